This is an optimization exercise on Yosys and OpenROAD, whose aim is small area, a short achievable clock period and few clock cycles per item, not a production implementation. RTL that was checked went through simulation tests only; none was proved equivalent to the original. Runs are listed by start time; runs that overlapped did not see each other's results, and the first one shown may already differ from the original design. Not every run is shown, and edits may drop behaviour that the tests do not exercise. For runs 2 to 7 and 10, only the layout was checked, not whether the RTL still works. Power and IR drop assume default switching activity.

==> flow/design.v <==
package mpsra_pkg;
   localparam int DIM_W = 13;
   localparam int PAGE_W = 6;
   localparam int RECT_W = 11;
   localparam int PSUM_W = 12;
   localparam int POS_W = 10;
   localparam int PIDX_W = 3;
   localparam int TOTAL_W = 24;
   localparam logic [1:0] STATUS_PLACED = 2'd0;
   localparam logic [1:0] STATUS_EMPTY = 2'd1;
   localparam logic [1:0] STATUS_TOO_BIG = 2'd2;
   localparam logic [1:0] STATUS_FULL = 2'd3;
   typedef enum logic [1:0] {
      ST_IDLE,
      ST_CHECK,
      ST_RUN,
      ST_HOLD
   } state_type;
   typedef struct packed {
      logic              valid;
      logic              done;
      logic [DIM_W-1:0]  pw;
      logic [DIM_W-1:0]  ph;
      logic [PAGE_W-1:0] page;
      logic [POS_W-1:0]  px;
      logic [POS_W-1:0]  py;
   } token_type;
   localparam int TOKEN_W = 2 + 2 * DIM_W + PAGE_W + 2 * POS_W;
endpackage
module mpsra_cell #(
   parameter int PAGE_SIZE = 1024,
   parameter int INDEX = 0
) (
   input  logic                  clock,
   input  logic                  reset,
   input  logic [3:0]            pad,
   input  logic [mpsra_pkg::TOKEN_W-1:0] tok_in_bits,
   output logic [mpsra_pkg::TOKEN_W-1:0] tok_out_bits
);
   localparam int CW = $clog2(PAGE_SIZE + 1);
   localparam int XW = (CW + 1 > mpsra_pkg::POS_W) ? CW + 1 : mpsra_pkg::POS_W;
   localparam int PGW = mpsra_pkg::PAGE_W;
   localparam logic [CW:0] LIMIT = (CW + 1)'(PAGE_SIZE);
   logic [CW-1:0] cursor_ff, cursor_in;
   logic [CW-1:0] top_ff, top_in;
   logic [CW-1:0] tall_ff, tall_in;
   mpsra_pkg::token_type tok_ff, tok_in_next;
   logic          attempt;
   logic [CW-1:0] pw_c, ph_c;
   logic          shelf_ok, page_ok;
   logic [CW-1:0] cur0, top0, tall0;
   logic [XW-1:0] px_sum, py_sum;
   mpsra_pkg::token_type tok_in, tok_out;
   assign tok_in = tok_in_bits;
   assign tok_out_bits = tok_out;
   always_comb begin
      attempt = tok_in.valid && !tok_in.done;
      pw_c = tok_in.pw[CW-1:0];
      ph_c = tok_in.ph[CW-1:0];
      shelf_ok = ({1'b0, cursor_ff} + {1'b0, pw_c}) <= LIMIT;
      cur0 = shelf_ok ? cursor_ff : '0;
      top0 = shelf_ok ? top_ff : CW'({1'b0, top_ff} + {1'b0, tall_ff});
      tall0 = shelf_ok ? tall_ff : '0;
      page_ok = ({1'b0, top0} + {1'b0, ph_c}) <= LIMIT;
      px_sum = XW'(cur0) + XW'(pad);
      py_sum = XW'(top0) + XW'(pad);
   end
   always_comb begin
      cursor_in = cursor_ff;
      top_in = top_ff;
      tall_in = tall_ff;
      tok_in_next = tok_in;
      if (attempt) begin
         top_in = top0;
         cursor_in = page_ok ? CW'({1'b0, cur0} + {1'b0, pw_c}) : cur0;
         tall_in = (page_ok && (ph_c > tall0)) ? ph_c : tall0;
         if (page_ok) begin
            tok_in_next.done = 1'b1;
            tok_in_next.page = PGW'(INDEX);
            tok_in_next.px = px_sum[mpsra_pkg::POS_W-1:0];
            tok_in_next.py = py_sum[mpsra_pkg::POS_W-1:0];
         end
      end
   end
   always_ff @(posedge clock) begin
      if (reset) begin
         cursor_ff <= '0;
         top_ff <= '0;
         tall_ff <= '0;
         tok_ff <= '0;
      end else begin
         cursor_ff <= cursor_in;
         top_ff <= top_in;
         tall_ff <= tall_in;
         tok_ff <= tok_in_next;
      end
   end
   assign tok_out = tok_ff;
endmodule
module multi_page_shelf_rect_allocator #(
   parameter int PAGE_SIZE = 1024,
   parameter int MAX_PAGES = 8
) (
   input  logic        clock,
   input  logic        reset,
   input  logic        req_tvalid,
   output logic        req_tready,
   input  logic [23:0] req_tdata,
   output logic        rsp_tvalid,
   input  logic        rsp_tready,
   output logic [47:0] rsp_tdata,
   output logic [1:0]  rsp_tuser,
   input  logic        csr_tvalid,
   output logic        csr_tready,
   input  logic [7:0]  csr_tdata
);
   localparam int DW = mpsra_pkg::DIM_W;
   localparam int RW = mpsra_pkg::RECT_W;
   localparam int SW = mpsra_pkg::PSUM_W;
   localparam int TW = mpsra_pkg::TOTAL_W;
   localparam logic [SW:0] LIMIT = (SW + 1)'(PAGE_SIZE);
   mpsra_pkg::state_type state_ff, state_in;
   logic [3:0]    pad_ff;
   logic [RW-1:0] width_ff, height_ff;
   logic [DW-1:0] pw_ff, ph_ff;
   logic [2*DW-1:0] area_ff;
   logic [TW-1:0] total_ff;
   mpsra_pkg::token_type inject_ff, inject_in;
   logic [1:0]    res_status_ff;
   logic [mpsra_pkg::PIDX_W-1:0] res_page_ff;
   logic [mpsra_pkg::POS_W-1:0]  res_x_ff, res_y_ff;
   logic          rsp_valid_ff;
   logic [47:0]   rsp_data_ff;
   logic [1:0]    rsp_user_ff;
   logic [SW-1:0] pw_sum, ph_sum;
   logic          empty, too_big;
   logic          launch, finish, deliver;
   logic [(MAX_PAGES+1)*mpsra_pkg::TOKEN_W-1:0] tok_link;
   mpsra_pkg::token_type chain_end;
   always_comb begin
      pw_sum = SW'(width_ff) + SW'({pad_ff, 1'b0});
      ph_sum = SW'(height_ff) + SW'({pad_ff, 1'b0});
      empty = (width_ff == '0) || (height_ff == '0);
      too_big = ({1'b0, pw_sum} > LIMIT) || ({1'b0, ph_sum} > LIMIT);
   end
   assign chain_end = tok_link[MAX_PAGES*mpsra_pkg::TOKEN_W +: mpsra_pkg::TOKEN_W];
   always_comb begin
      state_in = state_ff;
      case (state_ff)
         mpsra_pkg::ST_IDLE: begin
            if (req_tvalid) state_in = mpsra_pkg::ST_CHECK;
         end
         mpsra_pkg::ST_CHECK: begin
            state_in = (empty || too_big) ? mpsra_pkg::ST_HOLD : mpsra_pkg::ST_RUN;
         end
         mpsra_pkg::ST_RUN: begin
            if (chain_end.valid) state_in = mpsra_pkg::ST_HOLD;
         end
         mpsra_pkg::ST_HOLD: begin
            if (!rsp_valid_ff || rsp_tready) state_in = mpsra_pkg::ST_IDLE;
         end
         default: state_in = mpsra_pkg::ST_IDLE;
      endcase
   end
   always_comb begin
      req_tready = 1'b0;
      launch = 1'b0;
      finish = 1'b0;
      deliver = 1'b0;
      case (state_ff)
         mpsra_pkg::ST_IDLE: req_tready = 1'b1;
         mpsra_pkg::ST_CHECK: launch = !empty && !too_big;
         mpsra_pkg::ST_RUN: finish = chain_end.valid;
         mpsra_pkg::ST_HOLD: deliver = !rsp_valid_ff || rsp_tready;
         default: req_tready = 1'b0;
      endcase
   end
   always_comb begin
      inject_in = '0;
      inject_in.valid = launch;
      inject_in.pw = DW'(pw_sum);
      inject_in.ph = DW'(ph_sum);
   end
   always_ff @(posedge clock) begin
      if (reset) begin
         state_ff <= mpsra_pkg::ST_IDLE;
         pad_ff <= 4'd1;
         inject_ff <= '0;
         total_ff <= '0;
         rsp_valid_ff <= 1'b0;
      end else begin
         state_ff <= state_in;
         if (csr_tvalid) pad_ff <= csr_tdata[3:0];
         inject_ff <= inject_in;
         if (finish && chain_end.done) total_ff <= total_ff + area_ff[TW-1:0];
         if (deliver) begin
            rsp_valid_ff <= 1'b1;
         end else if (rsp_tready) begin
            rsp_valid_ff <= 1'b0;
         end
      end
   end
   always_ff @(posedge clock) begin
      if (req_tvalid && req_tready) begin
         width_ff <= req_tdata[RW-1:0];
         height_ff <= req_tdata[2*RW-1:RW];
      end
      if (state_ff == mpsra_pkg::ST_CHECK) begin
         pw_ff <= DW'(pw_sum);
         ph_ff <= DW'(ph_sum);
         res_status_ff <= empty ? mpsra_pkg::STATUS_EMPTY : mpsra_pkg::STATUS_TOO_BIG;
         res_page_ff <= '0;
         res_x_ff <= '0;
         res_y_ff <= '0;
      end
      area_ff <= pw_ff * ph_ff;
      if (finish) begin
         res_status_ff <= chain_end.done ? mpsra_pkg::STATUS_PLACED
                                         : mpsra_pkg::STATUS_FULL;
         res_page_ff <= chain_end.page[mpsra_pkg::PIDX_W-1:0];
         res_x_ff <= chain_end.px;
         res_y_ff <= chain_end.py;
      end
      if (deliver) begin
         rsp_data_ff <= {1'b0, total_ff, res_y_ff, res_x_ff, res_page_ff};
         rsp_user_ff <= res_status_ff;
      end
   end
   assign tok_link[0 +: mpsra_pkg::TOKEN_W] = inject_ff;
   for (genvar gi = 0; gi < MAX_PAGES; gi++) begin : g_page
      mpsra_cell #(
         .PAGE_SIZE(PAGE_SIZE),
         .INDEX(gi)
      ) u_cell (
         .clock(clock),
         .reset(reset),
         .pad(pad_ff),
         .tok_in_bits(tok_link[gi*mpsra_pkg::TOKEN_W +: mpsra_pkg::TOKEN_W]),
         .tok_out_bits(tok_link[(gi+1)*mpsra_pkg::TOKEN_W +: mpsra_pkg::TOKEN_W])
      );
   end
   assign csr_tready = 1'b1;
   assign rsp_tvalid = rsp_valid_ff;
   assign rsp_tdata = rsp_data_ff;
   assign rsp_tuser = rsp_user_ff;
endmodule
==> flow/run.sh <==
#!/bin/bash
# synth_recipe.tcl (not shown) runs the flow's synth.tcl, then flattens the netlist and writes it again
# the make line also repeats each setting of config.mk as NAME=value (left out here)
make -C /OpenROAD-flow-scripts/flow DESIGN_CONFIG=/design/flow/config.mk WORK_HOME=/design/flow/orfs CLKGATE_MAP_FILE= SYNTH_SCRIPT=/design/flow/synth_recipe.tcl finish
==> flow/config.mk <==
export PLATFORM = sky130hd
export DESIGN_NAME = multi_page_shelf_rect_allocator
export DESIGN_NICKNAME = multi_page_shelf_rect_allocator
export VERILOG_FILES = /design/flow/design.v
export SDC_FILE = /design/flow/constraint.sdc
export NUM_CORES = 4
export LEC_CHECK = 0
export CAP_MARGIN = 20
export CORE_MARGIN = 2
export CORE_UTILIZATION = 40
export SLEW_MARGIN = 20
==> flow/constraint.sdc <==
create_clock -name core_clock -period 10.0 [get_ports {clock}]
set_input_delay 2.0000 -clock core_clock [delete_from_list [all_inputs] [get_ports {clock}]]
set_output_delay 2.0000 -clock core_clock [all_outputs]
set_load 0.01 [all_outputs]
==> results.toml, run 1 <==
[clock_network]
cts_tree = "built"
hold_buffers = 0
ctsRootBufferMaster = "sky130_fd_sc_hd__clkbuf_16"
cts_buffers = 91
clk_transition_reported_paths_ns = 0.06
cts.sinks = 809
clock_insertion_delay_worst_skew_ns = 0.72
clk_path_buf_depth = 3
ctsResizeCount = 0
cts.repair_timing.setup_buffer_count = 0
cts.htree.levels = 3

[final_layout]
final_layout_size_suffix_gt1_frac = 0.05441
layoutNonFillerInstCount = 7851
nNetsFinal = 6781
diodes = 0
area.growth.synth_to_final_pct = 10.78

[logic_synthesis]
synth.lib_cells_used.distinct = 90
synth_enable_flop_cells = 120
synth-seq-cells = 809
avgSynthCellArea_um2 = 8.983
share_of_the_yosys_chip_area_belonging_to_registers = 0.3225
synthesis.instances = 6005
post_synth_instance_area_mm2 = 0.05395
yosys_warnings = 9
ys_flop_type = "sky130_fd_sc_hd__dfxtp_1"
synthesis.nets = 6779
asyncSetResetFlopFracSynth = 0

[grt]
grt_pass1_wl_um = 221500
global_route_usage_sum = 0.1980
grt_start_max_net_pins = 158
globalRoute.totalOverflow = 0
via_count_of_the_first_global_routing_pass = 41680
antenna_found_initial = 2

[routing]
post_drt_via_cell_ratio = 5.382
dr_total_vias = 42250
routed_len_inst_um = 17.38
postRouteWirelength_um = 136500
antenna_violating_nets_post_route = 0
first_pass_iters = 5
detail_route.iter0.violations = 2713
remaining_drc_errors = 0

[timing]
rsz0062_at_grt = "false"
tightestPinTransition_ns = 1.059
fin_tns_setup_ns = 0
max_freq_mhz = 130.6
finalClockSkew_ns = 0.03942
slew_headroom = 0.2906
final_critical_path_share_of_the_clock_period = 0.7658
timing_max_transition_violations_final = 0
final-setup-viol-count = 0
hold_viol = 0
final.min_clock_period_ns = 7.658

[setup_path]
timing_worst_setup_path_type = "reg -> reg"
timing.critical_path.required_ns = 10.64
path_buf_inv = 2
worst_path_dominant_cell_family = "compound AO/OA/AOI/OAI gates"
crit_path_start_kind = "flop"
kind_of_end_point_of_the_critical_path = "flop"
critPathSlowestCell = "sky130_fd_sc_hd__a2111oi_0"
critical_path_peak_fanout = 43
cp_cell_sequence = "ha_1 -> fa_1 -> xor2_1 -> a2111oi_0 -> o211a_1 -> o2111ai_1 -> or4bb_1 -> a2bb2o_2 -> a32o_2 -> buf_4 -> mux2_2 -> ha_1 -> a21oi_1 -> o221ai_1 -> nor4_1 -> nand3_1 -> a2111oi_0 -> o221ai_1 -> a21o_1 -> buf_4 -> nor2_1 -> a22o_1"
crit_path_max_incr_delay_ns = 0.68
crit_arrival_ns = 8.30

[floorplanning]
fp.dieArea_mm2 = 0.1378
fp.dieW_um = 371.2
std_cell_rows = 134
pin_count = 90
floorplan.die.height_um = 371.2
initial_utilization = 0.4037
floorplan.core_area_mm2 = 0.1336

[power_and_ir_drop]
power.static_leakage_nw = 26.64
pwr_density_cell_mw_per_mm2 = 254.5
fin_total_pwr_mw = 15.21
max-vdd-ir-drop_uv = 535.5

[status]
run_status = "timing/DRC/antenna clean"

[hold_path]
min_path_type = "reg -> reg"

[placed_design]
buffer_ports.inserted = 81
dp_cells = 7682
hpwlAfterDp_um = 103500
place.gp.congestion = 0.8813

[flow_run]
drv_cap = 0
-- cells in the mapped netlist (17+ instances only) --
cell type                   number  area [um^2]
sky130_fd_sc_hd__dfxtp_1       689        13790
sky130_fd_sc_hd__ha_1          586         7332
sky130_fd_sc_hd__nand2_1       545         2046
sky130_fd_sc_hd__nor2_1        473         1775
sky130_fd_sc_hd__a21oi_1       425         2127
sky130_fd_sc_hd__inv_1         353         1325
sky130_fd_sc_hd__xnor2_1       223         1953
sky130_fd_sc_hd__o21ai_0       212         1061
sky130_fd_sc_hd__nor2b_1       211         1320
sky130_fd_sc_hd__a21o_1        165         1239
sky130_fd_sc_hd__clkbuf_1      154        578.1
sky130_fd_sc_hd__and2_1        151        944.7
sky130_fd_sc_hd__fa_1          151         3023
sky130_fd_sc_hd__xor2_1        150         1314
sky130_fd_sc_hd__edfxtp_1      120         3603
sky130_fd_sc_hd__mux2i_1       119         1191
sky130_fd_sc_hd__nand3_1       118        590.6
sky130_fd_sc_hd__a22o_1        105        919.6
sky130_fd_sc_hd__nor3_1         93        465.5
sky130_fd_sc_hd__mux2_2         70        788.3
sky130_fd_sc_hd__nand2b_1       67        419.2
sky130_fd_sc_hd__o21a_1         60        450.4
sky130_fd_sc_hd__nand4_1        58        362.9
sky130_fd_sc_hd__and3_1         56        350.3
sky130_fd_sc_hd__a211oi_1       54        405.4
sky130_fd_sc_hd__o211ai_1       50        375.4
sky130_fd_sc_hd__buf_2          40        200.2
sky130_fd_sc_hd__o21bai_1       40        300.3
sky130_fd_sc_hd__a31oi_1        32        200.2
sky130_fd_sc_hd__or3_1          30        187.7
sky130_fd_sc_hd__nor3b_1        29        217.7
sky130_fd_sc_hd__a22oi_1        27        202.7
sky130_fd_sc_hd__o2bb2ai_1      25        219.0
sky130_fd_sc_hd__a21boi_0       19        142.6
sky130_fd_sc_hd__nor4_1         19        118.9
sky130_fd_sc_hd__o2111ai_1      19        166.4
sky130_fd_sc_hd__o31ai_1        18        135.1
sky130_fd_sc_hd__a211o_1        17        148.9
-- worst register-to-register path, delay by kind of cell (launching register included) --
family	cells	cell delay [ns]
compound gates	11	3.26
xor+xnor	1	0.18
fa+ha+maj	3	1.00
buf+inv	2	0.78
flops	1	0.33
mux	1	0.45
simple gates	4	1.64
-- area by class of cell --
cell class / instances / area [um^2]
clock buffer: 120 / 2529
clock inverter: 49 / 711.9
fill: 12880 / 73870
inverter: 354 / 1329
multi-input combinational: 4627 / 34430
sequential: 809 / 17400
tap: 1768 / 2212
timing repair buffer: 124 / 1151
-- worst paths after layout --
check / startpoint / end / slack (ns) / cells after the start
worst min-delay path: res_x_ff[5] / rsp_data_ff[8] / 0.41 / 0
worst min register to register: res_x_ff[5] / rsp_data_ff[8] / 0.41 / 0
worst max-delay path: g_page[0].u_cell.tok_ff[39] / g_page[1].u_cell.tall_ff[9] / 2.34 / 22
worst max register to register: g_page[0].u_cell.tok_ff[39] / g_page[1].u_cell.tall_ff[9] / 2.34 / 22
-- registers in the layout (all words and copies together) (netlist names), 2 cells and up --
name                     cells
g_page.u_cell.tok_ff       347
g_page.u_cell.cursor_ff     88
g_page.u_cell.tall_ff       88
g_page.u_cell.top_ff        88
rsp_data_ff                 47
area_ff                     24
total_ff                    24
inject_ff                   23
ph_ff                       12
pw_ff                       12
height_ff                   11
width_ff                    11
res_x_ff                    10
res_y_ff                    10
pad_ff                       4
res_page_ff                  3
res_status_ff                2
rsp_user_ff                  2
state_ff                     2
-- layout by cell type, fill, tap and decap left out, types with 60 or more instances in the layout --
| cell type | synthesis | final |
|---|---|---|
| sky130_fd_sc_hd__and2_1 | 151 | 151 |
| sky130_fd_sc_hd__fa_1 | 151 | 151 |
| sky130_fd_sc_hd__nand2_1 | 545 | 545 |
| sky130_fd_sc_hd__a21o_1 | 165 | 165 |
| sky130_fd_sc_hd__inv_1 | 353 | 353 |
| sky130_fd_sc_hd__o21a_1 | 60 | 60 |
| sky130_fd_sc_hd__nor3_1 | 93 | 90 |
| sky130_fd_sc_hd__mux2_2 | 70 | 70 |
| sky130_fd_sc_hd__a21oi_1 | 425 | 424 |
| sky130_fd_sc_hd__a22o_1 | 105 | 105 |
| sky130_fd_sc_hd__dfxtp_1 | 689 | 685 |
| sky130_fd_sc_hd__mux2i_1 | 119 | 119 |
| sky130_fd_sc_hd__o21ai_0 | 212 | 212 |
| sky130_fd_sc_hd__nor2b_1 | 211 | 210 |
| sky130_fd_sc_hd__edfxtp_1 | 120 | 120 |
| sky130_fd_sc_hd__clkbuf_16 | 0 | 93 |
| sky130_fd_sc_hd__xor2_1 | 150 | 150 |
| sky130_fd_sc_hd__clkdlybuf4s50_1 | 0 | 80 |
| sky130_fd_sc_hd__nand2b_1 | 67 | 67 |
| sky130_fd_sc_hd__nand3_1 | 118 | 118 |
| sky130_fd_sc_hd__ha_1 | 586 | 586 |
| sky130_fd_sc_hd__xnor2_1 | 223 | 223 |
| sky130_fd_sc_hd__nor2_1 | 473 | 472 |
-- power by group --
group	leakage (nW)	switching, mW	total, mW	internal, mW
logic	18.4	4.18	7.64	3.46
clock network	1.55	1.47	3.59	2.12
registers	6.69	0.268	3.98	3.71
total	26.6	5.92	15.2	9.29
-- cell families after synthesis --
group	synth area share
mux	0.03690
other cells	0.0001392
fa+ha+maj	0.1920
xor+xnor	0.06056
compound gates	0.1746
simple gates	0.1721
flops	0.3225
buf+inv	0.04128
-- per-layer routing --
| metal | GRT usage | share of wire | vias up |
|---|---|---|---|
| met4 | 0.06641 | 0.030 | 2 |
| met5 | 0 | 0.000095 | - |
| met1 | 0.2678 | 0.48 | 20050 |
| met2 | 0.3280 | 0.46 | 782 |
| met3 | 0.02171 | 0.037 | 206 |
| li1 | - | - | 21220 |
-- per-stage QoR --
stage	setup slack [ns]	hold slack (ns)	util	area (um^2)
floorplan	3.799	0.4003	-	53950
global placement	2.291	0.4010	0.4227	56490
CTS	2.407	0.4157	0.4471	59740
finish	2.342	0.4145	0.4472	59760
global route	1.843	0.4215	0.4472	59760
detailed placement	2.469	0.4045	0.4228	56500
Testbench counts, summed over its fixed seeds: cycles 26,297, items 2,400.
==> run 2, diff against run 1 <==
==> flow/design.v (replaced) <==
package mpsra_pkg;
   localparam int DIM_W = 11;
   localparam int RECT_W = 11;
   localparam int PSUM_W = 12;
   localparam int POS_W = 10;
   localparam int PIDX_W = 3;
   localparam int TOTAL_W = 24;
   localparam int AREA_W = 2 * DIM_W - 1;
   localparam logic [1:0] STATUS_PLACED = 2'd0;
   localparam logic [1:0] STATUS_EMPTY = 2'd1;
   localparam logic [1:0] STATUS_TOO_BIG = 2'd2;
   localparam logic [1:0] STATUS_FULL = 2'd3;
endpackage
module mpsra_cell #(
   parameter int PAGE_SIZE = 1024
) (
   input  logic                          clock,
   input  logic                          reset,
   input  logic [mpsra_pkg::DIM_W-1:0]   pw,
   input  logic [mpsra_pkg::DIM_W-1:0]   ph,
   input  logic                          try_page,
   output logic                          fit,
   output logic [mpsra_pkg::POS_W-1:0]   cur0_pos,
   output logic [mpsra_pkg::POS_W-1:0]   top0_pos
);
   localparam int CW = mpsra_pkg::DIM_W;
   localparam logic [CW:0] LIMIT = (CW + 1)'(PAGE_SIZE);
   logic [CW-1:0] cursor_ff, top_ff, bot_ff;
   logic [CW:0]   cur_sum, top_sum;
   logic          shelf_ok;
   logic [CW-1:0] top0;
   always_comb begin
      cur_sum = {1'b0, cursor_ff} + {1'b0, pw};
      shelf_ok = cur_sum <= LIMIT;
      top0 = shelf_ok ? top_ff : bot_ff;
      top_sum = {1'b0, top0} + {1'b0, ph};
      fit = top_sum <= LIMIT;
   end
   assign cur0_pos = shelf_ok ? cursor_ff[mpsra_pkg::POS_W-1:0] : '0;
   assign top0_pos = top0[mpsra_pkg::POS_W-1:0];
   always_ff @(posedge clock) begin
      if (reset) begin
         cursor_ff <= '0;
         top_ff <= '0;
         bot_ff <= '0;
      end else if (try_page) begin
         top_ff <= top0;
         if (fit) begin
            cursor_ff <= shelf_ok ? cur_sum[CW-1:0] : pw;
            if (top_sum[CW-1:0] > bot_ff) bot_ff <= top_sum[CW-1:0];
         end else if (!shelf_ok) begin
            cursor_ff <= '0;
         end
      end
   end
endmodule
module multi_page_shelf_rect_allocator #(
   parameter int PAGE_SIZE = 1024,
   parameter int MAX_PAGES = 8
) (
   input  logic        clock,
   input  logic        reset,
   input  logic        req_tvalid,
   output logic        req_tready,
   input  logic [23:0] req_tdata,
   output logic        rsp_tvalid,
   input  logic        rsp_tready,
   output logic [47:0] rsp_tdata,
   output logic [1:0]  rsp_tuser,
   input  logic        csr_tvalid,
   output logic        csr_tready,
   input  logic [7:0]  csr_tdata
);
   localparam int DW = mpsra_pkg::DIM_W;
   localparam int RW = mpsra_pkg::RECT_W;
   localparam int SW = mpsra_pkg::PSUM_W;
   localparam int PW = mpsra_pkg::POS_W;
   localparam int IW = mpsra_pkg::PIDX_W;
   localparam int TW = mpsra_pkg::TOTAL_W;
   localparam logic [SW:0] LIMIT = (SW + 1)'(PAGE_SIZE);
   logic [3:0] pad_ff;
   logic       adv;
   logic          v1_ff;
   logic [DW-1:0] pw1_ff, ph1_ff;
   logic [1:0]    cls1_ff;
   logic [RW-1:0] req_w, req_h;
   logic [SW-1:0] pw_sum, ph_sum;
   logic          empty, too_big;
   logic          ov_ff;
   logic [TW-1:0] ot_ff;
   logic [PW-1:0] ox_ff, oy_ff;
   logic [IW-1:0] opg_ff;
   logic [1:0]    ost_ff;
   logic                   go, placed;
   logic [MAX_PAGES-1:0]   fit, try_page, sel;
   logic [PW-1:0]          cur0 [MAX_PAGES];
   logic [PW-1:0]          top0 [MAX_PAGES];
   logic [PW-1:0]          cx_sel, cy_sel;
   logic [IW-1:0]          pg_sel;
   logic [1:0]             st_sel;
   logic [TW-1:0]          n_total;
   assign adv = !ov_ff || rsp_tready;
   assign req_tready = adv;
   assign csr_tready = 1'b1;
   always_ff @(posedge clock) begin
      if (reset) begin
         pad_ff <= 4'd1;
      end else if (csr_tvalid) begin
         pad_ff <= csr_tdata[3:0];
      end
   end
   always_comb begin
      req_w = req_tdata[RW-1:0];
      req_h = req_tdata[2*RW-1:RW];
      pw_sum = SW'(req_w) + SW'({pad_ff, 1'b0});
      ph_sum = SW'(req_h) + SW'({pad_ff, 1'b0});
      empty = (req_w == '0) || (req_h == '0);
      too_big = ({1'b0, pw_sum} > LIMIT) || ({1'b0, ph_sum} > LIMIT);
   end
   always_ff @(posedge clock) begin
      if (reset) begin
         v1_ff <= 1'b0;
      end else if (adv) begin
         v1_ff <= req_tvalid;
      end
      if (adv) begin
         pw1_ff <= pw_sum[DW-1:0];
         ph1_ff <= ph_sum[DW-1:0];
         cls1_ff <= empty ? mpsra_pkg::STATUS_EMPTY
                  : too_big ? mpsra_pkg::STATUS_TOO_BIG
                  : mpsra_pkg::STATUS_PLACED;
      end
   end
   assign go = adv && v1_ff && (cls1_ff == mpsra_pkg::STATUS_PLACED);
   for (genvar gi = 0; gi < MAX_PAGES; gi++) begin : g_page
      if (gi == 0) begin : g_first
         assign try_page[gi] = go;
         assign sel[gi] = fit[gi];
      end else begin : g_rest
         assign try_page[gi] = go && !(|fit[gi-1:0]);
         assign sel[gi] = fit[gi] && !(|fit[gi-1:0]);
      end
      mpsra_cell #(
         .PAGE_SIZE(PAGE_SIZE)
      ) u_cell (
         .clock(clock),
         .reset(reset),
         .pw(pw1_ff),
         .ph(ph1_ff),
         .try_page(try_page[gi]),
         .fit(fit[gi]),
         .cur0_pos(cur0[gi]),
         .top0_pos(top0[gi])
      );
   end
   always_comb begin
      cx_sel = '0;
      cy_sel = '0;
      pg_sel = '0;
      for (int i = 0; i < MAX_PAGES; i++) begin
         if (sel[i]) begin
            cx_sel = cx_sel | cur0[i];
            cy_sel = cy_sel | top0[i];
            pg_sel = pg_sel | IW'(i);
         end
      end
      placed = (cls1_ff == mpsra_pkg::STATUS_PLACED) && (|fit);
      if (cls1_ff != mpsra_pkg::STATUS_PLACED) st_sel = cls1_ff;
      else if (|fit) st_sel = mpsra_pkg::STATUS_PLACED;
      else st_sel = mpsra_pkg::STATUS_FULL;
      n_total = placed ? ot_ff + TW'(pw1_ff * ph1_ff) : ot_ff;
   end
   always_ff @(posedge clock) begin
      if (reset) begin
         ov_ff <= 1'b0;
         ot_ff <= '0;
      end else if (adv) begin
         ov_ff <= v1_ff;
         if (v1_ff) ot_ff <= n_total;
      end
      if (adv && v1_ff) begin
         ox_ff <= cx_sel;
         oy_ff <= cy_sel;
         opg_ff <= placed ? pg_sel : '0;
         ost_ff <= st_sel;
      end
   end
   assign rsp_tvalid = ov_ff;
   logic          oplaced;
   logic [PW-1:0] rsp_x, rsp_y;
   always_comb begin
      oplaced = (ost_ff == mpsra_pkg::STATUS_PLACED);
      rsp_x = oplaced ? ox_ff + PW'(pad_ff) : '0;
      rsp_y = oplaced ? oy_ff + PW'(pad_ff) : '0;
   end
   assign rsp_tdata = {1'b0, ot_ff, rsp_y, rsp_x, opg_ff};
   assign rsp_tuser = ost_ff;
endmodule
==> results.toml, run 2 <==
[routing]
dr_total_vias = 28850
post_drt_via_cell_ratio = 5.849
remaining_drc_errors = 0
postRouteWirelength_um = 103100
first_pass_iters = 6
routed_len_inst_um = 20.90
detail_route.iter0.violations = 2870
antenna_violating_nets_post_route = 0

[placed_design]
hpwlAfterDp_um = 75390
buffer_ports.inserted = 81
place.gp.congestion = 0.9376
pre_cts_slack_ns = 1.304

[clock_network]
clk_transition_reported_paths_ns = 0.06
ctsResizeCount = 0
cts_buffers = 45
cts_tree = "built"
hold_buffers = 0
ctsRootBufferMaster = "sky130_fd_sc_hd__clkbuf_16"
cts.sinks = 343
cts.repair_timing.setup_buffer_count = 0
clk_path_buf_depth = 3
clock_insertion_delay_worst_skew_ns = 0.61
cts.htree.levels = 2

[logic_synthesis]
asyncSetResetFlopFracSynth = 0
yosys.area.top_type_share = 0.1836
avgSynthCellArea_um2 = 8.397
synth.lib_cells_used.distinct = 102
post_synth_instance_area_mm2 = 0.03206
synthesis.nets = 4318
share_of_the_yosys_chip_area_belonging_to_registers = 0.2295
ys_flop_type = "sky130_fd_sc_hd__dfxtp_1"
synth_enable_flop_cells = 49
post_synth_most_frequent_cells = "365 x sky130_fd_sc_hd__nor2_1, 341 x sky130_fd_sc_hd__ha_1, 337 x sky130_fd_sc_hd__inv_1"
synth-seq-cells = 343
yosysMostFrequentCell = "sky130_fd_sc_hd__nor2_1"
yosys_warnings = 4
synth_top_cell_by_area = "sky130_fd_sc_hd__dfxtp_1"
synth.area.top_cells = "sky130_fd_sc_hd__dfxtp_1 18%, sky130_fd_sc_hd__ha_1 13%, sky130_fd_sc_hd__fa_1 7.6%, sky130_fd_sc_hd__edfxtp_1 4.6%, sky130_fd_sc_hd__nor2_1 4.3%"
synthesis.instances = 3818

[setup_path]
path_buf_inv = 2
timing.critical_path.required_ns = 10.24
crit_path_start_kind = "flop"
worst_path_dominant_cell_family = "compound AO/OA/AOI/OAI gates"
critical_path_peak_fanout = 13
crit_arrival_ns = 9.33
worst-path-stages = 24
worstRegToRegCells = 24
kind_of_end_point_of_the_critical_path = "flop"
cp_cell_sequence = "ha_1 -> inv_1 -> fa_1 -> xnor2_1 -> nor4b_1 -> nand3_1 -> or4_1 -> a211o_1 -> nor4_1 -> nor2_2 -> mux2_2 -> ha_1 -> inv_1 -> fa_1 -> nor2b_1 -> o2111ai_1 -> a31o_2 -> o31a_1 -> or3_1 -> o41ai_4 -> a2bb2oi_2 -> and3b_1 -> a2111oi_0 -> o2111ai_1"
critPathSlowestCell = "sky130_fd_sc_hd__a2111oi_0"
worstReg2RegStart = "pw1_ff[0]"
crit_path_max_incr_delay_ns = 1.13
reg2reg_to = "ox_ff[5]"
timing_worst_setup_path_type = "reg -> reg"
reg2reg_slack_ns = 0.91

[timing]
timing.final.ws_setup_ns = 0.9100
final_critical_path_share_of_the_clock_period = 0.9090
fin_tns_setup_ns = 0
max_freq_mhz = 110.0
timing_max_transition_violations_final = 0
slew_headroom = 0.1479
hold_viol = 0
final-setup-viol-count = 0
final.min_clock_period_ns = 9.090
finalClockSkew_ns = 0.02439
rsz0062_at_grt = "false"
tightestPinTransition_ns = 1.246

[grt]
grt_pass1_wl_um = 160900
antenna_found_initial = 3
grt_start_max_net_pins = 187
global_route_usage_sum = 0.2491
via_count_of_the_first_global_routing_pass = 27560
globalRoute.totalOverflow = 0

[floorplanning]
fp.dieArea_mm2 = 0.08243
std_cell_rows = 103
initial_utilization = 0.4051
pin_count = 90
fp.dieW_um = 287.1
floorplan.die.height_um = 287.1
floorplan.core_area_mm2 = 0.07913

[hold_path]
min-delay-start = "g_page[2].u_cell.top_ff[10]"
hold_end = "g_page[2].u_cell.top_ff[10]"
min_path_type = "reg -> reg"
worst_hold_path.num_cells = 2

[flow_run]
drv_cap = 0

[final_layout]
most-common-layout-cells = "364 x sky130_fd_sc_hd__nor2_1, 341 x sky130_fd_sc_hd__ha_1, 337 x sky130_fd_sc_hd__inv_1"
top_regs = "g_page.u_cell.bot_ff (88), g_page.u_cell.cursor_ff (88), g_page.u_cell.top_ff (88)"
nNetsFinal = 4346
final_layout_size_suffix_gt1_frac = 0.08190
diodes = 0
area.growth.synth_to_final_pct = 11.25
layout.cells.most_common = "sky130_fd_sc_hd__nor2_1"

[status]
run_status = "timing/DRC/antenna clean"

[power_and_ir_drop]
max-vdd-ir-drop_uv = 307.8
power.static_leakage_nw = 14.72
pwr_density_cell_mw_per_mm2 = 202.8
-- run 2: changes by cell type in the layout (fill, tap and decap cells not counted), sizes merged, moves of 80 or more --
| cell | change |
|---|---|
| nor2b | -169 |
| nand2 | -339 |
| a22o | -105 |
| xnor2 | -132 |
| ha | -245 |
| and2 | -80 |
| a21oi | -223 |
| dfxtp | -395 |
| xor2 | -100 |
| nor2 | -113 |
| a21o | -102 |
-- run 2: layout make-up --
class | instances | area (um^2)
fillers | 7941 | 43460
multi-input cells | 2948 | 22700
flip-flops and latches | 343 | 7357
repair buffers | 170 | 1496
well taps | 1050 | 1314
inverters | 338 | 1269
clock buffers | 60 | 1234
clock inverters | 24 | 291.5
-- run 2: worst register-to-register path, delay by kind of cell (launching register included) --
kind	cells	cell delay, ns
and+or+nand+nor	8	2.79
DFF	1	0.81
muxes	1	0.37
AOI/OAI and AO/OA	8	3.14
xor gates and xnor gates	1	0.17
buffers and inverters	2	0.13
adders and majority gates	4	1.34
-- run 2: cells by family after synthesis --
group / synth area share
other: 0.0002343
XOR/XNOR: 0.03852
multiplexers: 0.06557
AND/OR/NAND/NOR: 0.1775
buffers and inverters: 0.06424
adder cells (fa/ha/maj): 0.2093
flip-flops: 0.2295
AO/OA/AOI/OAI: 0.2151
-- run 2: worst max-delay path by stage --
stage | from | slack [ns] | endpoint
after floorplan | pw1_ff[1] | 2.86 | ox_ff[3]
after global placement | pw1_ff[0] | 1.34 | ox_ff[5]
after detailed placement | pw1_ff[0] | 1.30 | g_page[7].u_cell.top_ff[5]
after CTS | pw1_ff[0] | 1.25 | g_page[7].u_cell.top_ff[5]
after global routing | pw1_ff[0] | 0.71 | ox_ff[5]
final | pw1_ff[0] | 0.91 | ox_ff[5]
-- run 2: routing by layer --
metal | wire, um | track usage | vias to the layer above
met3 | 8002 | 0.04317 | 182
li1 | - | - | 13940
met5 | 0 | 0 | -
met2 | 44550 | 0.3857 | 934
met1 | 46400 | 0.3440 | 13800
met4 | 4165 | 0.09740 | 0
-- run 2: power by group --
part | switching, mW | internal [mW] | total [mW]
clock network | 0.692 | 1.03 | 1.72
logic | 2.32 | 1.68 | 4.00
registers | 0.0630 | 1.45 | 1.51
total | 3.08 | 4.16 | 7.23
-- run 2: through the flow --
stage / hold slack [ns] / power, mW / area [um^2] / cells / utilization
detailed placement: 0.4500 / 5.467 / 34130 / 4848 / 0.4313
global route: 0.4918 / 7.839 / 35670 / 4933 / 0.4507
global placement: 0.4427 / 5.445 / 34130 / 4848 / 0.4313
finish: 0.4517 / 7.232 / 35670 / 4933 / 0.4507
CTS: 0.4583 / 7.244 / 35650 / 4932 / 0.4505
floorplan: 0.4338 / 4.539 / 32060 / 3818 / -
==> run 3, diff against run 2 <==
--- a/flow/design.v
+++ b/flow/design.v
@@ -20,37 +20,30 @@
    input  logic [mpsra_pkg::DIM_W-1:0]   ph,
    input  logic                          try_page,
    output logic                          fit,
-   output logic [mpsra_pkg::POS_W-1:0]   cur0_pos,
-   output logic [mpsra_pkg::POS_W-1:0]   top0_pos
+   output logic [mpsra_pkg::DIM_W-1:0]   room_x0,
+   output logic [mpsra_pkg::DIM_W-1:0]   room_t0
 );
    localparam int CW = mpsra_pkg::DIM_W;
-   localparam logic [CW:0] LIMIT = (CW + 1)'(PAGE_SIZE);
-   logic [CW-1:0] cursor_ff, top_ff, bot_ff;
-   logic [CW:0]   cur_sum, top_sum;
+   localparam logic [CW-1:0] FULL = CW'(PAGE_SIZE);
+   logic [CW-1:0] room_x_ff, room_t_ff, room_b_ff;
    logic          shelf_ok;
-   logic [CW-1:0] top0;
+   logic [CW-1:0] room_t_left;
    always_comb begin
-      cur_sum = {1'b0, cursor_ff} + {1'b0, pw};
-      shelf_ok = cur_sum <= LIMIT;
-      top0 = shelf_ok ? top_ff : bot_ff;
-      top_sum = {1'b0, top0} + {1'b0, ph};
-      fit = top_sum <= LIMIT;
+      shelf_ok = pw <= room_x_ff;
+      room_x0 = shelf_ok ? room_x_ff : FULL;
+      room_t0 = shelf_ok ? room_t_ff : room_b_ff;
+      fit = shelf_ok ? (ph <= room_t_ff) : (ph <= room_b_ff);
+      room_t_left = room_t0 - ph;
    end
-   assign cur0_pos = shelf_ok ? cursor_ff[mpsra_pkg::POS_W-1:0] : '0;
-   assign top0_pos = top0[mpsra_pkg::POS_W-1:0];
    always_ff @(posedge clock) begin
       if (reset) begin
-         cursor_ff <= '0;
-         top_ff <= '0;
-         bot_ff <= '0;
+         room_x_ff <= FULL;
+         room_t_ff <= FULL;
+         room_b_ff <= FULL;
       end else if (try_page) begin
-         top_ff <= top0;
-         if (fit) begin
-            cursor_ff <= shelf_ok ? cur_sum[CW-1:0] : pw;
-            if (top_sum[CW-1:0] > bot_ff) bot_ff <= top_sum[CW-1:0];
-         end else if (!shelf_ok) begin
-            cursor_ff <= '0;
-         end
+         room_t_ff <= room_t0;
+         room_x_ff <= fit ? room_x0 - pw : room_x0;
+         if (fit && (room_t_left < room_b_ff)) room_b_ff <= room_t_left;
       end
    end
 endmodule
@@ -93,8 +86,8 @@
    logic [1:0]    ost_ff;
    logic                   go, placed;
    logic [MAX_PAGES-1:0]   fit, try_page, sel;
-   logic [PW-1:0]          cur0 [MAX_PAGES];
-   logic [PW-1:0]          top0 [MAX_PAGES];
+   logic [DW-1:0]          room_x0 [MAX_PAGES];
+   logic [DW-1:0]          room_t0 [MAX_PAGES];
    logic [PW-1:0]          cx_sel, cy_sel;
    logic [IW-1:0]          pg_sel;
    logic [1:0]             st_sel;
@@ -149,8 +142,8 @@
          .ph(ph1_ff),
          .try_page(try_page[gi]),
          .fit(fit[gi]),
-         .cur0_pos(cur0[gi]),
-         .top0_pos(top0[gi])
+         .room_x0(room_x0[gi]),
+         .room_t0(room_t0[gi])
       );
    end
    always_comb begin
@@ -159,8 +152,8 @@
       pg_sel = '0;
       for (int i = 0; i < MAX_PAGES; i++) begin
          if (sel[i]) begin
-            cx_sel = cx_sel | cur0[i];
-            cy_sel = cy_sel | top0[i];
+            cx_sel = cx_sel | room_x0[i][PW-1:0];
+            cy_sel = cy_sel | room_t0[i][PW-1:0];
             pg_sel = pg_sel | IW'(i);
          end
       end
@@ -168,7 +161,7 @@
       if (cls1_ff != mpsra_pkg::STATUS_PLACED) st_sel = cls1_ff;
       else if (|fit) st_sel = mpsra_pkg::STATUS_PLACED;
       else st_sel = mpsra_pkg::STATUS_FULL;
-      n_total = placed ? ot_ff + TW'(pw1_ff * ph1_ff) : ot_ff;
+      n_total = placed ? ot_ff + pw1_ff * ph1_ff : ot_ff;
    end
    always_ff @(posedge clock) begin
       if (reset) begin
@@ -190,8 +183,8 @@
    logic [PW-1:0] rsp_x, rsp_y;
    always_comb begin
       oplaced = (ost_ff == mpsra_pkg::STATUS_PLACED);
-      rsp_x = oplaced ? ox_ff + PW'(pad_ff) : '0;
-      rsp_y = oplaced ? oy_ff + PW'(pad_ff) : '0;
+      rsp_x = oplaced ? PW'(pad_ff) - ox_ff : '0;
+      rsp_y = oplaced ? PW'(pad_ff) - oy_ff : '0;
    end
    assign rsp_tdata = {1'b0, ot_ff, rsp_y, rsp_x, opg_ff};
    assign rsp_tuser = ost_ff;
==> results.toml, run 3 <==
[clock_network]
clock_insertion_delay_worst_skew_ns = 0.61
cts_tree = "built"
clk_transition_reported_paths_ns = 0.06
cts.htree.levels = 2
cts.repair_timing.setup_buffer_count = 0
cts.sinks = 343
ctsRootBufferMaster = "sky130_fd_sc_hd__clkbuf_16"
hold_buffers = 0
ctsResizeCount = 0
clk_path_buf_depth = 3
cts_buffers = 47

[routing]
routed_len_inst_um = 20.90
post_drt_via_cell_ratio = 5.676
dr_total_vias = 31960
met2_length_um = 49530
route.met3.wl_um = 10530
first_pass_iters = 7
routedLengthMet1_um = 52800
detail_route.iter0.violations = 2677
remaining_drc_errors = 0
dr.max_layer_used = "met5"
postRouteWirelength_um = 117700
antenna_violating_nets_post_route = 0

[hold_path]
worst_hold_path.num_cells = 1
min-delay-start = "g_page[7].u_cell.room_x_ff[1]"
min_path_type = "reg -> reg"
hold_end = "g_page[7].u_cell.room_x_ff[1]"

[grt]
grt_pass1_wl_um = 177300
antenna_found_initial = 3
global_route_usage_sum = 0.2546
globalRoute.totalOverflow = 0
grt_start_max_net_pins = 74
via_count_of_the_first_global_routing_pass = 29840

[floorplanning]
floorplan.die.height_um = 301.6
floorplan.core_area_mm2 = 0.08810
fp.dieW_um = 301.6
std_cell_rows = 109
pin_count = 90
fp.dieArea_mm2 = 0.09098
initial_utilization = 0.4022

[logic_synthesis]
synthesis.instances = 4378
ys_flop_type = "sky130_fd_sc_hd__dfxtp_1"
yosys.area.top_type_share = 0.2052
synthesis.nets = 5118
share_of_the_yosys_chip_area_belonging_to_registers = 0.2076
synth_top_cell_by_area = "sky130_fd_sc_hd__ha_1"
synth.lib_cells_used.distinct = 95
post_synth_instance_area_mm2 = 0.03543
post_synth_most_frequent_cells = "581 x sky130_fd_sc_hd__ha_1, 572 x sky130_fd_sc_hd__inv_1, 485 x sky130_fd_sc_hd__nor2_1"
synth_enable_flop_cells = 49
synth.area.top_cells = "sky130_fd_sc_hd__ha_1 21%, sky130_fd_sc_hd__dfxtp_1 17%, sky130_fd_sc_hd__fa_1 6.9%, sky130_fd_sc_hd__inv_1 6.1%, sky130_fd_sc_hd__nor2_1 5.1%"
asyncSetResetFlopFracSynth = 0
yosys_warnings = 4
synth-seq-cells = 343
yosysMostFrequentCell = "sky130_fd_sc_hd__ha_1"
avgSynthCellArea_um2 = 8.094

[setup_path]
timing_worst_setup_path_type = "reg -> reg"
reg2reg_slack_ns = 2.61
crit_path_start_kind = "flop"
timing.critical_path.required_ns = 10.46
critical_path_peak_fanout = 23
worstReg2RegStart = "pw1_ff[1]"
kind_of_end_point_of_the_critical_path = "flop"
worstRegToRegCells = 25
crit_arrival_ns = 7.85
reg2reg_to = "g_page[6].u_cell.room_b_ff[2]"

[final_layout]
area.sequential_mm2 = 0.007357
top_regs = "g_page.u_cell.room_b_ff (88), g_page.u_cell.room_t_ff (88), g_page.u_cell.room_x_ff (88)"
layout.cells.most_common = "sky130_fd_sc_hd__ha_1"
fillCellCount = 8943
nNetsFinal = 5170
area.growth.synth_to_final_pct = 10.48
diodes = 0
most-common-layout-cells = "581 x sky130_fd_sc_hd__ha_1, 572 x sky130_fd_sc_hd__inv_1, 483 x sky130_fd_sc_hd__nor2_1"
finish.utilization = 0.4443
multiInputGateArea_mm2 = 0.02533
final_layout_size_suffix_gt1_frac = 0.04278

[placed_design]
buffer_ports.inserted = 81
hpwlAfterDp_um = 87360
pre_cts_slack_ns = 2.708
place.gp.congestion = 0.9229

[timing]
timing_max_transition_violations_final = 0
hold_viol = 0
final_critical_path_share_of_the_clock_period = 0.7386
final.min_clock_period_ns = 7.386
final-setup-viol-count = 0
slew_headroom = 0.2241
rsz0062_at_grt = "false"
tightestPinTransition_ns = 1.160
timing.final.ws_setup_ns = 2.614
max_freq_mhz = 135.4
whs_ns = 0.4537
fin_tns_setup_ns = 0
finalClockSkew_ns = 0.01911

[power_and_ir_drop]
fin_total_pwr_mw = 7.825
pwr_density_cell_mw_per_mm2 = 199.9
max-vdd-ir-drop_uv = 414.7
power.static_leakage_nw = 16.97

[status]
run_status = "timing/DRC/antenna clean"

[flow_run]
drv_cap = 0
-- run 3: worst max-delay path by stage --
stage	from	end	slack, ns	cells past startpoint
after CTS	pw1_ff[1]	g_page[6].u_cell.room_b_ff[2]	2.67	25
after detailed placement	pw1_ff[1]	g_page[6].u_cell.room_b_ff[2]	2.71	25
final	pw1_ff[1]	g_page[6].u_cell.room_b_ff[2]	2.61	25
after global routing	pw1_ff[1]	g_page[6].u_cell.room_b_ff[4]	2.17	25
after global placement	pw1_ff[1]	g_page[6].u_cell.room_b_ff[2]	2.75	25
after floorplan	ph1_ff[10]	ot_ff[23]	3.92	20
-- run 3: routing by layer --
metal,vias to the layer above,GRT usage
met5,-,0
met4,2,0.09771
met3,207,0.05511
met2,1055,0.3852
met1,15220,0.3526
li1,15470,-
-- run 3: area by class of cell --
class,instances,area share
Clock buffer,69,0.03449
Clock inverter,15,0.003612
Inverter,573,0.05494
Multi-Input combinational cell,3311,0.6469
Sequential cell,343,0.1879
Tap cell,1165,0.03724
Timing Repair Buffer,154,0.03484
-- run 3: metrics by stage --
| stage | cell area [um^2] | cells |
|---|---|---|
| 4_1_cts | 39150 | 5630 |
| 2_1_floorplan | 35430 | 4378 |
| 6_report | 39150 | 5630 |
| 3_5_place_dp | 37650 | 5546 |
| 3_3_place_gp | 37650 | 5546 |
| 5_1_grt | 39150 | 5630 |
-- run 3: where the power goes --
group          internal (mW)  leakage, nW  switching (mW)  total [mW]
clock network          0.982        0.737           0.709        1.69
registers               1.46         2.86          0.0553        1.51
logic                   1.90         13.4            2.72        4.62
total                   4.34         17.0            3.48        7.83
-- run 3: cells by family (layout without fill, tap and decap cells) --
kind of cell | count (synthesis) | after routing | synth area share
buffers and inverters | 724 | 811 | 0.08019
other | 2 | 2 | 0.0002119
muxes | 132 | 132 | 0.03789
DFF | 343 | 343 | 0.2076
adders and majority gates | 703 | 703 | 0.2741
AOI/OAI and AO/OA | 1047 | 1047 | 0.1964
xor gates and xnor gates | 138 | 138 | 0.03411
and+or+nand+nor | 1289 | 1289 | 0.1695
-- run 3: worst max-delay path: stages, from the launching register on --
cell	delay, ns
sky130_fd_sc_hd__edfxtp_1	0.78
sky130_fd_sc_hd__buf_4	0.42
sky130_fd_sc_hd__ha_1	0.31
sky130_fd_sc_hd__nand4_1	0.08
sky130_fd_sc_hd__nor2_1	0.05
sky130_fd_sc_hd__a41oi_1	0.24
sky130_fd_sc_hd__o31a_1	0.63
sky130_fd_sc_hd__buf_4	0.40
sky130_fd_sc_hd__nor2_1	0.07
sky130_fd_sc_hd__a21oi_1	0.25
sky130_fd_sc_hd__inv_1	0.10
sky130_fd_sc_hd__ha_1	0.27
sky130_fd_sc_hd__nor2b_1	0.12
sky130_fd_sc_hd__o21ai_0	0.23
sky130_fd_sc_hd__a21boi_0	0.18
sky130_fd_sc_hd__o21ai_0	0.24
sky130_fd_sc_hd__a21oi_1	0.16
sky130_fd_sc_hd__o21a_1	0.22
sky130_fd_sc_hd__o311ai_0	0.46
sky130_fd_sc_hd__ha_1	0.34
sky130_fd_sc_hd__a21oi_1	0.13
sky130_fd_sc_hd__nor2b_1	0.07
sky130_fd_sc_hd__a211oi_1	0.39
sky130_fd_sc_hd__and4_1	0.71
sky130_fd_sc_hd__mux2i_1	0.26
sky130_fd_sc_hd__nor2_1	0.05
==> run 4, diff against run 3 <==
--- a/flow/design.v
+++ b/flow/design.v
@@ -19,22 +19,31 @@
    input  logic [mpsra_pkg::DIM_W-1:0]   pw,
    input  logic [mpsra_pkg::DIM_W-1:0]   ph,
    input  logic                          try_page,
+   input  logic                          place,
+   input  logic [mpsra_pkg::DIM_W-1:0]   new_room_x,
+   input  logic [mpsra_pkg::DIM_W-1:0]   new_room_b,
    output logic                          fit,
    output logic [mpsra_pkg::DIM_W-1:0]   room_x0,
-   output logic [mpsra_pkg::DIM_W-1:0]   room_t0
+   output logic [mpsra_pkg::DIM_W-1:0]   room_t0,
+   output logic [mpsra_pkg::DIM_W-1:0]   room_b
 );
    localparam int CW = mpsra_pkg::DIM_W;
    localparam logic [CW-1:0] FULL = CW'(PAGE_SIZE);
+   function automatic logic le(input logic [CW-1:0] a, input logic [CW-1:0] b);
+      le = 1'b1;
+      for (int i = 0; i < CW; i++) begin
+         if (a[i] != b[i]) le = b[i];
+      end
+   endfunction
    logic [CW-1:0] room_x_ff, room_t_ff, room_b_ff;
    logic          shelf_ok;
-   logic [CW-1:0] room_t_left;
-   always_comb begin
-      shelf_ok = pw <= room_x_ff;
+   always_comb begin
+      shelf_ok = le(pw, room_x_ff);
       room_x0 = shelf_ok ? room_x_ff : FULL;
       room_t0 = shelf_ok ? room_t_ff : room_b_ff;
-      fit = shelf_ok ? (ph <= room_t_ff) : (ph <= room_b_ff);
-      room_t_left = room_t0 - ph;
-   end
+      fit = shelf_ok ? le(ph, room_t_ff) : le(ph, room_b_ff);
+   end
+   assign room_b = room_b_ff;
    always_ff @(posedge clock) begin
       if (reset) begin
          room_x_ff <= FULL;
@@ -42,8 +51,8 @@
          room_b_ff <= FULL;
       end else if (try_page) begin
          room_t_ff <= room_t0;
-         room_x_ff <= fit ? room_x0 - pw : room_x0;
-         if (fit && (room_t_left < room_b_ff)) room_b_ff <= room_t_left;
+         room_x_ff <= place ? new_room_x : room_x0;
+         if (place) room_b_ff <= new_room_b;
       end
    end
 endmodule
@@ -88,6 +97,11 @@
    logic [MAX_PAGES-1:0]   fit, try_page, sel;
    logic [DW-1:0]          room_x0 [MAX_PAGES];
    logic [DW-1:0]          room_t0 [MAX_PAGES];
+   logic [DW-1:0]          room_b [MAX_PAGES];
+   logic [DW-1:0]          rx_sel, rt_sel, rb_sel;
+   logic [DW-1:0]          new_room_x, new_room_t, new_room_b;
+   logic [DW+1:0]          diff3, csa_a, csa_b, csa_c, csa_s, csa_k;
+   logic                   taller;
    logic [PW-1:0]          cx_sel, cy_sel;
    logic [IW-1:0]          pg_sel;
    logic [1:0]             st_sel;
@@ -141,22 +155,41 @@
          .pw(pw1_ff),
          .ph(ph1_ff),
          .try_page(try_page[gi]),
+         .place(sel[gi]),
+         .new_room_x(new_room_x),
+         .new_room_b(new_room_b),
          .fit(fit[gi]),
          .room_x0(room_x0[gi]),
-         .room_t0(room_t0[gi])
+         .room_t0(room_t0[gi]),
+         .room_b(room_b[gi])
       );
    end
    always_comb begin
-      cx_sel = '0;
-      cy_sel = '0;
+      rx_sel = '0;
+      rt_sel = '0;
+      rb_sel = '0;
       pg_sel = '0;
       for (int i = 0; i < MAX_PAGES; i++) begin
          if (sel[i]) begin
-            cx_sel = cx_sel | room_x0[i][PW-1:0];
-            cy_sel = cy_sel | room_t0[i][PW-1:0];
+            rx_sel = rx_sel | room_x0[i];
+            rt_sel = rt_sel | room_t0[i];
+            rb_sel = rb_sel | room_b[i];
             pg_sel = pg_sel | IW'(i);
          end
       end
+      cx_sel = rx_sel[PW-1:0];
+      cy_sel = rt_sel[PW-1:0];
+      new_room_x = rx_sel - pw1_ff;
+      csa_a = {2'b00, rt_sel};
+      csa_b = ~{2'b00, ph1_ff};
+      csa_c = ~{2'b00, rb_sel};
+      csa_s = csa_a ^ csa_b ^ csa_c;
+      csa_k = {(csa_a[DW:0] & csa_b[DW:0]) | (csa_a[DW:0] & csa_c[DW:0])
+               | (csa_b[DW:0] & csa_c[DW:0]), 1'b0};
+      diff3 = csa_s + csa_k + (DW + 2)'(2);
+      new_room_t = rt_sel - ph1_ff;
+      taller = diff3[DW+1];
+      new_room_b = taller ? new_room_t : rb_sel;
       placed = (cls1_ff == mpsra_pkg::STATUS_PLACED) && (|fit);
       if (cls1_ff != mpsra_pkg::STATUS_PLACED) st_sel = cls1_ff;
       else if (|fit) st_sel = mpsra_pkg::STATUS_PLACED;
--- a/flow/config.mk
+++ b/flow/config.mk
@@ -8,4 +8,5 @@
 export CAP_MARGIN = 20
 export CORE_MARGIN = 2
 export CORE_UTILIZATION = 40
+export SETUP_SLACK_MARGIN = 4
 export SLEW_MARGIN = 20
==> results.toml, run 4 <==
[clock_network]
clk_transition_reported_paths_ns = 0.06
cts_buffers = 42
cts.sinks = 343
clock_insertion_delay_worst_skew_ns = 0.61
clk_path_buf_depth = 3
ctsRootBufferMaster = "sky130_fd_sc_hd__clkbuf_16"
cts_tree = "built"
cts.htree.levels = 2

[power_and_ir_drop]
max-vdd-ir-drop_uv = 431.6
power.static_leakage_nw = 13.11
fin_total_pwr_mw = 7.636
pwr_density_cell_mw_per_mm2 = 232.5

[timing]
finalClockSkew_ns = 0.03619
max_freq_mhz = 145.2
timing_max_transition_violations_final = 0
fin_tns_setup_ns = 0
final-setup-viol-count = 0
tightestPinTransition_ns = 1.113
final.min_clock_period_ns = 6.888
slew_headroom = 0.2528
hold_viol = 0
rsz0062_at_grt = "true"
final_critical_path_share_of_the_clock_period = 0.6888

[hold_path]
hold_end = "g_page[4].u_cell.room_x_ff[0]"
worst_hold_path.num_cells = 2
min_path_type = "reg -> reg"
min-delay-start = "g_page[4].u_cell.room_x_ff[0]"

[logic_synthesis]
share_of_the_yosys_chip_area_belonging_to_registers = 0.2836
post_synth_instance_area_mm2 = 0.02594
synthesis.instances = 3135
synth.area.top_cells = "sky130_fd_sc_hd__dfxtp_1 23%, sky130_fd_sc_hd__fa_1 9.1%, sky130_fd_sc_hd__edfxtp_1 5.7%, sky130_fd_sc_hd__ha_1 5.6%, sky130_fd_sc_hd__nor2_1 5.6%"
yosys_warnings = 5
synth_enable_flop_cells = 49
synthesis.nets = 3407
avgSynthCellArea_um2 = 8.275
synth.lib_cells_used.distinct = 95
asyncSetResetFlopFracSynth = 0
yosys.area.top_type_share = 0.2269
ys_flop_type = "sky130_fd_sc_hd__dfxtp_1"
post_synth_most_frequent_cells = "390 x sky130_fd_sc_hd__nor2_1, 294 x sky130_fd_sc_hd__dfxtp_1, 288 x sky130_fd_sc_hd__nand2_1"
synth-seq-cells = 343
yosysMostFrequentCell = "sky130_fd_sc_hd__nor2_1"
synth_top_cell_by_area = "sky130_fd_sc_hd__dfxtp_1"

[setup_path]
critical_path_peak_fanout = 8
timing.critical_path.required_ns = 10.49
kind_of_end_point_of_the_critical_path = "flop"
crit_arrival_ns = 7.38
crit_top_cell = "sky130_fd_sc_hd__a21oi_4"
timing_worst_setup_path_type = "reg -> reg"
reg2reg_slack_ns = 3.11
worstReg2RegStart = "pw1_ff[7]"
worstRegToRegCells = 33
reg2reg_to = "g_page[4].u_cell.room_b_ff[8]"
crit_path_start_kind = "flop"
critPathSlowestCell = "sky130_fd_sc_hd__or4_4"
crit_path_max_incr_delay_ns = 0.59

[placed_design]
hpwlAfterDp_um = 71700
buffer_ports.inserted = 81
place.gp.congestion = 0.9605

[final_layout]
area.growth.synth_to_final_pct = 26.57
most-common-layout-cells = "378 x sky130_fd_sc_hd__nor2_1, 294 x sky130_fd_sc_hd__dfxtp_1, 281 x sky130_fd_sc_hd__nand2_1"
top_regs = "g_page.u_cell.room_b_ff (88), g_page.u_cell.room_t_ff (88), g_page.u_cell.room_x_ff (88)"
layout.cells.most_common = "sky130_fd_sc_hd__nor2_1"
fillCellCount = 5962
nNetsFinal = 3612
diodes = 0
final_layout_size_suffix_gt1_frac = 0.1944

[routing]
postRouteWirelength_um = 102900
remaining_drc_errors = 0
antenna_violating_nets_post_route = 0
post_drt_via_cell_ratio = 6.076
first_pass_iters = 9
dr_total_vias = 25700
detail_route.iter0.violations = 2896
routed_len_inst_um = 24.33

[floorplanning]
initial_utilization = 0.4039
floorplan.core_area_mm2 = 0.06423
fp.dieArea_mm2 = 0.06691
fp.dieW_um = 258.7
floorplan.die.height_um = 258.7
pin_count = 90
std_cell_rows = 93

[grt]
via_count_of_the_first_global_routing_pass = 24630
globalRoute.totalOverflow = 0
grt_pass1_wl_um = 152200
grt_start_max_net_pins = 81
antenna_found_initial = 4
global_route_usage_sum = 0.2973

[status]
run_status = "timing/DRC/antenna clean"

[flow_run]
drv_cap = 0
==> run 4: cell count changes after synthesis, sizes merged, moves of 47 or more <==
cell    before  now
ha         581  117
inv        572  255
o21ai      230  111
a21oi      266  161
nor2       487  391
a22oi       24   91
o21a        60    4
maj3         0   51
xnor2       93   45
nand2b      47   94
==> run 4: cell families (layout without fill, tap and decap cells) <==
group                    count (synthesis)  count (layout)  share of synthesized area
XOR/XNOR                                63              63                    0.02127
other                                    2               2                  0.0002895
multiplexers                           137             137                    0.05460
flip-flops                             343             343                     0.2836
AO/OA/AOI/OAI                          779             780                     0.2131
buffers and inverters                  449             684                    0.06694
adder cells (fa/ha/maj)                286             286                     0.1674
AND/OR/NAND/NOR                       1076            1079                     0.1928
==> run 4: worst max-delay path: cells and delay by family (launching register included) <==
| kind | cells | cell delay [ns] |
|---|---|---|
| AND/OR/NAND/NOR | 10 | 1.80 |
| multiplexers | 2 | 0.66 |
| buffers and inverters | 7 | 1.02 |
| adder cells (fa/ha/maj) | 3 | 0.94 |
| flip-flops | 1 | 0.46 |
| AO/OA/AOI/OAI | 11 | 1.85 |
==> run 4: metal layers <==
metal / track usage / up-vias / wire length, um
met4: 0.1124 / 2 / 4148
li1: - / 11490 / -
met5: 0 / - / 13
met3: 0.06270 / 232 / 11280
met1: 0.4083 / 12650 / 42660
met2: 0.4581 / 1315 / 44790
==> run 4: worst max-delay path by stage <==
stage / startpoint / end / slack, ns / depth (start not counted)
final: pw1_ff[7] / g_page[4].u_cell.room_b_ff[8] / 3.11 / 33
after global routing: pw1_ff[7] / g_page[4].u_cell.room_b_ff[8] / 2.92 / 33
after CTS: ph1_ff[6] / g_page[7].u_cell.room_b_ff[8] / 3.09 / 28
after detailed placement: ph1_ff[2] / g_page[6].u_cell.room_b_ff[9] / 1.69 / 30
after global placement: ph1_ff[2] / g_page[4].u_cell.room_b_ff[9] / 1.69 / 30
after floorplan: ph1_ff[5] / g_page[1].u_cell.room_b_ff[3] / 3.74 / 29
==> run 4: area by class of cell <==
class	count	area [um^2]	share of cell area
flip-flops and latches	343	7357	0.2241
inverters	261	1005	0.03060
multi-input cells	2347	18520	0.5639
clock inverters	28	417.9	0.01273
clock buffers	50	1142	0.03479
well taps	855	1070	0.03258
repair buffers	345	3327	0.1013
==> run 4: stage by stage <==
step	area, um^2	hold slack (ns)	instances	util	setup WS, ns
global placement	28030	0.4551	3989	0.4363	1.690
detailed placement	28030	0.4601	3989	0.4365	1.686
floorplan	26100	0.4401	3135	-	3.744
CTS	31590	0.4697	4164	0.4918	3.094
finish	32840	0.4684	4229	0.5112	3.112
global route	32840	0.4874	4229	0.5112	2.916
==> run 4: repair_timing <==
item,CTS,global route
hold buffers,0,0
setup buffers,93,63
endpoints found under the hold margin,0,0
gates cloned,4,2
gates resized for setup,244,161
pin swaps,93,101
setup endpoints to repair,178,172
==> run 4: report_power, final <==
group	internal [mW]	leakage, nW	total, mW	switching, mW
clock network	1.06	0.759	1.75	0.696
logic	1.90	9.50	4.38	2.48
registers	1.45	2.86	1.50	0.0503
==> run 5, diff against run 4 <==
--- a/flow/config.mk
+++ b/flow/config.mk
@@ -8,5 +8,4 @@
 export CAP_MARGIN = 20
 export CORE_MARGIN = 2
 export CORE_UTILIZATION = 40
-export SETUP_SLACK_MARGIN = 4
 export SLEW_MARGIN = 20
==> results.toml, run 5 <==
[routing]
detail_route.iter0.violations = 2638
antenna_violating_nets_post_route = 0
postRouteWirelength_um = 97060
first_pass_iters = 8
dr_total_vias = 24460
remaining_drc_errors = 0
post_drt_via_cell_ratio = 6.003
routed_len_inst_um = 23.82

[logic_synthesis]
synth.lib_cells_used.distinct = 95
avgSynthCellArea_um2 = 8.275
post_synth_instance_area_mm2 = 0.02594
yosys_warnings = 5
synthesis.instances = 3135
synth-seq-cells = 343
post_synth_most_frequent_cells = "390 x sky130_fd_sc_hd__nor2_1, 294 x sky130_fd_sc_hd__dfxtp_1, 288 x sky130_fd_sc_hd__nand2_1"
synthesis.nets = 3407
asyncSetResetFlopFracSynth = 0
ys_flop_type = "sky130_fd_sc_hd__dfxtp_1"
synth_enable_flop_cells = 49
synth.area.top_cells = "sky130_fd_sc_hd__dfxtp_1 23%, sky130_fd_sc_hd__fa_1 9.1%, sky130_fd_sc_hd__edfxtp_1 5.7%, sky130_fd_sc_hd__ha_1 5.6%, sky130_fd_sc_hd__nor2_1 5.6%"
synth_top_cell_by_area = "sky130_fd_sc_hd__dfxtp_1"
share_of_the_yosys_chip_area_belonging_to_registers = 0.2836
yosys.area.top_type_share = 0.2269
yosysMostFrequentCell = "sky130_fd_sc_hd__nor2_1"

[final_layout]
most-common-layout-cells = "387 x sky130_fd_sc_hd__nor2_1, 294 x sky130_fd_sc_hd__dfxtp_1, 287 x sky130_fd_sc_hd__nand2_1"
nNetsFinal = 3453
layoutNonFillerInstCount = 4074
top_regs = "g_page.u_cell.room_b_ff (88), g_page.u_cell.room_t_ff (88), g_page.u_cell.room_x_ff (88)"
area.growth.synth_to_final_pct = 13.49
layout.cells.most_common = "sky130_fd_sc_hd__nor2_1"
final_layout_size_suffix_gt1_frac = 0.08302

[timing]
final_critical_path_share_of_the_clock_period = 0.8533
max_freq_mhz = 117.2
finalClockSkew_ns = 0.03563
slew_headroom = 0.2510
rsz0062_at_grt = "false"
final.min_clock_period_ns = 8.533
hold_viol = 0
timing_max_transition_violations_final = 0
final-setup-viol-count = 0
whs_ns = 0.4745
timing.final.ws_setup_ns = 1.467
fin_tns_setup_ns = 0
tightestPinTransition_ns = 1.119

[placed_design]
dp_cells = 3990
buffer_ports.inserted = 81
place.gp.congestion = 0.9820
pre_cts_slack_ns = 1.569
hpwlAfterDp_um = 71820

[grt]
antenna_found_initial = 1
via_count_of_the_first_global_routing_pass = 23770
grt_pass1_wl_um = 146900
globalRoute.totalOverflow = 0
global_route_usage_sum = 0.2870
grt_start_max_net_pins = 161
gr-usage-met3 = 0.06103
grt_busiest_layer = "met2"
grt.met1_usage = 0.3983
groute.layer.met2.usage = 0.4415

[flow_run]
drv_cap = 0

[clock_network]
cts.repair_timing.setup_buffer_count = 0
clock_insertion_delay_worst_skew_ns = 0.61
cts.sinks = 343
ctsRootBufferMaster = "sky130_fd_sc_hd__clkbuf_16"
cts_buffers = 44
clk_path_buf_depth = 3
cts.htree.levels = 2
cts_tree = "built"
hold_buffers = 0
clk_transition_reported_paths_ns = 0.06
ctsResizeCount = 0

[setup_path]
critPathSlowestCell = "sky130_fd_sc_hd__edfxtp_1"
kind_of_end_point_of_the_critical_path = "flop"
timing.critical_path.required_ns = 10.48
timing_worst_setup_path_type = "reg -> reg"
critical_path_peak_fanout = 15
crit_arrival_ns = 9.01
crit_path_max_incr_delay_ns = 0.83
crit_path_start_kind = "flop"

[floorplanning]
fp.dieArea_mm2 = 0.06691
pin_count = 90
std_cell_rows = 93
fp.dieW_um = 258.7
floorplan.die.height_um = 258.7
floorplan.core_area_mm2 = 0.06423
initial_utilization = 0.4039

[power_and_ir_drop]
max-vdd-ir-drop_uv = 445.9
fin_total_pwr_mw = 6.802
power.static_leakage_nw = 11.76
pwr_density_cell_mw_per_mm2 = 231.0

[status]
run_status = "timing/DRC/antenna clean"

[hold_path]
min_path_type = "reg -> reg"
==> run 5: cell type report <==
type | count | area (um^2)
well taps | 855 | 1070
repair buffers | 188 | 1632
clock inverters | 21 | 244.0
clock buffers | 60 | 1256
fillers | 6249 | 34790
multi-input cells | 2343 | 16900
inverters | 261 | 979.7
diodes | 3 | 7.507
flip-flops and latches | 343 | 7357
==> run 5: layer usage <==
metal	share of wire	up-vias	routed length, um
met5	0.00013	-	13
met4	0.032	2	3100
met3	0.093	187	9024
met2	0.43	1102	42210
met1	0.44	11990	42710
li1	-	11170	-
==> run 5: metrics by stage <==
step | utilization | area, um^2
detailed placement | 0.4347 | 27920
floorplan | - | 25940
global placement | 0.4347 | 27920
CTS | 0.4580 | 29420
finish | 0.4584 | 29440
global route | 0.4583 | 29430
==> run 5: worst paths after layout <==
path,from,endpoint,slack [ns],depth (start not counted)
worst max-delay path,pw1_ff[9],g_page[7].u_cell.room_b_ff[2],1.47,30
worst min-delay path,ot_ff[21],ot_ff[21],0.47,2
worst max register to register,pw1_ff[9],g_page[7].u_cell.room_b_ff[2],1.47,30
worst min register to register,ot_ff[21],ot_ff[21],0.47,2
==> run 5: power breakdown <==
part           internal (mW)  switching (mW)  leakage [nW]
Sequential              1.45          0.0626          2.86
Clock                  0.989           0.682         0.727
Combinational           1.48            2.14          8.18
Total                   3.92            2.88          11.8
==> run 5: cells by family (layout without fill, tap and decap cells) <==
kind of cell | Yosys count | count (layout) | share of synthesized area
AOI/OAI and AO/OA | 779 | 779 | 0.2131
other | 2 | 5 | 0.0002895
and+or+nand+nor | 1076 | 1076 | 0.1928
DFF | 343 | 343 | 0.2836
muxes | 137 | 137 | 0.05460
adders and majority gates | 286 | 286 | 0.1674
buffers and inverters | 449 | 530 | 0.06694
xor gates and xnor gates | 63 | 63 | 0.02127
==> run 5: worst max-delay path, delay by kind of cell, from the launching register on <==
family	cells	cell delay [ns]
muxes	1	0.50
and+or+nand+nor	10	1.59
DFF	1	0.83
adders and majority gates	4	1.54
buffers and inverters	2	0.53
AOI/OAI and AO/OA	13	3.37
==> run 6, diff against run 5 <==
--- a/flow/design.v
+++ b/flow/design.v
@@ -18,10 +18,11 @@
    input  logic                          reset,
    input  logic [mpsra_pkg::DIM_W-1:0]   pw,
    input  logic [mpsra_pkg::DIM_W-1:0]   ph,
-   input  logic                          try_page,
-   input  logic                          place,
-   input  logic [mpsra_pkg::DIM_W-1:0]   new_room_x,
-   input  logic [mpsra_pkg::DIM_W-1:0]   new_room_b,
+   input  logic                          keep,
+   input  logic                          load,
+   input  logic [mpsra_pkg::DIM_W-1:0]   load_x,
+   input  logic [mpsra_pkg::DIM_W-1:0]   load_t,
+   input  logic [mpsra_pkg::DIM_W-1:0]   load_b,
    output logic                          fit,
    output logic [mpsra_pkg::DIM_W-1:0]   room_x0,
    output logic [mpsra_pkg::DIM_W-1:0]   room_t0,
@@ -49,10 +50,13 @@
          room_x_ff <= FULL;
          room_t_ff <= FULL;
          room_b_ff <= FULL;
-      end else if (try_page) begin
+      end else if (load) begin
+         room_x_ff <= load_x;
+         room_t_ff <= load_t;
+         room_b_ff <= load_b;
+      end else if (keep) begin
+         room_x_ff <= room_x0;
          room_t_ff <= room_t0;
-         room_x_ff <= place ? new_room_x : room_x0;
-         if (place) room_b_ff <= new_room_b;
       end
    end
 endmodule
@@ -79,7 +83,26 @@
    localparam int PW = mpsra_pkg::POS_W;
    localparam int IW = mpsra_pkg::PIDX_W;
    localparam int TW = mpsra_pkg::TOTAL_W;
+   localparam int AW = mpsra_pkg::AREA_W;
    localparam logic [SW:0] LIMIT = (SW + 1)'(PAGE_SIZE);
+   localparam logic [DW-1:0] FULL = DW'(PAGE_SIZE);
+   function automatic logic le(input logic [DW-1:0] a, input logic [DW-1:0] b);
+      le = 1'b1;
+      for (int i = 0; i < DW; i++) begin
+         if (a[i] != b[i]) le = b[i];
+      end
+   endfunction
+   function automatic logic le3(input logic [DW-1:0] a, input logic [DW-1:0] b,
+                                input logic [DW-1:0] c);
+      logic [DW+1:0] x, y, z, s, k, d;
+      x = {2'b00, c};
+      y = ~{2'b00, a};
+      z = ~{2'b00, b};
+      s = x ^ y ^ z;
+      k = {(x[DW:0] & y[DW:0]) | (x[DW:0] & z[DW:0]) | (y[DW:0] & z[DW:0]), 1'b0};
+      d = s + k + (DW + 2)'(2);
+      le3 = !d[DW+1];
+   endfunction
    logic [3:0] pad_ff;
    logic       adv;
    logic          v1_ff;
@@ -88,24 +111,27 @@
    logic [RW-1:0] req_w, req_h;
    logic [SW-1:0] pw_sum, ph_sum;
    logic          empty, too_big;
+   logic [MAX_PAGES-1:0] pend_ff;
+   logic [DW-1:0]        sx_ff, st_ff, sb_ff, sw_ff, sh_ff;
    logic          ov_ff;
-   logic [TW-1:0] ot_ff;
-   logic [PW-1:0] ox_ff, oy_ff;
-   logic [IW-1:0] opg_ff;
+   logic [TW-1:0] acc_ff, total;
+   logic [AW-1:0] oa_ff;
    logic [1:0]    ost_ff;
-   logic                   go, placed;
-   logic [MAX_PAGES-1:0]   fit, try_page, sel;
+   logic          oplaced;
+   logic                   go, placed, pend_any;
+   logic [MAX_PAGES-1:0]   fit, fit_cell, tried, sel, keep, load;
    logic [DW-1:0]          room_x0 [MAX_PAGES];
    logic [DW-1:0]          room_t0 [MAX_PAGES];
    logic [DW-1:0]          room_b [MAX_PAGES];
    logic [DW-1:0]          rx_sel, rt_sel, rb_sel;
-   logic [DW-1:0]          new_room_x, new_room_t, new_room_b;
-   logic [DW+1:0]          diff3, csa_a, csa_b, csa_c, csa_s, csa_k;
-   logic                   taller;
-   logic [PW-1:0]          cx_sel, cy_sel;
-   logic [IW-1:0]          pg_sel;
    logic [1:0]             st_sel;
-   logic [TW-1:0]          n_total;
+   logic [AW-1:0]          n_area;
+   logic [DW-1:0]          p_room_x, p_room_t, p_room_b;
+   logic [DW:0]            p_sum;
+   logic                   p_taller;
+   logic                   p_shelf_ok, p_fit;
+   logic [DW-1:0]          p_room_x0, p_room_t0;
+   logic                   p_tried;
    assign adv = !ov_ff || rsp_tready;
    assign req_tready = adv;
    assign csr_tready = 1'b1;
@@ -138,15 +164,31 @@
                   : mpsra_pkg::STATUS_PLACED;
       end
    end
+   always_comb begin
+      p_room_x = sx_ff - sw_ff;
+      p_room_t = st_ff;
+      p_taller = !le3(sh_ff, sb_ff, st_ff);
+      p_room_b = p_taller ? st_ff - sh_ff : sb_ff;
+   end
+   always_comb begin
+      p_shelf_ok = le3(pw1_ff, sw_ff, sx_ff);
+      p_fit = p_shelf_ok ? le(ph1_ff, st_ff)
+                         : (le(ph1_ff, sb_ff) && le3(ph1_ff, sh_ff, st_ff));
+      p_room_x0 = p_shelf_ok ? p_room_x : FULL;
+      p_room_t0 = p_shelf_ok ? p_room_t : p_room_b;
+   end
    assign go = adv && v1_ff && (cls1_ff == mpsra_pkg::STATUS_PLACED);
+   assign fit = (fit_cell & ~pend_ff) | (pend_ff & {MAX_PAGES{p_fit}});
    for (genvar gi = 0; gi < MAX_PAGES; gi++) begin : g_page
       if (gi == 0) begin : g_first
-         assign try_page[gi] = go;
+         assign tried[gi] = go;
          assign sel[gi] = fit[gi];
       end else begin : g_rest
-         assign try_page[gi] = go && !(|fit[gi-1:0]);
+         assign tried[gi] = go && !(|fit[gi-1:0]);
          assign sel[gi] = fit[gi] && !(|fit[gi-1:0]);
       end
+      assign keep[gi] = tried[gi] && !fit[gi];
+      assign load[gi] = adv && pend_ff[gi] && !(tried[gi] && fit[gi]);
       mpsra_cell #(
          .PAGE_SIZE(PAGE_SIZE)
       ) u_cell (
@@ -154,71 +196,86 @@
          .reset(reset),
          .pw(pw1_ff),
          .ph(ph1_ff),
-         .try_page(try_page[gi]),
-         .place(sel[gi]),
-         .new_room_x(new_room_x),
-         .new_room_b(new_room_b),
-         .fit(fit[gi]),
+         .keep(keep[gi]),
+         .load(load[gi]),
+         .load_x(p_tried ? p_room_x0 : p_room_x),
+         .load_t(p_tried ? p_room_t0 : p_room_t),
+         .load_b(p_room_b),
+         .fit(fit_cell[gi]),
          .room_x0(room_x0[gi]),
          .room_t0(room_t0[gi]),
          .room_b(room_b[gi])
       );
    end
+   assign pend_any = |pend_ff;
+   assign p_tried = |(pend_ff & tried);
    always_comb begin
       rx_sel = '0;
       rt_sel = '0;
       rb_sel = '0;
-      pg_sel = '0;
       for (int i = 0; i < MAX_PAGES; i++) begin
-         if (sel[i]) begin
+         if (sel[i] && !pend_ff[i]) begin
             rx_sel = rx_sel | room_x0[i];
             rt_sel = rt_sel | room_t0[i];
             rb_sel = rb_sel | room_b[i];
-            pg_sel = pg_sel | IW'(i);
          end
       end
-      cx_sel = rx_sel[PW-1:0];
-      cy_sel = rt_sel[PW-1:0];
-      new_room_x = rx_sel - pw1_ff;
-      csa_a = {2'b00, rt_sel};
-      csa_b = ~{2'b00, ph1_ff};
-      csa_c = ~{2'b00, rb_sel};
-      csa_s = csa_a ^ csa_b ^ csa_c;
-      csa_k = {(csa_a[DW:0] & csa_b[DW:0]) | (csa_a[DW:0] & csa_c[DW:0])
-               | (csa_b[DW:0] & csa_c[DW:0]), 1'b0};
-      diff3 = csa_s + csa_k + (DW + 2)'(2);
-      new_room_t = rt_sel - ph1_ff;
-      taller = diff3[DW+1];
-      new_room_b = taller ? new_room_t : rb_sel;
+      if (|(sel & pend_ff)) begin
+         rx_sel = rx_sel | p_room_x0;
+         rt_sel = rt_sel | p_room_t0;
+         rb_sel = rb_sel | p_room_b;
+      end
       placed = (cls1_ff == mpsra_pkg::STATUS_PLACED) && (|fit);
       if (cls1_ff != mpsra_pkg::STATUS_PLACED) st_sel = cls1_ff;
       else if (|fit) st_sel = mpsra_pkg::STATUS_PLACED;
       else st_sel = mpsra_pkg::STATUS_FULL;
-      n_total = placed ? ot_ff + pw1_ff * ph1_ff : ot_ff;
+      if (pw1_ff[PW]) n_area = AW'({ph1_ff, {PW{1'b0}}});
+      else if (ph1_ff[PW]) n_area = AW'({pw1_ff, {PW{1'b0}}});
+      else n_area = AW'(pw1_ff[PW-1:0] * ph1_ff[PW-1:0]);
+   end
+   always_ff @(posedge clock) begin
+      if (reset) begin
+         pend_ff <= '0;
+      end else if (adv) begin
+         pend_ff <= go ? sel : '0;
+      end
+      if (adv) begin
+         sx_ff <= rx_sel;
+         st_ff <= rt_sel;
+         sb_ff <= rb_sel;
+         sw_ff <= pw1_ff;
+         sh_ff <= ph1_ff;
+      end
    end
    always_ff @(posedge clock) begin
       if (reset) begin
          ov_ff <= 1'b0;
-         ot_ff <= '0;
+         acc_ff <= '0;
+         oa_ff <= '0;
       end else if (adv) begin
          ov_ff <= v1_ff;
-         if (v1_ff) ot_ff <= n_total;
+         if (v1_ff) begin
+            acc_ff <= total;
+            oa_ff <= n_area;
+         end
       end
       if (adv && v1_ff) begin
-         ox_ff <= cx_sel;
-         oy_ff <= cy_sel;
-         opg_ff <= placed ? pg_sel : '0;
          ost_ff <= st_sel;
       end
    end
+   logic [PW-1:0] rsp_x, rsp_y;
+   logic [IW-1:0] rsp_pg;
+   assign oplaced = (ost_ff == mpsra_pkg::STATUS_PLACED);
+   assign total = acc_ff + (oplaced ? TW'(oa_ff) : '0);
+   always_comb begin
+      rsp_x = oplaced ? PW'(pad_ff) - sx_ff[PW-1:0] : '0;
+      rsp_y = oplaced ? PW'(pad_ff) - st_ff[PW-1:0] : '0;
+      rsp_pg = '0;
+      for (int i = 0; i < MAX_PAGES; i++) begin
+         if (pend_ff[i]) rsp_pg = rsp_pg | IW'(i);
+      end
+   end
    assign rsp_tvalid = ov_ff;
-   logic          oplaced;
-   logic [PW-1:0] rsp_x, rsp_y;
-   always_comb begin
-      oplaced = (ost_ff == mpsra_pkg::STATUS_PLACED);
-      rsp_x = oplaced ? PW'(pad_ff) - ox_ff : '0;
-      rsp_y = oplaced ? PW'(pad_ff) - oy_ff : '0;
-   end
-   assign rsp_tdata = {1'b0, ot_ff, rsp_y, rsp_x, opg_ff};
+   assign rsp_tdata = {1'b0, total, rsp_y, rsp_x, rsp_pg};
    assign rsp_tuser = ost_ff;
 endmodule
==> results.toml, run 6 <==
[status]
run_status = "timing/DRC/antenna clean"

[logic_synthesis]
post_synth_instance_area_mm2 = 0.03105
avgSynthCellArea_um2 = 8.283
yosys.area.top_type_share = 0.2082
ys_flop_type = "sky130_fd_sc_hd__dfxtp_1"
synth.lib_cells_used.distinct = 100
synth.area.top_cells = "sky130_fd_sc_hd__dfxtp_1 21%, sky130_fd_sc_hd__edfxtp_1 7.8%, sky130_fd_sc_hd__ha_1 7.3%, sky130_fd_sc_hd__fa_1 6.4%, sky130_fd_sc_hd__nand2_1 4.6%"
synth-seq-cells = 404
asyncSetResetFlopFracSynth = 0
synth_top_cell_by_area = "sky130_fd_sc_hd__dfxtp_1"
synthesis.instances = 3749
yosysMostFrequentCell = "sky130_fd_sc_hd__nand2_1"
share_of_the_yosys_chip_area_belonging_to_registers = 0.2866
synth_enable_flop_cells = 81
yosys_warnings = 5
synthesis.nets = 4066
post_synth_most_frequent_cells = "384 x sky130_fd_sc_hd__nand2_1, 323 x sky130_fd_sc_hd__dfxtp_1, 315 x sky130_fd_sc_hd__nor2_1"

[timing]
final.min_clock_period_ns = 7.651
timing_max_transition_violations_final = 0
hold_viol = 0
slew_headroom = 0.2380
final_critical_path_share_of_the_clock_period = 0.7651
max_freq_mhz = 130.7
finalClockSkew_ns = 0.01814
rsz0062_at_grt = "false"
final-setup-viol-count = 0
fin_tns_setup_ns = 0
tightestPinTransition_ns = 1.140

[setup_path]
timing.critical_path.required_ns = 8.00
critical_path_peak_fanout = 17
crit_path_start_kind = "flop"
timing_worst_setup_path_type = "reg -> out"
worstSetupStartpoint = "ost_ff[1]"
crit_arrival_ns = 5.65
kind_of_end_point_of_the_critical_path = "output pin"
worstReg2RegStart = "pw1_ff[2]"

[clock_network]
ctsRootBufferMaster = "sky130_fd_sc_hd__clkbuf_16"
clock_insertion_delay_worst_skew_ns = 0.61
hold_buffers = 0
cts.sinks = 404
ctsResizeCount = 0
cts_tree = "built"
cts.htree.levels = 2
cts_buffers = 49
clk_path_buf_depth = 3
cts.repair_timing.setup_buffer_count = 0
clk_transition_reported_paths_ns = 0.06

[grt]
grt_start_max_net_pins = 81
via_count_of_the_first_global_routing_pass = 27210
globalRoute.totalOverflow = 0
grt_pass1_wl_um = 163500
antenna_found_initial = 2
global_route_usage_sum = 0.2649

[routing]
first_pass_iters = 10
routed_len_inst_um = 22.21
detail_route.iter0.violations = 2681
routedLengthMet1_um = 46050
postRouteWirelength_um = 107100
dr_total_vias = 28820
antenna_violating_nets_post_route = 0
post_drt_via_cell_ratio = 5.977
remaining_drc_errors = 0
met2_length_um = 48100
dr.max_layer_used = "met4"
route.met3.wl_um = 8984

[hold_path]
min-delay-start = "oa_ff[20]"
min_path_type = "reg -> reg"

[final_layout]
area.growth.synth_to_final_pct = 11.59
top_regs = "g_page.u_cell.room_b_ff (88), g_page.u_cell.room_t_ff (88), g_page.u_cell.room_x_ff (88)"
nNetsFinal = 4057
most-common-layout-cells = "383 x sky130_fd_sc_hd__nand2_1, 323 x sky130_fd_sc_hd__dfxtp_1, 313 x sky130_fd_sc_hd__nor2_1"
layout.cells.most_common = "sky130_fd_sc_hd__nand2_1"
fillCellCount = 7670
final_layout_size_suffix_gt1_frac = 0.07882

[floorplanning]
fp.dieArea_mm2 = 0.07987
fp.dieW_um = 282.6
floorplan.core_area_mm2 = 0.07721
std_cell_rows = 102
pin_count = 90
initial_utilization = 0.4022
floorplan.die.height_um = 282.6

[placed_design]
place.gp.congestion = 0.9710
hpwlAfterDp_um = 80780
buffer_ports.inserted = 81

[power_and_ir_drop]
power_frac_seq = 0.260
power.static_leakage_nw = 13.68
intPower_mw = 4.025
power.combinational.fraction = 0.469
pwr_density_cell_mw_per_mm2 = 196.6
p_sw_mw = 2.787
power_switching_share = 0.4092
max-vdd-ir-drop_uv = 209.0
clockPowerShare = 0.271
fin_total_pwr_mw = 6.813

[flow_run]
drv_cap = 0
run 6: stage by stage:
stage | cells | area (um^2) | hold slack, ns | setup slack (ns) | utilization
after floorplan | 3749 | 31050 | 0.4244 | 3.113 | -
after global placement | 4729 | 33010 | 0.4359 | 3.010 | 0.4276
after detailed placement | 4729 | 33020 | 0.4418 | 2.974 | 0.4276
after CTS | 4821 | 34650 | 0.4482 | 2.301 | 0.4488
after global routing | 4821 | 34650 | 0.4720 | 1.873 | 0.4488
final | 4822 | 34650 | 0.4474 | 2.349 | 0.4488
run 6: power groups by stage:
stage	clock network, mW	registers [mW]	logic, mW
floorplan	0	1.80	2.28
global placement	0	1.81	3.12
detailed placement	0	1.81	3.15
CTS	1.87	1.77	3.17
global route	1.93	1.78	3.58
finish	1.84	1.77	3.20
run 6: logic make-up (layout without fill, tap and decap cells):
logic type               Yosys count  after routing  synth area share
multiplexers                     156            156           0.05270
XOR/XNOR                          78             78           0.02200
other                              2              3         0.0002419
AND/OR/NAND/NOR                 1216           1216            0.1863
buffers and inverters            556            588           0.06987
flip-flops                       404            404            0.2866
AO/OA/AOI/OAI                   1012           1012            0.2309
adder cells (fa/ha/maj)          325            325            0.1515
run 6: final timing paths:
check                                                 endpoint  slack [ns]  cells past startpoint
worst max-delay path                             rsp_tdata[45]        2.35                     18
worst max register to register  g_page[6].u_cell.room_x_ff[10]        2.97                     21
worst min-delay path                                 oa_ff[20]        0.45                      2
worst min register to register                       oa_ff[20]        0.45                      2
run 6: worst max-delay path: stages, from the launching register on:
cell and delay (ns):
sky130_fd_sc_hd__edfxtp_1 0.42, sky130_fd_sc_hd__nor2_2 0.82, sky130_fd_sc_hd__and2_1 0.23, sky130_fd_sc_hd__ha_1 0.17
sky130_fd_sc_hd__inv_1 0.06, sky130_fd_sc_hd__fa_1 0.42, sky130_fd_sc_hd__nor2b_1 0.12, sky130_fd_sc_hd__o21ai_0 0.10
sky130_fd_sc_hd__a21boi_0 0.24, sky130_fd_sc_hd__o21ai_0 0.14, sky130_fd_sc_hd__a21boi_0 0.42, sky130_fd_sc_hd__o21ai_0 0.27
sky130_fd_sc_hd__o2111ai_1 0.32, sky130_fd_sc_hd__nand4_1 0.14, sky130_fd_sc_hd__a31oi_1 0.23, sky130_fd_sc_hd__a21o_1 0.17
sky130_fd_sc_hd__nand2_1 0.06, sky130_fd_sc_hd__xnor2_1 0.14, sky130_fd_sc_hd__clkdlybuf4s50_1 0.55
run 6: metal layers:
layer	track usage	vias up
met3	0.03816	192
met2	0.4272	1224
li1	-	13540
met4	0.09958	0
met5	0	-
met1	0.3586	13870
run 6: area by class of cell:
class / instances / area (um^2) / share of cell area
Inverter: 323 / 1215 / 0.03506
Sequential cell: 404 / 8899 / 0.2568
Tap cell: 1040 / 1301 / 0.03755
Antenna cell: 1 / 2.502 / 0.00007222
Clock inverter: 18 / 146.4 / 0.004225
Timing Repair Buffer: 173 / 1503 / 0.04337
Multi-Input combinational cell: 2789 / 20100 / 0.5801
Clock buffer: 74 / 1484 / 0.04282
==> run 7, diff against run 6 <==
--- a/flow/design.v
+++ b/flow/design.v
@@ -95,13 +95,13 @@
    function automatic logic le3(input logic [DW-1:0] a, input logic [DW-1:0] b,
                                 input logic [DW-1:0] c);
       logic [DW+1:0] x, y, z, s, k, d;
-      x = {2'b00, c};
-      y = ~{2'b00, a};
-      z = ~{2'b00, b};
+      x = {2'b00, a};
+      y = {2'b00, b};
+      z = ~{2'b00, c};
       s = x ^ y ^ z;
       k = {(x[DW:0] & y[DW:0]) | (x[DW:0] & z[DW:0]) | (y[DW:0] & z[DW:0]), 1'b0};
-      d = s + k + (DW + 2)'(2);
-      le3 = !d[DW+1];
+      d = s + k;
+      le3 = d[DW+1];
    endfunction
    logic [3:0] pad_ff;
    logic       adv;
@@ -115,7 +115,8 @@
    logic [DW-1:0]        sx_ff, st_ff, sb_ff, sw_ff, sh_ff;
    logic          ov_ff;
    logic [TW-1:0] acc_ff, total;
-   logic [AW-1:0] oa_ff;
+   logic [PW+HW-1:0] olo_ff;
+   logic [DW+HW-1:0] ohi_ff;
    logic [1:0]    ost_ff;
    logic          oplaced;
    logic                   go, placed, pend_any;
@@ -125,7 +126,9 @@
    logic [DW-1:0]          room_b [MAX_PAGES];
    logic [DW-1:0]          rx_sel, rt_sel, rb_sel;
    logic [1:0]             st_sel;
-   logic [AW-1:0]          n_area;
+   localparam int HW = PW / 2;
+   logic [PW+HW-1:0]       n_lo;
+   logic [DW+HW-1:0]       n_hi;
    logic [DW-1:0]          p_room_x, p_room_t, p_room_b;
    logic [DW:0]            p_sum;
    logic                   p_taller;
@@ -229,9 +232,10 @@
       if (cls1_ff != mpsra_pkg::STATUS_PLACED) st_sel = cls1_ff;
       else if (|fit) st_sel = mpsra_pkg::STATUS_PLACED;
       else st_sel = mpsra_pkg::STATUS_FULL;
-      if (pw1_ff[PW]) n_area = AW'({ph1_ff, {PW{1'b0}}});
-      else if (ph1_ff[PW]) n_area = AW'({pw1_ff, {PW{1'b0}}});
-      else n_area = AW'(pw1_ff[PW-1:0] * ph1_ff[PW-1:0]);
+      n_lo = pw1_ff[PW-1:0] * ph1_ff[HW-1:0];
+      if (pw1_ff[PW]) n_hi = {ph1_ff, {HW{1'b0}}};
+      else if (ph1_ff[PW]) n_hi = {pw1_ff, {HW{1'b0}}};
+      else n_hi = (DW + HW)'(pw1_ff[PW-1:0] * ph1_ff[PW-1:HW]);
    end
    always_ff @(posedge clock) begin
       if (reset) begin
@@ -251,12 +255,14 @@
       if (reset) begin
          ov_ff <= 1'b0;
          acc_ff <= '0;
-         oa_ff <= '0;
+         olo_ff <= '0;
+         ohi_ff <= '0;
       end else if (adv) begin
          ov_ff <= v1_ff;
          if (v1_ff) begin
             acc_ff <= total;
-            oa_ff <= n_area;
+            olo_ff <= n_lo;
+            ohi_ff <= n_hi;
          end
       end
       if (adv && v1_ff) begin
@@ -266,7 +272,8 @@
    logic [PW-1:0] rsp_x, rsp_y;
    logic [IW-1:0] rsp_pg;
    assign oplaced = (ost_ff == mpsra_pkg::STATUS_PLACED);
-   assign total = acc_ff + (oplaced ? TW'(oa_ff) : '0);
+   assign total = acc_ff + (oplaced ? TW'(olo_ff) : '0)
+                  + (oplaced ? TW'({ohi_ff, {HW{1'b0}}}) : '0);
    always_comb begin
       rsp_x = oplaced ? PW'(pad_ff) - sx_ff[PW-1:0] : '0;
       rsp_y = oplaced ? PW'(pad_ff) - st_ff[PW-1:0] : '0;
--- a/flow/config.mk
+++ b/flow/config.mk
@@ -8,4 +8,5 @@
 export CAP_MARGIN = 20
 export CORE_MARGIN = 2
 export CORE_UTILIZATION = 40
+export SETUP_SLACK_MARGIN = 4
 export SLEW_MARGIN = 20
==> results.toml, run 7 <==
[power_and_ir_drop]
power.static_leakage_nw = 13.58
pwr_density_cell_mw_per_mm2 = 170.6
max-vdd-ir-drop_uv = 111.1
fin_total_pwr_mw = 5.966

[setup_path]
critical_path_peak_fanout = 11
worstRegToRegCells = 15
critPathCapture = "rsp_tdata[46]"
crit_path_start_kind = "flop"
crit_arrival_ns = 4.12
reg2reg_to = "st_ff[10]"
worstReg2RegStart = "st_ff[7]"
timing.critical_path.required_ns = 8.00
kind_of_end_point_of_the_critical_path = "output pin"
timing_worst_setup_path_type = "reg -> out"
worstSetupStartpoint = "ost_ff[1]"
crit_path_max_incr_delay_ns = 0.42
critPathSlowestCell = "sky130_fd_sc_hd__edfxtp_1"
reg2reg_slack_ns = 4.14
cp_cell_sequence = "nor2_4 -> buf_12 -> and2_1 -> ha_1 -> ha_2 -> fa_2 -> a21o_1 -> a21oi_2 -> nand2b_4 -> a2111o_1 -> a31oi_4 -> a41o_1 -> nand2_1 -> a211oi_2 -> and2_4 -> o21ai_4 -> xnor2_1 -> buf_2"

[clock_network]
cts.htree.levels = 2
cts_buffers = 53
clock_insertion_delay_worst_skew_ns = 0.63
clk_path_buf_depth = 3
cts.sinks = 414
cts_tree = "built"
clk_transition_reported_paths_ns = 0.06
ctsRootBufferMaster = "sky130_fd_sc_hd__clkbuf_16"

[logic_synthesis]
share_of_the_yosys_chip_area_belonging_to_registers = 0.2952
synth.lib_cells_used.distinct = 109
yosysMostFrequentCell = "sky130_fd_sc_hd__nand2_1"
synth_enable_flop_cells = 81
yosys_warnings = 5
avgSynthCellArea_um2 = 8.243
synthesis.nets = 4035
synth.area.top_cells = "sky130_fd_sc_hd__dfxtp_1 22%, sky130_fd_sc_hd__edfxtp_1 7.9%, sky130_fd_sc_hd__ha_1 6.6%, sky130_fd_sc_hd__fa_1 6.2%, sky130_fd_sc_hd__nand2_1 4.9%"
synth-seq-cells = 414
synth_top_cell_by_area = "sky130_fd_sc_hd__dfxtp_1"
synthesis.instances = 3740
asyncSetResetFlopFracSynth = 0
yosys.area.top_type_share = 0.2163
post_synth_most_frequent_cells = "402 x sky130_fd_sc_hd__nand2_1, 341 x sky130_fd_sc_hd__inv_1, 333 x sky130_fd_sc_hd__dfxtp_1"
ys_flop_type = "sky130_fd_sc_hd__dfxtp_1"
post_synth_instance_area_mm2 = 0.03083

[grt]
via_count_of_the_first_global_routing_pass = 27150
antenna_found_initial = 1
grt_pass1_wl_um = 170900
globalRoute.totalOverflow = 0
grt_start_max_net_pins = 81
global_route_usage_sum = 0.2828

[timing]
fin_tns_setup_ns = 0
final-setup-viol-count = 0
whs_ns = 0.4466
tightestPinTransition_ns = 1.190
final_critical_path_share_of_the_clock_period = 0.6115
slew_headroom = 0.2052
hold_viol = 0
final.min_clock_period_ns = 6.115
max_freq_mhz = 163.5
rsz0062_at_grt = "true"
finalClockSkew_ns = 0.03456
timing_max_transition_violations_final = 0

[placed_design]
place.gp.congestion = 0.9576
dp_cells = 4692
buffer_ports.inserted = 81
hpwlAfterDp_um = 81760

[floorplanning]
floorplan.die.height_um = 281.6
fp.dieArea_mm2 = 0.07930
floorplan.core_area_mm2 = 0.07608
pin_count = 90
fp.dieW_um = 281.6
initial_utilization = 0.4052
std_cell_rows = 101

[routing]
routed_len_inst_um = 23.58
first_pass_iters = 9
antenna_violating_nets_post_route = 0
detail_route.iter0.violations = 3163
postRouteWirelength_um = 113600
remaining_drc_errors = 0
post_drt_via_cell_ratio = 6.034
dr_total_vias = 29080

[hold_path]
min_path_type = "reg -> reg"

[final_layout]
finish.utilization = 0.4596
nNetsFinal = 4038
area.growth.synth_to_final_pct = 13.42
layout.cells.most_common = "sky130_fd_sc_hd__nand2_1"
most-common-layout-cells = "400 x sky130_fd_sc_hd__nand2_1, 338 x sky130_fd_sc_hd__inv_1, 333 x sky130_fd_sc_hd__dfxtp_1"
final_layout_size_suffix_gt1_frac = 0.1030
layoutNonFillerInstCount = 4819
top_regs = "g_page.u_cell.room_b_ff (88), g_page.u_cell.room_t_ff (88), g_page.u_cell.room_x_ff (88)"

[status]
run_status = "timing/DRC/antenna clean"

[flow_run]
drv_cap = 0
## run 7: layer usage
metal | track usage | part of all wire
met5 | 0 | 0
met4 | 0.1241 | 0.044
met3 | 0.05055 | 0.095
met2 | 0.4288 | 0.43
met1 | 0.3926 | 0.43
## run 7: repair_timing
item / CTS / global route
gates cloned: 1 / 0
pin swaps: 19 / 11
setup buffers: 14 / 10
gates resized for setup: 81 / 30
hold buffers: 0 / 0
setup endpoints to repair: 238 / 111
## run 7: worst max-delay path: cells and delay by family, from the launching register on
kind	cells	cell delay, ns
compound gates	7	1.17
fa+ha+maj	3	0.77
simple gates	5	0.72
flops	1	0.42
buf+inv	2	0.28
xor+xnor	1	0.12
## run 7: worst min path at each step
| stage | startpoint | endpoint | depth (start not counted) |
|---|---|---|---|
| floorplan | pw1_ff[2] | sw_ff[2] | 0 |
| global placement | ohi_ff[15] | ohi_ff[15] | 2 |
| detailed placement | olo_ff[0] | olo_ff[0] | 2 |
| CTS | olo_ff[0] | olo_ff[0] | 2 |
| global route | olo_ff[12] | olo_ff[12] | 2 |
| finish | olo_ff[0] | olo_ff[0] | 2 |
## run 7: power by group
group | internal (mW) | total, mW | switching (mW)
clock network | 1.17 | 1.98 | 0.811
logic | 0.777 | 2.15 | 1.37
registers | 1.77 | 1.84 | 0.0655
## run 7: kinds of logic (layout without fill, tap and decap cells)
| kind of cell | count (synthesis) | after routing | synth area share |
|---|---|---|---|
| fa+ha+maj | 309 | 309 | 0.1445 |
| mux | 116 | 116 | 0.04010 |
| flops | 414 | 414 | 0.2952 |
| xor+xnor | 82 | 82 | 0.02330 |
| compound gates | 1070 | 1070 | 0.2433 |
| simple gates | 1145 | 1145 | 0.1752 |
| other cells | 2 | 3 | 0.0002436 |
| buf+inv | 602 | 650 | 0.07821 |
## run 7: area by class of cell
type	instances	area (um^2)
Inverter	354	1344
Clock buffer	66	1469
Timing Repair Buffer	196	1712
Antenna cell	1	2.502
Tap cell	1030	1289
Fill cell	7538	41110
Multi-Input combinational cell	2724	19740
Clock inverter	34	315.3
Sequential cell	414	9099
## run 7: stage by stage
stage | area (um^2) | worst slack [ns]
2_1_floorplan | 30830 | 4.359
5_1_grt | 34960 | 3.680
3_5_place_dp | 32590 | 3.111
6_report | 34960 | 3.885
3_3_place_gp | 32590 | 3.146
4_1_cts | 34780 | 3.792
==> run 8, diff against run 7 <==
--- a/flow/design.v
+++ b/flow/design.v
@@ -118,7 +118,6 @@
    logic [PW+HW-1:0] olo_ff;
    logic [DW+HW-1:0] ohi_ff;
    logic [1:0]    ost_ff;
-   logic          oplaced;
    logic                   go, placed, pend_any;
    logic [MAX_PAGES-1:0]   fit, fit_cell, tried, sel, keep, load;
    logic [DW-1:0]          room_x0 [MAX_PAGES];
@@ -244,8 +243,8 @@
          pend_ff <= go ? sel : '0;
       end
       if (adv) begin
-         sx_ff <= rx_sel;
-         st_ff <= rt_sel;
+         sx_ff <= placed ? rx_sel : DW'(pad_ff);
+         st_ff <= placed ? rt_sel : DW'(pad_ff);
          sb_ff <= rb_sel;
          sw_ff <= pw1_ff;
          sh_ff <= ph1_ff;
@@ -261,8 +260,8 @@
          ov_ff <= v1_ff;
          if (v1_ff) begin
             acc_ff <= total;
-            olo_ff <= n_lo;
-            ohi_ff <= n_hi;
+            olo_ff <= placed ? n_lo : '0;
+            ohi_ff <= placed ? n_hi : '0;
          end
       end
       if (adv && v1_ff) begin
@@ -271,12 +270,10 @@
    end
    logic [PW-1:0] rsp_x, rsp_y;
    logic [IW-1:0] rsp_pg;
-   assign oplaced = (ost_ff == mpsra_pkg::STATUS_PLACED);
-   assign total = acc_ff + (oplaced ? TW'(olo_ff) : '0)
-                  + (oplaced ? TW'({ohi_ff, {HW{1'b0}}}) : '0);
-   always_comb begin
-      rsp_x = oplaced ? PW'(pad_ff) - sx_ff[PW-1:0] : '0;
-      rsp_y = oplaced ? PW'(pad_ff) - st_ff[PW-1:0] : '0;
+   assign total = acc_ff + TW'(olo_ff) + TW'({ohi_ff, {HW{1'b0}}});
+   always_comb begin
+      rsp_x = PW'(pad_ff) - sx_ff[PW-1:0];
+      rsp_y = PW'(pad_ff) - st_ff[PW-1:0];
       rsp_pg = '0;
       for (int i = 0; i < MAX_PAGES; i++) begin
          if (pend_ff[i]) rsp_pg = rsp_pg | IW'(i);
--- a/flow/config.mk
+++ b/flow/config.mk
@@ -8,5 +8,5 @@
 export CAP_MARGIN = 20
 export CORE_MARGIN = 2
 export CORE_UTILIZATION = 40
-export SETUP_SLACK_MARGIN = 4
+export SETUP_SLACK_MARGIN = 5
 export SLEW_MARGIN = 20
==> results.toml, run 8 <==
[status]
run_status = "timing/DRC/antenna clean"

[logic_synthesis]
yosys_warnings = 5
yosysMostFrequentCell = "sky130_fd_sc_hd__dfxtp_1"
synth.area.mux_share = 0.04683
synthesis.nets = 3986
avgSynthCellArea_um2 = 8.338
simple_logic_cell_fraction_of_the_synthesized_area = 0.1862
synth_enable_flop_cells = 81
yosys.area.top_type_share = 0.2166
synth_top_cell_by_area = "sky130_fd_sc_hd__dfxtp_1"
synth_fa_ha_area_frac = 0.1453
xor_xnor_fraction_of_synth_area = 0.02134
synth.lib_cells_used.distinct = 103
post_synth_instance_area_mm2 = 0.03078
synth-seq-cells = 414
share_of_the_yosys_chip_area_belonging_to_registers = 0.2956
ys_flop_type = "sky130_fd_sc_hd__dfxtp_1"
synth.area.top_cells = "sky130_fd_sc_hd__dfxtp_1 22%, sky130_fd_sc_hd__edfxtp_1 7.9%, sky130_fd_sc_hd__ha_1 6.6%, sky130_fd_sc_hd__fa_1 6.2%, sky130_fd_sc_hd__nand2_1 4.0%"
largest_family_of_logic_cells_by_synthesized_area = "compound AO/OA/AOI/OAI gates"
post_synth_most_frequent_cells = "333 x sky130_fd_sc_hd__dfxtp_1, 332 x sky130_fd_sc_hd__nand2_1, 321 x sky130_fd_sc_hd__nor2_1"
asyncSetResetFlopFracSynth = 0
synth_compound_gate_area_share = 0.2327
synthesis.instances = 3691

[routing]
detail_route.iter0.violations = 3407
routed_len_inst_um = 23.86
antenna_violating_nets_post_route = 0
post_drt_via_cell_ratio = 6.136
dr_total_vias = 29920
remaining_drc_errors = 0
postRouteWirelength_um = 116300
first_pass_iters = 9

[clock_network]
cts.htree.levels = 2
hold_buffers = 0
cts_buffers = 48
clock_insertion_delay_worst_skew_ns = 0.62
cts_tree = "built"
clk_path_buf_depth = 3
cts.sinks = 414
clk_transition_reported_paths_ns = 0.06
ctsRootBufferMaster = "sky130_fd_sc_hd__clkbuf_16"

[grt]
via_count_of_the_first_global_routing_pass = 28050
globalRoute.totalOverflow = 0
global_route_usage_sum = 0.2829
antenna_found_initial = 1
grt_pass1_wl_um = 172700
grt_start_max_net_pins = 86

[setup_path]
cp_cell_sequence = "ha_4 -> ha_4 -> fa_2 -> a21o_1 -> a21oi_2 -> nor2b_2 -> o21ai_2 -> o211ai_1 -> a41oi_2 -> o21a_1 -> o21bai_1 -> a21o_1 -> a21o_1 -> nand2_2 -> xnor2_1 -> buf_2"
worstSetupStartpoint = "acc_ff[1]"
crit_arrival_ns = 3.68
critical_path_peak_fanout = 4
kind_of_end_point_of_the_critical_path = "output pin"
timing.critical_path.required_ns = 8.00
crit_top_cell = "sky130_fd_sc_hd__a21o_1"
crit_path_start_kind = "flop"
worstReg2RegStart = "ph1_ff[8]"
critPathSlowestCell = "sky130_fd_sc_hd__fa_2"
timing_worst_setup_path_type = "reg -> out"
crit_path_max_incr_delay_ns = 0.36

[floorplanning]
floorplan.die.height_um = 281.4
floorplan.core_area_mm2 = 0.07608
fp.dieArea_mm2 = 0.07917
pin_count = 90
std_cell_rows = 101
initial_utilization = 0.4045
fp.dieW_um = 281.4

[power_and_ir_drop]
max-vdd-ir-drop_uv = 113.0
power.static_leakage_nw = 14.09
pwr_density_cell_mw_per_mm2 = 165.9

[hold_path]
min_path_type = "reg -> reg"
min-delay-start = "olo_ff[0]"

[placed_design]
place.gp.congestion = 0.9328
pre_cts_slack_ns = 2.920
buffer_ports.inserted = 81
hpwlAfterDp_um = 78670

[timing]
finalClockSkew_ns = 0.01896
hold_viol = 0
tightestPinTransition_ns = 1.064
timing_max_transition_violations_final = 0
final-setup-viol-count = 0
max_freq_mhz = 176.0
slew_headroom = 0.2855
final.min_clock_period_ns = 5.681
rsz0062_at_grt = "true"
final_critical_path_share_of_the_clock_period = 0.5681
fin_tns_setup_ns = 0
timing.final.ws_setup_ns = 4.319

[final_layout]
final_layout_size_suffix_gt1_frac = 0.1548
nNetsFinal = 4099
area.growth.synth_to_final_pct = 19.06
finish.utilization = 0.4817
layout.cells.most_common = "sky130_fd_sc_hd__nand2_1"
most-common-layout-cells = "327 x sky130_fd_sc_hd__nand2_1, 325 x sky130_fd_sc_hd__dfxtp_1, 313 x sky130_fd_sc_hd__nor2_1"
top_regs = "g_page.u_cell.room_b_ff (88), g_page.u_cell.room_t_ff (88), g_page.u_cell.room_x_ff (88)"

[flow_run]
drv_cap = 0
run 8: cell count changes after synthesis, sizes merged, moves of 33 or more:
| cell | delta |
|---|---|
| a21oi | -55 |
| a32oi | +38 |
| inv | -44 |
| nand2 | -72 |
| nand3 | +65 |
| or4 | +33 |
run 8: kinds of logic (layout without fill, tap and decap cells):
| family | after synthesis | after routing |
|---|---|---|
| other cells | 2 | 3 |
| fa+ha+maj | 310 | 310 |
| flops | 414 | 414 |
| xor+xnor | 75 | 75 |
| simple gates | 1187 | 1192 |
| buf+inv | 556 | 703 |
| mux | 129 | 129 |
| compound gates | 1018 | 1019 |
run 8: final timing paths:
| check | endpoint | slack, ns | cells past startpoint |
|---|---|---|---|
| min | olo_ff[0] | 0.46 | 2 |
| max reg2reg | sb_ff[3] | 4.97 | 20 |
| min reg2reg | olo_ff[0] | 0.46 | 2 |
| max | rsp_tdata[46] | 4.32 | 16 |
run 8: routing by layer:
| layer | vias up | part of all wire | GRT usage |
|---|---|---|---|
| met5 | - | 0 | 0 |
| met4 | 0 | 0.042 | 0.1127 |
| met3 | 243 | 0.097 | 0.04740 |
| met2 | 1482 | 0.44 | 0.4411 |
| met1 | 14540 | 0.42 | 0.3895 |
| li1 | 13650 | - | - |
run 8: power breakdown:
part	total (mW)	internal [mW]	switching, mW
Combinational	2.33	0.900	1.43
Clock	1.95	1.16	0.791
Sequential	1.81	1.76	0.0487
run 8: what timing repair did:
action                                  4_1_cts  5_1_grt
setup buffers                                70       61
gates cloned                                  9        5
endpoints found under the setup margin      362      206
gates resized for setup                     227      123
pin swaps                                    55       66
run 8: critical path: cells and delay by family, from the launching register on:
kind	cells	cell delay (ns)
simple gates	2	0.14
flops	1	0.33
buf+inv	1	0.14
compound gates	9	1.60
xor+xnor	1	0.10
fa+ha+maj	3	0.76
run 8: cell type report:
cell class / count / area (um^2)
timing repair buffer: 305 / 2877
antenna: 1 / 2.502
clock inverter: 19 / 295.3
clock buffer: 71 / 1404
sequential: 414 / 9116
multi-input combinational: 2727 / 20450
fill: 7415 / 39430
tap: 1030 / 1289
inverter: 308 / 1207
run 8: metrics by stage:
step | std cells | hold WS [ns] | cell area (um^2) | power [mW]
after global placement | 4639 | 0.4481 | 32550 | 3.839
after detailed placement | 4639 | 0.4549 | 32550 | 3.856
after global routing | 4874 | 0.4796 | 36640 | 6.385
after CTS | 4808 | 0.4648 | 35600 | 5.917
final | 4875 | 0.4584 | 36640 | 6.078
after floorplan | 3691 | 0.4277 | 30790 | 3.195
Testbench counts for the RTL of run 8, summed over its fixed seeds: cycles 2,416, items 2,400.
==> run 9, diff against run 8 <==
--- a/flow/config.mk
+++ b/flow/config.mk
@@ -8,5 +8,5 @@
 export CAP_MARGIN = 20
 export CORE_MARGIN = 2
 export CORE_UTILIZATION = 40
-export SETUP_SLACK_MARGIN = 5
+export SETUP_SLACK_MARGIN = 4
 export SLEW_MARGIN = 20
==> results.toml, run 9 <==
[power_and_ir_drop]
max-vdd-ir-drop_uv = 117.9
pwr_density_cell_mw_per_mm2 = 167.7
power.static_leakage_nw = 13.18

[grt]
groute.layer.met2.usage = 0.4235
via_count_of_the_first_global_routing_pass = 27160
grt_busiest_layer = "met2"
antenna_found_initial = 1
grt_start_max_net_pins = 97
grt.met1_usage = 0.3729
gr-usage-met3 = 0.04748
global_route_usage_sum = 0.2694
grt_pass1_wl_um = 165000
globalRoute.totalOverflow = 0

[timing]
finalClockSkew_ns = 0.03652
final.min_clock_period_ns = 5.827
rsz0062_at_grt = "false"
timing_max_transition_violations_final = 0
timing.final.ws_setup_ns = 4.173
tightestPinTransition_ns = 1.141
final_critical_path_share_of_the_clock_period = 0.5827
final-setup-viol-count = 0
slew_headroom = 0.2369
hold_viol = 0
max_freq_mhz = 171.6
fin_tns_setup_ns = 0

[logic_synthesis]
yosys_warnings = 5
avgSynthCellArea_um2 = 8.338
synth_enable_flop_cells = 81
synthesis.nets = 3986
share_of_the_yosys_chip_area_belonging_to_registers = 0.2956
synth_top_cell_by_area = "sky130_fd_sc_hd__dfxtp_1"
synth.lib_cells_used.distinct = 103
synth-seq-cells = 414
post_synth_most_frequent_cells = "333 x sky130_fd_sc_hd__dfxtp_1, 332 x sky130_fd_sc_hd__nand2_1, 321 x sky130_fd_sc_hd__nor2_1"
asyncSetResetFlopFracSynth = 0
post_synth_instance_area_mm2 = 0.03078
yosys.area.top_type_share = 0.2166
synth.area.top_cells = "sky130_fd_sc_hd__dfxtp_1 22%, sky130_fd_sc_hd__edfxtp_1 7.9%, sky130_fd_sc_hd__ha_1 6.6%, sky130_fd_sc_hd__fa_1 6.2%, sky130_fd_sc_hd__nand2_1 4.0%"
synthesis.instances = 3691
ys_flop_type = "sky130_fd_sc_hd__dfxtp_1"
yosysMostFrequentCell = "sky130_fd_sc_hd__dfxtp_1"

[final_layout]
most-common-layout-cells = "332 x sky130_fd_sc_hd__dfxtp_1, 330 x sky130_fd_sc_hd__nand2_1, 321 x sky130_fd_sc_hd__nor2_1"
final_layout_size_suffix_gt1_frac = 0.08854
area.growth.synth_to_final_pct = 11.95
layout.cells.most_common = "sky130_fd_sc_hd__dfxtp_1"
finish.utilization = 0.4529
nNetsFinal = 3971
diodes = 0
top_regs = "g_page.u_cell.room_b_ff (88), g_page.u_cell.room_t_ff (88), g_page.u_cell.room_x_ff (88)"

[setup_path]
crit_path_start_kind = "primary input"
crit_path_max_incr_delay_ns = 0.83
worst_path_dominant_cell_family = "simple AND/OR/NAND/NOR gates"
critPathSlowestCell = "sky130_fd_sc_hd__o21ai_1"
crit_top_cell = "sky130_fd_sc_hd__buf_4"
worst-path-stages = 13
critical_path_peak_fanout = 64
path_buf_inv = 5
timing.critical_path.required_ns = 10.46
crit_arrival_ns = 6.29
worstRegToRegCells = 18
cp_cell_sequence = "clkdlybuf4s50_1 -> nor2b_1 -> buf_4 -> inv_4 -> nand2_2 -> buf_6 -> nor3_1 -> o211ai_1 -> nor2_1 -> buf_4 -> nand3_1 -> o21ai_1 -> a21oi_1"
kind_of_end_point_of_the_critical_path = "flop"
timing_worst_setup_path_type = "in -> reg"

[hold_path]
worst_hold_path.num_cells = 2
min_path_type = "reg -> reg"

[routing]
first_pass_iters = 7
postRouteWirelength_um = 108700
remaining_drc_errors = 0
post_drt_via_cell_ratio = 6.027
routed_len_inst_um = 22.91
detail_route.iter0.violations = 3038
dr_total_vias = 28610
antenna_violating_nets_post_route = 0

[floorplanning]
floorplan.core_area_mm2 = 0.07608
initial_utilization = 0.4045
fp.dieW_um = 281.4
fp.dieArea_mm2 = 0.07917
pin_count = 90
floorplan.die.height_um = 281.4
std_cell_rows = 101

[flow_run]
drv_cap = 0

[clock_network]
clock_insertion_delay_worst_skew_ns = 0.62
ctsRootBufferMaster = "sky130_fd_sc_hd__clkbuf_16"
cts_buffers = 49
clk_transition_reported_paths_ns = 0.06
clk_path_buf_depth = 3
cts.sinks = 414
cts_tree = "built"
hold_buffers = 0
cts.htree.levels = 2

[placed_design]
buffer_ports.inserted = 81
pre_cts_slack_ns = 3.265
hpwlAfterDp_um = 77550
place.gp.congestion = 0.9361

[status]
run_status = "timing/DRC/antenna clean"
## run 9: cell counts after synthesis
No cell type changed its count.
## run 9: cells by family (layout without fill, tap and decap cells)
kind of cell	after synthesis	after routing	synth area share
other cells	2	2	0.0002440
xor+xnor	75	75	0.02134
fa+ha+maj	310	310	0.1453
buf+inv	556	580	0.07168
simple gates	1187	1187	0.1862
compound gates	1018	1019	0.2327
mux	129	129	0.04683
flops	414	414	0.2956
## run 9: report_power, final
group	internal, mW	total (mW)	switching (mW)
clock	1.11	1.90	0.784
combinational	0.767	2.08	1.31
sequential	1.76	1.80	0.0478
total	3.64	5.78	2.14
## run 9: worst reg2reg max path, delay by kind of cell, from the launching register on
| kind | cells | cell delay [ns] |
|---|---|---|
| AOI/OAI and AO/OA | 4 | 1.02 |
| buffers and inverters | 4 | 0.91 |
| DFF | 1 | 0.34 |
| adders and majority gates | 2 | 0.74 |
| and+or+nand+nor | 8 | 2.62 |
## run 9: repair_timing
item,in CTS,in global routing
setup buffers,2,10
pin swaps,7,11
cloned,1,0
resized for setup,16,25
setup endpoints to repair,96,166
## run 9: final timing paths
| path | start | endpoint | slack, ns |
|---|---|---|---|
| worst max-delay path | rsp_tready | g_page[2].u_cell.room_x_ff[3] | 4.17 |
| worst min-delay path | acc_ff[20] | acc_ff[20] | 0.46 |
| worst max register to register | pw1_ff[4] | sb_ff[8] | 4.21 |
| worst min register to register | acc_ff[20] | acc_ff[20] | 0.46 |
## run 9: per-layer routing
layer  up-vias  share of wire
li1      13360              -
met1     13790           0.43
met2      1260           0.44
met3       194          0.093
met4         0          0.033
met5         -              0
## run 9: metrics by stage
step | cells | area, um^2 | total power [mW] | hold slack (ns)
after detailed placement | 4641 | 32560 | 3.861 | 0.4531
after CTS | 4735 | 34280 | 5.767 | 0.4613
after global routing | 4746 | 34450 | 6.077 | 0.4755
after global placement | 4641 | 32560 | 3.852 | 0.4469
final | 4746 | 34450 | 5.776 | 0.4582
after floorplan | 3691 | 30780 | 3.195 | 0.4277
## run 9: layout make-up
| cell class | count | area [um^2] |
|---|---|---|
| Multi-Input combinational cell | 2722 | 19650 |
| Fill cell | 7572 | 41620 |
| Timing Repair Buffer | 181 | 1590 |
| Clock buffer | 67 | 1405 |
| Clock inverter | 24 | 254.0 |
| Sequential cell | 414 | 9100 |
| Tap cell | 1030 | 1289 |
| Inverter | 308 | 1167 |
==> run 10, diff against run 9 <==
--- a/flow/design.v
+++ b/flow/design.v
@@ -115,8 +115,7 @@
    logic [DW-1:0]        sx_ff, st_ff, sb_ff, sw_ff, sh_ff;
    logic          ov_ff;
    logic [TW-1:0] acc_ff, total;
-   logic [PW+HW-1:0] olo_ff;
-   logic [DW+HW-1:0] ohi_ff;
+   logic [DW+PW-HW-1:0] ohi_ff;
    logic [1:0]    ost_ff;
    logic                   go, placed, pend_any;
    logic [MAX_PAGES-1:0]   fit, fit_cell, tried, sel, keep, load;
@@ -125,9 +124,9 @@
    logic [DW-1:0]          room_b [MAX_PAGES];
    logic [DW-1:0]          rx_sel, rt_sel, rb_sel;
    logic [1:0]             st_sel;
-   localparam int HW = PW / 2;
+   localparam int HW = 4;
    logic [PW+HW-1:0]       n_lo;
-   logic [DW+HW-1:0]       n_hi;
+   logic [DW+PW-HW-1:0]    n_hi;
    logic [DW-1:0]          p_room_x, p_room_t, p_room_b;
    logic [DW:0]            p_sum;
    logic                   p_taller;
@@ -232,9 +231,9 @@
       else if (|fit) st_sel = mpsra_pkg::STATUS_PLACED;
       else st_sel = mpsra_pkg::STATUS_FULL;
       n_lo = pw1_ff[PW-1:0] * ph1_ff[HW-1:0];
-      if (pw1_ff[PW]) n_hi = {ph1_ff, {HW{1'b0}}};
-      else if (ph1_ff[PW]) n_hi = {pw1_ff, {HW{1'b0}}};
-      else n_hi = (DW + HW)'(pw1_ff[PW-1:0] * ph1_ff[PW-1:HW]);
+      if (pw1_ff[PW]) n_hi = {ph1_ff, {(PW-HW){1'b0}}};
+      else if (ph1_ff[PW]) n_hi = {pw1_ff, {(PW-HW){1'b0}}};
+      else n_hi = (DW + PW - HW)'(pw1_ff[PW-1:0] * ph1_ff[PW-1:HW]);
    end
    always_ff @(posedge clock) begin
       if (reset) begin
@@ -254,13 +253,11 @@
       if (reset) begin
          ov_ff <= 1'b0;
          acc_ff <= '0;
-         olo_ff <= '0;
          ohi_ff <= '0;
       end else if (adv) begin
          ov_ff <= v1_ff;
          if (v1_ff) begin
-            acc_ff <= total;
-            olo_ff <= placed ? n_lo : '0;
+            acc_ff <= placed ? total + TW'(n_lo) : total;
             ohi_ff <= placed ? n_hi : '0;
          end
       end
@@ -270,7 +267,7 @@
    end
    logic [PW-1:0] rsp_x, rsp_y;
    logic [IW-1:0] rsp_pg;
-   assign total = acc_ff + TW'(olo_ff) + TW'({ohi_ff, {HW{1'b0}}});
+   assign total = acc_ff + TW'({ohi_ff, {HW{1'b0}}});
    always_comb begin
       rsp_x = PW'(pad_ff) - sx_ff[PW-1:0];
       rsp_y = PW'(pad_ff) - st_ff[PW-1:0];
==> results.toml, run 10 <==
[timing]
rsz0062_at_grt = "false"
max_freq_mhz = 169.6
whs_ns = 0.4613
final_critical_path_share_of_the_clock_period = 0.5896
hold_viol = 0
final-setup-viol-count = 0
tightestPinTransition_ns = 1.122
slew_headroom = 0.2494
fin_tns_setup_ns = 0
timing.final.ws_setup_ns = 4.104
final.min_clock_period_ns = 5.896
finalClockSkew_ns = 0.02917
timing_max_transition_violations_final = 0

[logic_synthesis]
avgSynthCellArea_um2 = 8.196
synth_enable_flop_cells = 81
yosys_warnings = 5
synthesis.instances = 3792
yosysMostFrequentCell = "sky130_fd_sc_hd__nand2_1"
share_of_the_yosys_chip_area_belonging_to_registers = 0.2837
synth-seq-cells = 400
synth.lib_cells_used.distinct = 115
asyncSetResetFlopFracSynth = 0
ys_flop_type = "sky130_fd_sc_hd__dfxtp_1"
synth.area.top_cells = "sky130_fd_sc_hd__dfxtp_1 21%, sky130_fd_sc_hd__edfxtp_1 7.8%, sky130_fd_sc_hd__fa_1 6.2%, sky130_fd_sc_hd__ha_1 6.0%, sky130_fd_sc_hd__nand2_1 4.4%"
post_synth_most_frequent_cells = "366 x sky130_fd_sc_hd__nand2_1, 363 x sky130_fd_sc_hd__inv_1, 319 x sky130_fd_sc_hd__dfxtp_1"
yosys.area.top_type_share = 0.2055
post_synth_instance_area_mm2 = 0.03108
synthesis.nets = 4076
synth_top_cell_by_area = "sky130_fd_sc_hd__dfxtp_1"

[clock_network]
ctsRootBufferMaster = "sky130_fd_sc_hd__clkbuf_16"
cts.sinks = 400
cts.htree.levels = 2
clock_insertion_delay_worst_skew_ns = 0.63
clk_transition_reported_paths_ns = 0.06
clk_path_buf_depth = 3
hold_buffers = 0
cts_tree = "built"
cts_buffers = 47

[setup_path]
crit_path_start_kind = "primary input"
crit_arrival_ns = 3.90
timing.critical_path.required_ns = 8.00
timing_worst_setup_path_type = "in -> out"
critical_path_peak_fanout = 46
kind_of_end_point_of_the_critical_path = "output pin"

[floorplanning]
fp.dieArea_mm2 = 0.07995
std_cell_rows = 102
fp.dieW_um = 282.8
initial_utilization = 0.4025
floorplan.core_area_mm2 = 0.07721
pin_count = 90
floorplan.die.height_um = 282.8

[final_layout]
nNetsFinal = 4076
fillCellCount = 7648
top_regs = "g_page.u_cell.room_b_ff (88), g_page.u_cell.room_t_ff (88), g_page.u_cell.room_x_ff (88)"
area.growth.synth_to_final_pct = 13.21
layout.cells.most_common = "sky130_fd_sc_hd__nand2_1"
final_layout_size_suffix_gt1_frac = 0.09402
most-common-layout-cells = "363 x sky130_fd_sc_hd__nand2_1, 360 x sky130_fd_sc_hd__inv_1, 319 x sky130_fd_sc_hd__dfxtp_1"

[power_and_ir_drop]
power.static_leakage_nw = 13.52
fin_total_pwr_mw = 6.151
clockPowerShare = 0.315
pwr_density_cell_mw_per_mm2 = 174.8
intPower_mw = 3.733
max-vdd-ir-drop_uv = 122.6
power_switching_share = 0.3931
p_sw_mw = 2.418
power.combinational.fraction = 0.400
power_frac_seq = 0.285

[routing]
routed_len_inst_um = 24.55
remaining_drc_errors = 0
postRouteWirelength_um = 119600
antenna_violating_nets_post_route = 0
post_drt_via_cell_ratio = 6.184
dr_total_vias = 30120
first_pass_iters = 7
detail_route.iter0.violations = 3396

[grt]
global_route_usage_sum = 0.2933
globalRoute.totalOverflow = 0
via_count_of_the_first_global_routing_pass = 28480
grt_start_max_net_pins = 65
antenna_found_initial = 2
grt_pass1_wl_um = 178500

[placed_design]
place.gp.congestion = 0.9773
pre_cts_slack_ns = 2.710
hpwlAfterDp_um = 86610
buffer_ports.inserted = 81

[hold_path]
min_path_type = "reg -> reg"

[status]
run_status = "timing/DRC/antenna clean"

[flow_run]
drv_cap = 0
[run 10: cell count changes in the layout (fill, tap and decap cells not counted), sizes merged, moves of 32 or more]
cell   delta
inv      +66
nand3    -52
o22ai    +43
nand2    +40
o21ai    +37
a22oi    +32
[run 10: stage by stage]
| step | std cells | util | instance area (um^2) |
|---|---|---|---|
| 3_3_place_gp | 4745 | 0.4240 | 32740 |
| 6_report | 4871 | 0.4557 | 35190 |
| 3_5_place_dp | 4745 | 0.4240 | 32740 |
| 2_1_floorplan | 3792 | - | 31090 |
| 4_1_cts | 4856 | 0.4515 | 34860 |
| 5_1_grt | 4869 | 0.4556 | 35180 |
[run 10: final cells by class]
type | count | area [um^2] | area share
clock inverter | 28 | 407.9 | 0.01159
timing repair buffer | 194 | 1839 | 0.05227
clock buffer | 58 | 1277 | 0.03631
multi-input combinational | 2772 | 20110 | 0.5714
sequential | 400 | 8818 | 0.2506
tap | 1040 | 1301 | 0.03698
antenna | 2 | 5.005 | 0.0001422
inverter | 377 | 1430 | 0.04064
[run 10: timing repair]
action	4_1_cts	5_1_grt
setup buffers	24	8
gates cloned	1	3
pin swaps	16	9
hold endpoints to repair	0	0
endpoints found under the setup margin	265	169
gates resized for setup	32	49
[run 10: power by group through the flow]
stage	Combinational, mW	Sequential (mW)	Clock (mW)
after floorplan	1.59	1.78	0
after global placement	2.32	1.79	0
after detailed placement	2.34	1.79	0
after CTS	2.39	1.75	1.95
after global routing	2.68	1.76	2.01
final	2.46	1.75	1.94
[run 10: final timing paths]
check                   from         end  slack (ns)  depth (start not counted)
setup / recovery  rsp_tready  req_tready        4.10                          5
setup reg to reg   pw1_ff[6]    sb_ff[7]        4.14                         17
hold reg to reg    ohi_ff[0]   ohi_ff[0]        0.46                          2
hold / removal     ohi_ff[0]   ohi_ff[0]        0.46                          2
[run 10: metal layers]
| metal | global-route usage | vias up | wire length (um) |
|---|---|---|---|
| met4 | 0.1199 | 2 | 5377 |
| met3 | 0.04545 | 308 | 11620 |
| li1 | - | 13730 | - |
| met2 | 0.4577 | 1532 | 52300 |
| met1 | 0.4045 | 14550 | 50250 |
| met5 | 0 | - | 12 |
[run 10: worst max-delay path: stages]
cell,delay (ns)
sky130_fd_sc_hd__clkdlybuf4s50_1,0.45
sky130_fd_sc_hd__nor2b_1,0.04
sky130_fd_sc_hd__buf_4,0.19
sky130_fd_sc_hd__inv_4,0.47
sky130_fd_sc_hd__clkdlybuf4s50_1,0.71
[run 10: logic make-up after synthesis]
family | share of synthesized area
buffers and inverters | 0.08148
adders and majority gates | 0.1349
DFF | 0.2837
xor gates and xnor gates | 0.02395
other | 0.0002416
muxes | 0.02753
AOI/OAI and AO/OA | 0.2816
and+or+nand+nor | 0.1666
==> run 11, diff against run 10 <==
--- a/flow/design.v
+++ b/flow/design.v
@@ -115,7 +115,8 @@
    logic [DW-1:0]        sx_ff, st_ff, sb_ff, sw_ff, sh_ff;
    logic          ov_ff;
    logic [TW-1:0] acc_ff, total;
-   logic [DW+PW-HW-1:0] ohi_ff;
+   logic [PW+HW-1:0] olo_ff;
+   logic [DW+HW-1:0] ohi_ff;
    logic [1:0]    ost_ff;
    logic                   go, placed, pend_any;
    logic [MAX_PAGES-1:0]   fit, fit_cell, tried, sel, keep, load;
@@ -124,9 +125,9 @@
    logic [DW-1:0]          room_b [MAX_PAGES];
    logic [DW-1:0]          rx_sel, rt_sel, rb_sel;
    logic [1:0]             st_sel;
-   localparam int HW = 4;
+   localparam int HW = PW / 2;
    logic [PW+HW-1:0]       n_lo;
-   logic [DW+PW-HW-1:0]    n_hi;
+   logic [DW+HW-1:0]       n_hi;
    logic [DW-1:0]          p_room_x, p_room_t, p_room_b;
    logic [DW:0]            p_sum;
    logic                   p_taller;
@@ -231,9 +232,9 @@
       else if (|fit) st_sel = mpsra_pkg::STATUS_PLACED;
       else st_sel = mpsra_pkg::STATUS_FULL;
       n_lo = pw1_ff[PW-1:0] * ph1_ff[HW-1:0];
-      if (pw1_ff[PW]) n_hi = {ph1_ff, {(PW-HW){1'b0}}};
-      else if (ph1_ff[PW]) n_hi = {pw1_ff, {(PW-HW){1'b0}}};
-      else n_hi = (DW + PW - HW)'(pw1_ff[PW-1:0] * ph1_ff[PW-1:HW]);
+      if (pw1_ff[PW]) n_hi = {ph1_ff, {HW{1'b0}}};
+      else if (ph1_ff[PW]) n_hi = {pw1_ff, {HW{1'b0}}};
+      else n_hi = (DW + HW)'(pw1_ff[PW-1:0] * ph1_ff[PW-1:HW]);
    end
    always_ff @(posedge clock) begin
       if (reset) begin
@@ -253,11 +254,13 @@
       if (reset) begin
          ov_ff <= 1'b0;
          acc_ff <= '0;
+         olo_ff <= '0;
          ohi_ff <= '0;
       end else if (adv) begin
          ov_ff <= v1_ff;
          if (v1_ff) begin
-            acc_ff <= placed ? total + TW'(n_lo) : total;
+            acc_ff <= total;
+            olo_ff <= placed ? n_lo : '0;
             ohi_ff <= placed ? n_hi : '0;
          end
       end
@@ -267,7 +270,7 @@
    end
    logic [PW-1:0] rsp_x, rsp_y;
    logic [IW-1:0] rsp_pg;
-   assign total = acc_ff + TW'({ohi_ff, {HW{1'b0}}});
+   assign total = acc_ff + TW'(olo_ff) + TW'({ohi_ff, {HW{1'b0}}});
    always_comb begin
       rsp_x = PW'(pad_ff) - sx_ff[PW-1:0];
       rsp_y = PW'(pad_ff) - st_ff[PW-1:0];
--- a/flow/config.mk
+++ b/flow/config.mk
@@ -7,6 +7,9 @@
 export LEC_CHECK = 0
 export CAP_MARGIN = 20
 export CORE_MARGIN = 2
-export CORE_UTILIZATION = 40
+export CORE_UTILIZATION = 55
+export CTS_BUF_LIST = sky130_fd_sc_hd__clkbuf_8 sky130_fd_sc_hd__clkbuf_16
+export CTS_CLUSTER_DIAMETER = 80
+export CTS_CLUSTER_SIZE = 30
 export SETUP_SLACK_MARGIN = 4
 export SLEW_MARGIN = 20
==> results.toml, run 11 <==
[final_layout]
area.growth.synth_to_final_pct = 9.302
nNetsFinal = 3952
fillCellCount = 4974
layout.cells.most_common = "sky130_fd_sc_hd__dfxtp_1"
finalInstanceArea_mm2 = 0.03364
most-common-layout-cells = "333 x sky130_fd_sc_hd__dfxtp_1, 330 x sky130_fd_sc_hd__nand2_1, 318 x sky130_fd_sc_hd__nor2_1"
final_layout_size_suffix_gt1_frac = 0.08637
top_regs = "g_page.u_cell.room_b_ff (88), g_page.u_cell.room_t_ff (88), g_page.u_cell.room_x_ff (88)"
layoutNonFillerInstCount = 4432
finish.utilization = 0.6094

[logic_synthesis]
yosysMostFrequentCell = "sky130_fd_sc_hd__dfxtp_1"
synth_fa_ha_area_frac = 0.1453
synth_enable_flop_cells = 81
synth.area.mux_share = 0.04683
avgSynthCellArea_um2 = 8.338
simple_logic_cell_fraction_of_the_synthesized_area = 0.1862
share_of_the_yosys_chip_area_belonging_to_registers = 0.2956
ys_flop_type = "sky130_fd_sc_hd__dfxtp_1"
largest_family_of_logic_cells_by_synthesized_area = "compound AO/OA/AOI/OAI gates"
post_synth_instance_area_mm2 = 0.03078
synthesis.nets = 3986
yosys_warnings = 5
synth.area.top_cells = "sky130_fd_sc_hd__dfxtp_1 22%, sky130_fd_sc_hd__edfxtp_1 7.9%, sky130_fd_sc_hd__ha_1 6.6%, sky130_fd_sc_hd__fa_1 6.2%, sky130_fd_sc_hd__nand2_1 4.0%"
asyncSetResetFlopFracSynth = 0
yosys.area.top_type_share = 0.2166
synth_top_cell_by_area = "sky130_fd_sc_hd__dfxtp_1"
synth_compound_gate_area_share = 0.2327
synth-seq-cells = 414
post_synth_most_frequent_cells = "333 x sky130_fd_sc_hd__dfxtp_1, 332 x sky130_fd_sc_hd__nand2_1, 321 x sky130_fd_sc_hd__nor2_1"
xor_xnor_fraction_of_synth_area = 0.02134
synth.lib_cells_used.distinct = 103
synthesis.instances = 3691

[hold_path]
min-delay-start = "olo_ff[0]"
worst_hold_path.num_cells = 2
min_path_type = "reg -> reg"

[placed_design]
dp_cells = 4351
buffer_ports.inserted = 81
hpwlAfterDp_um = 79340
pre_cts_slack_ns = 2.638
dpl-instance-area_mm2 = 0.03215
place.gp.congestion = 0.9493

[setup_path]
reg2reg_slack_ns = 3.93
worst-path-stages = 18
worstSetupStartpoint = "ph1_ff[6]"
worst_path_dominant_cell_family = "compound AO/OA/AOI/OAI gates"
crit_arrival_ns = 6.39
critical_path_peak_fanout = 11
timing_worst_setup_path_type = "reg -> reg"
kind_of_end_point_of_the_critical_path = "flop"
cp_cell_sequence = "inv_1 -> fa_1 -> inv_1 -> ha_1 -> nand2_1 -> nand4_1 -> o2111ai_1 -> o21ai_0 -> o31ai_1 -> buf_4 -> o211ai_1 -> o21ai_1 -> nor3_2 -> buf_4 -> a222oi_1 -> o221ai_1 -> a221o_1 -> a221o_1"
crit_path_max_incr_delay_ns = 0.71
crit_path_start_kind = "flop"
critPathSlowestCell = "sky130_fd_sc_hd__edfxtp_1"
timing.critical_path.required_ns = 10.32
worstReg2RegStart = "ph1_ff[6]"
path_buf_inv = 4
worstRegToRegCells = 18

[floorplanning]
initial_utilization = 0.5575
std_cell_rows = 86
floorplan.core_area_mm2 = 0.05520
fp.dieArea_mm2 = 0.05786
floorplan.die.height_um = 240.6
pin_count = 90
fp.dieW_um = 240.6

[timing]
whs_ns = 0.4581
finalClockSkew_ns = 0.02974
final_critical_path_share_of_the_clock_period = 0.6070
final.min_clock_period_ns = 6.070
max_freq_mhz = 164.7
tightestPinTransition_ns = 1.135
rsz0062_at_grt = "true"
timing.final.ws_setup_ns = 3.930
timing_max_transition_violations_final = 0
hold_viol = 0
fin_tns_setup_ns = 0
final-setup-viol-count = 0
slew_headroom = 0.2412

[clock_network]
clk_path_buf_depth = 3
hold_buffers = 0
cts.sinks = 414
clock_insertion_delay_worst_skew_ns = 0.59
cts_buffers = 34
cts_tree = "built"
ctsRootBufferMaster = "sky130_fd_sc_hd__clkbuf_16"
clk_transition_reported_paths_ns = 0.08
cts.htree.levels = 2

[grt]
globalRoute.totalOverflow = 0
via_count_of_the_first_global_routing_pass = 28210
grt_start_max_net_pins = 92
global_route_usage_sum = 0.3728
antenna_found_initial = 3
grt_pass1_wl_um = 165700

[routing]
routed_len_inst_um = 24.60
first_pass_iters = 8
dr_total_vias = 29310
postRouteWirelength_um = 109000
detail_route.iter0.violations = 3536
post_drt_via_cell_ratio = 6.614
antenna_violating_nets_post_route = 0
remaining_drc_errors = 0

[power_and_ir_drop]
pwr_density_cell_mw_per_mm2 = 160.9
max-vdd-ir-drop_uv = 176.0
power.static_leakage_nw = 12.92
fin_total_pwr_mw = 5.413

[status]
run_status = "timing/DRC/antenna clean"

[flow_run]
drv_cap = 0
[run 11: cell types whose count changed in the layout (fill, tap and decap cells not counted), sizes merged, moves of 23 or more]
cell,delta
a21oi,-26
o21ai,-37
a211oi,-23
nand2,-40
inv,-58
a21o,-26
or4,+25
o22ai,-43
mux2,+28
a22oi,-32
nand3,+52
[run 11: worst register-to-register path: stages (launching register included)]
cell and delay (ns):
sky130_fd_sc_hd__edfxtp_1 0.71, sky130_fd_sc_hd__inv_1 0.60, sky130_fd_sc_hd__fa_1 0.68, sky130_fd_sc_hd__inv_1 0.05, sky130_fd_sc_hd__ha_1 0.28, sky130_fd_sc_hd__nand2_1 0.07, sky130_fd_sc_hd__nand4_1 0.09, sky130_fd_sc_hd__o2111ai_1 0.11
sky130_fd_sc_hd__o21ai_0 0.13, sky130_fd_sc_hd__o31ai_1 0.27, sky130_fd_sc_hd__buf_4 0.23, sky130_fd_sc_hd__o211ai_1 0.14, sky130_fd_sc_hd__o21ai_1 0.39, sky130_fd_sc_hd__nor3_2 0.14, sky130_fd_sc_hd__buf_4 0.22, sky130_fd_sc_hd__a222oi_1 0.67
sky130_fd_sc_hd__o221ai_1 0.36, sky130_fd_sc_hd__a221o_1 0.38, sky130_fd_sc_hd__a221o_1 0.31
[run 11: report_power, final]
group / switching [mW] / leakage, nW / total, mW / internal [mW]
Sequential: 0.0668 / 3.57 / 1.82 / 1.75
Combinational: 1.31 / 8.77 / 2.08 / 0.767
Clock: 0.769 / 0.582 / 1.51 / 0.746
Total: 2.15 / 12.9 / 5.41 / 3.27
[run 11: area by class of cell]
cell class              count  area (um^2)  share of cell area
multi-input cells        2721        19700              0.5855
clock inverters            25        285.3            0.008481
inverters                 308         1174             0.03489
repair buffers            178         1544             0.04590
diodes                      2        5.005           0.0001488
flip-flops and latches    414         9099              0.2705
well taps                 748        935.9             0.02782
clock buffers              36        900.9             0.02678
[run 11: repair_timing]
| item | CTS | global route |
|---|---|---|
| endpoints found under the setup margin | 227 | 178 |
| gates resized for setup | 30 | 23 |
| gates cloned | 0 | 0 |
| pin swaps | 7 | 6 |
| setup buffers | 8 | 10 |
[run 11: worst paths after layout]
check	endpoint
setup / recovery	sb_ff[3]
hold / removal	olo_ff[0]
setup reg to reg	sb_ff[3]
hold reg to reg	olo_ff[0]
[run 11: routing by layer]
metal | vias to the layer above | global-route usage | routed length [um]
met2 | 1517 | 0.5895 | 48210
met3 | 257 | 0.06977 | 11390
met4 | 2 | 0.1387 | 4240
met1 | 14230 | 0.5076 | 45170
li1 | 13310 | - | -
met5 | - | 0 | 9
[run 11: cell families (layout without fill, tap and decap cells)]
| kind of cell | after synthesis | in the layout |
|---|---|---|
| flip-flops | 414 | 414 |
| AO/OA/AOI/OAI | 1018 | 1018 |
| multiplexers | 129 | 129 |
| adder cells (fa/ha/maj) | 310 | 310 |
| AND/OR/NAND/NOR | 1187 | 1187 |
| XOR/XNOR | 75 | 75 |
| other | 2 | 4 |
| buffers and inverters | 556 | 547 |
Testbench counts for the RTL of run 11, summed over its fixed seeds: cycles 2,416, items 2,400.
==> run 12, diff against run 11 <==
--- a/flow/design.v
+++ b/flow/design.v
@@ -24,8 +24,8 @@
    input  logic [mpsra_pkg::DIM_W-1:0]   load_t,
    input  logic [mpsra_pkg::DIM_W-1:0]   load_b,
    output logic                          fit,
-   output logic [mpsra_pkg::DIM_W-1:0]   room_x0,
-   output logic [mpsra_pkg::DIM_W-1:0]   room_t0,
+   output logic [mpsra_pkg::DIM_W-1:0]   room_x,
+   output logic [mpsra_pkg::DIM_W-1:0]   room_t,
    output logic [mpsra_pkg::DIM_W-1:0]   room_b
 );
    localparam int CW = mpsra_pkg::DIM_W;
@@ -40,10 +40,10 @@
    logic          shelf_ok;
    always_comb begin
       shelf_ok = le(pw, room_x_ff);
-      room_x0 = shelf_ok ? room_x_ff : FULL;
-      room_t0 = shelf_ok ? room_t_ff : room_b_ff;
       fit = shelf_ok ? le(ph, room_t_ff) : le(ph, room_b_ff);
    end
+   assign room_x = room_x_ff;
+   assign room_t = room_t_ff;
    assign room_b = room_b_ff;
    always_ff @(posedge clock) begin
       if (reset) begin
@@ -54,9 +54,9 @@
          room_x_ff <= load_x;
          room_t_ff <= load_t;
          room_b_ff <= load_b;
-      end else if (keep) begin
-         room_x_ff <= room_x0;
-         room_t_ff <= room_t0;
+      end else if (keep && !shelf_ok) begin
+         room_x_ff <= FULL;
+         room_t_ff <= room_b_ff;
       end
    end
 endmodule
@@ -83,9 +83,9 @@
    localparam int PW = mpsra_pkg::POS_W;
    localparam int IW = mpsra_pkg::PIDX_W;
    localparam int TW = mpsra_pkg::TOTAL_W;
-   localparam int AW = mpsra_pkg::AREA_W;
    localparam logic [SW:0] LIMIT = (SW + 1)'(PAGE_SIZE);
    localparam logic [DW-1:0] FULL = DW'(PAGE_SIZE);
+   localparam int HW = 4;
    function automatic logic le(input logic [DW-1:0] a, input logic [DW-1:0] b);
       le = 1'b1;
       for (int i = 0; i < DW; i++) begin
@@ -112,28 +112,24 @@
    logic [SW-1:0] pw_sum, ph_sum;
    logic          empty, too_big;
    logic [MAX_PAGES-1:0] pend_ff;
-   logic [DW-1:0]        sx_ff, st_ff, sb_ff, sw_ff, sh_ff;
-   logic          ov_ff;
-   logic [TW-1:0] acc_ff, total;
-   logic [PW+HW-1:0] olo_ff;
-   logic [DW+HW-1:0] ohi_ff;
-   logic [1:0]    ost_ff;
-   logic                   go, placed, pend_any;
+   logic [DW-1:0]        sw_ff, sh_ff;
+   logic                ov_ff;
+   logic [TW-1:0]       acc_ff, total;
+   logic [DW+PW-HW-1:0] ohi_ff;
+   logic [1:0]          ost_ff;
+   logic                oplaced;
+   logic                   go, placed;
    logic [MAX_PAGES-1:0]   fit, fit_cell, tried, sel, keep, load;
-   logic [DW-1:0]          room_x0 [MAX_PAGES];
-   logic [DW-1:0]          room_t0 [MAX_PAGES];
+   logic [DW-1:0]          room_x [MAX_PAGES];
+   logic [DW-1:0]          room_t [MAX_PAGES];
    logic [DW-1:0]          room_b [MAX_PAGES];
-   logic [DW-1:0]          rx_sel, rt_sel, rb_sel;
    logic [1:0]             st_sel;
-   localparam int HW = PW / 2;
    logic [PW+HW-1:0]       n_lo;
-   logic [DW+HW-1:0]       n_hi;
-   logic [DW-1:0]          p_room_x, p_room_t, p_room_b;
-   logic [DW:0]            p_sum;
-   logic                   p_taller;
-   logic                   p_shelf_ok, p_fit;
-   logic [DW-1:0]          p_room_x0, p_room_t0;
-   logic                   p_tried;
+   logic [DW+PW-HW-1:0]    n_hi;
+   logic [DW-1:0]          p_rx, p_rt, p_rb;
+   logic [DW-1:0]          p_room_x, p_room_b;
+   logic                   p_shelf_ok, p_fit, p_tried;
+   logic [DW-1:0]          load_x, load_t;
    assign adv = !ov_ff || rsp_tready;
    assign req_tready = adv;
    assign csr_tready = 1'b1;
@@ -167,20 +163,33 @@
       end
    end
    always_comb begin
-      p_room_x = sx_ff - sw_ff;
-      p_room_t = st_ff;
-      p_taller = !le3(sh_ff, sb_ff, st_ff);
-      p_room_b = p_taller ? st_ff - sh_ff : sb_ff;
-   end
-   always_comb begin
-      p_shelf_ok = le3(pw1_ff, sw_ff, sx_ff);
-      p_fit = p_shelf_ok ? le(ph1_ff, st_ff)
-                         : (le(ph1_ff, sb_ff) && le3(ph1_ff, sh_ff, st_ff));
-      p_room_x0 = p_shelf_ok ? p_room_x : FULL;
-      p_room_t0 = p_shelf_ok ? p_room_t : p_room_b;
+      p_rx = '0;
+      p_rt = '0;
+      p_rb = '0;
+      for (int i = 0; i < MAX_PAGES; i++) begin
+         if (pend_ff[i]) begin
+            p_rx = p_rx | room_x[i];
+            p_rt = p_rt | room_t[i];
+            p_rb = p_rb | room_b[i];
+         end
+      end
+   end
+   always_comb begin
+      p_room_x = p_rx - sw_ff;
+      p_room_b = le3(sh_ff, p_rb, p_rt) ? p_rb : p_rt - sh_ff;
+   end
+   always_comb begin
+      p_shelf_ok = le3(pw1_ff, sw_ff, p_rx);
+      p_fit = p_shelf_ok ? le(ph1_ff, p_rt)
+                         : (le(ph1_ff, p_rb) && le3(ph1_ff, sh_ff, p_rt));
    end
    assign go = adv && v1_ff && (cls1_ff == mpsra_pkg::STATUS_PLACED);
    assign fit = (fit_cell & ~pend_ff) | (pend_ff & {MAX_PAGES{p_fit}});
+   assign p_tried = |(pend_ff & tried);
+   always_comb begin
+      load_x = (p_tried && !p_shelf_ok) ? FULL : p_room_x;
+      load_t = (p_tried && !p_shelf_ok) ? p_room_b : p_rt;
+   end
    for (genvar gi = 0; gi < MAX_PAGES; gi++) begin : g_page
       if (gi == 0) begin : g_first
          assign tried[gi] = go;
@@ -189,8 +198,8 @@
          assign tried[gi] = go && !(|fit[gi-1:0]);
          assign sel[gi] = fit[gi] && !(|fit[gi-1:0]);
       end
-      assign keep[gi] = tried[gi] && !fit[gi];
-      assign load[gi] = adv && pend_ff[gi] && !(tried[gi] && fit[gi]);
+      assign keep[gi] = tried[gi];
+      assign load[gi] = adv && pend_ff[gi];
       mpsra_cell #(
          .PAGE_SIZE(PAGE_SIZE)
       ) u_cell (
@@ -200,41 +209,24 @@
          .ph(ph1_ff),
          .keep(keep[gi]),
          .load(load[gi]),
-         .load_x(p_tried ? p_room_x0 : p_room_x),
-         .load_t(p_tried ? p_room_t0 : p_room_t),
+         .load_x(load_x),
+         .load_t(load_t),
          .load_b(p_room_b),
          .fit(fit_cell[gi]),
-         .room_x0(room_x0[gi]),
-         .room_t0(room_t0[gi]),
+         .room_x(room_x[gi]),
+         .room_t(room_t[gi]),
          .room_b(room_b[gi])
       );
    end
-   assign pend_any = |pend_ff;
-   assign p_tried = |(pend_ff & tried);
-   always_comb begin
-      rx_sel = '0;
-      rt_sel = '0;
-      rb_sel = '0;
-      for (int i = 0; i < MAX_PAGES; i++) begin
-         if (sel[i] && !pend_ff[i]) begin
-            rx_sel = rx_sel | room_x0[i];
-            rt_sel = rt_sel | room_t0[i];
-            rb_sel = rb_sel | room_b[i];
-         end
-      end
-      if (|(sel & pend_ff)) begin
-         rx_sel = rx_sel | p_room_x0;
-         rt_sel = rt_sel | p_room_t0;
-         rb_sel = rb_sel | p_room_b;
-      end
+   always_comb begin
       placed = (cls1_ff == mpsra_pkg::STATUS_PLACED) && (|fit);
       if (cls1_ff != mpsra_pkg::STATUS_PLACED) st_sel = cls1_ff;
       else if (|fit) st_sel = mpsra_pkg::STATUS_PLACED;
       else st_sel = mpsra_pkg::STATUS_FULL;
       n_lo = pw1_ff[PW-1:0] * ph1_ff[HW-1:0];
-      if (pw1_ff[PW]) n_hi = {ph1_ff, {HW{1'b0}}};
-      else if (ph1_ff[PW]) n_hi = {pw1_ff, {HW{1'b0}}};
-      else n_hi = (DW + HW)'(pw1_ff[PW-1:0] * ph1_ff[PW-1:HW]);
+      if (pw1_ff[PW]) n_hi = {ph1_ff, {(PW-HW){1'b0}}};
+      else if (ph1_ff[PW]) n_hi = {pw1_ff, {(PW-HW){1'b0}}};
+      else n_hi = (DW + PW - HW)'(pw1_ff[PW-1:0] * ph1_ff[PW-1:HW]);
    end
    always_ff @(posedge clock) begin
       if (reset) begin
@@ -243,9 +235,6 @@
          pend_ff <= go ? sel : '0;
       end
       if (adv) begin
-         sx_ff <= placed ? rx_sel : DW'(pad_ff);
-         st_ff <= placed ? rt_sel : DW'(pad_ff);
-         sb_ff <= rb_sel;
          sw_ff <= pw1_ff;
          sh_ff <= ph1_ff;
       end
@@ -254,13 +243,11 @@
       if (reset) begin
          ov_ff <= 1'b0;
          acc_ff <= '0;
-         olo_ff <= '0;
          ohi_ff <= '0;
       end else if (adv) begin
          ov_ff <= v1_ff;
          if (v1_ff) begin
-            acc_ff <= total;
-            olo_ff <= placed ? n_lo : '0;
+            acc_ff <= placed ? total + TW'(n_lo) : total;
             ohi_ff <= placed ? n_hi : '0;
          end
       end
@@ -270,10 +257,11 @@
    end
    logic [PW-1:0] rsp_x, rsp_y;
    logic [IW-1:0] rsp_pg;
-   assign total = acc_ff + TW'(olo_ff) + TW'({ohi_ff, {HW{1'b0}}});
-   always_comb begin
-      rsp_x = PW'(pad_ff) - sx_ff[PW-1:0];
-      rsp_y = PW'(pad_ff) - st_ff[PW-1:0];
+   assign oplaced = (ost_ff == mpsra_pkg::STATUS_PLACED);
+   assign total = acc_ff + TW'({ohi_ff, {HW{1'b0}}});
+   always_comb begin
+      rsp_x = oplaced ? PW'(pad_ff) - p_rx[PW-1:0] : '0;
+      rsp_y = oplaced ? PW'(pad_ff) - p_rt[PW-1:0] : '0;
       rsp_pg = '0;
       for (int i = 0; i < MAX_PAGES; i++) begin
          if (pend_ff[i]) rsp_pg = rsp_pg | IW'(i);
--- a/flow/config.mk
+++ b/flow/config.mk
@@ -7,9 +7,6 @@
 export LEC_CHECK = 0
 export CAP_MARGIN = 20
 export CORE_MARGIN = 2
-export CORE_UTILIZATION = 55
-export CTS_BUF_LIST = sky130_fd_sc_hd__clkbuf_8 sky130_fd_sc_hd__clkbuf_16
-export CTS_CLUSTER_DIAMETER = 80
-export CTS_CLUSTER_SIZE = 30
+export CORE_UTILIZATION = 40
 export SETUP_SLACK_MARGIN = 4
 export SLEW_MARGIN = 20
==> results.toml, run 12 <==
[power_and_ir_drop]
max-vdd-ir-drop_uv = 122.5
power.static_leakage_nw = 11.84
power.combinational.fraction = 0.347
clockPowerShare = 0.342
p_sw_mw = 1.837
intPower_mw = 3.201
power_frac_seq = 0.311
power_switching_share = 0.3646
pwr_density_cell_mw_per_mm2 = 160.9

[logic_synthesis]
share_of_the_yosys_chip_area_belonging_to_registers = 0.2815
post_synth_instance_area_mm2 = 0.02780
synth-seq-cells = 367
synth.lib_cells_used.distinct = 96
synthesis.instances = 3371
synth_enable_flop_cells = 48
asyncSetResetFlopFracSynth = 0
post_synth_most_frequent_cells = "326 x sky130_fd_sc_hd__nor2_1, 319 x sky130_fd_sc_hd__dfxtp_1, 280 x sky130_fd_sc_hd__inv_1"
yosys_warnings = 5
ys_flop_type = "sky130_fd_sc_hd__dfxtp_1"
synth.area.top_cells = "sky130_fd_sc_hd__dfxtp_1 23%, sky130_fd_sc_hd__fa_1 7.0%, sky130_fd_sc_hd__ha_1 6.3%, sky130_fd_sc_hd__edfxtp_1 5.2%, sky130_fd_sc_hd__nor2_1 4.4%"
synth_top_cell_by_area = "sky130_fd_sc_hd__dfxtp_1"
avgSynthCellArea_um2 = 8.248
yosys.area.top_type_share = 0.2297
synthesis.nets = 3646
yosysMostFrequentCell = "sky130_fd_sc_hd__nor2_1"

[setup_path]
timing.critical_path.required_ns = 8.00
reg2reg_to = "g_page[7].u_cell.room_x_ff[6]"
kind_of_end_point_of_the_critical_path = "output pin"
worstReg2RegStart = "pend_ff[5]"
cp_cell_sequence = "buf_4 -> a22oi_1 -> nand4_1 -> inv_2 -> ha_1 -> a21oi_1 -> nor2_1 -> nand3_1 -> xnor2_1 -> nor2_1 -> clkdlybuf4s50_1"
worst_path_dominant_cell_family = "buffers and inverters"
crit_path_max_incr_delay_ns = 0.56
critPathSlowestCell = "sky130_fd_sc_hd__clkdlybuf4s50_1"
path_buf_inv = 3
crit_path_start_kind = "flop"
worstRegToRegCells = 21
crit_arrival_ns = 3.90
critical_path_peak_fanout = 10
timing_worst_setup_path_type = "reg -> out"
crit_top_cell = "sky130_fd_sc_hd__nor2_1"
reg2reg_slack_ns = 4.17

[grt]
grt_start_max_net_pins = 83
global_route_usage_sum = 0.3130
via_count_of_the_first_global_routing_pass = 25740
grt_pass1_wl_um = 168000
antenna_found_initial = 1
globalRoute.totalOverflow = 0

[routing]
post_drt_via_cell_ratio = 6.330
postRouteWirelength_um = 113700
remaining_drc_errors = 0
detail_route.iter0.violations = 3559
antenna_violating_nets_post_route = 0
first_pass_iters = 8
dr_total_vias = 27410
routed_len_inst_um = 26.26

[flow_run]
drv_cap = 0

[timing]
tightestPinTransition_ns = 1.204
rsz0062_at_grt = "true"
hold_viol = 0
final.min_clock_period_ns = 5.896
final-setup-viol-count = 0
timing_max_transition_violations_final = 0
final_critical_path_share_of_the_clock_period = 0.5896
slew_headroom = 0.1957
fin_tns_setup_ns = 0
max_freq_mhz = 169.6
finalClockSkew_ns = 0.03437

[floorplanning]
fp.dieArea_mm2 = 0.07164
floorplan.core_area_mm2 = 0.06871
std_cell_rows = 96
fp.dieW_um = 267.7
floorplan.die.height_um = 267.7
pin_count = 90
initial_utilization = 0.4047

[clock_network]
hold_buffers = 0
clk_transition_reported_paths_ns = 0.06
ctsRootBufferMaster = "sky130_fd_sc_hd__clkbuf_16"
cts.htree.levels = 2
cts_tree = "built"
cts_buffers = 45
clock_insertion_delay_worst_skew_ns = 0.63
clk_path_buf_depth = 3
cts.sinks = 367

[final_layout]
nNetsFinal = 3639
top_regs = "g_page.u_cell.room_b_ff (88), g_page.u_cell.room_t_ff (88), g_page.u_cell.room_x_ff (88)"
finish.utilization = 0.4557
most-common-layout-cells = "314 x sky130_fd_sc_hd__nor2_1, 311 x sky130_fd_sc_hd__dfxtp_1, 274 x sky130_fd_sc_hd__inv_1"
layout.cells.most_common = "sky130_fd_sc_hd__nor2_1"
final_layout_size_suffix_gt1_frac = 0.08534
area.growth.synth_to_final_pct = 12.60

[placed_design]
place.gp.congestion = 1.021
hpwlAfterDp_um = 79690
buffer_ports.inserted = 81

[hold_path]
min-delay-start = "ohi_ff[0]"
hold_end = "ohi_ff[0]"
min_path_type = "reg -> reg"
worst_hold_path.num_cells = 2

[status]
run_status = "timing/DRC/antenna clean"
run 12: cells by family after synthesis:
kind of cell             share of synthesized area
other                                    0.0002701
XOR/XNOR                                   0.02300
AND/OR/NAND/NOR                             0.1691
multiplexers                               0.03600
adder cells (fa/ha/maj)                     0.1500
buffers and inverters                      0.07358
AO/OA/AOI/OAI                               0.2666
flip-flops                                  0.2815
run 12: area by class of cell:
| class | instances | area, um^2 |
|---|---|---|
| inverters | 295 | 1115 |
| multi-input cells | 2487 | 18090 |
| repair buffers | 168 | 1558 |
| clock inverters | 10 | 145.1 |
| flip-flops and latches | 367 | 7855 |
| diodes | 1 | 2.502 |
| clock buffers | 71 | 1376 |
| well taps | 931 | 1165 |
| fillers | 6920 | 37400 |
run 12: worst max-delay path by stage:
stage                    start                            end  slack, ns  cells after the start
floorplan           rsp_tready                     req_tready       4.30                      3
global placement    pend_ff[2]  g_page[1].u_cell.room_x_ff[9]       3.36                     17
detailed placement  pend_ff[7]  g_page[2].u_cell.room_x_ff[9]       3.34                     17
CTS                 pend_ff[3]                  rsp_tdata[21]       4.02                     13
global route         acc_ff[4]                  rsp_tdata[45]       3.87                     12
finish              pend_ff[1]                  rsp_tdata[20]       4.10                     11
run 12: power by group through the flow:
stage	sequential (mW)	combinational (mW)	clock, mW
2_1_floorplan	1.60	1.24	0
3_3_place_gp	1.60	1.69	0
3_5_place_dp	1.60	1.70	0
4_1_cts	1.57	1.72	1.73
5_1_grt	1.57	1.96	1.79
6_report	1.57	1.75	1.72
run 12: worst register-to-register path: cells and delay by family (launching register included):
family | cells | cell delay, ns
and+or+nand+nor | 3 | 1.18
DFF | 1 | 0.42
adders and majority gates | 2 | 0.67
AOI/OAI and AO/OA | 9 | 1.98
buffers and inverters | 6 | 1.08
muxes | 1 | 0.44
run 12: per-layer routing:
layer	part of all wire	vias up	GRT usage
met2	0.41	1713	0.4571
met1	0.40	13060	0.4158
met3	0.11	396	0.06611
met5	0.00059	-	0
met4	0.077	2	0.2063
li1	-	12240	-
run 12: metrics by stage:
step	power [mW]	std cells	cell area [um^2]	hold slack [ns]	worst slack (ns)
after floorplan	2.838	3371	27800	0.4206	4.305
after global placement	3.286	4228	29420	0.4520	3.362
after detailed placement	3.305	4228	29420	0.4580	3.337
after CTS	5.018	4313	31080	0.4652	4.019
after global routing	5.319	4329	31310	0.4979	3.870
final	5.038	4330	31310	0.4610	4.104
run 12: timing repair:
| item | 4_1_cts | 5_1_grt |
|---|---|---|
| setup endpoints to repair | 221 | 139 |
| pin swaps | 3 | 3 |
| endpoints found under the hold margin | 0 | 0 |
| setup buffers | 4 | 15 |
| gates cloned | 0 | 1 |
| resized for setup | 30 | 29 |
Testbench counts for the RTL of run 12, summed over its fixed seeds: cycles 2,416, items 2,400.
==> run 13, diff against run 12 <==
--- a/flow/config.mk
+++ b/flow/config.mk
@@ -8,5 +8,5 @@
 export CAP_MARGIN = 20
 export CORE_MARGIN = 2
 export CORE_UTILIZATION = 40
-export SETUP_SLACK_MARGIN = 4
+export SETUP_SLACK_MARGIN = 5
 export SLEW_MARGIN = 20
==> results.toml, run 13 <==
[logic_synthesis]
synth_fa_ha_area_frac = 0.1500
share_of_the_yosys_chip_area_belonging_to_registers = 0.2815
asyncSetResetFlopFracSynth = 0
synth.lib_cells_used.distinct = 96
post_synth_most_frequent_cells = "326 x sky130_fd_sc_hd__nor2_1, 319 x sky130_fd_sc_hd__dfxtp_1, 280 x sky130_fd_sc_hd__inv_1"
synthesis.nets = 3646
ys_flop_type = "sky130_fd_sc_hd__dfxtp_1"
synth_top_cell_by_area = "sky130_fd_sc_hd__dfxtp_1"
yosysMostFrequentCell = "sky130_fd_sc_hd__nor2_1"
synth_enable_flop_cells = 48
largest_family_of_logic_cells_by_synthesized_area = "compound AO/OA/AOI/OAI gates"
synth.area.mux_share = 0.03600
yosys_warnings = 5
synthesis.instances = 3371
synth_compound_gate_area_share = 0.2666
simple_logic_cell_fraction_of_the_synthesized_area = 0.1691
xor_xnor_fraction_of_synth_area = 0.02300
synth.area.top_cells = "sky130_fd_sc_hd__dfxtp_1 23%, sky130_fd_sc_hd__fa_1 7.0%, sky130_fd_sc_hd__ha_1 6.3%, sky130_fd_sc_hd__edfxtp_1 5.2%, sky130_fd_sc_hd__nor2_1 4.4%"
avgSynthCellArea_um2 = 8.248
yosys.area.top_type_share = 0.2297
synth-seq-cells = 367
post_synth_instance_area_mm2 = 0.02780

[timing]
finalClockSkew_ns = 0.01531
timing.final.ws_setup_ns = 4.802
fin_tns_setup_ns = 0
timing_max_transition_violations_final = 0
hold_viol = 0
max_freq_mhz = 192.4
final_critical_path_share_of_the_clock_period = 0.5198
tightestPinTransition_ns = 1.213
final.min_clock_period_ns = 5.198
slew_headroom = 0.1896
final-setup-viol-count = 0
rsz0062_at_grt = "true"

[final_layout]
nNetsFinal = 3854
final_layout_size_suffix_gt1_frac = 0.1902
finish.utilization = 0.5068
area.growth.synth_to_final_pct = 25.22
top_regs = "g_page.u_cell.room_b_ff (88), g_page.u_cell.room_t_ff (88), g_page.u_cell.room_x_ff (88)"
layout.cells.most_common = "sky130_fd_sc_hd__nor2_1"
fillCellCount = 6527
most-common-layout-cells = "306 x sky130_fd_sc_hd__nor2_1, 305 x sky130_fd_sc_hd__dfxtp_1, 263 x sky130_fd_sc_hd__inv_1"

[flow_run]
drv_cap = 0

[clock_network]
cts_buffers = 46
cts_tree = "built"
ctsRootBufferMaster = "sky130_fd_sc_hd__clkbuf_16"
clk_path_buf_depth = 3
clk_transition_reported_paths_ns = 0.06
cts.htree.levels = 2
hold_buffers = 0
clock_insertion_delay_worst_skew_ns = 0.61
cts.sinks = 367

[power_and_ir_drop]
power.static_leakage_nw = 13.56
max-vdd-ir-drop_uv = 115.9
pwr_density_cell_mw_per_mm2 = 156.5

[floorplanning]
fp.dieArea_mm2 = 0.07164
std_cell_rows = 96
floorplan.core_area_mm2 = 0.06871
fp.dieW_um = 267.7
floorplan.die.height_um = 267.7
pin_count = 90
initial_utilization = 0.4047

[setup_path]
crit_path_start_kind = "flop"
kind_of_end_point_of_the_critical_path = "output pin"
reg2reg_to = "g_page[3].u_cell.room_t_ff[3]"
critPathSlowestCell = "sky130_fd_sc_hd__a2111o_1"
timing_worst_setup_path_type = "reg -> out"
timing.critical_path.required_ns = 8.00
crit_arrival_ns = 3.20
critical_path_peak_fanout = 4
worstRegToRegCells = 22
worstReg2RegStart = "pend_ff[2]"
reg2reg_slack_ns = 4.96
cp_cell_sequence = "ha_4 -> fa_2 -> a21o_1 -> a21oi_2 -> o21a_2 -> nor2_4 -> a2111o_1 -> and3_1 -> o21ai_2 -> xor2_1 -> inv_1 -> buf_2"
crit_path_max_incr_delay_ns = 0.39

[status]
run_status = "timing/DRC/antenna clean"

[routing]
post_drt_via_cell_ratio = 6.444
postRouteWirelength_um = 127100
routed_len_inst_um = 27.91
first_pass_iters = 9
detail_route.iter0.violations = 4359
remaining_drc_errors = 0
antenna_violating_nets_post_route = 0
dr_total_vias = 29340

[grt]
via_count_of_the_first_global_routing_pass = 27080
antenna_found_initial = 5
global_route_usage_sum = 0.3409
grt_pass1_wl_um = 180400
grt_start_max_net_pins = 80
globalRoute.totalOverflow = 0

[placed_design]
buffer_ports.inserted = 81
place.gp.congestion = 0.9921
hpwlAfterDp_um = 80500
pre_cts_slack_ns = 3.152

[hold_path]
min_path_type = "reg -> reg"
min-delay-start = "ohi_ff[11]"
hold_end = "ohi_ff[11]"
worst_hold_path.num_cells = 2
## run 13: cell count changes in the layout (fill, tap and decap cells not counted), moves of 17 or more
cell and delta:
sky130_fd_sc_hd__buf_6 +31, sky130_fd_sc_hd__a22oi_2 +26, sky130_fd_sc_hd__buf_12 +31, sky130_fd_sc_hd__buf_4 +134
sky130_fd_sc_hd__ha_1 -19, sky130_fd_sc_hd__clkdlybuf4s50_1 -30, sky130_fd_sc_hd__a22oi_1 -26, sky130_fd_sc_hd__ha_4 +17
## run 13: cell families (layout without fill, tap and decap cells)
logic type,Yosys count,in the layout
mux,95,95
flops,367,367
xor+xnor,73,73
simple gates,987,987
compound gates,1045,1046
other cells,2,6
buf+inv,518,763
fa+ha+maj,284,284
## run 13: final cells by class
| class | count | area [um^2] | area share |
|---|---|---|---|
| Tap cell | 931 | 1165 | 0.03346 |
| Sequential cell | 367 | 7868 | 0.2260 |
| Timing Repair Buffer | 382 | 3965 | 0.1139 |
| Multi-Input combinational cell | 2487 | 19070 | 0.5478 |
| Antenna cell | 4 | 10.01 | 0.0002875 |
| Clock inverter | 23 | 232.7 | 0.006684 |
| Clock buffer | 63 | 1328 | 0.03813 |
| Inverter | 295 | 1176 | 0.03378 |
## run 13: report_power, final
group | leakage (nW) | internal, mW | total [mW] | switching [mW]
registers | 3.08 | 1.54 | 1.57 | 0.0334
clock network | 0.776 | 1.03 | 1.77 | 0.732
logic | 9.70 | 0.860 | 2.11 | 1.25
## run 13: how the worst max path moves through the flow
stage | from | end | cells after the start
after floorplan | ph1_ff[5] | ohi_ff[15] | 21
after global placement | pend_ff[7] | g_page[3].u_cell.room_x_ff[0] | 17
after detailed placement | pend_ff[7] | g_page[3].u_cell.room_x_ff[0] | 17
after CTS | acc_ff[4] | rsp_tdata[45] | 12
after global routing | acc_ff[4] | rsp_tdata[45] | 12
final | acc_ff[4] | rsp_tdata[45] | 12
## run 13: metal layers
metal | track usage | part of all wire | vias up
met3 | 0.09627 | 0.12 | 573
met2 | 0.4870 | 0.41 | 2061
met4 | 0.2387 | 0.085 | 2
met1 | 0.4411 | 0.39 | 13980
met5 | 0 | 0.00012 | -
li1 | - | - | 12720
## run 13: what timing repair did
action	in CTS	in global routing
endpoints found under the setup margin	350	256
gates resized for setup	297	186
setup buffers	117	98
pin swaps	49	119
gates cloned	13	4
## run 13: through the flow
stage               total power [mW]  instances  hold WS, ns  area (um^2)
CTS                            5.194       4446       0.4624        33150
global route                   5.709       4548       0.5041        34810
finish                         5.449       4552       0.4640        34820
global placement               3.309       4230       0.4535        29450
detailed placement             3.322       4230       0.4537        29450
floorplan                      2.850       3371       0.4206        27860
## run 13: critical path: cells and delay by family, from the launching register on
family,cells,cell delay [ns]
buf+inv,2,0.26
simple gates,2,0.24
compound gates,5,1.02
fa+ha+maj,2,0.50
flops,1,0.34
xor+xnor,1,0.22
==> run 14, diff against run 13 <==
--- a/flow/config.mk
+++ b/flow/config.mk
@@ -8,5 +8,5 @@
 export CAP_MARGIN = 20
 export CORE_MARGIN = 2
 export CORE_UTILIZATION = 40
-export SETUP_SLACK_MARGIN = 5
+export SETUP_SLACK_MARGIN = 4.8
 export SLEW_MARGIN = 20
==> results.toml, run 14 <==
[status]
run_status = "timing/DRC/antenna clean"

[grt]
globalRoute.totalOverflow = 0
grt_pass1_wl_um = 175100
grt_start_max_net_pins = 67
via_count_of_the_first_global_routing_pass = 26410
global_route_usage_sum = 0.3297
antenna_found_initial = 1

[clock_network]
cts.sinks = 367
cts_buffers = 46
ctsRootBufferMaster = "sky130_fd_sc_hd__clkbuf_16"
clk_path_buf_depth = 3
cts_tree = "built"
hold_buffers = 0
clock_insertion_delay_worst_skew_ns = 0.63
clk_transition_reported_paths_ns = 0.05
cts.htree.levels = 2

[setup_path]
kind_of_end_point_of_the_critical_path = "output pin"
reg2reg_slack_ns = 4.87
crit_arrival_ns = 3.34
crit_path_start_kind = "flop"
reg2reg_to = "ohi_ff[15]"
critical_path_peak_fanout = 4
critPathCapture = "rsp_tdata[45]"
cp_cell_sequence = "ha_4 -> fa_2 -> a21o_1 -> a21oi_2 -> o21a_2 -> nor2_4 -> a2111o_1 -> and3_4 -> o21ai_2 -> xor2_1 -> inv_1 -> buf_6"
worstSetupStartpoint = "ohi_ff[0]"
worstRegToRegCells = 18
timing.critical_path.required_ns = 8.00
timing_worst_setup_path_type = "reg -> out"
crit_path_max_incr_delay_ns = 0.46
critPathSlowestCell = "sky130_fd_sc_hd__a2111o_1"
worstReg2RegStart = "ph1_ff[9]"

[placed_design]
pre_cts_slack_ns = 3.269
buffer_ports.inserted = 81
place.gp.congestion = 1.016
hpwlAfterDp_um = 79940

[timing]
final_critical_path_share_of_the_clock_period = 0.5342
timing.final.ws_setup_ns = 4.658
finalClockSkew_ns = 0.03117
final.min_clock_period_ns = 5.342
fin_tns_setup_ns = 0
rsz0062_at_grt = "true"
final-setup-viol-count = 0
timing_max_transition_violations_final = 0
slew_headroom = 0.2472
tightestPinTransition_ns = 1.129
hold_viol = 0
max_freq_mhz = 187.2

[final_layout]
final_layout_size_suffix_gt1_frac = 0.1396
nNetsFinal = 3739
most-common-layout-cells = "306 x sky130_fd_sc_hd__nor2_1, 306 x sky130_fd_sc_hd__dfxtp_1, 269 x sky130_fd_sc_hd__inv_1"
multiInputGateArea_mm2 = 0.01861
fillCellCount = 6819
top_regs = "g_page.u_cell.room_b_ff (88), g_page.u_cell.room_t_ff (88), g_page.u_cell.room_x_ff (88)"
finish.utilization = 0.4828
area.growth.synth_to_final_pct = 19.31
area.sequential_mm2 = 0.007864

[logic_synthesis]
synthesis.instances = 3371
asyncSetResetFlopFracSynth = 0
synth_top_cell_by_area = "sky130_fd_sc_hd__dfxtp_1"
yosysMostFrequentCell = "sky130_fd_sc_hd__nor2_1"
yosys.area.top_type_share = 0.2297
avgSynthCellArea_um2 = 8.248
post_synth_most_frequent_cells = "326 x sky130_fd_sc_hd__nor2_1, 319 x sky130_fd_sc_hd__dfxtp_1, 280 x sky130_fd_sc_hd__inv_1"
synth.lib_cells_used.distinct = 96
yosys_warnings = 5
synth-seq-cells = 367
synth.area.top_cells = "sky130_fd_sc_hd__dfxtp_1 23%, sky130_fd_sc_hd__fa_1 7.0%, sky130_fd_sc_hd__ha_1 6.3%, sky130_fd_sc_hd__edfxtp_1 5.2%, sky130_fd_sc_hd__nor2_1 4.4%"
post_synth_instance_area_mm2 = 0.02780
synth_enable_flop_cells = 48
synthesis.nets = 3646
share_of_the_yosys_chip_area_belonging_to_registers = 0.2815
ys_flop_type = "sky130_fd_sc_hd__dfxtp_1"

[power_and_ir_drop]
clockPowerShare = 0.342
power.combinational.fraction = 0.359
power_frac_seq = 0.299
intPower_mw = 3.303
pwr_density_cell_mw_per_mm2 = 157.8
max-vdd-ir-drop_uv = 146.3
power_switching_share = 0.3693
p_sw_mw = 1.934
power.static_leakage_nw = 12.86

[routing]
dr_total_vias = 28350
post_drt_via_cell_ratio = 6.394
routed_len_inst_um = 27.28
remaining_drc_errors = 0
first_pass_iters = 6
antenna_violating_nets_post_route = 0
postRouteWirelength_um = 121000
detail_route.iter0.violations = 4237

[floorplanning]
fp.dieW_um = 267.7
std_cell_rows = 96
initial_utilization = 0.4047
floorplan.die.height_um = 267.7
fp.dieArea_mm2 = 0.07164
pin_count = 90
floorplan.core_area_mm2 = 0.06871

[hold_path]
min_path_type = "reg -> reg"

[flow_run]
drv_cap = 0
run 14: critical path: cells and delay by family, from the launching register on:
family | cells | cell delay, ns
xor gates and xnor gates | 1 | 0.20
buffers and inverters | 2 | 0.23
adders and majority gates | 2 | 0.53
AOI/OAI and AO/OA | 5 | 1.19
and+or+nand+nor | 2 | 0.26
DFF | 1 | 0.34
run 14: repair_timing:
item / CTS / global route
gates resized for setup: 171 / 134
pin swaps: 22 / 39
setup buffers: 72 / 35
gates cloned: 11 / 2
setup endpoints to repair: 261 / 240
run 14: power groups by stage:
| stage | Sequential (mW) | Clock (mW) | Combinational (mW) |
|---|---|---|---|
| floorplan | 1.60 | 0 | 1.24 |
| global placement | 1.61 | 0 | 1.69 |
| detailed placement | 1.61 | 0 | 1.70 |
| CTS | 1.57 | 1.80 | 1.78 |
| global route | 1.57 | 1.85 | 2.08 |
| finish | 1.57 | 1.79 | 1.88 |
run 14: area by class of cell:
type / instances / area share
well taps: 931 / 0.03511
multi-input cells: 2488 / 0.5608
flip-flops and latches: 367 / 0.2370
clock buffers: 63 / 0.03907
clock inverters: 23 / 0.008712
diodes: 1 / 0.00007543
inverters: 295 / 0.03523
repair buffers: 266 / 0.08392
run 14: how the worst min path moves through the flow:
stage,startpoint,end,slack [ns],depth (start not counted)
floorplan,pw1_ff[4],sw_ff[4],0.42,0
global route,g_page[6].u_cell.room_x_ff[1],g_page[6].u_cell.room_x_ff[1],0.50,2
global placement,ohi_ff[0],ohi_ff[0],0.47,2
CTS,ohi_ff[0],ohi_ff[0],0.48,2
finish,ohi_ff[0],ohi_ff[0],0.48,2
detailed placement,ohi_ff[0],ohi_ff[0],0.47,2
run 14: kinds of logic after synthesis:
family / synth area share
buffers and inverters: 0.07358
AO/OA/AOI/OAI: 0.2666
multiplexers: 0.03600
XOR/XNOR: 0.02300
adder cells (fa/ha/maj): 0.1500
flip-flops: 0.2815
other: 0.0002701
AND/OR/NAND/NOR: 0.1691
run 14: through the flow:
step | power [mW] | hold slack [ns] | instance area (um^2) | instances
finish | 5.237 | 0.4801 | 33170 | 4434
global placement | 3.296 | 0.4692 | 29410 | 4226
global route | 5.500 | 0.4998 | 33170 | 4433
detailed placement | 3.310 | 0.4694 | 29420 | 4227
floorplan | 2.840 | 0.4206 | 27820 | 3371
CTS | 5.142 | 0.4770 | 32390 | 4396
run 14: per-layer routing:
layer  GRT usage  up-vias  wire length [um]  part of all wire
li1            -    12470                 -                 -
met1      0.4297    13500             46800              0.39
met2      0.4734     1879             49330              0.41
met3     0.08753      496             15180              0.13
met4      0.2269        2              9647             0.080
met5           0        -                13           0.00011
==> run 15, diff against run 14 <==
--- a/flow/config.mk
+++ b/flow/config.mk
@@ -7,6 +7,6 @@
 export LEC_CHECK = 0
 export CAP_MARGIN = 20
 export CORE_MARGIN = 2
-export CORE_UTILIZATION = 40
+export CORE_UTILIZATION = 50
 export SETUP_SLACK_MARGIN = 4.8
 export SLEW_MARGIN = 20
==> results.toml, run 15 <==
[final_layout]
layout.cells.most_common = "sky130_fd_sc_hd__nor2_1"
final_layout_size_suffix_gt1_frac = 0.1443
fillCellCount = 4958
area.growth.synth_to_final_pct = 18.82
top_regs = "g_page.u_cell.room_b_ff (88), g_page.u_cell.room_t_ff (88), g_page.u_cell.room_x_ff (88)"
multiInputGateArea_mm2 = 0.01866
nNetsFinal = 3763
area.sequential_mm2 = 0.007860
most-common-layout-cells = "309 x sky130_fd_sc_hd__nor2_1, 307 x sky130_fd_sc_hd__dfxtp_1, 268 x sky130_fd_sc_hd__inv_1"

[clock_network]
cts.htree.levels = 2
clk_path_buf_depth = 3
clock_insertion_delay_worst_skew_ns = 0.61
cts_buffers = 44
ctsRootBufferMaster = "sky130_fd_sc_hd__clkbuf_16"
clk_transition_reported_paths_ns = 0.06
cts.sinks = 367
cts_tree = "built"

[routing]
postRouteWirelength_um = 125900
detail_route.iter0.violations = 3764
first_pass_iters = 9
routed_len_inst_um = 29.46
post_drt_via_cell_ratio = 6.853
dr_total_vias = 29280
remaining_drc_errors = 0
antenna_violating_nets_post_route = 0

[hold_path]
worst_hold_path.num_cells = 2
min-delay-start = "acc_ff[19]"
min_path_type = "reg -> reg"

[setup_path]
kind_of_end_point_of_the_critical_path = "flop"
crit_path_max_incr_delay_ns = 0.54
timing_worst_setup_path_type = "reg -> reg"
worstRegToRegCells = 17
timing.critical_path.required_ns = 10.50
crit_arrival_ns = 5.75
crit_path_start_kind = "flop"
critPathSlowestCell = "sky130_fd_sc_hd__a311o_1"
cp_cell_sequence = "buf_12 -> buf_6 -> buf_4 -> a22oi_1 -> nand4_1 -> inv_1 -> fa_1 -> ha_1 -> and4_1 -> o21ai_0 -> a21oi_4 -> o21ai_0 -> a311o_1 -> o31ai_4 -> buf_12 -> mux2_2 -> a211oi_1"
worstSetupStartpoint = "pend_ff[7]"
critical_path_peak_fanout = 19
worstReg2RegStart = "pend_ff[7]"

[logic_synthesis]
synthesis.instances = 3371
share_of_the_yosys_chip_area_belonging_to_registers = 0.2815
synthesis.nets = 3646
yosysMostFrequentCell = "sky130_fd_sc_hd__nor2_1"
avgSynthCellArea_um2 = 8.248
synth-seq-cells = 367
asyncSetResetFlopFracSynth = 0
yosys.area.top_type_share = 0.2297
synth_enable_flop_cells = 48
ys_flop_type = "sky130_fd_sc_hd__dfxtp_1"
post_synth_instance_area_mm2 = 0.02780
synth.lib_cells_used.distinct = 96
post_synth_most_frequent_cells = "326 x sky130_fd_sc_hd__nor2_1, 319 x sky130_fd_sc_hd__dfxtp_1, 280 x sky130_fd_sc_hd__inv_1"
yosys_warnings = 5
synth_top_cell_by_area = "sky130_fd_sc_hd__dfxtp_1"
synth.area.top_cells = "sky130_fd_sc_hd__dfxtp_1 23%, sky130_fd_sc_hd__fa_1 7.0%, sky130_fd_sc_hd__ha_1 6.3%, sky130_fd_sc_hd__edfxtp_1 5.2%, sky130_fd_sc_hd__nor2_1 4.4%"

[timing]
timing_max_transition_violations_final = 0
final.min_clock_period_ns = 5.246
hold_viol = 0
timing.final.ws_setup_ns = 4.754
final_critical_path_share_of_the_clock_period = 0.5246
final-setup-viol-count = 0
rsz0062_at_grt = "true"
finalClockSkew_ns = 0.03144
slew_headroom = 0.2553
max_freq_mhz = 190.6
fin_tns_setup_ns = 0
tightestPinTransition_ns = 1.117

[placed_design]
pre_cts_slack_ns = 2.916
buffer_ports.inserted = 81
place.gp.congestion = 0.9996
hpwlAfterDp_um = 83640

[floorplanning]
fp.dieW_um = 239.8
fp.dieArea_mm2 = 0.05751
initial_utilization = 0.5057
floorplan.core_area_mm2 = 0.05499
pin_count = 90
floorplan.die.height_um = 239.8
std_cell_rows = 86

[grt]
grt_start_max_net_pins = 95
grt_pass1_wl_um = 180600
antenna_found_initial = 5
globalRoute.totalOverflow = 0
global_route_usage_sum = 0.4263
via_count_of_the_first_global_routing_pass = 27430

[flow_run]
drv_cap = 0

[status]
run_status = "timing/DRC/antenna clean"

[power_and_ir_drop]
pwr_density_cell_mw_per_mm2 = 157.8
power.static_leakage_nw = 12.87
max-vdd-ir-drop_uv = 130.7
-- run 15: report_power, final --
group / total, mW / internal (mW) / leakage [nW] / switching [mW]
Sequential: 1.57 / 1.54 / 3.08 / 0.0333
Clock: 1.69 / 0.965 / 0.728 / 0.720
Combinational: 1.96 / 0.759 / 9.06 / 1.20
Total: 5.21 / 3.26 / 12.9 / 1.95
-- run 15: through the flow --
stage / cells / cell area (um^2) / power, mW / hold WS, ns / util
2_1_floorplan: 3371 / 27820 / 2.840 / 0.4206 / -
3_3_place_gp: 4046 / 29190 / 3.297 / 0.4493 / 0.5309
3_5_place_dp: 4046 / 29190 / 3.329 / 0.4653 / 0.5309
4_1_cts: 4221 / 32180 / 5.064 / 0.4745 / 0.5853
5_1_grt: 4269 / 33030 / 5.464 / 0.4860 / 0.6007
6_report: 4272 / 33040 / 5.213 / 0.4749 / 0.6008
-- run 15: logic make-up (layout without fill, tap and decap cells) --
logic type | Yosys count | after routing | synth area share
simple gates | 987 | 988 | 0.1691
buf+inv | 518 | 666 | 0.07358
flops | 367 | 367 | 0.2815
other cells | 2 | 5 | 0.0002701
fa+ha+maj | 284 | 284 | 0.1500
xor+xnor | 73 | 73 | 0.02300
mux | 95 | 95 | 0.03600
compound gates | 1045 | 1046 | 0.2666
-- run 15: repair_timing --
item | CTS | global route
hold buffers | 0 | 0
cloned | 8 | 2
gates resized for setup | 181 | 115
pin swaps | 30 | 48
setup buffers | 88 | 46
setup endpoints to repair | 319 | 240
-- run 15: cell type report --
cell class / instances / share of cell area
antenna: 3 / 0.0002272
clock buffer: 64 / 0.03965
clock inverter: 15 / 0.004772
inverter: 295 / 0.03530
multi-input combinational: 2488 / 0.5649
sequential: 367 / 0.2379
tap: 748 / 0.02833
timing repair buffer: 292 / 0.08889
-- run 15: critical path: cells and delay by family, from the launching register on --
kind	cells	cell delay, ns
buf+inv	5	0.92
mux	1	0.48
compound gates	7	1.94
simple gates	2	0.61
flops	1	0.36
fa+ha+maj	2	0.77
-- run 15: per-layer routing --
metal	vias up	global-route usage	share of wire
met3	504	0.1475	0.15
met4	6	0.2161	0.059
met1	14050	0.5554	0.38
li1	12520	-	-
met2	2195	0.6238	0.41
met5	-	0	0.00091
-- run 15: path summary, 6_finish.rpt --
kind                                                 endpoint  slack, ns
worst max-delay path            g_page[6].u_cell.room_t_ff[5]       4.75
worst min-delay path                               acc_ff[19]       0.47
worst max register to register  g_page[6].u_cell.room_t_ff[5]       4.75
worst min register to register                     acc_ff[19]       0.47
==> run 16, diff against run 15 <==
--- a/flow/config.mk
+++ b/flow/config.mk
@@ -8,5 +8,7 @@
 export CAP_MARGIN = 20
 export CORE_MARGIN = 2
 export CORE_UTILIZATION = 50
+export CTS_CLUSTER_DIAMETER = 100
+export CTS_CLUSTER_SIZE = 30
 export SETUP_SLACK_MARGIN = 4.8
 export SLEW_MARGIN = 20
==> results.toml, run 16 <==
[routing]
post_drt_via_cell_ratio = 6.833
antenna_violating_nets_post_route = 0
first_pass_iters = 7
dr_total_vias = 28960
postRouteWirelength_um = 124700
detail_route.iter0.violations = 3974
remaining_drc_errors = 0
routed_len_inst_um = 29.41

[timing]
slew_headroom = 0.2389
final-setup-viol-count = 0
whs_ns = 0.4815
timing.final.ws_setup_ns = 4.745
max_freq_mhz = 190.3
tightestPinTransition_ns = 1.142
timing_max_transition_violations_final = 0
final_critical_path_share_of_the_clock_period = 0.5255
rsz0062_at_grt = "true"
fin_tns_setup_ns = 0
finalClockSkew_ns = 0.02264
final.min_clock_period_ns = 5.255
hold_viol = 0

[grt]
grt_pass1_wl_um = 179700
global_route_usage_sum = 0.4231
via_count_of_the_first_global_routing_pass = 26930
antenna_found_initial = 5
grt_start_max_net_pins = 95
globalRoute.totalOverflow = 0

[setup_path]
crit_arrival_ns = 3.25
crit_path_start_kind = "flop"
worst_path_dominant_cell_family = "compound AO/OA/AOI/OAI gates"
critPathSlowestCell = "sky130_fd_sc_hd__a2111o_1"
path_buf_inv = 2
kind_of_end_point_of_the_critical_path = "output pin"
timing_worst_setup_path_type = "reg -> out"
crit_path_max_incr_delay_ns = 0.40
critical_path_peak_fanout = 4
timing.critical_path.required_ns = 8.00
cp_cell_sequence = "ha_4 -> fa_2 -> a21o_1 -> a21oi_2 -> o21a_2 -> nor2_4 -> a2111o_1 -> and3_4 -> o21ai_2 -> xor2_1 -> inv_1 -> buf_2"

[logic_synthesis]
synth_enable_flop_cells = 48
synth.area.top_cells = "sky130_fd_sc_hd__dfxtp_1 23%, sky130_fd_sc_hd__fa_1 7.0%, sky130_fd_sc_hd__ha_1 6.3%, sky130_fd_sc_hd__edfxtp_1 5.2%, sky130_fd_sc_hd__nor2_1 4.4%"
synthesis.instances = 3371
ys_flop_type = "sky130_fd_sc_hd__dfxtp_1"
asyncSetResetFlopFracSynth = 0
avgSynthCellArea_um2 = 8.248
synth_top_cell_by_area = "sky130_fd_sc_hd__dfxtp_1"
post_synth_instance_area_mm2 = 0.02780
synth-seq-cells = 367
yosys.area.top_type_share = 0.2297
share_of_the_yosys_chip_area_belonging_to_registers = 0.2815
post_synth_most_frequent_cells = "326 x sky130_fd_sc_hd__nor2_1, 319 x sky130_fd_sc_hd__dfxtp_1, 280 x sky130_fd_sc_hd__inv_1"
yosysMostFrequentCell = "sky130_fd_sc_hd__nor2_1"
synth.lib_cells_used.distinct = 96
synthesis.nets = 3646
yosys_warnings = 5

[floorplanning]
fp.dieW_um = 239.8
initial_utilization = 0.5057
pin_count = 90
fp.dieArea_mm2 = 0.05751
floorplan.die.height_um = 239.8
floorplan.core_area_mm2 = 0.05499
std_cell_rows = 86

[clock_network]
clk_path_buf_depth = 3
clock_insertion_delay_worst_skew_ns = 0.61
hold_buffers = 0
ctsRootBufferMaster = "sky130_fd_sc_hd__clkbuf_16"
cts.htree.levels = 1
clk_transition_reported_paths_ns = 0.10
cts_buffers = 22
cts.sinks = 367
cts_tree = "built"

[final_layout]
multiInputGateArea_mm2 = 0.01862
nNetsFinal = 3747
final_layout_size_suffix_gt1_frac = 0.1382
finalInstanceArea_mm2 = 0.03242
area.growth.synth_to_final_pct = 16.59
most-common-layout-cells = "308 x sky130_fd_sc_hd__nor2_1, 306 x sky130_fd_sc_hd__dfxtp_1, 267 x sky130_fd_sc_hd__inv_1"
layout.cells.most_common = "sky130_fd_sc_hd__nor2_1"
top_regs = "g_page.u_cell.room_b_ff (88), g_page.u_cell.room_t_ff (88), g_page.u_cell.room_x_ff (88)"
area.sequential_mm2 = 0.007864
fillCellCount = 5000

[hold_path]
min_path_type = "reg -> reg"

[flow_run]
drv_cap = 0

[power_and_ir_drop]
power.static_leakage_nw = 12.58
pwr_density_cell_mw_per_mm2 = 144.1
max-vdd-ir-drop_uv = 121.5

[placed_design]
pre_cts_slack_ns = 2.916
place.gp.congestion = 0.9996
buffer_ports.inserted = 81
hpwlAfterDp_um = 83640
dpl-instance-area_mm2 = 0.02919

[status]
run_status = "timing/DRC/antenna clean"
==> run 16: cell types whose count changed in the layout (fill, tap and decap cells not counted), sizes merged, moves of 2 or more <==
cell and delta:
clkbuf -42, inv +9, clkinv -8, buf +7
clkdlybuf4s15 +2
==> run 16: area by class of cell <==
cell class / count / area share
antenna: 3 / 0.0002316
clock buffer: 23 / 0.01776
clock inverter: 16 / 0.007951
inverter: 295 / 0.03605
multi-input combinational: 2487 / 0.5745
sequential: 367 / 0.2426
tap: 748 / 0.02887
timing repair buffer: 299 / 0.09209
==> run 16: timing repair <==
item / in CTS / in global routing
setup buffers: 81 / 59
pin swaps: 27 / 41
gates resized for setup: 179 / 122
cloned: 8 / 2
endpoints found under the setup margin: 318 / 239
==> run 16: cells by family (layout without fill, tap and decap cells) <==
group                    Yosys count  in the layout  synth area share
AO/OA/AOI/OAI                   1045           1046            0.2666
buffers and inverters            518            633           0.07358
XOR/XNOR                          73             73           0.02300
flip-flops                       367            367            0.2815
other                              2              5         0.0002701
multiplexers                      95             95           0.03600
adder cells (fa/ha/maj)          284            284            0.1500
AND/OR/NAND/NOR                  987            987            0.1691
==> run 16: metrics by stage <==
step / std cells / total power [mW] / util
after global placement: 4046 / 3.297 / 0.5309
after floorplan: 3371 / 2.840 / -
final: 4238 / 4.671 / 0.5895
after CTS: 4174 / 4.551 / 0.5718
after detailed placement: 4046 / 3.329 / 0.5309
after global routing: 4235 / 4.925 / 0.5894
==> run 16: layer usage <==
metal	GRT usage	part of all wire
met5	0	0.00022
met3	0.1444	0.15
met4	0.1999	0.058
met1	0.5552	0.38
met2	0.6229	0.41
==> run 16: tightest hold or removal path, delay by kind of cell (launching register included) <==
family	cells	cell delay [ns]
AO/OA/AOI/OAI	1	0.05
flip-flops	1	0.35
AND/OR/NAND/NOR	1	0.05
==> run 16: final timing paths <==
| path | cells past startpoint | slack, ns | to | from |
|---|---|---|---|---|
| setup / recovery | 12 | 4.75 | rsp_tdata[45] | acc_ff[4] |
| hold / removal | 2 | 0.48 | ohi_ff[0] | ohi_ff[0] |
| setup reg to reg | 21 | 4.81 | g_page[1].u_cell.room_t_ff[9] | pend_ff[4] |
| hold reg to reg | 2 | 0.48 | ohi_ff[0] | ohi_ff[0] |
==> run 16: power by group <==
group | leakage [nW] | internal (mW) | switching [mW]
combinational | 9.09 | 0.744 | 1.18
sequential | 3.08 | 1.53 | 0.0326
clock | 0.408 | 0.500 | 0.678
total | 12.6 | 2.78 | 1.89

[re-timing with driven ports]
The results above use ideal ports. As a check the final layouts listed here were re-extracted and re-timed, cells and wires unchanged.
Step 1, drivers: a clkbuf_16 drives clock and a buf_2 each remaining input, both assumed.
Step 2 also shifts input and output timing later by t, the mid clock arrival at the registers, as if the neighbouring blocks saw the same clock.
Three values: ideal ports, drivers, drivers and shift; two values: the first two.
| run | t (ns) | setup slack, ns | hold WS [ns] | worst data-port slew with drivers (ns) |
|---|---|---|---|---|
| run 1 | 0.778 | 2.342 / 2.342 / 2.342 | 0.415 / 0.415 / 0.415 | 0.05 |
| run 2 | 0.667 | 0.910 / 0.910 / 0.910 | 0.452 / 0.452 / 0.452 | 0.06 |
| run 3 | 0.667 | 2.614 / 2.614 / 2.614 | 0.454 / 0.454 / 0.454 | 0.06 |
| run 4 | 0.654 | 3.112 / 3.112 / 3.112 | 0.468 / 0.468 / 0.468 | 0.05 |
| run 5 | 0.657 | 1.467 / 1.467 / 1.467 | 0.474 / 0.474 / 0.474 | 0.05 |
| run 6 | 0.663 | 2.349 / 2.286 / 2.949 | 0.447 / 0.447 / 0.447 | 0.04 |
| run 7 | 0.673 | 3.885 / 3.820 / 3.470 | 0.447 / 0.447 / 0.447 | 0.04 |
| run 8 | 0.673 | 4.319 / 4.251 / 4.477 | 0.458 / 0.458 / 0.458 | 0.04 |
| run 9 | 0.670 | 4.173 / 4.123 / 3.545 | 0.458 / 0.458 / 0.458 | 0.04 |
| run 10 | 0.689 | 4.104 / 4.067 / 3.475 | 0.461 / 0.461 / 0.461 | 0.05 |
| run 11 | 0.644 | 3.930 / 3.930 / 3.574 | 0.458 / 0.458 / 0.458 | 0.04 |
| run 12 | 0.678 | 4.104 / 4.036 / 3.881 | 0.461 / 0.461 / 0.461 | 0.04 |
| run 13 | 0.673 | 4.802 / 4.728 / 4.470 | 0.464 / 0.464 / 0.464 | 0.04 |
| run 14 | 0.683 | 4.658 / 4.588 / 4.331 | 0.480 / 0.480 / 0.480 | 0.04 |
| run 15 | 0.662 | 4.754 / 4.704 / 4.294 | 0.475 / 0.475 / 0.475 | 0.04 |
| run 16 | 0.663 | 4.745 / 4.680 / 4.426 | 0.482 / 0.482 / 0.482 | 0.04 |
After both steps setup and hold are still met in every run listed. The setup slack of run 10, which loses most, moves by -0.037 ns with the drivers and by -0.629 ns with both steps.
